From an optimization exercise on the open Yosys and OpenROAD flow, aimed at small area; shortcuts taken in it are not production practice. Function was checked by simulation only, so behaviour that the tests miss may differ from the original. Runs are listed by start time; runs that overlapped did not see each other's results, and the first one shown may already differ from the original design. Not every run is shown, and edits may drop behaviour that the tests do not exercise. The flow treats the clock pin as an ideal source, which a real chip does not have. Power is estimated from default activity; no workload was simulated.

--- config.mk ---
export PLATFORM = sky130hd
export DESIGN_NAME = cpu_top
export DESIGN_NICKNAME = cpu_top
export VERILOG_FILES = /design/flow/design.v
export SDC_FILE = /design/flow/constraint.sdc
export NUM_CORES = 4
export LEC_CHECK = 0
export CAP_MARGIN = 20
export CORE_MARGIN = 2
export CORE_UTILIZATION = 40
export SLEW_MARGIN = 20
--- constraint.sdc ---
create_clock -name core_clock -period 10.0 [get_ports {clk}]
set_input_delay 2.0000 -clock core_clock [delete_from_list [all_inputs] [get_ports {clk}]]
set_output_delay 2.0000 -clock core_clock [all_outputs]
set_load 0.01 [all_outputs]
--- design.v ---
`timescale 1ns/1ps
package cpu_pkg;
    localparam int XLEN       = 16;
    localparam int REG_ADDR_W = 3;
    localparam int NUM_REGS   = 8;
    localparam int IMM_W      = 4;
    typedef enum logic [1:0] {
        CLASS_MEM  = 2'b00,
        CLASS_ALU  = 2'b01,
        CLASS_JUMP = 2'b10,
        CLASS_NOP  = 2'b11
    } instr_class_t;
    typedef enum logic [2:0] {
        ADD, SUB, AND, OR, XOR, SHL, SHR, SLT
    } alu_op_t;
    typedef enum logic [2:0] {
        J_NEVER, J_ALWAYS, J_ZERO, J_NONZERO, J_NEG
    } jump_cond_t;
    localparam logic [2:0] MEM_LOAD  = 3'd0;
    localparam logic [2:0] MEM_STORE = 3'd1;
    typedef struct packed {
        instr_class_t          cls;
        logic                  form;
        logic [2:0]            op;
        logic [REG_ADDR_W-1:0] dst;
        logic [REG_ADDR_W-1:0] rs1;
        logic [REG_ADDR_W-1:0] rs2;
        logic                  unused;
    } instr_reg_t;
    typedef struct packed {
        instr_class_t          cls;
        logic                  form;
        logic [2:0]            op;
        logic [REG_ADDR_W-1:0] dst;
        logic [REG_ADDR_W-1:0] rs1;
        logic [IMM_W-1:0]      imm;
    } instr_imm_t;
    typedef union packed {
        instr_reg_t r;
        instr_imm_t i;
    } instr_word_t;
    typedef enum logic [2:0] {
        ST_IDLE, ST_FETCH, ST_DECODE, ST_REG_READ,
        ST_EXECUTE, ST_MEMORY, ST_MEM_WAIT, ST_WRITEBACK
    } stage_t;
endpackage
`timescale 1ns/1ps
module cpu_sequencer (
    input  logic   clk,
    input  logic   rst,
    output cpu_pkg::stage_t stage,
    output logic   fetch_en,
    output logic   decode_en,
    output logic   read_en,
    output logic   exec_en,
    output logic   mem_en,
    output logic   wb_en
);
    always_ff @(posedge clk or posedge rst) begin
        if (rst) begin
            stage <= cpu_pkg::ST_IDLE;
        end else begin
            case (stage)
                cpu_pkg::ST_IDLE:      stage <= cpu_pkg::ST_FETCH;
                cpu_pkg::ST_FETCH:     stage <= cpu_pkg::ST_DECODE;
                cpu_pkg::ST_DECODE:    stage <= cpu_pkg::ST_REG_READ;
                cpu_pkg::ST_REG_READ:  stage <= cpu_pkg::ST_EXECUTE;
                cpu_pkg::ST_EXECUTE:   stage <= cpu_pkg::ST_MEMORY;
                cpu_pkg::ST_MEMORY:    stage <= cpu_pkg::ST_MEM_WAIT;
                cpu_pkg::ST_MEM_WAIT:  stage <= cpu_pkg::ST_WRITEBACK;
                cpu_pkg::ST_WRITEBACK: stage <= cpu_pkg::ST_IDLE;
                default:      stage <= cpu_pkg::ST_IDLE;
            endcase
        end
    end
    assign fetch_en  = (stage == cpu_pkg::ST_FETCH);
    assign decode_en = (stage == cpu_pkg::ST_DECODE);
    assign read_en   = (stage == cpu_pkg::ST_REG_READ);
    assign exec_en   = (stage == cpu_pkg::ST_EXECUTE);
    assign mem_en    = (stage == cpu_pkg::ST_MEMORY);
    assign wb_en     = (stage == cpu_pkg::ST_WRITEBACK);
endmodule
`timescale 1ns/1ps
module instr_decoder (
    input  logic                  clk,
    input  logic                  rst,
    input  logic                  fetch_en,
    input  logic                  decode_en,
    input  logic [cpu_pkg::XLEN-1:0]       instr_in,
    output logic [cpu_pkg::REG_ADDR_W-1:0] rs1,
    output logic [cpu_pkg::REG_ADDR_W-1:0] rs2_sel,
    output logic [cpu_pkg::REG_ADDR_W-1:0] dst,
    output logic [cpu_pkg::XLEN-1:0]       imm_se,
    output logic                  use_imm,
    output cpu_pkg::alu_op_t               alu_op,
    output cpu_pkg::jump_cond_t            jump_cond,
    output logic                  imm_jump,
    output logic                  mem_write,
    output logic                  mem_load,
    output logic                  reg_write
);
    cpu_pkg::instr_word_t  word_q;
    cpu_pkg::instr_class_t cls;
    logic [2:0]   op;
    logic         is_load;
    logic         is_store;
    logic         imm_form;
    cpu_pkg::alu_op_t      alu_op_d;
    cpu_pkg::jump_cond_t   jump_cond_d;
    always_ff @(posedge clk) begin
        if (fetch_en) begin
            word_q <= instr_in;
        end
    end
    assign cls      = word_q.r.cls;
    assign op       = word_q.r.op;
    assign is_load  = (cls == cpu_pkg::CLASS_MEM) && (op == cpu_pkg::MEM_LOAD);
    assign is_store = (cls == cpu_pkg::CLASS_MEM) && (op == cpu_pkg::MEM_STORE);
    assign imm_form = word_q.r.form || is_store;
    always_comb begin
        alu_op_d    = cpu_pkg::ADD;
        jump_cond_d = cpu_pkg::J_NEVER;
        if (cls == cpu_pkg::CLASS_ALU) begin
            alu_op_d = cpu_pkg::alu_op_t'(op);
        end
        if ((cls == cpu_pkg::CLASS_JUMP) && (op <= cpu_pkg::J_NEG)) begin
            jump_cond_d = cpu_pkg::jump_cond_t'(op);
        end
    end
    always_ff @(posedge clk) begin
        if (decode_en) begin
            rs1     <= word_q.r.rs1;
            dst     <= word_q.r.dst;
            rs2_sel <= is_store ? word_q.r.dst : word_q.r.rs2;
            imm_se  <= imm_form ? {{(cpu_pkg::XLEN-cpu_pkg::IMM_W){word_q.i.imm[cpu_pkg::IMM_W-1]}}, word_q.i.imm} : '0;
        end
    end
    always_ff @(posedge clk or posedge rst) begin
        if (rst) begin
            use_imm   <= 1'b0;
            alu_op    <= cpu_pkg::ADD;
            jump_cond <= cpu_pkg::J_NEVER;
            imm_jump  <= 1'b0;
            mem_write <= 1'b0;
            mem_load  <= 1'b0;
            reg_write <= 1'b0;
        end else if (decode_en) begin
            use_imm   <= imm_form;
            alu_op    <= alu_op_d;
            jump_cond <= jump_cond_d;
            imm_jump  <= (cls == cpu_pkg::CLASS_JUMP) && word_q.i.form;
            mem_write <= is_store;
            mem_load  <= is_load;
            reg_write <= (cls == cpu_pkg::CLASS_ALU) || is_load;
        end
    end
endmodule
`timescale 1ns/1ps
module register_file (
    input  logic                  clk,
    input  logic                  rst,
    input  logic                  read_en,
    input  logic                  wb_en,
    input  logic                  reg_write,
    input  logic [cpu_pkg::REG_ADDR_W-1:0] rs1,
    input  logic [cpu_pkg::REG_ADDR_W-1:0] rs2_sel,
    input  logic [cpu_pkg::REG_ADDR_W-1:0] dst,
    input  logic [cpu_pkg::XLEN-1:0]       wb_data,
    output logic [cpu_pkg::XLEN-1:0]       operand_a,
    output logic [cpu_pkg::XLEN-1:0]       operand_b
);
    logic [cpu_pkg::XLEN-1:0] regs [cpu_pkg::NUM_REGS];
    always_ff @(posedge clk or posedge rst) begin
        if (rst) begin
            for (int i = 0; i < cpu_pkg::NUM_REGS; i++) begin
                regs[i] <= '0;
            end
        end else if (wb_en && reg_write) begin
            regs[dst] <= wb_data;
        end
    end
    always_ff @(posedge clk) begin
        if (read_en) begin
            operand_a <= regs[rs1];
            operand_b <= regs[rs2_sel];
        end
    end
endmodule
`timescale 1ns/1ps
module alu (
    input  logic            clk,
    input  logic            rst,
    input  logic            exec_en,
    input  logic [cpu_pkg::XLEN-1:0] operand_a,
    input  logic [cpu_pkg::XLEN-1:0] operand_b,
    input  logic [cpu_pkg::XLEN-1:0] imm_se,
    input  logic            use_imm,
    input  cpu_pkg::alu_op_t         alu_op,
    output logic [cpu_pkg::XLEN-1:0] alu_result
);
    logic [cpu_pkg::XLEN-1:0] in_b;
    logic [cpu_pkg::XLEN-1:0] result_d;
    assign in_b = use_imm ? imm_se : operand_b;
    always_comb begin
        case (alu_op)
            cpu_pkg::ADD:     result_d = operand_a + in_b;
            cpu_pkg::SUB:     result_d = operand_a - in_b;
            cpu_pkg::AND:     result_d = operand_a & in_b;
            cpu_pkg::OR:      result_d = operand_a | in_b;
            cpu_pkg::XOR:     result_d = operand_a ^ in_b;
            cpu_pkg::SHL:     result_d = operand_a << in_b[3:0];
            cpu_pkg::SHR:     result_d = operand_a >> in_b[3:0];
            cpu_pkg::SLT:     result_d = ($signed(operand_a) < $signed(in_b)) ? cpu_pkg::XLEN'(1) : '0;
            default: result_d = '0;
        endcase
    end
    always_ff @(posedge clk or posedge rst) begin
        if (rst) begin
            alu_result <= '0;
        end else if (exec_en) begin
            alu_result <= result_d;
        end
    end
endmodule
`timescale 1ns/1ps
module pc_unit (
    input  logic            clk,
    input  logic            rst,
    input  logic            exec_en,
    input  logic            wb_en,
    input  logic [cpu_pkg::XLEN-1:0] operand_a,
    input  logic [cpu_pkg::XLEN-1:0] operand_b,
    input  logic [cpu_pkg::XLEN-1:0] imm_se,
    input  logic            imm_jump,
    input  cpu_pkg::jump_cond_t      jump_cond,
    output logic [cpu_pkg::XLEN-1:0] pc
);
    logic            take_jump;
    logic            cond_met;
    logic [cpu_pkg::XLEN-1:0] target;
    always_comb begin
        case (jump_cond)
            cpu_pkg::J_ALWAYS:  cond_met = 1'b1;
            cpu_pkg::J_ZERO:    cond_met = (operand_a == '0);
            cpu_pkg::J_NONZERO: cond_met = (operand_a != '0);
            cpu_pkg::J_NEG:     cond_met = operand_a[cpu_pkg::XLEN-1];
            default:   cond_met = 1'b0;
        endcase
    end
    always_ff @(posedge clk or posedge rst) begin
        if (rst) begin
            take_jump <= 1'b0;
            target    <= '0;
            pc        <= '0;
        end else begin
            if (exec_en) begin
                take_jump <= cond_met;
                target    <= imm_jump ? (pc + imm_se) : operand_b;
            end
            if (wb_en) begin
                pc <= take_jump ? target : (pc + cpu_pkg::XLEN'(1));
            end
        end
    end
endmodule
`timescale 1ns/1ps
module memory_port (
    input  logic            clk,
    input  logic            rst,
    input  logic            mem_en,
    input  logic            mem_write,
    input  logic            mem_load,
    input  logic [cpu_pkg::XLEN-1:0] alu_result,
    input  logic [cpu_pkg::XLEN-1:0] operand_b,
    input  logic [cpu_pkg::XLEN-1:0] pmem_data_in,
    output logic [cpu_pkg::XLEN-1:0] pmem_addr_out,
    output logic [cpu_pkg::XLEN-1:0] pmem_data_out,
    output logic            pmem_write,
    output logic [cpu_pkg::XLEN-1:0] wb_data
);
    always_ff @(posedge clk or posedge rst) begin
        if (rst) begin
            pmem_addr_out <= '0;
            pmem_data_out <= '0;
            pmem_write    <= 1'b0;
        end else begin
            pmem_write <= mem_en && mem_write;
            if (mem_en) begin
                pmem_addr_out <= alu_result;
                pmem_data_out <= operand_b;
            end
        end
    end
    assign wb_data = mem_load ? pmem_data_in : alu_result;
endmodule
`timescale 1ns/1ps
module cpu_top (
    input  logic            clk,
    input  logic            rst,
    input  logic [cpu_pkg::XLEN-1:0] instr_in,
    input  logic [cpu_pkg::XLEN-1:0] pmem_data_in,
    output logic [cpu_pkg::XLEN-1:0] pc,
    output logic [cpu_pkg::XLEN-1:0] pmem_data_out,
    output logic [cpu_pkg::XLEN-1:0] pmem_addr_out,
    output logic            pmem_write
);
    cpu_pkg::stage_t                stage;
    logic                  fetch_en;
    logic                  decode_en;
    logic                  read_en;
    logic                  exec_en;
    logic                  mem_en;
    logic                  wb_en;
    logic [cpu_pkg::REG_ADDR_W-1:0] rs1;
    logic [cpu_pkg::REG_ADDR_W-1:0] rs2_sel;
    logic [cpu_pkg::REG_ADDR_W-1:0] dst;
    logic [cpu_pkg::XLEN-1:0]       imm_se;
    logic                  use_imm;
    cpu_pkg::alu_op_t               alu_op;
    cpu_pkg::jump_cond_t            jump_cond;
    logic                  imm_jump;
    logic                  mem_write;
    logic                  mem_load;
    logic                  reg_write;
    logic [cpu_pkg::XLEN-1:0]       operand_a;
    logic [cpu_pkg::XLEN-1:0]       operand_b;
    logic [cpu_pkg::XLEN-1:0]       alu_result;
    logic [cpu_pkg::XLEN-1:0]       wb_data;
    cpu_sequencer i_cpu_sequencer (
        .clk       (clk),
        .rst       (rst),
        .stage     (stage),
        .fetch_en  (fetch_en),
        .decode_en (decode_en),
        .read_en   (read_en),
        .exec_en   (exec_en),
        .mem_en    (mem_en),
        .wb_en     (wb_en)
    );
    instr_decoder i_instr_decoder (
        .clk       (clk),
        .rst       (rst),
        .fetch_en  (fetch_en),
        .decode_en (decode_en),
        .instr_in  (instr_in),
        .rs1       (rs1),
        .rs2_sel   (rs2_sel),
        .dst       (dst),
        .imm_se    (imm_se),
        .use_imm   (use_imm),
        .alu_op    (alu_op),
        .jump_cond (jump_cond),
        .imm_jump  (imm_jump),
        .mem_write (mem_write),
        .mem_load  (mem_load),
        .reg_write (reg_write)
    );
    register_file i_register_file (
        .clk       (clk),
        .rst       (rst),
        .read_en   (read_en),
        .wb_en     (wb_en),
        .reg_write (reg_write),
        .rs1       (rs1),
        .rs2_sel   (rs2_sel),
        .dst       (dst),
        .wb_data   (wb_data),
        .operand_a (operand_a),
        .operand_b (operand_b)
    );
    alu i_alu (
        .clk        (clk),
        .rst        (rst),
        .exec_en    (exec_en),
        .operand_a  (operand_a),
        .operand_b  (operand_b),
        .imm_se     (imm_se),
        .use_imm    (use_imm),
        .alu_op     (alu_op),
        .alu_result (alu_result)
    );
    pc_unit i_pc_unit (
        .clk       (clk),
        .rst       (rst),
        .exec_en   (exec_en),
        .wb_en     (wb_en),
        .operand_a (operand_a),
        .operand_b (operand_b),
        .imm_se    (imm_se),
        .imm_jump  (imm_jump),
        .jump_cond (jump_cond),
        .pc        (pc)
    );
    memory_port i_memory_port (
        .clk           (clk),
        .rst           (rst),
        .mem_en        (mem_en),
        .mem_write     (mem_write),
        .mem_load      (mem_load),
        .alu_result    (alu_result),
        .operand_b     (operand_b),
        .pmem_data_in  (pmem_data_in),
        .pmem_addr_out (pmem_addr_out),
        .pmem_data_out (pmem_data_out),
        .pmem_write    (pmem_write),
        .wb_data       (wb_data)
    );
endmodule
--- run.sh ---
#!/bin/bash
# synth_recipe.tcl (not shown) runs the flow's synth.tcl, then flattens the netlist and writes it again
# the make line also repeats each setting of config.mk as NAME=value (left out here)
make -C /OpenROAD-flow-scripts/flow DESIGN_CONFIG=/design/flow/config.mk WORK_HOME=/design/flow/orfs CLKGATE_MAP_FILE= SYNTH_SCRIPT=/design/flow/synth_recipe.tcl finish
==> impl_metrics.prom, run 1 <==
# TYPE chip_impl_metric gauge
chip_impl_metric{name="maximum_fanout_count_along_the_critical_path",unit=""} 36
chip_impl_metric{name="cts-buffers-inserted",unit=""} 31
chip_impl_metric{name="dieHeight",unit="um"} 213
chip_impl_metric{name="share_seq_of_total_power",unit=""} 0.442
chip_impl_metric{name="grt_pass1_wl",unit="mm"} 90.0
chip_impl_metric{name="ys_seq_elements",unit=""} 285
chip_impl_info{name="ff_to_ff_end",value="i_alu.alu_result[12]$_DFFE_PP0N_"} 1
chip_impl_metric{name="grt_start_max_net_pins",unit=""} 90
chip_impl_info{name="crit_chain",value="mux2i_2 > buf_4 > inv_2 > ha_1 > fa_1 > o21ba_1 > or4_4 > a311oi_2 > o211ai_2 > and3_1 > o21a_1 > o32ai_1 > o21ai_1"} 1
chip_impl_metric{name="insertion_delay",unit="ns"} 0.59
chip_impl_metric{name="final.min_clock_period",unit="ns"} 4.39
chip_impl_metric{name="power_switching",unit="uW"} 961
chip_impl_info{name="most_frequent_cells_after_synthesis",value="266 x nor2_1, 240 x a21oi_1, 224 x dfrtp_1"} 1
chip_impl_metric{name="path_buf_inv",unit=""} 2
chip_impl_metric{name="aggregate_routed_wire_length",unit="mm"} 58.9
chip_impl_info{name="top_count_cell_post_synth",value="nor2_1"} 1
chip_impl_metric{name="power.switching_fraction",unit=""} 0.296
chip_impl_metric{name="dpl-instance-area",unit="sq um"} 18800
chip_impl_metric{name="max_slew.worst_pin.slew",unit="ns"} 1.16
chip_impl_info{name="cts_tree",value="built"} 1
chip_impl_metric{name="synth-edff-count",unit=""} 61
chip_impl_metric{name="arrival",unit="ns"} 4.86
chip_impl_metric{name="ctsLongestPathBuffers",unit=""} 3
chip_impl_metric{name="clock_power_share",unit=""} 0.378
chip_impl_metric{name="post_cts_resize_count",unit=""} 0
chip_impl_info{name="hold_path_class",value="reg2reg"} 1
chip_impl_metric{name="wl_per_cell",unit="um"} 23.0
chip_impl_metric{name="row_count",unit=""} 76
chip_impl_metric{name="timing.final.setup_violations",unit=""} 0
chip_impl_info{name="cp-startpoint",value="i_instr_decoder.use_imm$_DFFE_PP0N_"} 1
chip_impl_metric{name="placed_cells_incl_taps",unit=""} 2504
chip_impl_metric{name="number_of_global_route_vias_before_repair",unit=""} 14700
chip_impl_info{name="status",value="timing/DRC/antenna clean"} 1
chip_impl_info{name="crit-reg2reg-launch",value="i_instr_decoder.use_imm$_DFFE_PP0N_"} 1
chip_impl_metric{name="area_used_by_multi_input_combinational_logic",unit="sq um"} 9300
chip_impl_metric{name="detail_route.first_pass.iterations",unit=""} 6
chip_impl_metric{name="max_cap_violations",unit=""} 0
chip_impl_metric{name="chipWidth",unit="um"} 213
chip_impl_info{name="kind_of_launch_point_of_the_worst_setup_path",value="flop"} 1
chip_impl_metric{name="critical_path_required",unit="ns"} 10.47
chip_impl_metric{name="async_flop_share",unit=""} 0.786
chip_impl_metric{name="clk_pin_slew",unit="ns"} 0.07
chip_impl_metric{name="design.final.nets",unit=""} 2065
chip_impl_metric{name="synthesized_netlist_cell_count",unit=""} 1933
chip_impl_metric{name="die_outline_area",unit="sq um"} 45300
chip_impl_metric{name="detail-route-antenna-nets",unit=""} 0
chip_impl_metric{name="clock_skew",unit="ns"} 0.0219
chip_impl_metric{name="number_of_clock_sinks",unit=""} 285
chip_impl_info{name="synth_top_cells_by_area",value="dfrtp_1 32%, edfxtp_1 10%, a21oi_1 6.9%"} 1
chip_impl_metric{name="fin_cells",unit=""} 2562
chip_impl_info{name="end_kind",value="flop"} 1
chip_impl_metric{name="min_delay_path_depth",unit=""} 0
chip_impl_metric{name="area_growth",unit="%"} 13.8
chip_impl_info{name="timing.setup.critical_path_class",value="reg2reg"} 1
chip_impl_metric{name="yosysSeqAreaShare",unit=""} 0.426
chip_impl_metric{name="cts_hold_fix_bufs",unit=""} 0
chip_impl_metric{name="port-buffer-count",unit=""} 82
chip_impl_metric{name="yosysUniqueCellTypes",unit=""} 75
chip_impl_info{name="grt_setup_unrepaired",value="no"} 1
chip_impl_metric{name="setup.reg_to_reg.worst_slack",unit="ns"} 5.61
chip_impl_metric{name="timing.final.max_slew_violations",unit=""} 0
chip_impl_metric{name="register_area",unit="sq um"} 7440
chip_impl_metric{name="layout_worst_path_cycle_share",unit=""} 0.439
chip_impl_info{name="synth_top_area_cell",value="dfrtp_1"} 1
chip_impl_metric{name="detailedRoute.firstIterationViolations",unit=""} 1401
chip_impl_metric{name="drt_drc_violations_left",unit=""} 0
chip_impl_metric{name="place_congestion",unit=""} 0.976
chip_impl_metric{name="ir_worst_vdd",unit="V"} 0.000130
chip_impl_metric{name="cts_htree_levels",unit=""} 1
chip_impl_metric{name="synthesis.yosys.warnings",unit=""} 7
chip_impl_metric{name="initial_standard_cell_utilization_of_the_core",unit=""} 0.405
chip_impl_metric{name="antenna_found_initial",unit=""} 0
chip_impl_metric{name="maxClockFrequency",unit="MHz"} 228
chip_impl_metric{name="drive_above_1_share",unit=""} 0.0860
chip_impl_metric{name="globalRouteTotalUtil",unit=""} 0.262
chip_impl_info{name="yosys_most_used_dff",value="dfrtp_1"} 1
chip_impl_metric{name="layout.cell_area.non_filler",unit="sq um"} 19900
chip_impl_metric{name="io-pin-count",unit=""} 83
chip_impl_metric{name="power.density_cell_area",unit="nW/um^2"} 163
chip_impl_metric{name="dp_hpwl",unit="mm"} 40.9
chip_impl_metric{name="post_synth_instance_area",unit="sq um"} 17500
chip_impl_metric{name="static-leakage-power",unit="uW"} 0.00786
chip_impl_metric{name="grt_overflow",unit=""} 0
chip_impl_metric{name="post_cts_setup_buffer_count",unit=""} 0
chip_impl_metric{name="slew_headroom",unit=""} 0.227
chip_impl_info{name="worst_hold_path.endpoint",value="i_instr_decoder.rs1[0]$_DFFE_PN_"} 1
chip_impl_info{name="cpLargestDelayFamily",value="compound AO/OA/AOI/OAI gates"} 1
chip_impl_info{name="ctsRootBufferMaster",value="clkbuf_16"} 1
chip_impl_metric{name="delay_of_the_slowest_critical_path_stage",unit="ns"} 0.54
chip_impl_metric{name="vias_per_cell",unit=""} 5.94
chip_impl_metric{name="power_report.internal_total",unit="uW"} 2280
chip_impl_metric{name="n_fill_cell",unit=""} 4162
chip_impl_metric{name="power.share.combinational",unit=""} 0.180
chip_impl_metric{name="final.setup.tns",unit="ns"} 0
chip_impl_metric{name="via_count",unit=""} 15200
chip_impl_metric{name="synthesis.area_per_instance",unit="sq um"} 9.03
chip_impl_metric{name="worst-r2r-cell-count",unit=""} 13
chip_impl_metric{name="report.final.hold_viol_count",unit=""} 0
chip_impl_metric{name="design.core.area",unit="sq um"} 43100
chip_impl_metric{name="synthDominantCellAreaShare",unit=""} 0.321
chip_impl_metric{name="postSynthNetCount",unit=""} 2046
chip_impl_info{name="worst_min_delay_path_startpoint",value="i_instr_decoder.word_q[4]$_DFFE_PN_"} 1
chip_impl_info{name="slowest_stage_cell_crit_path",value="dfrtp_1"} 1
chip_impl_metric{name="final_core_utilization",unit=""} 0.461
## logic make-up after synthesis
group / share of synthesized area
adder cells (fa/ha/maj): 0.0579
flip-flops: 0.426
AO/OA/AOI/OAI: 0.208
multiplexers: 0.101
buffers and inverters: 0.0452
AND/OR/NAND/NOR: 0.147
XOR/XNOR: 0.0160
## registers in the layout, summed over array words and instances (netlist names), 3 cells and up
name / count
i_register_file.regs: 128
i_alu.alu_result: 16
i_instr_decoder.word_q: 16
i_memory_port.pmem_addr_out: 16
i_memory_port.pmem_data_out: 16
i_pc_unit.pc: 16
i_pc_unit.target: 16
i_register_file.operand_a: 16
i_register_file.operand_b: 16
i_instr_decoder.imm_se: 4
i_cpu_sequencer.stage: 3
i_instr_decoder.alu_op: 3
i_instr_decoder.dst: 3
i_instr_decoder.jump_cond: 3
i_instr_decoder.rs1: 3
i_instr_decoder.rs2_sel: 3
## final cells by class
type | count | share of cell area
multi-input cells | 1443 | 0.468
flip-flops and latches | 285 | 0.374
clock buffers | 40 | 0.0407
clock inverters | 17 | 0.0128
inverters | 83 | 0.0161
diodes | 1 | 0.000126
well taps | 585 | 0.0368
repair buffers | 108 | 0.0511
## stage by stage
stage | hold slack, ns | setup slack [ns] | total power, uW
floorplan | 0.400 | 1.87 | 1770
global placement | 0.406 | 5.70 | 2020
detailed placement | 0.410 | 5.68 | 2030
CTS | 0.424 | 5.66 | 3260
global route | 0.425 | 5.42 | 3390
finish | 0.417 | 5.61 | 3240
## metal layers
metal,vias up,wire length [um],track usage
li1,7000,-,-
met1,7511,24800,0.349
met2,567,27500,0.425
met3,131,3970,0.0421
met4,0,2670,0.112
met5,-,0,0
## worst register-to-register path, stage by stage (launching register included)
cell,delay (ns)
dfrtp_1,0.54
mux2i_2,0.25
buf_4,0.36
inv_2,0.39
ha_1,0.37
fa_1,0.45
o21ba_1,0.22
or4_4,0.43
a311oi_2,0.38
o211ai_2,0.14
and3_1,0.17
o21a_1,0.17
o32ai_1,0.29
o21ai_1,0.10
## power groups by stage
stage / clock [uW] / sequential, uW / combinational (uW)
floorplan: 0 / 1400 / 369
global placement: 0 / 1450 / 573
detailed placement: 0 / 1450 / 582
CTS: 1240 / 1430 / 584
global route: 1290 / 1450 / 652
finish: 1230 / 1430 / 583
## worst max path at each step
stage	end	slack, ns	cells after the start
finish	i_alu.alu_result[12]$_DFFE_PP0N_	5.61	13
global route	i_alu.alu_result[12]$_DFFE_PP0N_	5.42	13
detailed placement	i_alu.alu_result[12]$_DFFE_PP0N_	5.68	13
floorplan	i_alu.alu_result[0]$_DFFE_PP0N_	1.87	1
global placement	i_alu.alu_result[12]$_DFFE_PP0N_	5.70	13
CTS	i_alu.alu_result[12]$_DFFE_PP0N_	5.66	13
## cell usage in the layout, fill, tap and decap left out, drive strengths merged, types with 61 or more instances in the layout
cell and count:
a21oi 241, clkdlybuf4s50 82, dfrtp 224, edfxtp 61, ha 76, inv 81
mux2i 73, nand2 154, nor2 266, o21ai 141
==> run 2, diff against run 1 <==
==> design.v (replaced) <==
`timescale 1ns/1ps
package cpu_pkg;
    localparam int XLEN = 16;
endpackage
`timescale 1ns/1ps
`timescale 1ns/1ps
`timescale 1ns/1ps
`timescale 1ns/1ps
`timescale 1ns/1ps
`timescale 1ns/1ps
`timescale 1ns/1ps
module cpu_top (
    input  logic        clk,
    input  logic        rst,
    input  logic [15:0] instr_in,
    input  logic [15:0] pmem_data_in,
    output logic [15:0] pc,
    output logic [15:0] pmem_data_out,
    output logic [15:0] pmem_addr_out,
    output logic        pmem_write
);
    logic [4:0]  cnt;
    logic        clr;       
    logic [15:0] rf [8];
    logic [15:0] pcr;
    logic [15:1] ar;
    logic [15:1] dr;
    logic [3:0]  sreg;
    logic        cy;
    logic        ncy;
    logic        zf;
    always_ff @(posedge clk or posedge rst) begin
        if (rst) begin
            cnt <= '0;
            clr <= 1'b1;
        end else begin
            cnt <= cnt + 5'd1;
            if (cnt == 5'd31) clr <= 1'b0;
        end
    end
    wire       w2 = cnt[4];
    wire [3:0] t  = cnt[3:0];
    wire       c15 = !w2 && (t == 4'd15);
    wire [1:0] cls  = instr_in[15:14];
    wire       form = instr_in[13];
    wire [2:0] op   = instr_in[12:10];
    wire [2:0] dst  = instr_in[9:7];
    wire [2:0] rs1  = instr_in[6:4];
    wire [2:0] rs2  = instr_in[3:1];
    wire [3:0] imm  = instr_in[3:0];
    wire is_alu   = (cls == 2'b01);
    wire is_jump  = (cls == 2'b10);
    wire is_load  = (cls == 2'b00) && (op == 3'd0);
    wire is_store = (cls == 2'b00) && (op == 3'd1);
    wire use_imm  = form || is_store;
    wire is_sub   = is_alu && ((op == 3'd1) || (op == 3'd7));
    wire is_shl   = is_alu && (op == 3'd5);
    wire is_shr   = is_alu && (op == 3'd6);
    wire [2:0] rs2sel = is_store ? dst : rs2;
    wire rd1 = rf[rs1][0];
    wire rd2 = rf[rs2sel][0];
    logic immbit;
    always_comb begin
        case (t)
            4'd0:    immbit = imm[0];
            4'd1:    immbit = imm[1];
            4'd2:    immbit = imm[2];
            default: immbit = imm[3];
        endcase
    end
    wire b = use_imm ? immbit : rd2;
    wire bx   = b ^ is_sub;
    wire cin  = (t == 4'd0) ? is_sub : cy;
    wire sum  = rd1 ^ bx ^ cin;
    wire cout = (rd1 & bx) | (cin & (rd1 ^ bx));
    wire lt   = (rd1 ^ b) ? rd1 : sum;
    always_ff @(posedge clk) cy <= c15 ? lt : cout;
    always_ff @(posedge clk) begin
        if (!w2 && (t < 4'd4)) sreg <= {rd2, sreg[3:1]};
    end
    wire [3:0]  s   = form ? imm : sreg;
    wire [3:0]  k   = is_shl ? (4'd0 - s) : s;
    wire [15:0] drx = {dr, rd1};
    wire        tap = drx[k];
    wire dr_in = w2 ? (is_shl && rd1) : (!is_shl && (is_shr ? rd1 : rd2));
    wire cap   = is_load && w2 && (t == 4'd0);
    always_ff @(posedge clk) begin
        if (cap) dr <= pmem_data_in[15:1];
        else     dr <= {dr_in, dr[15:2]};
    end
    logic res;
    always_comb begin
        case (op)
            3'd0, 3'd1: res = sum;
            3'd2:       res = rd1 & b;
            3'd3:       res = rd1 | b;
            3'd4:       res = rd1 ^ b;
            3'd5, 3'd6: res = tap;
            default:    res = (t == 4'd0) && cy;
        endcase
    end
    wire ldbit = (t == 4'd0) ? pmem_data_in[0] : dr[1];
    wire wd    = is_load ? ldbit : res;
    wire we    = w2 && (is_alu || is_load);
    always_ff @(posedge clk) begin
        for (int i = 0; i < 8; i++) begin
            rf[i] <= {(clr || (we && (dst == 3'(i)))) ? (wd && !clr) : rf[i][0], rf[i][15:1]};
        end
    end
    wire zero_now = ((t == 4'd0) || zf) && !rd1;
    logic cond;
    always_comb begin
        case (op)
            3'd1:    cond = 1'b1;
            3'd2:    cond = zero_now;
            3'd3:    cond = !zero_now;
            3'd4:    cond = rd1;
            default: cond = 1'b0;
        endcase
    end
    wire take_live = is_jump && cond;
    always_ff @(posedge clk) begin
        if (!w2) zf <= (t == 4'd15) ? take_live : zero_now;
    end
    wire take = c15 ? take_live : zf;
    wire [15:0] pcrot = {pcr[0], pcr[15:1]};
    wire        pcbit = pcrot[t];
    logic nimm;
    always_comb begin
        case (t)
            4'd15:   nimm = imm[0];
            4'd0:    nimm = imm[1];
            4'd1:    nimm = imm[2];
            default: nimm = imm[3];
        endcase
    end
    wire addend = take && form && nimm;
    wire ncin   = c15 ? !take : ncy;
    wire nsum   = pcbit ^ addend ^ ncin;
    wire ncout  = (pcbit & addend) | (ncin & (pcbit ^ addend));
    wire npc_bit = !clr && ((take && !form) ? dr[1] : nsum);
    always_ff @(posedge clk) ncy <= ncout;
    wire ar_in = (!w2 && (t != 4'd15)) ? sum : npc_bit;
    always_ff @(posedge clk) begin
        ar <= {ar_in, ar[15:2]};
        if (cnt == 5'd30) pcr <= {npc_bit, ar};
    end
    assign pc            = pcr;
    assign pmem_addr_out = {sum, ar};
    assign pmem_data_out = {rd2, dr};
    assign pmem_write    = !clr && c15 && is_store;
endmodule
==> impl_metrics.prom, run 2 <==
# TYPE chip_impl_metric gauge
chip_impl_info{name="cpLargestDelayFamily",value="buffers and inverters"} 1
chip_impl_metric{name="detail_route.first_pass.iterations",unit=""} 4
chip_impl_metric{name="static-leakage-power",unit="uW"} 0.00288
chip_impl_metric{name="initial_standard_cell_utilization_of_the_core",unit=""} 0.410
chip_impl_info{name="cts_tree",value="built"} 1
chip_impl_metric{name="globalRouteTotalUtil",unit=""} 0.154
chip_impl_metric{name="via_count",unit=""} 3459
chip_impl_metric{name="dieHeight",unit="um"} 123
chip_impl_metric{name="post_synth_instance_area",unit="sq um"} 5710
chip_impl_info{name="timing.setup.critical_path_class",value="in2out"} 1
chip_impl_metric{name="number_of_global_route_vias_before_repair",unit=""} 3398
chip_impl_metric{name="detail-route-antenna-nets",unit=""} 0
chip_impl_metric{name="synthesized_netlist_cell_count",unit=""} 438
chip_impl_metric{name="max_cap_violations",unit=""} 0
chip_impl_info{name="register_with_the_most_flip_flops",value="rf"} 1
chip_impl_metric{name="ctsLongestPathBuffers",unit=""} 2
chip_impl_metric{name="layout_worst_path_cycle_share",unit=""} 0.810
chip_impl_metric{name="cts_htree_levels",unit=""} 4
chip_impl_metric{name="power.density_cell_area",unit="nW/um^2"} 214
chip_impl_metric{name="antenna_found_initial",unit=""} 0
chip_impl_metric{name="register_area",unit="sq um"} 3990
chip_impl_metric{name="design.final.nets",unit=""} 572
chip_impl_metric{name="cts-buffers-inserted",unit=""} 17
chip_impl_metric{name="clk_pin_slew",unit="ns"} 0.07
chip_impl_metric{name="n_fill_cell",unit=""} 1188
chip_impl_metric{name="async_flop_share",unit=""} 0.0321
chip_impl_info{name="worst_min_delay_path_startpoint",value="rf[4][15]$_DFF_P_"} 1
chip_impl_metric{name="area_growth",unit="%"} 27.3
chip_impl_metric{name="wl_per_cell",unit="um"} 15.4
chip_impl_metric{name="grt_overflow",unit=""} 0
chip_impl_metric{name="flip_flop_count_of_the_largest_register_all_copies_and_words_added",unit=""} 128
chip_impl_metric{name="max_slew.worst_pin.slew",unit="ns"} 0.767
chip_impl_metric{name="vias_per_cell",unit=""} 4.82
chip_impl_metric{name="drt_drc_violations_left",unit=""} 0
chip_impl_metric{name="timing.final.setup_violations",unit=""} 0
chip_impl_metric{name="insertion_delay",unit="ns"} 0.42
chip_impl_info{name="hold_path_class",value="reg2reg"} 1
chip_impl_info{name="slowest_stage_cell_crit_path",value="clkdlybuf4s50_1"} 1
chip_impl_info{name="most_frequent_cells_after_synthesis",value="160 x dfxtp_1, 58 x nand2_1, 21 x edfxtp_1"} 1
chip_impl_metric{name="path_buf_inv",unit=""} 3
chip_impl_info{name="cpMostUsedCell",value="clkdlybuf4s50_1"} 1
chip_impl_metric{name="postSynthNetCount",unit=""} 484
chip_impl_info{name="final_common_cell",value="dfxtp_1"} 1
chip_impl_metric{name="critical_path_required",unit="ns"} 8.00
chip_impl_metric{name="io-pin-count",unit=""} 83
chip_impl_metric{name="yosysSeqAreaShare",unit=""} 0.698
chip_impl_metric{name="grt_start_max_net_pins",unit=""} 20
chip_impl_info{name="leading_cell_types_in_the_layout_fill_and_taps_excluded",value="160 x dfxtp_1, 82 x clkdlybuf4s50_1, 58 x nand2_1"} 1
chip_impl_metric{name="yosysUniqueCellTypes",unit=""} 59
chip_impl_metric{name="fin_cells",unit=""} 718
chip_impl_info{name="yosys_most_used_dff",value="dfxtp_1"} 1
chip_impl_info{name="reg.largest.list",value="rf: 128 flops, pcr: 16 flops"} 1
chip_impl_metric{name="design.core.area",unit="sq um"} 13900
chip_impl_info{name="status",value="timing/DRC/antenna clean"} 1
chip_impl_metric{name="number_of_clock_sinks",unit=""} 187
chip_impl_metric{name="ys_seq_elements",unit=""} 187
chip_impl_metric{name="final.setup.tns",unit="ns"} 0
chip_impl_metric{name="aggregate_routed_wire_length",unit="mm"} 11.1
chip_impl_metric{name="port-buffer-count",unit=""} 82
chip_impl_metric{name="arrival",unit="ns"} 6.10
chip_impl_metric{name="dp_hpwl",unit="mm"} 7.68
chip_impl_metric{name="clock_skew",unit="ns"} 0.00906
chip_impl_metric{name="place_congestion",unit=""} 0.877
chip_impl_info{name="kind_of_launch_point_of_the_worst_setup_path",value="primary input"} 1
chip_impl_metric{name="row_count",unit=""} 43
chip_impl_info{name="end_kind",value="output pin"} 1
chip_impl_info{name="synth_top_area_cell",value="dfxtp_1"} 1
chip_impl_metric{name="ir_worst_vdd",unit="V"} 0.000125
chip_impl_info{name="synth_top_cells_by_area",value="dfxtp_1 56%, edfxtp_1 11%, nand2_1 3.8%"} 1
chip_impl_info{name="crit-reg2reg-launch",value="cnt[0]$_DFF_PP0_"} 1
chip_impl_metric{name="post_cts_resize_count",unit=""} 0
chip_impl_info{name="grt_setup_unrepaired",value="no"} 1
chip_impl_metric{name="slew_headroom",unit=""} 0.489
chip_impl_metric{name="report.final.hold_viol_count",unit=""} 0
chip_impl_metric{name="post_cts_setup_buffer_count",unit=""} 0
chip_impl_info{name="crit_chain",value="clkdlybuf4s50_1 > or4b_4 > nor2_8 > mux2i_2 > mux2i_1 > a32oi_1 > a32o_1 > xnor2_1 > fa_1 > inv_1 > clkdlybuf4s50_1"} 1
chip_impl_metric{name="synthesis.area_per_instance",unit="sq um"} 13.0
chip_impl_metric{name="synthDominantCellAreaShare",unit=""} 0.561
chip_impl_info{name="ctsRootBufferMaster",value="clkbuf_16"} 1
chip_impl_metric{name="grt_pass1_wl",unit="mm"} 17.5
chip_impl_metric{name="cts_hold_fix_bufs",unit=""} 0
chip_impl_metric{name="drive_above_1_share",unit=""} 0.0948
chip_impl_metric{name="synthesis.yosys.warnings",unit=""} 2
chip_impl_metric{name="area_used_by_multi_input_combinational_logic",unit="sq um"} 1580
chip_impl_metric{name="chipWidth",unit="um"} 123
chip_impl_metric{name="timing.final.max_slew_violations",unit=""} 0
chip_impl_info{name="top_count_cell_post_synth",value="dfxtp_1"} 1
chip_impl_metric{name="detailedRoute.firstIterationViolations",unit=""} 129
chip_impl_metric{name="final.min_clock_period",unit="ns"} 8.10
chip_impl_metric{name="maxClockFrequency",unit="MHz"} 123
chip_impl_metric{name="delay_of_the_slowest_critical_path_stage",unit="ns"} 0.74
chip_impl_metric{name="antenna-diode-count",unit=""} 0
chip_impl_metric{name="die_outline_area",unit="sq um"} 15200
chip_impl_metric{name="maximum_fanout_count_along_the_critical_path",unit=""} 19
chip_impl_metric{name="synth-edff-count",unit=""} 21
chip_impl_metric{name="placed_cells_incl_taps",unit=""} 687
chip_impl_info{name="cp-startpoint",value="instr_in[11]"} 1
run 2: cell count changes after synthesis, sizes merged, moves of 28 or more:
cell and change:
o21ai -124, nor2 -247, dfxtp +160, inv -64, mux2 -52, mux2i -59, ha -66, dfrtp -219
nor3 -28, nand2 -96, a21oi -233, edfxtp -40, clkbuf -93
run 2: layout make-up:
class | count | area share
clock buffers | 21 | 0.0661
well taps | 180 | 0.0310
inverters | 17 | 0.00878
repair buffers | 82 | 0.113
clock inverters | 10 | 0.0146
multi-input cells | 221 | 0.218
flip-flops and latches | 187 | 0.548
run 2: kinds of logic (layout without fill, tap and decap cells):
| logic type | after synthesis | count (layout) | synth area share |
|---|---|---|---|
| flip-flops | 187 | 187 | 0.698 |
| AND/OR/NAND/NOR | 125 | 125 | 0.107 |
| AO/OA/AOI/OAI | 54 | 54 | 0.0658 |
| buffers and inverters | 30 | 130 | 0.0241 |
| multiplexers | 24 | 24 | 0.0671 |
| adder cells (fa/ha/maj) | 12 | 12 | 0.0289 |
| XOR/XNOR | 6 | 6 | 0.00921 |
run 2: worst reg2reg max path, stage by stage, from the launching register on:
cell	delay (ns)
dfrtp_1	0.61
inv_1	0.15
ha_1	0.28
o21ai_0	0.30
o21ai_0	0.19
a21oi_1	0.18
a32o_1	0.20
xnor2_1	0.16
fa_1	0.50
nor2_1	0.12
nor2_1	0.06
a32oi_1	0.20
o21ai_0	0.15
o211ai_1	0.13
o21ai_2	0.16
o41ai_1	0.50
run 2: through the flow:
step            util  worst slack, ns  total power (uW)  hold WS (ns)  area [sq um]
2_1_floorplan      -             3.30               857         0.310          5710
3_3_place_gp   0.479             2.00               916         0.310          6680
3_5_place_dp   0.479             1.92               918         0.312          6680
4_1_cts        0.521             1.90              1570         0.327          7270
5_1_grt        0.521             1.69              1610         0.327          7270
6_report       0.521             1.90              1550         0.323          7270
run 2: path summary, 6_finish.rpt:
| path | end | slack, ns | cells past startpoint |
|---|---|---|---|
| setup / recovery | pmem_addr_out[15] | 1.90 | 11 |
| hold reg to reg | rf[4][14]$_DFF_P_ | 0.32 | 0 |
| hold / removal | rf[4][14]$_DFF_P_ | 0.32 | 0 |
| setup reg to reg | rf[6][15]$_DFF_P_ | 5.95 | 15 |
| max in group asynchronous | clr$_DFFE_PP1N_ | 7.94 | 2 |
| min in group asynchronous | cnt[1]$_DFF_PP0_ | 1.80 | 2 |
run 2: power by group:
| group | leakage [uW] | internal [uW] | switching (uW) |
|---|---|---|---|
| Combinational | 0.00104 | 57.0 | 45.7 |
| Clock | 0.000282 | 373 | 278 |
| Sequential | 0.00156 | 784 | 14.9 |
| Total | 0.00288 | 1210 | 339 |
run 2: per-layer routing:
| layer | global-route usage | vias to the layer above | wire length [um] |
|---|---|---|---|
| met5 | 0 | - | 0 |
| met4 | 0.0646 | 0 | 148 |
| met3 | 0.0475 | 11 | 598 |
| met2 | 0.241 | 77 | 5160 |
| met1 | 0.199 | 1669 | 5160 |
| li1 | - | 1702 | - |
==> run 3, diff against run 2 <==
==> flow/run.sh (new file) <==
#!/bin/bash
# The standard layout (standard.sh) with two changes:
#  - port buffers are plain buf_1 cells
#  - clock tree built from small clock buffers, without dummy loads
export BUFFER_PORTS_ARGS="-buffer_cell sky130_fd_sc_hd__buf_1"
export CTS_ARGS="-sink_clustering_enable -repair_clock_nets -buf_list sky130_fd_sc_hd__clkbuf_8 -root_buf sky130_fd_sc_hd__clkbuf_8 -sink_clustering_size 20 -sink_clustering_max_diameter 60 -dont_use_dummy_load"
bash standard.sh > standard.log 2>&1
==> standard.sh (new file) <==
#!/bin/bash
# synth_recipe.tcl (not shown) runs the flow's synth.tcl, then flattens the netlist and writes it again
# the make line also repeats each setting of config.mk as NAME=value (left out here)
make -C /OpenROAD-flow-scripts/flow DESIGN_CONFIG=/design/flow/config.mk WORK_HOME=/design/flow/orfs CLKGATE_MAP_FILE= SYNTH_SCRIPT=/design/flow/synth_recipe.tcl "${@:-finish}"
removed: run.sh
==> impl_metrics.prom, run 3 <==
# TYPE chip_impl_metric gauge
chip_impl_metric{name="number_of_clock_sinks",unit=""} 187
chip_impl_info{name="final_common_cell",value="dfxtp_1"} 1
chip_impl_metric{name="layout_worst_path_cycle_share",unit=""} 0.726
chip_impl_metric{name="area_growth",unit="%"} 12.1
chip_impl_metric{name="final_core_utilization",unit=""} 0.459
chip_impl_metric{name="aggregate_routed_wire_length",unit="mm"} 10.4
chip_impl_metric{name="detailedRoute.firstIterationViolations",unit=""} 177
chip_impl_metric{name="place_congestion",unit=""} 0.868
chip_impl_metric{name="yosysUniqueCellTypes",unit=""} 59
chip_impl_metric{name="maxClockFrequency",unit="MHz"} 138
chip_impl_metric{name="path_buf_inv",unit=""} 3
chip_impl_info{name="most_frequent_cells_after_synthesis",value="160 x dfxtp_1, 58 x nand2_1, 21 x edfxtp_1"} 1
chip_impl_metric{name="synthesized_netlist_cell_count",unit=""} 438
chip_impl_info{name="status",value="timing/DRC/antenna clean"} 1
chip_impl_metric{name="clock_skew",unit="ns"} 0.0225
chip_impl_metric{name="design.final.nets",unit=""} 572
chip_impl_metric{name="dp_hpwl",unit="mm"} 7.37
chip_impl_info{name="hold_path_class",value="reg2reg"} 1
chip_impl_metric{name="vias_per_cell",unit=""} 4.87
chip_impl_metric{name="port-buffer-count",unit=""} 82
chip_impl_metric{name="chipWidth",unit="um"} 123
chip_impl_metric{name="grt_pass1_wl",unit="mm"} 16.2
chip_impl_metric{name="fin_cells",unit=""} 704
chip_impl_metric{name="ir_worst_vdd",unit="V"} 0.000133
chip_impl_metric{name="detail-route-antenna-nets",unit=""} 0
chip_impl_info{name="reg.largest.list",value="rf: 128 flops, pcr: 16 flops"} 1
chip_impl_metric{name="initial_standard_cell_utilization_of_the_core",unit=""} 0.410
chip_impl_metric{name="maximum_fanout_count_along_the_critical_path",unit=""} 19
chip_impl_info{name="end_kind",value="output pin"} 1
chip_impl_metric{name="placed_cells_incl_taps",unit=""} 687
chip_impl_metric{name="timing.final.setup_violations",unit=""} 0
chip_impl_metric{name="cts_htree_levels",unit=""} 4
chip_impl_metric{name="final.min_clock_period",unit="ns"} 7.26
chip_impl_metric{name="yosysSeqAreaShare",unit=""} 0.698
chip_impl_info{name="cpMostUsedCell",value="buf_1"} 1
chip_impl_metric{name="max_cap_violations",unit=""} 0
chip_impl_metric{name="insertion_delay",unit="ns"} 0.44
chip_impl_info{name="cts_tree",value="built"} 1
chip_impl_metric{name="delay_of_the_slowest_critical_path_stage",unit="ns"} 0.68
chip_impl_metric{name="async_flop_share",unit=""} 0.0321
chip_impl_metric{name="detail_route.first_pass.iterations",unit=""} 5
chip_impl_metric{name="final.setup.tns",unit="ns"} 0
chip_impl_metric{name="globalRouteTotalUtil",unit=""} 0.145
chip_impl_metric{name="cts_hold_fix_bufs",unit=""} 0
chip_impl_metric{name="post_place_setup_slack",unit="ns"} 2.71
chip_impl_info{name="timing.setup.critical_path_class",value="in2out"} 1
chip_impl_metric{name="cts-buffers-inserted",unit=""} 17
chip_impl_metric{name="row_count",unit=""} 43
chip_impl_metric{name="report.final.hold_viol_count",unit=""} 0
chip_impl_metric{name="totalPowerFinal",unit="uW"} 1230
chip_impl_metric{name="timing.final.max_slew_violations",unit=""} 0
chip_impl_info{name="slowest_stage_cell_crit_path",value="or4b_4"} 1
chip_impl_metric{name="post_cts_resize_count",unit=""} 0
chip_impl_metric{name="synthesis.area_per_instance",unit="sq um"} 13.0
chip_impl_metric{name="number_of_global_route_vias_before_repair",unit=""} 3198
chip_impl_metric{name="antenna_found_initial",unit=""} 0
chip_impl_metric{name="max_slew.worst_pin.slew",unit="ns"} 0.753
chip_impl_metric{name="wl_per_cell",unit="um"} 14.7
chip_impl_info{name="synth_top_cells_by_area",value="dfxtp_1 56%, edfxtp_1 11%, nand2_1 3.8%"} 1
chip_impl_metric{name="power.density_cell_area",unit="nW/um^2"} 192
chip_impl_metric{name="finalWorstSetupSlack",unit="ns"} 2.74
chip_impl_metric{name="static-leakage-power",unit="uW"} 0.00251
chip_impl_metric{name="synthDominantCellAreaShare",unit=""} 0.561
chip_impl_metric{name="antenna-diode-count",unit=""} 0
chip_impl_metric{name="grt_start_max_net_pins",unit=""} 20
chip_impl_info{name="grt_setup_unrepaired",value="no"} 1
chip_impl_metric{name="die_outline_area",unit="sq um"} 15200
chip_impl_metric{name="drt_drc_violations_left",unit=""} 0
chip_impl_metric{name="ys_seq_elements",unit=""} 187
chip_impl_metric{name="clk_pin_slew",unit="ns"} 0.08
chip_impl_metric{name="drive_above_1_share",unit=""} 0.0706
chip_impl_metric{name="dieHeight",unit="um"} 123
chip_impl_metric{name="synth-edff-count",unit=""} 21
chip_impl_info{name="yosys_most_used_dff",value="dfxtp_1"} 1
chip_impl_info{name="top_count_cell_post_synth",value="dfxtp_1"} 1
chip_impl_metric{name="postSynthNetCount",unit=""} 484
chip_impl_metric{name="grt_overflow",unit=""} 0
chip_impl_metric{name="via_count",unit=""} 3430
chip_impl_info{name="synth_top_area_cell",value="dfxtp_1"} 1
chip_impl_info{name="kind_of_launch_point_of_the_worst_setup_path",value="primary input"} 1
chip_impl_info{name="ctsRootBufferMaster",value="clkbuf_8"} 1
chip_impl_metric{name="flip_flop_count_of_the_largest_register_all_copies_and_words_added",unit=""} 128
chip_impl_metric{name="ctsLongestPathBuffers",unit=""} 2
chip_impl_metric{name="n_fill_cell",unit=""} 1298
chip_impl_info{name="cpLargestDelayFamily",value="simple AND/OR/NAND/NOR gates"} 1
chip_impl_info{name="crit_chain",value="buf_1 > or4b_4 > nor2_8 > mux2i_2 > mux2i_1 > a32oi_1 > a32o_1 > xnor2_1 > fa_1 > inv_1 > buf_1"} 1
chip_impl_metric{name="slew_headroom",unit=""} 0.498
chip_impl_metric{name="design.core.area",unit="sq um"} 13900
chip_impl_metric{name="synthesis.yosys.warnings",unit=""} 2
chip_impl_metric{name="post_synth_instance_area",unit="sq um"} 5710
chip_impl_metric{name="critical_path_required",unit="ns"} 8.00
chip_impl_metric{name="post_cts_setup_buffer_count",unit=""} 0
chip_impl_metric{name="arrival",unit="ns"} 5.26
chip_impl_info{name="register_with_the_most_flip_flops",value="rf"} 1
chip_impl_info{name="leading_cell_types_in_the_layout_fill_and_taps_excluded",value="160 x dfxtp_1, 82 x buf_1, 58 x nand2_1"} 1
chip_impl_metric{name="io-pin-count",unit=""} 83
## run 3: layout make-up
class | count | area, sq um | area share
tap | 180 | 225 | 0.0352
sequential | 187 | 3990 | 0.623
multi-input combinational | 221 | 1580 | 0.248
clock buffer | 17 | 234 | 0.0366
inverter | 17 | 63.8 | 0.00997
timing repair buffer | 82 | 308 | 0.0481
## run 3: metal layers
layer,track usage,part of all wire,vias up
li1,-,-,1687
met3,0.0554,0.069,18
met5,0,0,-
met2,0.214,0.45,101
met1,0.188,0.46,1624
met4,0.0625,0.019,0
## run 3: power by group
group,internal [uW],switching (uW),leakage [uW]
clock network,150,210,0.000122
logic,27.4,44.7,0.000821
registers,783,14.9,0.00156
total,961,270,0.00251
## run 3: final timing paths
kind	startpoint	endpoint	slack, ns	cells after the start
max in group asynchronous	rst	clr$_DFFE_PP1N_	8.29	2
max reg2reg	cnt[0]$_DFF_PP0_	rf[1][15]$_DFF_P_	6.03	15
max	instr_in[11]	pmem_addr_out[15]	2.74	11
min in group asynchronous	rst	cnt[1]$_DFF_PP0_	1.45	2
min	rf[6][10]$_DFF_P_	rf[6][9]$_DFF_P_	0.31	0
min reg2reg	rf[6][10]$_DFF_P_	rf[6][9]$_DFF_P_	0.31	0
## run 3: worst reg2reg max path: stages, from the launching register on
cell,delay (ns)
dfrtp_1,0.61
inv_1,0.16
ha_1,0.29
o21ai_0,0.30
o21ai_0,0.18
a21oi_1,0.21
a32o_1,0.22
xnor2_1,0.12
fa_1,0.60
nor2_1,0.07
nor2_1,0.12
a32oi_1,0.07
o21ai_0,0.26
nand2_1,0.10
o21ai_2,0.33
o21ai_0,0.21
## run 3: kinds of logic after synthesis
group | synth area share
DFF | 0.698
and+or+nand+nor | 0.107
AOI/OAI and AO/OA | 0.0658
buffers and inverters | 0.0241
muxes | 0.0671
adders and majority gates | 0.0289
xor gates and xnor gates | 0.00921
## run 3: per-stage QoR
stage,instance area [sq um],hold slack (ns)
floorplan,5710,0.310
global placement,6170,0.310
detailed placement,6170,0.312
CTS,6400,0.315
global route,6400,0.323
finish,6400,0.313
==> run 4, diff against run 3 <==
--- a/config.mk
+++ b/config.mk
@@ -9,3 +9,3 @@
 export CORE_MARGIN = 2
-export CORE_UTILIZATION = 40
+export CORE_UTILIZATION = 65
 export SLEW_MARGIN = 20
==> impl_metrics.prom, run 4 <==
# TYPE chip_impl_metric gauge
chip_impl_info{name="final_common_cell",value="dfxtp_1"} 1
chip_impl_metric{name="clk_pin_slew",unit="ns"} 0.12
chip_impl_metric{name="design.final.nets",unit=""} 572
chip_impl_metric{name="ys_seq_elements",unit=""} 187
chip_impl_metric{name="post_cts_resize_count",unit=""} 0
chip_impl_info{name="grt_setup_unrepaired",value="no"} 1
chip_impl_metric{name="min_delay_path_depth",unit=""} 0
chip_impl_metric{name="yosysSeqAreaShare",unit=""} 0.698
chip_impl_metric{name="postSynthNetCount",unit=""} 484
chip_impl_metric{name="detail-route-antenna-nets",unit=""} 0
chip_impl_metric{name="worst-r2r-cell-count",unit=""} 15
chip_impl_metric{name="static-leakage-power",unit="uW"} 0.00251
chip_impl_metric{name="max_slew.worst_pin.slew",unit="ns"} 0.744
chip_impl_metric{name="antenna-diode-count",unit=""} 0
chip_impl_info{name="leading_cell_types_in_the_layout_fill_and_taps_excluded",value="160 x dfxtp_1, 82 x buf_1, 58 x nand2_1"} 1
chip_impl_info{name="ctsRootBufferMaster",value="clkbuf_8"} 1
chip_impl_info{name="synth_top_cells_by_area",value="dfxtp_1 56%, edfxtp_1 11%, nand2_1 3.8%"} 1
chip_impl_metric{name="grt_overflow",unit=""} 0
chip_impl_metric{name="maximum_fanout_count_along_the_critical_path",unit=""} 19
chip_impl_metric{name="chipWidth",unit="um"} 97.7
chip_impl_metric{name="drive_above_1_share",unit=""} 0.0706
chip_impl_info{name="yosys_most_used_dff",value="dfxtp_1"} 1
chip_impl_metric{name="die_outline_area",unit="sq um"} 9550
chip_impl_metric{name="n_fill_cell",unit=""} 596
chip_impl_metric{name="ctsLongestPathBuffers",unit=""} 2
chip_impl_metric{name="number_of_global_route_vias_before_repair",unit=""} 3477
chip_impl_info{name="timing.setup.critical_path_class",value="in2out"} 1
chip_impl_info{name="reg.largest.list",value="rf: 128 flops, pcr: 16 flops"} 1
chip_impl_metric{name="ir_worst_vdd",unit="V"} 0.000166
chip_impl_metric{name="initial_standard_cell_utilization_of_the_core",unit=""} 0.661
chip_impl_info{name="synth_top_area_cell",value="dfxtp_1"} 1
chip_impl_metric{name="area_growth",unit="%"} 10.6
chip_impl_metric{name="detailedRoute.firstIterationViolations",unit=""} 130
chip_impl_metric{name="power.share.combinational",unit=""} 0.059
chip_impl_metric{name="power.switching_fraction",unit=""} 0.221
chip_impl_metric{name="clock_power_share",unit=""} 0.295
chip_impl_metric{name="cts-buffers-inserted",unit=""} 17
chip_impl_metric{name="synth-edff-count",unit=""} 21
chip_impl_metric{name="dp_hpwl",unit="mm"} 7.29
chip_impl_metric{name="port-buffer-count",unit=""} 82
chip_impl_metric{name="layout_worst_path_cycle_share",unit=""} 0.729
chip_impl_metric{name="synthDominantCellAreaShare",unit=""} 0.561
chip_impl_metric{name="drt_drc_violations_left",unit=""} 0
chip_impl_metric{name="post_cts_setup_buffer_count",unit=""} 0
chip_impl_metric{name="final.setup.tns",unit="ns"} 0
chip_impl_metric{name="antenna_found_initial",unit=""} 0
chip_impl_metric{name="area_used_by_multi_input_combinational_logic",unit="sq um"} 1580
chip_impl_info{name="cts_tree",value="built"} 1
chip_impl_metric{name="async_flop_share",unit=""} 0.0321
chip_impl_metric{name="timing.final.max_slew_violations",unit=""} 0
chip_impl_metric{name="io-pin-count",unit=""} 83
chip_impl_metric{name="post_synth_instance_area",unit="sq um"} 5710
chip_impl_metric{name="power_switching",unit="uW"} 272
chip_impl_metric{name="arrival",unit="ns"} 5.29
chip_impl_metric{name="synthesis.area_per_instance",unit="sq um"} 13.0
chip_impl_metric{name="slew_headroom",unit=""} 0.504
chip_impl_info{name="most_frequent_cells_after_synthesis",value="160 x dfxtp_1, 58 x nand2_1, 21 x edfxtp_1"} 1
chip_impl_metric{name="critical_path_required",unit="ns"} 8.00
chip_impl_metric{name="flip_flop_count_of_the_largest_register_all_copies_and_words_added",unit=""} 128
chip_impl_metric{name="maxClockFrequency",unit="MHz"} 137
chip_impl_metric{name="max_cap_violations",unit=""} 0
chip_impl_info{name="top_count_cell_post_synth",value="dfxtp_1"} 1
chip_impl_metric{name="design.core.area",unit="sq um"} 8640
chip_impl_metric{name="row_count",unit=""} 34
chip_impl_metric{name="final.min_clock_period",unit="ns"} 7.29
chip_impl_metric{name="power_report.internal_total",unit="uW"} 962
chip_impl_metric{name="synthesis.yosys.warnings",unit=""} 2
chip_impl_metric{name="globalRouteTotalUtil",unit=""} 0.233
chip_impl_info{name="end_kind",value="output pin"} 1
chip_impl_info{name="status",value="timing/DRC/antenna clean"} 1
chip_impl_metric{name="wl_per_cell",unit="um"} 16.5
chip_impl_info{name="register_with_the_most_flip_flops",value="rf"} 1
chip_impl_metric{name="vias_per_cell",unit=""} 5.60
chip_impl_metric{name="power.density_cell_area",unit="nW/um^2"} 196
chip_impl_metric{name="place_congestion",unit=""} 0.941
chip_impl_metric{name="insertion_delay",unit="ns"} 0.45
chip_impl_metric{name="report.final.hold_viol_count",unit=""} 0
chip_impl_metric{name="yosysUniqueCellTypes",unit=""} 59
chip_impl_metric{name="synthesized_netlist_cell_count",unit=""} 438
chip_impl_metric{name="number_of_clock_sinks",unit=""} 187
chip_impl_metric{name="grt_start_max_net_pins",unit=""} 25
chip_impl_metric{name="register_area",unit="sq um"} 3990
chip_impl_metric{name="timing.final.setup_violations",unit=""} 0
chip_impl_metric{name="grt_pass1_wl",unit="mm"} 17.3
chip_impl_metric{name="aggregate_routed_wire_length",unit="mm"} 10.5
chip_impl_metric{name="cts_htree_levels",unit=""} 4
chip_impl_metric{name="hold-worst-slack",unit="ns"} 0.287
chip_impl_metric{name="detail_route.first_pass.iterations",unit=""} 5
chip_impl_metric{name="share_seq_of_total_power",unit=""} 0.647
chip_impl_metric{name="dieHeight",unit="um"} 97.7
chip_impl_metric{name="cts_hold_fix_bufs",unit=""} 0
chip_impl_info{name="kind_of_launch_point_of_the_worst_setup_path",value="primary input"} 1
chip_impl_metric{name="clock_skew",unit="ns"} 0.0517
chip_impl_info{name="hold_path_class",value="reg2reg"} 1
chip_impl_metric{name="via_count",unit=""} 3540
==> run 4: logic make-up (layout without fill, tap and decap cells) <==
family,Yosys count,in the layout,synth area share
AO/OA/AOI/OAI,54,54,0.0658
XOR/XNOR,6,6,0.00921
adder cells (fa/ha/maj),12,12,0.0289
buffers and inverters,30,116,0.0241
flip-flops,187,187,0.698
multiplexers,24,24,0.0671
AND/OR/NAND/NOR,125,125,0.107
==> run 4: routing by layer <==
metal | share of wire | vias to the layer above | global-route usage
met1 | 0.44 | 1694 | 0.311
met5 | 0 | - | 0
met3 | 0.070 | 24 | 0.0813
met2 | 0.47 | 140 | 0.359
met4 | 0.023 | 0 | 0.0844
li1 | - | 1682 | -
==> run 4: worst paths after layout <==
| check | slack (ns) | to | from |
|---|---|---|---|
| worst max-delay path | 2.71 | pmem_addr_out[15] | instr_in[11] |
| worst min register to register | 0.29 | rf[0][14]$_DFF_P_ | rf[0][15]$_DFF_P_ |
| min in group asynchronous | 1.46 | cnt[1]$_DFF_PP0_ | rst |
| worst min-delay path | 0.29 | rf[0][14]$_DFF_P_ | rf[0][15]$_DFF_P_ |
| max in group asynchronous | 8.25 | clr$_DFFE_PP1N_ | rst |
| worst max register to register | 6.07 | rf[0][15]$_DFF_P_ | cnt[0]$_DFF_PP0_ |
==> run 4: metrics by stage <==
stage	instance area [sq um]	power (uW)	setup slack (ns)	instances	util
final	6310	1230	2.71	632	0.731
after global placement	6080	884	2.86	615	0.704
after floorplan	5710	857	3.30	438	-
after detailed placement	6080	887	2.73	615	0.704
after global routing	6310	1280	2.48	632	0.731
after CTS	6310	1240	2.73	632	0.731
==> run 4: cell type report <==
class | count | area share
clock buffers | 17 | 0.0371
inverters | 17 | 0.0101
repair buffers | 82 | 0.0488
well taps | 108 | 0.0214
flip-flops and latches | 187 | 0.632
multi-input cells | 221 | 0.251
==> run 4: worst max-delay path, cell delays in order <==
cell     delay [ns]
buf_1          0.31
or4b_4         0.68
nor2_8         0.16
mux2i_2        0.40
mux2i_1        0.27
a32oi_1        0.14
a32o_1         0.30
xnor2_1        0.21
fa_1           0.50
inv_1          0.11
buf_1          0.19
==> run 4: power groups by stage <==
stage          Combinational, uW  Clock [uW]  Sequential [uW]
2_1_floorplan               38.3           0              819
3_3_place_gp                71.2           0              813
3_5_place_dp                72.2           0              815
4_1_cts                     73.0         372              798
5_1_grt                     79.9         403              801
6_report                    72.6         363              798
==> run 5, diff against run 4 <==
==> flow/run.sh (replaced) <==
#!/bin/bash
# The standard layout (standard.sh) with two changes:
#  - port buffers are plain buf_1 cells
#  - clock tree built from small clock buffers, without dummy loads
export BUFFER_PORTS_ARGS="-buffer_cell sky130_fd_sc_hd__buf_1"
export CTS_ARGS="-sink_clustering_enable -repair_clock_nets -buf_list sky130_fd_sc_hd__clkbuf_8 -root_buf sky130_fd_sc_hd__clkbuf_8 -sink_clustering_size 30 -sink_clustering_max_diameter 100 -dont_use_dummy_load"
bash standard.sh > standard.log 2>&1
==> impl_metrics.prom, run 5 <==
# TYPE chip_impl_metric gauge
chip_impl_metric{name="dieHeight",unit="um"} 97.7
chip_impl_metric{name="antenna_found_initial",unit=""} 0
chip_impl_metric{name="post_cts_setup_buffer_count",unit=""} 0
chip_impl_info{name="cpMostUsedCell",value="buf_1"} 1
chip_impl_metric{name="grt_pass1_wl",unit="mm"} 17.3
chip_impl_metric{name="post_cts_resize_count",unit=""} 0
chip_impl_metric{name="flip_flop_count_of_the_largest_register_all_copies_and_words_added",unit=""} 128
chip_impl_metric{name="drive_above_1_share",unit=""} 0.0706
chip_impl_metric{name="static-leakage-power",unit="uW"} 0.00251
chip_impl_info{name="top_count_cell_post_synth",value="dfxtp_1"} 1
chip_impl_metric{name="yosysSeqAreaShare",unit=""} 0.698
chip_impl_metric{name="yosysUniqueCellTypes",unit=""} 59
chip_impl_metric{name="arrival",unit="ns"} 5.29
chip_impl_metric{name="max_cap_violations",unit=""} 0
chip_impl_metric{name="async_flop_share",unit=""} 0.0321
chip_impl_info{name="grt_setup_unrepaired",value="no"} 1
chip_impl_info{name="leading_cell_types_in_the_layout_fill_and_taps_excluded",value="160 x dfxtp_1, 82 x buf_1, 58 x nand2_1"} 1
chip_impl_metric{name="die_outline_area",unit="sq um"} 9550
chip_impl_info{name="crit_chain",value="buf_1 > or4b_4 > nor2_8 > mux2i_2 > mux2i_1 > a32oi_1 > a32o_1 > xnor2_1 > fa_1 > inv_1 > buf_1"} 1
chip_impl_metric{name="power.density_cell_area",unit="nW/um^2"} 196
chip_impl_metric{name="chipWidth",unit="um"} 97.7
chip_impl_metric{name="vias_per_cell",unit=""} 5.60
chip_impl_metric{name="post_synth_instance_area",unit="sq um"} 5710
chip_impl_metric{name="ctsLongestPathBuffers",unit=""} 2
chip_impl_metric{name="antenna-diode-count",unit=""} 0
chip_impl_metric{name="design.core.area",unit="sq um"} 8640
chip_impl_metric{name="ir_worst_vdd",unit="V"} 0.000166
chip_impl_metric{name="maximum_fanout_count_along_the_critical_path",unit=""} 19
chip_impl_metric{name="final.setup.tns",unit="ns"} 0
chip_impl_info{name="end_kind",value="output pin"} 1
chip_impl_metric{name="number_of_clock_sinks",unit=""} 187
chip_impl_metric{name="dp_hpwl",unit="mm"} 7.29
chip_impl_info{name="reg.largest.list",value="rf: 128 flops, pcr: 16 flops"} 1
chip_impl_metric{name="report.final.hold_viol_count",unit=""} 0
chip_impl_metric{name="layout_worst_path_cycle_share",unit=""} 0.729
chip_impl_metric{name="maxClockFrequency",unit="MHz"} 137
chip_impl_metric{name="postSynthNetCount",unit=""} 484
chip_impl_metric{name="detail_route.first_pass.iterations",unit=""} 5
chip_impl_metric{name="row_count",unit=""} 34
chip_impl_metric{name="wl_per_cell",unit="um"} 16.5
chip_impl_metric{name="synthDominantCellAreaShare",unit=""} 0.561
chip_impl_metric{name="number_of_global_route_vias_before_repair",unit=""} 3477
chip_impl_metric{name="slew_headroom",unit=""} 0.504
chip_impl_info{name="cts_tree",value="built"} 1
chip_impl_metric{name="insertion_delay",unit="ns"} 0.45
chip_impl_info{name="status",value="timing/DRC/antenna clean"} 1
chip_impl_metric{name="cts-buffers-inserted",unit=""} 17
chip_impl_info{name="most_frequent_cells_after_synthesis",value="160 x dfxtp_1, 58 x nand2_1, 21 x edfxtp_1"} 1
chip_impl_info{name="register_with_the_most_flip_flops",value="rf"} 1
chip_impl_metric{name="drt_drc_violations_left",unit=""} 0
chip_impl_metric{name="hold-worst-slack",unit="ns"} 0.287
chip_impl_metric{name="ys_seq_elements",unit=""} 187
chip_impl_metric{name="port-buffer-count",unit=""} 82
chip_impl_info{name="hold_path_class",value="reg2reg"} 1
chip_impl_metric{name="aggregate_routed_wire_length",unit="mm"} 10.5
chip_impl_metric{name="cts_htree_levels",unit=""} 4
chip_impl_metric{name="detailedRoute.firstIterationViolations",unit=""} 130
chip_impl_metric{name="delay_of_the_slowest_critical_path_stage",unit="ns"} 0.68
chip_impl_metric{name="timing.final.setup_violations",unit=""} 0
chip_impl_metric{name="clock_skew",unit="ns"} 0.0517
chip_impl_metric{name="clk_pin_slew",unit="ns"} 0.12
chip_impl_metric{name="place_congestion",unit=""} 0.941
chip_impl_metric{name="area_growth",unit="%"} 10.6
chip_impl_metric{name="synthesized_netlist_cell_count",unit=""} 438
chip_impl_metric{name="io-pin-count",unit=""} 83
chip_impl_metric{name="timing.final.max_slew_violations",unit=""} 0
chip_impl_info{name="timing.setup.critical_path_class",value="in2out"} 1
chip_impl_metric{name="globalRouteTotalUtil",unit=""} 0.233
chip_impl_info{name="kind_of_launch_point_of_the_worst_setup_path",value="primary input"} 1
chip_impl_metric{name="via_count",unit=""} 3540
chip_impl_metric{name="final.min_clock_period",unit="ns"} 7.29
chip_impl_info{name="slowest_stage_cell_crit_path",value="or4b_4"} 1
chip_impl_info{name="ctsRootBufferMaster",value="clkbuf_8"} 1
chip_impl_info{name="yosys_most_used_dff",value="dfxtp_1"} 1
chip_impl_metric{name="synthesis.yosys.warnings",unit=""} 2
chip_impl_metric{name="detail-route-antenna-nets",unit=""} 0
chip_impl_metric{name="synth-edff-count",unit=""} 21
chip_impl_metric{name="grt_overflow",unit=""} 0
chip_impl_metric{name="cts_hold_fix_bufs",unit=""} 0
chip_impl_metric{name="critical_path_required",unit="ns"} 8.00
chip_impl_metric{name="grt_start_max_net_pins",unit=""} 25
chip_impl_metric{name="design.final.nets",unit=""} 572
chip_impl_info{name="synth_top_cells_by_area",value="dfxtp_1 56%, edfxtp_1 11%, nand2_1 3.8%"} 1
chip_impl_info{name="synth_top_area_cell",value="dfxtp_1"} 1
chip_impl_metric{name="max_slew.worst_pin.slew",unit="ns"} 0.744
chip_impl_metric{name="initial_standard_cell_utilization_of_the_core",unit=""} 0.661
chip_impl_metric{name="synthesis.area_per_instance",unit="sq um"} 13.0
chip_impl_info{name="final_common_cell",value="dfxtp_1"} 1
run 5: kinds of logic (layout without fill, tap and decap cells):
group	Yosys count	after routing	share of synthesized area
AO/OA/AOI/OAI	54	54	0.0658
XOR/XNOR	6	6	0.00921
adder cells (fa/ha/maj)	12	12	0.0289
buffers and inverters	30	116	0.0241
flip-flops	187	187	0.698
multiplexers	24	24	0.0671
AND/OR/NAND/NOR	125	125	0.107
run 5: per-layer routing:
| metal | routed length (um) | vias up | global-route usage | share of wire |
|---|---|---|---|---|
| met5 | 0 | - | 0 | 0 |
| met4 | 236 | 0 | 0.0844 | 0.023 |
| met3 | 727 | 24 | 0.0813 | 0.070 |
| met2 | 4870 | 140 | 0.359 | 0.47 |
| met1 | 4620 | 1694 | 0.311 | 0.44 |
| li1 | - | 1682 | - | - |
run 5: critical path: cells and delay by family:
family | cells | cell delay (ns)
multiplexers | 2 | 0.67
AND/OR/NAND/NOR | 2 | 0.84
adder cells (fa/ha/maj) | 1 | 0.50
buffers and inverters | 3 | 0.61
AO/OA/AOI/OAI | 2 | 0.44
XOR/XNOR | 1 | 0.21
run 5: area by class of cell:
cell class                 count  area [sq um]
clock buffer                  17           234
fill                         596          2330
inverter                      17          63.8
multi-input combinational    221          1580
sequential                   187          3990
tap                          108           135
timing repair buffer          82           308
run 5: where the power goes:
| part | switching [uW] | internal, uW |
|---|---|---|
| combinational | 45.2 | 27.4 |
| clock | 213 | 151 |
| sequential | 14.4 | 784 |
| total | 272 | 962 |
run 5: worst paths after layout:
path	slack, ns	depth (start not counted)	end	startpoint
worst max-delay path	2.71	11	pmem_addr_out[15]	instr_in[11]
max in group asynchronous	8.25	2	clr$_DFFE_PP1N_	rst
worst min-delay path	0.29	0	rf[0][14]$_DFF_P_	rf[0][15]$_DFF_P_
min in group asynchronous	1.46	2	cnt[1]$_DFF_PP0_	rst
worst max register to register	6.07	15	rf[0][15]$_DFF_P_	cnt[0]$_DFF_PP0_
worst min register to register	0.29	0	rf[0][14]$_DFF_P_	rf[0][15]$_DFF_P_
run 5: stage by stage:
step	util	instances	area, sq um	total power [uW]	worst slack, ns
3_3_place_gp	0.704	615	6080	884	2.86
3_5_place_dp	0.704	615	6080	887	2.73
4_1_cts	0.731	632	6310	1240	2.73
2_1_floorplan	-	438	5710	857	3.30
6_report	0.731	632	6310	1230	2.71
5_1_grt	0.731	632	6310	1280	2.48
==> run 6, diff against run 5 <==
==> flow/run.sh (replaced) <==
#!/bin/bash
# The standard layout (standard.sh) with three changes:
#  - ABC maps the logic with the area-oriented script flow/abc.script
#    (a copy of ORFS's scripts folder with only that script replaced)
#  - port buffers are plain buf_1 cells
#  - clock tree built from small clock buffers, without dummy loads
set -e
rm -rf scripts
cp -r "$FLOW_HOME/scripts" scripts
cp flow/abc.script scripts/abc_speed.script
cp flow/abc.script scripts/abc_area.script
export SCRIPTS_DIR="$PWD/scripts"
export BUFFER_PORTS_ARGS="-buffer_cell sky130_fd_sc_hd__buf_1"
export CTS_ARGS="-sink_clustering_enable -repair_clock_nets -buf_list sky130_fd_sc_hd__clkbuf_8 -root_buf sky130_fd_sc_hd__clkbuf_8 -sink_clustering_size 20 -sink_clustering_max_diameter 60 -dont_use_dummy_load"
bash standard.sh > standard.log 2>&1
==> flow/abc.script (new file) <==
strash
&get -n
&dch -f
&nf -R 1000 -p
&put
==> impl_metrics.prom, run 6 <==
# TYPE chip_impl_metric gauge
chip_impl_info{name="grt_setup_unrepaired",value="no"} 1
chip_impl_info{name="most_frequent_cells_after_synthesis",value="160 x dfxtp_1, 24 x mux2_1, 21 x edfxtp_1"} 1
chip_impl_metric{name="place_congestion",unit=""} 0.872
chip_impl_info{name="crit_chain",value="buf_1 > nor3b_1 > nand2_1 > mux2i_1 > mux2_1 > nand2_1 > o21ai_0 > mux2_1 > a21oi_1 > xnor2_1 > fa_1 > clkinv_1 > buf_1"} 1
chip_impl_metric{name="antenna_found_initial",unit=""} 0
chip_impl_metric{name="synth-edff-count",unit=""} 21
chip_impl_metric{name="dieHeight",unit="um"} 95.7
chip_impl_info{name="status",value="timing/DRC/antenna clean"} 1
chip_impl_metric{name="antenna-diode-count",unit=""} 0
chip_impl_metric{name="report.final.hold_viol_count",unit=""} 0
chip_impl_info{name="synth_top_cells_by_area",value="dfxtp_1 59%, edfxtp_1 12%, mux2_1 4.9%"} 1
chip_impl_metric{name="timing.final.max_slew_violations",unit=""} 0
chip_impl_metric{name="flip_flop_count_of_the_largest_register_all_copies_and_words_added",unit=""} 128
chip_impl_metric{name="insertion_delay",unit="ns"} 0.46
chip_impl_info{name="register_with_the_most_flip_flops",value="rf"} 1
chip_impl_info{name="timing.setup.critical_path_class",value="in2out"} 1
chip_impl_metric{name="post_cts_setup_buffer_count",unit=""} 0
chip_impl_info{name="cts_tree",value="built"} 1
chip_impl_metric{name="wl_per_cell",unit="um"} 18.8
chip_impl_metric{name="via_count",unit=""} 3203
chip_impl_metric{name="ir_worst_vdd",unit="V"} 0.000153
chip_impl_metric{name="io-pin-count",unit=""} 83
chip_impl_metric{name="detail-route-antenna-nets",unit=""} 0
chip_impl_metric{name="ys_seq_elements",unit=""} 187
chip_impl_metric{name="async_flop_share",unit=""} 0.0321
chip_impl_metric{name="register_area",unit="sq um"} 3990
chip_impl_metric{name="hold-worst-slack",unit="ns"} 0.287
chip_impl_metric{name="grt_overflow",unit=""} 0
chip_impl_metric{name="detailedRoute.firstIterationViolations",unit=""} 223
chip_impl_metric{name="area_growth",unit="%"} 12.3
chip_impl_metric{name="critical_path_required",unit="ns"} 8.00
chip_impl_metric{name="maxClockFrequency",unit="MHz"} 132
chip_impl_metric{name="post_cts_resize_count",unit=""} 0
chip_impl_metric{name="area_used_by_multi_input_combinational_logic",unit="sq um"} 1430
chip_impl_metric{name="grt_util_met3",unit=""} 0.0640
chip_impl_info{name="top_count_cell_post_synth",value="dfxtp_1"} 1
chip_impl_metric{name="number_of_clock_sinks",unit=""} 187
chip_impl_metric{name="drive_above_1_share",unit=""} 0.0634
chip_impl_metric{name="initial_standard_cell_utilization_of_the_core",unit=""} 0.668
chip_impl_metric{name="synthesized_netlist_cell_count",unit=""} 375
chip_impl_metric{name="die_outline_area",unit="sq um"} 9150
chip_impl_metric{name="grt_pass1_wl",unit="mm"} 17.0
chip_impl_metric{name="clock_skew",unit="ns"} 0.0520
chip_impl_metric{name="row_count",unit=""} 33
chip_impl_metric{name="synthesis.yosys.warnings",unit=""} 2
chip_impl_metric{name="number_of_global_route_vias_before_repair",unit=""} 3212
chip_impl_metric{name="delay_of_the_slowest_critical_path_stage",unit="ns"} 0.57
chip_impl_info{name="kind_of_launch_point_of_the_worst_setup_path",value="primary input"} 1
chip_impl_metric{name="vias_per_cell",unit=""} 5.54
chip_impl_metric{name="synthDominantCellAreaShare",unit=""} 0.586
chip_impl_info{name="reg.largest.list",value="rf: 128 flops, pcr: 16 flops"} 1
chip_impl_metric{name="clk_pin_slew",unit="ns"} 0.10
chip_impl_metric{name="aggregate_routed_wire_length",unit="mm"} 10.9
chip_impl_metric{name="arrival",unit="ns"} 5.57
chip_impl_metric{name="layout.cell_area.non_filler",unit="sq um"} 6140
chip_impl_metric{name="maximum_fanout_count_along_the_critical_path",unit=""} 13
chip_impl_info{name="globalRoute.busiestLayer",value="met2"} 1
chip_impl_metric{name="grt_start_max_net_pins",unit=""} 22
chip_impl_metric{name="yosysUniqueCellTypes",unit=""} 38
chip_impl_metric{name="final.setup.tns",unit="ns"} 0
chip_impl_metric{name="max_slew.worst_pin.slew",unit="ns"} 0.870
chip_impl_metric{name="finalWorstSetupSlack",unit="ns"} 2.43
chip_impl_metric{name="globalRouteTotalUtil",unit=""} 0.260
chip_impl_metric{name="power.density_cell_area",unit="nW/um^2"} 194
chip_impl_metric{name="postSynthNetCount",unit=""} 421
chip_impl_metric{name="globalRouteMet1Util",unit=""} 0.326
chip_impl_metric{name="max_cap_violations",unit=""} 0
chip_impl_info{name="yosys_most_used_dff",value="dfxtp_1"} 1
chip_impl_metric{name="post_place_setup_slack",unit="ns"} 2.48
chip_impl_metric{name="cts-buffers-inserted",unit=""} 17
chip_impl_info{name="slowest_stage_cell_crit_path",value="fa_1"} 1
chip_impl_info{name="ctsRootBufferMaster",value="clkbuf_8"} 1
chip_impl_metric{name="synthesis.area_per_instance",unit="sq um"} 14.6
chip_impl_metric{name="final.min_clock_period",unit="ns"} 7.57
chip_impl_info{name="hold_path_class",value="reg2reg"} 1
chip_impl_info{name="end_kind",value="output pin"} 1
chip_impl_metric{name="cts_htree_levels",unit=""} 4
chip_impl_info{name="final_common_cell",value="dfxtp_1"} 1
chip_impl_info{name="leading_cell_types_in_the_layout_fill_and_taps_excluded",value="160 x dfxtp_1, 82 x buf_1, 24 x mux2_1"} 1
chip_impl_metric{name="n_fill_cell",unit=""} 501
chip_impl_metric{name="timing.final.setup_violations",unit=""} 0
chip_impl_info{name="synth_top_area_cell",value="dfxtp_1"} 1
chip_impl_metric{name="static-leakage-power",unit="uW"} 0.00238
chip_impl_metric{name="cts_hold_fix_bufs",unit=""} 0
chip_impl_metric{name="detail_route.first_pass.iterations",unit=""} 4
chip_impl_metric{name="dpl-instance-area",unit="sq um"} 5900
chip_impl_metric{name="slew_headroom",unit=""} 0.419
chip_impl_metric{name="port-buffer-count",unit=""} 82
chip_impl_metric{name="post_synth_instance_area",unit="sq um"} 5460
chip_impl_metric{name="dp_hpwl",unit="mm"} 7.17
chip_impl_metric{name="design.core.area",unit="sq um"} 8180
chip_impl_metric{name="ctsLongestPathBuffers",unit=""} 2
chip_impl_metric{name="yosysSeqAreaShare",unit=""} 0.730
chip_impl_metric{name="use_met2",unit=""} 0.418
chip_impl_metric{name="design.final.nets",unit=""} 521
chip_impl_metric{name="chipWidth",unit="um"} 95.7
chip_impl_metric{name="drt_drc_violations_left",unit=""} 0
chip_impl_metric{name="layout_worst_path_cycle_share",unit=""} 0.757
run 6: cells by family (layout without fill, tap and decap cells):
group | count (synthesis) | after routing | synth area share
simple gates | 72 | 72 | 0.0662
buf+inv | 14 | 112 | 0.0110
mux | 47 | 47 | 0.112
xor+xnor | 5 | 5 | 0.00802
compound gates | 38 | 38 | 0.0428
flops | 187 | 187 | 0.730
fa+ha+maj | 12 | 12 | 0.0302
run 6: where the power goes:
| part | total (uW) | internal [uW] | leakage (uW) | switching (uW) |
|---|---|---|---|---|
| Combinational | 43.9 | 16.1 | 0.000706 | 27.8 |
| Clock | 367 | 151 | 0.000122 | 216 |
| Sequential | 780 | 772 | 0.00156 | 7.73 |
run 6: metal layers:
| metal | wire, um | share of wire |
|---|---|---|
| met2 | 5300 | 0.49 |
| met1 | 4570 | 0.42 |
| met5 | 0 | 0 |
| met4 | 345 | 0.032 |
| met3 | 656 | 0.060 |
run 6: worst paths after layout:
kind                                  start  depth (start not counted)                end  slack, ns
hold / removal             rf[6][3]$_DFF_P_                          0   rf[6][2]$_DFF_P_       0.29
setup reg to reg           cnt[0]$_DFF_PP0_                         14  rf[2][15]$_DFF_P_       5.91
hold reg to reg            rf[6][3]$_DFF_P_                          0   rf[6][2]$_DFF_P_       0.29
setup / recovery               instr_in[12]                         13  pmem_addr_out[15]       2.43
max in group asynchronous               rst                          2    clr$_DFFE_PP1N_       8.31
min in group asynchronous               rst                          2   cnt[0]$_DFF_PP0_       1.40
run 6: final cells by class:
class | count | share of cell area
sequential | 187 | 0.649
tap | 105 | 0.0214
clock buffer | 17 | 0.0381
multi-input combinational | 174 | 0.232
timing repair buffer | 83 | 0.0514
inverter | 12 | 0.00734
run 6: stage by stage:
step,utilization,total power [uW],instances
2_1_floorplan,-,817,375
3_3_place_gp,0.721,837,561
3_5_place_dp,0.721,839,561
4_1_cts,0.750,1200,578
5_1_grt,0.751,1230,578
6_report,0.751,1190,578
run 6: worst max-delay path, delay by kind of cell:
family / cells / cell delay (ns)
multiplexers: 3 / 1.12
AND/OR/NAND/NOR: 3 / 0.79
adder cells (fa/ha/maj): 1 / 0.57
buffers and inverters: 3 / 0.47
AO/OA/AOI/OAI: 2 / 0.44
XOR/XNOR: 1 / 0.16
==> run 7, diff against run 6 <==
--- a/design.v
+++ b/design.v
@@ -29,3 +29,2 @@
     logic        cy;
-    logic        ncy;
     logic        zf;
@@ -71,2 +70,3 @@
     wire b = use_imm ? immbit : rd2;
+    wire sel_alu = !w2 && (t != 4'd15);
     wire bx   = b ^ is_sub;
@@ -76,8 +76,8 @@
     wire lt   = (rd1 ^ b) ? rd1 : sum;
-    always_ff @(posedge clk) cy <= c15 ? lt : cout;
+    wire nz_prev = (t != 4'd0) && zf;
+    wire nz_now  = nz_prev || (is_jump ? rd1 : b);
     always_ff @(posedge clk) begin
-        if (!w2 && (t < 4'd4)) sreg <= {rd2, sreg[3:1]};
+        if (!w2 && (t < 4'd4)) sreg <= {b ^ (is_shl && nz_prev), sreg[3:1]};
     end
-    wire [3:0]  s   = form ? imm : sreg;
-    wire [3:0]  k   = is_shl ? (4'd0 - s) : s;
+    wire [3:0]  k   = sreg;
     wire [15:0] drx = {dr, rd1};
@@ -90,16 +90,16 @@
     end
-    logic res;
+    logic res1;
     always_comb begin
         case (op)
-            3'd0, 3'd1: res = sum;
-            3'd2:       res = rd1 & b;
-            3'd3:       res = rd1 | b;
-            3'd4:       res = rd1 ^ b;
-            3'd5, 3'd6: res = tap;
-            default:    res = (t == 4'd0) && cy;
+            3'd2:    res1 = rd1 & b;
+            3'd3:    res1 = rd1 | b;
+            3'd4:    res1 = rd1 ^ b;
+            default: res1 = sum;
         endcase
     end
+    wire late  = op[2] && (op[1] || op[0]);
     wire ldbit = (t == 4'd0) ? pmem_data_in[0] : dr[1];
-    wire wd    = is_load ? ldbit : res;
-    wire we    = w2 && (is_alu || is_load);
+    wire res2  = (op == 3'd7) ? ((t == 4'd0) && zf) : tap;
+    wire wd    = w2 ? (is_load ? ldbit : res2) : res1;
+    wire we    = w2 ? (is_load || (is_alu && late)) : (is_alu && !late);
     always_ff @(posedge clk) begin
@@ -109,3 +109,3 @@
     end
-    wire zero_now = ((t == 4'd0) || zf) && !rd1;
+    wire zero_now = !nz_now;
     logic cond;
@@ -122,5 +122,5 @@
     always_ff @(posedge clk) begin
-        if (!w2) zf <= (t == 4'd15) ? take_live : zero_now;
+        if (!w2) zf <= (t == 4'd15) ? (is_alu ? lt : take_live) : nz_now;
     end
-    wire take = c15 ? take_live : zf;
+    wire take = is_jump && (c15 ? cond : zf);
     wire [15:0] pcrot = {pcr[0], pcr[15:1]};
@@ -137,3 +137,3 @@
     wire addend = take && form && nimm;
-    wire ncin   = c15 ? !take : ncy;
+    wire ncin   = c15 ? !take : cy;
     wire nsum   = pcbit ^ addend ^ ncin;
@@ -141,4 +141,4 @@
     wire npc_bit = !clr && ((take && !form) ? dr[1] : nsum);
-    always_ff @(posedge clk) ncy <= ncout;
-    wire ar_in = (!w2 && (t != 4'd15)) ? sum : npc_bit;
+    always_ff @(posedge clk) cy <= sel_alu ? cout : ncout;
+    wire ar_in = sel_alu ? sum : npc_bit;
     always_ff @(posedge clk) begin
==> impl_metrics.prom, run 7 <==
# TYPE chip_impl_metric gauge
chip_impl_info{name="status",value="timing/DRC/antenna clean"} 1
chip_impl_info{name="kind_of_launch_point_of_the_worst_setup_path",value="primary input"} 1
chip_impl_metric{name="synthesis.area_per_instance",unit="sq um"} 14.9
chip_impl_metric{name="final.min_clock_period",unit="ns"} 7.59
chip_impl_metric{name="wl_per_cell",unit="um"} 17.6
chip_impl_metric{name="maxClockFrequency",unit="MHz"} 132
chip_impl_metric{name="antenna_found_initial",unit=""} 0
chip_impl_metric{name="flip_flop_count_of_the_largest_register_all_copies_and_words_added",unit=""} 128
chip_impl_metric{name="layout.cell_area.non_filler",unit="sq um"} 6040
chip_impl_info{name="worst_hold_path.endpoint",value="rf[7][1]$_DFF_P_"} 1
chip_impl_info{name="slowest_stage_cell_crit_path",value="fa_1"} 1
chip_impl_metric{name="yosysSeqAreaShare",unit=""} 0.738
chip_impl_metric{name="finalWorstSetupSlack",unit="ns"} 2.41
chip_impl_metric{name="detailedRoute.firstIterationViolations",unit=""} 140
chip_impl_metric{name="arrival",unit="ns"} 5.59
chip_impl_metric{name="postSynthNetCount",unit=""} 406
chip_impl_metric{name="drt-met1-wl",unit="mm"} 4.34
chip_impl_metric{name="n_fill_cell",unit=""} 543
chip_impl_metric{name="min_delay_path_depth",unit=""} 0
chip_impl_metric{name="place_congestion",unit=""} 0.898
chip_impl_info{name="cpLargestDelayFamily",value="multiplexers"} 1
chip_impl_metric{name="design.core.area",unit="sq um"} 8090
chip_impl_metric{name="delay_of_the_slowest_critical_path_stage",unit="ns"} 0.60
chip_impl_metric{name="register_area",unit="sq um"} 3970
chip_impl_info{name="register_with_the_most_flip_flops",value="rf"} 1
chip_impl_metric{name="grt_pass1_wl",unit="mm"} 15.3
chip_impl_info{name="crit-reg2reg-launch",value="cnt[0]$_DFF_PP0_"} 1
chip_impl_metric{name="met2WireLength",unit="mm"} 4.71
chip_impl_metric{name="critical_path_required",unit="ns"} 8.00
chip_impl_metric{name="grt_start_max_net_pins",unit=""} 23
chip_impl_metric{name="cts-buffers-inserted",unit=""} 17
chip_impl_metric{name="cts_hold_fix_bufs",unit=""} 0
chip_impl_info{name="top_count_cell_post_synth",value="dfxtp_1"} 1
chip_impl_metric{name="ir_worst_vdd",unit="V"} 0.000146
chip_impl_metric{name="setup.reg_to_reg.worst_slack",unit="ns"} 5.51
chip_impl_metric{name="drive_above_1_share",unit=""} 0.0654
chip_impl_metric{name="number_of_clock_sinks",unit=""} 186
chip_impl_metric{name="port-buffer-count",unit=""} 82
chip_impl_metric{name="globalRouteTotalUtil",unit=""} 0.231
chip_impl_metric{name="number_of_global_route_vias_before_repair",unit=""} 3119
chip_impl_metric{name="slew_headroom",unit=""} 0.498
chip_impl_metric{name="design.final.nets",unit=""} 506
chip_impl_metric{name="static-leakage-power",unit="uW"} 0.00233
chip_impl_metric{name="max_cap_violations",unit=""} 0
chip_impl_metric{name="met3WireLength",unit="um"} 696
chip_impl_metric{name="final.setup.tns",unit="ns"} 0
chip_impl_metric{name="path_buf_inv",unit=""} 2
chip_impl_metric{name="power.density_cell_area",unit="nW/um^2"} 198
chip_impl_metric{name="post_synth_instance_area",unit="sq um"} 5370
chip_impl_info{name="route.top_layer_used",value="met4"} 1
chip_impl_metric{name="maximum_fanout_count_along_the_critical_path",unit=""} 12
chip_impl_info{name="timing.setup.critical_path_class",value="in2out"} 1
chip_impl_metric{name="timing.final.setup_violations",unit=""} 0
chip_impl_info{name="ctsRootBufferMaster",value="clkbuf_8"} 1
chip_impl_info{name="leading_cell_types_in_the_layout_fill_and_taps_excluded",value="159 x dfxtp_1, 82 x buf_1, 25 x mux2_1"} 1
chip_impl_metric{name="synthesis.yosys.warnings",unit=""} 2
chip_impl_metric{name="fin_cells",unit=""} 564
chip_impl_metric{name="aggregate_routed_wire_length",unit="mm"} 9.95
chip_impl_metric{name="antenna-diode-count",unit=""} 0
chip_impl_info{name="reg.largest.list",value="rf: 128 flops, pcr: 16 flops"} 1
chip_impl_metric{name="worst-r2r-cell-count",unit=""} 16
chip_impl_info{name="cpMostUsedCell",value="buf_1"} 1
chip_impl_metric{name="async_flop_share",unit=""} 0.0323
chip_impl_metric{name="layout_worst_path_cycle_share",unit=""} 0.759
chip_impl_metric{name="clk_pin_slew",unit="ns"} 0.11
chip_impl_info{name="synth_top_cells_by_area",value="dfxtp_1 59%, edfxtp_1 12%, mux2_1 5.2%"} 1
chip_impl_metric{name="dp_hpwl",unit="mm"} 7.00
chip_impl_metric{name="dieHeight",unit="um"} 94.9
chip_impl_info{name="ff_to_ff_end",value="ar[15]$_DFF_P_"} 1
chip_impl_metric{name="detail-route-antenna-nets",unit=""} 0
chip_impl_info{name="hold_path_class",value="reg2reg"} 1
chip_impl_info{name="grt_setup_unrepaired",value="no"} 1
chip_impl_metric{name="ys_seq_elements",unit=""} 186
chip_impl_metric{name="drt_drc_violations_left",unit=""} 0
chip_impl_metric{name="vias_per_cell",unit=""} 5.54
chip_impl_metric{name="cts_htree_levels",unit=""} 4
chip_impl_metric{name="synthesized_netlist_cell_count",unit=""} 361
chip_impl_metric{name="timing.final.max_slew_violations",unit=""} 0
chip_impl_info{name="end_kind",value="output pin"} 1
chip_impl_metric{name="detail_route.first_pass.iterations",unit=""} 4
chip_impl_metric{name="io-pin-count",unit=""} 83
chip_impl_metric{name="yosysUniqueCellTypes",unit=""} 38
chip_impl_metric{name="final_core_utilization",unit=""} 0.747
chip_impl_info{name="crit_chain",value="buf_1 > nor3b_1 > nand2_1 > mux2i_1 > mux4_2 > nor2_1 > o21ai_0 > a21oi_1 > xor2_1 > fa_1 > buf_1"} 1
chip_impl_metric{name="placed_cells_incl_taps",unit=""} 547
chip_impl_metric{name="synthDominantCellAreaShare",unit=""} 0.592
chip_impl_metric{name="row_count",unit=""} 33
chip_impl_info{name="worst_min_delay_path_startpoint",value="rf[7][2]$_DFF_P_"} 1
chip_impl_metric{name="insertion_delay",unit="ns"} 0.44
chip_impl_metric{name="die_outline_area",unit="sq um"} 9010
chip_impl_metric{name="dpl-instance-area",unit="sq um"} 5800
chip_impl_metric{name="chipWidth",unit="um"} 94.9
chip_impl_metric{name="clock_skew",unit="ns"} 0.0484
chip_impl_info{name="yosys_most_used_dff",value="dfxtp_1"} 1
chip_impl_metric{name="synth-edff-count",unit=""} 21
chip_impl_info{name="synth_top_area_cell",value="dfxtp_1"} 1
chip_impl_metric{name="initial_standard_cell_utilization_of_the_core",unit=""} 0.664
chip_impl_metric{name="grt_overflow",unit=""} 0
chip_impl_metric{name="post_cts_setup_buffer_count",unit=""} 0
chip_impl_metric{name="post_cts_resize_count",unit=""} 0
chip_impl_metric{name="report.final.hold_viol_count",unit=""} 0
chip_impl_info{name="most_frequent_cells_after_synthesis",value="159 x dfxtp_1, 25 x mux2_1, 21 x edfxtp_1"} 1
chip_impl_info{name="final_common_cell",value="dfxtp_1"} 1
chip_impl_metric{name="post_place_setup_slack",unit="ns"} 2.47
chip_impl_metric{name="via_count",unit=""} 3122
chip_impl_metric{name="area_used_by_multi_input_combinational_logic",unit="sq um"} 1360
chip_impl_info{name="cts_tree",value="built"} 1
chip_impl_metric{name="ctsLongestPathBuffers",unit=""} 2
chip_impl_metric{name="area_growth",unit="%"} 12.5
chip_impl_metric{name="max_slew.worst_pin.slew",unit="ns"} 0.751
## run 7: cell count changes in the layout (fill, tap and decap cells not counted), sizes merged, moves of 3 or more
cell / delta
mux2i: -6
a221oi: +3
nor2: -6
a41oi: -3
nor2b: +3
nand2b: -3
a31oi: +6
## run 7: worst register-to-register path, delay by kind of cell (launching register included)
family                     cells  cell delay, ns
adders and majority gates      2            0.80
buffers and inverters          1            0.21
DFF                            1            0.59
and+or+nand+nor                5            0.90
AOI/OAI and AO/OA              7            1.59
muxes                          1            0.30
## run 7: final cells by class
cell class | instances | area share
Timing Repair Buffer | 83 | 0.0522
Sequential cell | 186 | 0.656
Multi-Input combinational cell | 163 | 0.225
Tap cell | 105 | 0.0217
Inverter | 10 | 0.00621
Clock buffer | 17 | 0.0387
## run 7: report_power, final
group / internal (uW) / switching, uW / total (uW)
Sequential: 777 / 11.8 / 788
Clock: 151 / 207 / 357
Combinational: 19.3 / 30.3 / 49.5
## run 7: metal layers
metal / global-route usage / vias to the layer above
met2: 0.353 / 121
met4: 0.105 / 0
met1: 0.299 / 1521
li1: - / 1459
met5: 0 / -
met3: 0.0806 / 21
## run 7: logic make-up (layout without fill, tap and decap cells)
kind of cell    count (synthesis)  after routing  synth area share
fa+ha+maj                      11             11            0.0284
flops                         186            186             0.738
mux                            43             43             0.109
buf+inv                        12            110           0.00978
simple gates                   58             58            0.0545
compound gates                 46             46            0.0519
xor+xnor                        5              5           0.00815
## run 7: per-stage QoR
stage | hold WS, ns | total power, uW
5_1_grt | 0.316 | 1240
2_1_floorplan | 0.310 | 828
6_report | 0.313 | 1200
4_1_cts | 0.313 | 1200
3_3_place_gp | 0.311 | 851
3_5_place_dp | 0.313 | 854
## run 7: worst max-delay path by stage
stage | cells after the start | from | to
floorplan | 10 | instr_in[11] | pmem_addr_out[15]
global placement | 11 | instr_in[12] | pmem_addr_out[15]
detailed placement | 11 | instr_in[12] | pmem_addr_out[15]
CTS | 11 | instr_in[10] | pmem_addr_out[15]
global route | 11 | instr_in[12] | pmem_addr_out[15]
finish | 11 | instr_in[12] | pmem_addr_out[15]
==> run 8, diff against run 7 <==
--- a/flow/run.sh
+++ b/flow/run.sh
@@ -1,7 +1,9 @@
 #!/bin/bash
-# The standard layout (standard.sh) with three changes:
-#  - ABC maps the logic with the area-oriented script flow/abc.script
-#    (a copy of ORFS's scripts folder with only that script replaced)
+# The standard layout (standard.sh) with these changes:
+#  - ABC maps all the logic, full adders included (no ADDER_MAP_FILE), with
+#    the area-oriented script flow/abc.script (in a copy of ORFS's scripts
+#    folder where only the ABC scripts are replaced)
 #  - port buffers are plain buf_1 cells
-#  - clock tree built from small clock buffers, without dummy loads
+#  - clock tree built from clkbuf_8 cells, without dummy loads
+# Every tool's output is in standard.log and in orfs/logs.
 set -e
@@ -12,2 +14,3 @@
 export SCRIPTS_DIR="$PWD/scripts"
+export ADDER_MAP_FILE=
 export BUFFER_PORTS_ARGS="-buffer_cell sky130_fd_sc_hd__buf_1"
==> flow/abc.script (replaced) <==
strash
&get -n
&dch -f
&nf -R 1000 -p
&put
strash
&get -n
&dch -f
&nf -R 1000 -p
&put
==> impl_metrics.prom, run 8 <==
# TYPE chip_impl_metric gauge
chip_impl_metric{name="report.final.hold_viol_count",unit=""} 0
chip_impl_info{name="yosys_most_used_dff",value="dfxtp_1"} 1
chip_impl_metric{name="slew_headroom",unit=""} 0.277
chip_impl_metric{name="static-leakage-power",unit="uW"} 0.00223
chip_impl_metric{name="wl_per_cell",unit="um"} 17.0
chip_impl_metric{name="detail_route.first_pass.iterations",unit=""} 4
chip_impl_metric{name="post_cts_setup_buffer_count",unit=""} 0
chip_impl_metric{name="initial_standard_cell_utilization_of_the_core",unit=""} 0.677
chip_impl_metric{name="yosysSeqAreaShare",unit=""} 0.750
chip_impl_metric{name="yosysUniqueCellTypes",unit=""} 40
chip_impl_info{name="ctsRootBufferMaster",value="clkbuf_8"} 1
chip_impl_metric{name="grt_start_max_net_pins",unit=""} 20
chip_impl_metric{name="aggregate_routed_wire_length",unit="mm"} 9.82
chip_impl_info{name="grt_setup_unrepaired",value="no"} 1
chip_impl_metric{name="number_of_clock_sinks",unit=""} 186
chip_impl_metric{name="dp_hpwl",unit="mm"} 6.82
chip_impl_metric{name="flip_flop_count_of_the_largest_register_all_copies_and_words_added",unit=""} 128
chip_impl_metric{name="power.density_cell_area",unit="nW/um^2"} 199
chip_impl_metric{name="drt_drc_violations_left",unit=""} 0
chip_impl_info{name="final_common_cell",value="dfxtp_1"} 1
chip_impl_metric{name="dpl-instance-area",unit="sq um"} 5710
chip_impl_metric{name="design.final.nets",unit=""} 512
chip_impl_metric{name="port-buffer-count",unit=""} 82
chip_impl_metric{name="arrival",unit="ns"} 5.56
chip_impl_metric{name="cts_htree_levels",unit=""} 4
chip_impl_info{name="end_kind",value="output pin"} 1
chip_impl_metric{name="antenna_found_initial",unit=""} 0
chip_impl_metric{name="clock_skew",unit="ns"} 0.0345
chip_impl_metric{name="clk_pin_slew",unit="ns"} 0.08
chip_impl_metric{name="synthDominantCellAreaShare",unit=""} 0.602
chip_impl_metric{name="vias_per_cell",unit=""} 5.58
chip_impl_metric{name="synthesis.yosys.warnings",unit=""} 2
chip_impl_metric{name="post_place_setup_slack",unit="ns"} 2.48
chip_impl_metric{name="cts-buffers-inserted",unit=""} 17
chip_impl_metric{name="layout.cell_area.non_filler",unit="sq um"} 5950
chip_impl_metric{name="synthesis.area_per_instance",unit="sq um"} 14.0
chip_impl_metric{name="ir_worst_vdd",unit="V"} 0.000153
chip_impl_info{name="cts_tree",value="built"} 1
chip_impl_info{name="kind_of_launch_point_of_the_worst_setup_path",value="primary input"} 1
chip_impl_metric{name="synthesized_netlist_cell_count",unit=""} 378
chip_impl_metric{name="row_count",unit=""} 32
chip_impl_metric{name="globalRouteTotalUtil",unit=""} 0.241
chip_impl_metric{name="postSynthNetCount",unit=""} 412
chip_impl_info{name="synth_top_area_cell",value="dfxtp_1"} 1
chip_impl_metric{name="timing.final.max_slew_violations",unit=""} 0
chip_impl_metric{name="detailedRoute.firstIterationViolations",unit=""} 127
chip_impl_metric{name="ys_seq_elements",unit=""} 186
chip_impl_metric{name="final.setup.tns",unit="ns"} 0
chip_impl_metric{name="io-pin-count",unit=""} 83
chip_impl_metric{name="final.min_clock_period",unit="ns"} 7.56
chip_impl_metric{name="layout_worst_path_cycle_share",unit=""} 0.756
chip_impl_metric{name="finalWorstSetupSlack",unit="ns"} 2.44
chip_impl_info{name="leading_cell_types_in_the_layout_fill_and_taps_excluded",value="159 x dfxtp_1, 82 x buf_1, 21 x nand2_1, 21 x a21oi_1, 21 x edfxtp_1"} 1
chip_impl_metric{name="chipWidth",unit="um"} 94.2
chip_impl_metric{name="post_synth_instance_area",unit="sq um"} 5280
chip_impl_metric{name="critical_path_required",unit="ns"} 8.00
chip_impl_info{name="top_count_cell_post_synth",value="dfxtp_1"} 1
chip_impl_info{name="register_with_the_most_flip_flops",value="rf"} 1
chip_impl_metric{name="via_count",unit=""} 3226
chip_impl_metric{name="ctsLongestPathBuffers",unit=""} 2
chip_impl_metric{name="insertion_delay",unit="ns"} 0.44
chip_impl_metric{name="design.core.area",unit="sq um"} 7810
chip_impl_metric{name="drive_above_1_share",unit=""} 0.0546
chip_impl_metric{name="post_cts_resize_count",unit=""} 0
chip_impl_info{name="reg.largest.list",value="rf: 128 flops, pcr: 16 flops"} 1
chip_impl_metric{name="number_of_global_route_vias_before_repair",unit=""} 3175
chip_impl_metric{name="detail-route-antenna-nets",unit=""} 0
chip_impl_info{name="timing.setup.critical_path_class",value="in2out"} 1
chip_impl_info{name="most_frequent_cells_after_synthesis",value="159 x dfxtp_1, 21 x a21oi_1, 21 x edfxtp_1, 21 x nand2_1"} 1
chip_impl_metric{name="n_fill_cell",unit=""} 508
chip_impl_info{name="status",value="timing/DRC/antenna clean"} 1
chip_impl_metric{name="dieHeight",unit="um"} 94.2
chip_impl_metric{name="synth-edff-count",unit=""} 21
chip_impl_metric{name="cts_hold_fix_bufs",unit=""} 0
chip_impl_metric{name="totalPowerFinal",unit="uW"} 1190
chip_impl_metric{name="area_growth",unit="%"} 12.6
chip_impl_metric{name="die_outline_area",unit="sq um"} 8870
chip_impl_metric{name="maxClockFrequency",unit="MHz"} 132
chip_impl_metric{name="max_slew.worst_pin.slew",unit="ns"} 1.07
chip_impl_metric{name="place_congestion",unit=""} 0.875
chip_impl_info{name="hold_path_class",value="reg2reg"} 1
chip_impl_metric{name="maximum_fanout_count_along_the_critical_path",unit=""} 10
chip_impl_metric{name="async_flop_share",unit=""} 0.0323
chip_impl_info{name="synth_top_cells_by_area",value="dfxtp_1 60%, edfxtp_1 12%, mux2_1 3.4%"} 1
chip_impl_metric{name="antenna-diode-count",unit=""} 0
chip_impl_metric{name="max_cap_violations",unit=""} 0
chip_impl_metric{name="grt_pass1_wl",unit="mm"} 15.7
chip_impl_metric{name="grt_overflow",unit=""} 0
chip_impl_metric{name="timing.final.setup_violations",unit=""} 0
## run 8: changes by cell type after synthesis, moves of 5 or more
cell and delta:
a21oi_1 +8, nor3_1 -5, mux2_1 -9, nand2_1 +6
o31ai_1 +8, a22oi_1 +10, ha_1 -9, nor2_1 +5
## run 8: path summary, 6_finish.rpt
check                      slack [ns]  cells after the start              from                 to
min in group asynchronous        1.41                      2               rst   cnt[0]$_DFF_PP0_
min reg2reg                      0.31                      0  rf[4][9]$_DFF_P_   rf[4][8]$_DFF_P_
max in group asynchronous        8.32                      2               rst    clr$_DFFE_PP1N_
max                              2.44                     12      instr_in[11]  pmem_addr_out[15]
min                              0.31                      0  rf[4][9]$_DFF_P_   rf[4][8]$_DFF_P_
max reg2reg                      5.77                     17  cnt[1]$_DFF_PP0_     ar[15]$_DFF_P_
## run 8: cell type report
cell class              count  area [sq um]  share of cell area
repair buffers             83           315              0.0530
multi-input cells         183          1280               0.216
well taps                 102           128              0.0214
clock buffers              17           234              0.0393
flip-flops and latches    186          3970               0.666
inverters                   7          26.3             0.00441
## run 8: routing by layer
layer  track usage  routed length, um  up-vias
met5             0                  0        -
met4         0.103                196        0
met3        0.0883                782       20
met2         0.367               4620      132
met1         0.312               4230     1531
li1              -                  -     1543
## run 8: kinds of logic (layout without fill, tap and decap cells)
| logic type | Yosys count | in the layout | share of synthesized area |
|---|---|---|---|
| XOR/XNOR | 8 | 8 | 0.0133 |
| AND/OR/NAND/NOR | 70 | 70 | 0.0651 |
| adder cells (fa/ha/maj) | 1 | 1 | 0.00189 |
| AO/OA/AOI/OAI | 76 | 76 | 0.0905 |
| flip-flops | 186 | 186 | 0.750 |
| buffers and inverters | 9 | 107 | 0.00781 |
| multiplexers | 28 | 28 | 0.0710 |
## run 8: power by group
| part | total (uW) | leakage (uW) | internal [uW] | switching (uW) |
|---|---|---|---|---|
| registers | 785 | 0.00155 | 774 | 10.7 |
| clock network | 356 | 0.000122 | 150 | 205 |
| logic | 46.2 | 0.000562 | 18.4 | 27.8 |
| total | 1190 | 0.00223 | 943 | 243 |
## run 8: critical path, cell delays in order
cell and delay, ns:
buf_1 0.18, nor2_1 0.14, nand2_1 0.09, or3_1 0.48, mux2i_1 0.40, mux4_2 0.55, a22o_1 0.27, a31oi_1 0.50
xnor2_1 0.22, xor2_1 0.19, xnor2_1 0.32, buf_1 0.21
## run 8: stage by stage
stage / util / cells / hold slack, ns
2_1_floorplan: - / 378 / 0.310
3_3_place_gp: 0.732 / 561 / 0.311
3_5_place_dp: 0.732 / 561 / 0.312
4_1_cts: 0.762 / 578 / 0.305
5_1_grt: 0.762 / 578 / 0.302
6_report: 0.762 / 578 / 0.307
==> run 9, diff against run 8 <==
==> flow/run.sh (replaced) <==
#!/bin/bash
# The standard layout (standard.sh) with these changes:
#  - ABC maps all the logic, full adders included (no ADDER_MAP_FILE), with
#    the area-oriented script flow/abc.script (in a copy of ORFS's scripts
#    folder where only the two ABC scripts are replaced)
#  - port buffers are plain buf_1 cells
#  - the clock tree is built by flow/cts_hook.tcl (run as PRE_CTS_TCL): one
#    root buffer and equal clusters of flip-flops, each under a leaf buffer;
#    TritonCTS skips those nets
# Every tool's output is in standard.log and in orfs/logs.
set -e
rm -rf scripts
cp -r "$FLOW_HOME/scripts" scripts
cp flow/abc.script scripts/abc_speed.script
cp flow/abc.script scripts/abc_area.script
export SCRIPTS_DIR="$PWD/scripts"
export ADDER_MAP_FILE=
export BUFFER_PORTS_ARGS="-buffer_cell sky130_fd_sc_hd__buf_1"
export PRE_CTS_TCL="$PWD/flow/cts_hook.tcl"
export CTS_ARGS="-repair_clock_nets -buf_list sky130_fd_sc_hd__clkbuf_8 -root_buf sky130_fd_sc_hd__clkbuf_8 -dont_use_dummy_load"
bash standard.sh > standard.log 2>&1
==> flow/cts_hook.tcl (new file) <==
# Clock tree built here instead of by TritonCTS (sourced as PRE_CTS_TCL).
# Two levels: clk -> one root buffer -> NCL leaf buffers -> the flip-flops.
# The flip-flops are split into NCL clusters of equal size (k-means with a
# size cap), each leaf buffer sits at the centre of its cluster. The tree
# tried are all leaf counts and leaf cells below; the one with the least
# buffer area whose estimated clock-pin slew is under the target is kept.
# TritonCTS is then told to skip these nets.
set cts_leaf_cells {sky130_fd_sc_hd__clkbuf_4 sky130_fd_sc_hd__clkbuf_8}
set cts_root_cell sky130_fd_sc_hd__clkbuf_8
set cts_slew_target 0.105
set cts_db [ord::get_db]
set cts_block [ord::get_db_block]
set cts_clk [$cts_block findNet clk]
set cts_sinks [$cts_clk getITerms]
set cts_xs {}; set cts_ys {}
foreach it $cts_sinks {
  set b [[$it getInst] getBBox]
  lappend cts_xs [expr {([$b xMin]+[$b xMax])/2.0}]
  lappend cts_ys [expr {([$b yMin]+[$b yMax])/2.0}]
}
set cts_n [llength $cts_sinks]

proc cts_cluster {ncl} {
  global cts_xs cts_ys cts_n
  set n $cts_n
  set order [lsort -real -indices $cts_xs]
  set cx {}; set cy {}
  for {set k 0} {$k < $ncl} {incr k} {
    set i [lindex $order [expr {int(($k+0.5)*$n/$ncl)}]]
    lappend cx [lindex $cts_xs $i]; lappend cy [lindex $cts_ys $i]
  }
  set cap [expr {int(ceil(double($n)/$ncl))}]
  for {set iter 0} {$iter < 30} {incr iter} {
    set pairs {}
    for {set i 0} {$i < $n} {incr i} {
      for {set k 0} {$k < $ncl} {incr k} {
        set d [expr {abs([lindex $cts_xs $i]-[lindex $cx $k])+abs([lindex $cts_ys $i]-[lindex $cy $k])}]
        lappend pairs [list $d $i $k]
      }
    }
    set pairs [lsort -real -index 0 $pairs]
    set asg {}; set sc {}
    for {set i 0} {$i < $n} {incr i} {lappend asg -1}
    for {set k 0} {$k < $ncl} {incr k} {lappend sc 0}
    foreach p $pairs {
      lassign $p d i k
      if {[lindex $asg $i] >= 0 || [lindex $sc $k] >= $cap} continue
      lset asg $i $k; lset sc $k [expr {[lindex $sc $k]+1}]
    }
    set sx {}; set sy {}
    for {set k 0} {$k < $ncl} {incr k} {lappend sx 0.0; lappend sy 0.0}
    for {set i 0} {$i < $n} {incr i} {
      set k [lindex $asg $i]
      lset sx $k [expr {[lindex $sx $k]+[lindex $cts_xs $i]}]
      lset sy $k [expr {[lindex $sy $k]+[lindex $cts_ys $i]}]
    }
    for {set k 0} {$k < $ncl} {incr k} {
      if {[lindex $sc $k] > 0} {
        lset cx $k [expr {[lindex $sx $k]/[lindex $sc $k]}]
        lset cy $k [expr {[lindex $sy $k]/[lindex $sc $k]}]
      }
    }
  }
  return [list $asg $cx $cy]
}

proc cts_build {ncl leaf} {
  global cts_db cts_block cts_clk cts_sinks cts_n cts_root_cell
  lassign [cts_cluster $ncl] asg cx cy
  set lm [$cts_db findMaster $leaf]
  set rm [$cts_db findMaster $cts_root_cell]
  set rx 0.0; set ry 0.0
  for {set k 0} {$k < $ncl} {incr k} {
    set rx [expr {$rx+[lindex $cx $k]/$ncl}]; set ry [expr {$ry+[lindex $cy $k]/$ncl}]
  }
  set root [odb::dbInst_create $cts_block $rm clktree_root]
  $root setLocation [expr {int($rx)}] [expr {int($ry)}]
  $root setPlacementStatus PLACED
  set trunk [odb::dbNet_create $cts_block clktree_trunk]
  $trunk setSigType CLOCK
  [$root findITerm A] connect $cts_clk
  [$root findITerm X] connect $trunk
  set insts [list $root]; set nets [list $trunk]
  for {set k 0} {$k < $ncl} {incr k} {
    set inst [odb::dbInst_create $cts_block $lm clktree_leaf_$k]
    $inst setLocation [expr {int([lindex $cx $k])}] [expr {int([lindex $cy $k])}]
    $inst setPlacementStatus PLACED
    set net [odb::dbNet_create $cts_block clktree_net_$k]
    $net setSigType CLOCK
    [$inst findITerm A] connect $trunk
    [$inst findITerm X] connect $net
    lappend insts $inst; lappend nets $net
  }
  for {set i 0} {$i < $cts_n} {incr i} {
    set it [lindex $cts_sinks $i]
    $it disconnect
    $it connect [lindex $nets [expr {[lindex $asg $i]+1}]]
  }
  return [list $insts $nets]
}

proc cts_undo {built} {
  global cts_clk cts_sinks
  lassign $built insts nets
  foreach it $cts_sinks { $it disconnect; $it connect $cts_clk }
  foreach inst $insts { odb::dbInst_destroy $inst }
  foreach net $nets { odb::dbNet_destroy $net }
}

proc cts_max_slew {} {
  estimate_parasitics -placement
  set m 0.0
  foreach p [get_pins -hierarchical */CLK] {
    set s [get_property $p slew_max]
    if {$s > $m} {set m $s}
  }
  return $m
}

set_propagated_clock [all_clocks]
set cts_best {}
foreach leaf $cts_leaf_cells {
  set la [[$cts_db findMaster $leaf] getArea]
  for {set ncl 6} {$ncl <= 24} {incr ncl} {
    set area [expr {$ncl*$la}]
    if {$cts_best ne {} && $area >= [lindex $cts_best 0]} continue
    set built [cts_build $ncl $leaf]
    set s [cts_max_slew]
    cts_undo $built
    puts "clock tree trial: $ncl x $leaf, max clock-pin slew [format %.4f $s]"
    if {$s <= $cts_slew_target} { set cts_best [list $area $ncl $leaf]; break }
  }
}
if {$cts_best eq {}} { set cts_best [list 0 24 sky130_fd_sc_hd__clkbuf_8] }
lassign $cts_best area ncl leaf
puts "clock tree: root $cts_root_cell, $ncl x $leaf"
set built [cts_build $ncl $leaf]
puts "clock tree: max clock-pin slew [format %.4f [cts_max_slew]]"
unset_propagated_clock [all_clocks]
set cts_skip [list clk]
foreach net [lindex $built 1] { lappend cts_skip [$net getName] }
set_cts_config -skip_nets $cts_skip
==> impl_metrics.prom, run 9 <==
# TYPE chip_impl_metric gauge
chip_impl_info{name="status",value="stopped before the end"} 1
chip_impl_info{name="stop_stage",value="clock tree synthesis"} 1
chip_impl_info{name="run.stop_error",value="Error: cts.tcl, 6 can't read \"cts_n\": no such variable"} 1
chip_impl_metric{name="synthesized_netlist_cell_count",unit=""} 378
chip_impl_info{name="most_frequent_cells_after_synthesis",value="159 x dfxtp_1, 21 x a21oi_1, 21 x edfxtp_1, 21 x nand2_1"} 1
chip_impl_metric{name="chipWidth",unit="um"} 94.2
chip_impl_info{name="combinational_family_with_the_most_area_after_synthesis",value="compound AO/OA/AOI/OAI gates"} 1
chip_impl_metric{name="dieHeight",unit="um"} 94.2
chip_impl_metric{name="yosys.area_share.xor_xnor",unit=""} 0.0133
chip_impl_metric{name="synthDominantCellAreaShare",unit=""} 0.602
chip_impl_metric{name="synth_compound_gate_area_share",unit=""} 0.0905
chip_impl_metric{name="io-pin-count",unit=""} 83
chip_impl_metric{name="port-buffer-count",unit=""} 82
chip_impl_metric{name="initial_standard_cell_utilization_of_the_core",unit=""} 0.677
chip_impl_metric{name="async_flop_share",unit=""} 0.0323
chip_impl_info{name="synth_top_area_cell",value="dfxtp_1"} 1
chip_impl_metric{name="dp_hpwl",unit="mm"} 6.82
chip_impl_metric{name="post_synth_instance_area",unit="sq um"} 5280
chip_impl_metric{name="yosysSeqAreaShare",unit=""} 0.750
chip_impl_metric{name="muxShareOfSynthArea",unit=""} 0.0710
chip_impl_info{name="synth_top_cells_by_area",value="dfxtp_1 60%, edfxtp_1 12%, mux2_1 3.4%"} 1
chip_impl_metric{name="postSynthNetCount",unit=""} 412
chip_impl_metric{name="synthesis.yosys.warnings",unit=""} 2
chip_impl_metric{name="yosys.area_share.simple",unit=""} 0.0651
chip_impl_metric{name="synth_fa_ha_area_frac",unit=""} 0.00189
chip_impl_metric{name="dpl-instance-area",unit="sq um"} 5710
chip_impl_info{name="yosys_most_used_dff",value="dfxtp_1"} 1
chip_impl_metric{name="ys_seq_elements",unit=""} 186
chip_impl_metric{name="synthesis.area_per_instance",unit="sq um"} 14.0
chip_impl_metric{name="row_count",unit=""} 32
chip_impl_metric{name="place_congestion",unit=""} 0.875
chip_impl_metric{name="synth-edff-count",unit=""} 21
chip_impl_metric{name="yosysUniqueCellTypes",unit=""} 40
chip_impl_info{name="top_count_cell_post_synth",value="dfxtp_1"} 1
==> run 9: cell counts after synthesis <==
No cell type changed its count.
==> run 9: how the worst max path moves through the flow <==
stage | end | slack [ns] | cells past startpoint
after detailed placement | pmem_addr_out[15] | 2.48 | 12
after floorplan | pmem_addr_out[15] | 3.13 | 11
after global placement | pmem_addr_out[15] | 2.63 | 12
==> run 9: kinds of logic after synthesis <==
group / count (synthesis)
flops: 186
buf+inv: 9
xor+xnor: 8
simple gates: 70
mux: 28
compound gates: 76
fa+ha+maj: 1
==> run 9: power by group through the flow <==
stage	registers, uW	logic, uW	clock network, uW
after global placement	800	45.0	0
after floorplan	804	20.7	0
after detailed placement	801	45.8	0
==> run 9: per-stage QoR <==
step | power (uW) | util | hold WS, ns | std cells | worst slack, ns
after floorplan | 824 | - | 0.310 | 378 | 3.13
after global placement | 845 | 0.732 | 0.311 | 561 | 2.63
after detailed placement | 847 | 0.732 | 0.312 | 561 | 2.48
==> run 10, diff against run 9 <==
--- a/flow/cts_hook.tcl
+++ b/flow/cts_hook.tcl
@@ -1 +1,3 @@
+# Runs at global level: ORFS sources this file from inside a proc.
+uplevel #0 {
 # Clock tree built here instead of by TritonCTS (sourced as PRE_CTS_TCL).
@@ -142 +144,2 @@
 set_cts_config -skip_nets $cts_skip
+}
==> impl_metrics.prom, run 10 <==
# TYPE chip_impl_metric gauge
chip_impl_info{name="status",value="timing/DRC/antenna clean"} 1
chip_impl_metric{name="timing.final.setup_violations",unit=""} 0
chip_impl_metric{name="initial_standard_cell_utilization_of_the_core",unit=""} 0.677
chip_impl_metric{name="wl_per_cell",unit="um"} 16.6
chip_impl_metric{name="path_buf_inv",unit=""} 2
chip_impl_metric{name="ir_worst_vdd",unit="V"} 0.000151
chip_impl_info{name="yosys_most_used_dff",value="dfxtp_1"} 1
chip_impl_metric{name="synthDominantCellAreaShare",unit=""} 0.602
chip_impl_metric{name="dieHeight",unit="um"} 94.2
chip_impl_metric{name="yosys.area_share.simple",unit=""} 0.0651
chip_impl_metric{name="post_cts_setup_buffer_count",unit=""} 0
chip_impl_metric{name="layout.cell_area.non_filler",unit="sq um"} 5870
chip_impl_metric{name="synthesized_netlist_cell_count",unit=""} 378
chip_impl_metric{name="cts_hold_fix_bufs",unit=""} 0
chip_impl_info{name="crit_chain",value="buf_1 > nor2_1 > nand2_1 > or3_1 > mux2i_1 > mux4_2 > a22o_1 > a31oi_1 > xnor2_1 > xor2_1 > xnor2_1 > buf_1"} 1
chip_impl_metric{name="aggregate_routed_wire_length",unit="mm"} 9.66
chip_impl_metric{name="timing.final.max_slew_violations",unit=""} 0
chip_impl_info{name="combinational_family_with_the_most_area_after_synthesis",value="compound AO/OA/AOI/OAI gates"} 1
chip_impl_metric{name="via_count",unit=""} 3230
chip_impl_metric{name="row_count",unit=""} 32
chip_impl_metric{name="clk_pin_slew",unit="ns"} 0.09
chip_impl_metric{name="grt_pass1_wl",unit="mm"} 15.4
chip_impl_info{name="reg.largest.list",value="rf: 128 flops, pcr: 16 flops"} 1
chip_impl_metric{name="synth-edff-count",unit=""} 21
chip_impl_metric{name="max_cap_violations",unit=""} 0
chip_impl_metric{name="synth_compound_gate_area_share",unit=""} 0.0905
chip_impl_metric{name="vias_per_cell",unit=""} 5.56
chip_impl_info{name="final_common_cell",value="dfxtp_1"} 1
chip_impl_metric{name="dpl-instance-area",unit="sq um"} 5710
chip_impl_metric{name="final.setup.tns",unit="ns"} 0
chip_impl_metric{name="synthesis.area_per_instance",unit="sq um"} 14.0
chip_impl_metric{name="yosysSeqAreaShare",unit=""} 0.750
chip_impl_info{name="grt_setup_unrepaired",value="no"} 1
chip_impl_metric{name="synthesis.yosys.warnings",unit=""} 2
chip_impl_metric{name="chipWidth",unit="um"} 94.2
chip_impl_metric{name="static-leakage-power",unit="uW"} 0.00221
chip_impl_metric{name="post_synth_instance_area",unit="sq um"} 5280
chip_impl_metric{name="antenna_found_initial",unit=""} 0
chip_impl_metric{name="yosys.area_share.xor_xnor",unit=""} 0.0133
chip_impl_metric{name="critical_path_required",unit="ns"} 8.00
chip_impl_metric{name="report.final.hold_viol_count",unit=""} 0
chip_impl_metric{name="place_congestion",unit=""} 0.875
chip_impl_metric{name="grt_overflow",unit=""} 0
chip_impl_metric{name="clock_skew",unit="ns"} 0.0139
chip_impl_metric{name="delay_of_the_slowest_critical_path_stage",unit="ns"} 0.55
chip_impl_metric{name="ys_seq_elements",unit=""} 186
chip_impl_metric{name="drive_above_1_share",unit=""} 0.0605
chip_impl_metric{name="die_outline_area",unit="sq um"} 8870
chip_impl_metric{name="flip_flop_count_of_the_largest_register_all_copies_and_words_added",unit=""} 128
chip_impl_metric{name="maximum_fanout_count_along_the_critical_path",unit=""} 10
chip_impl_info{name="timing.setup.critical_path_class",value="in2out"} 1
chip_impl_metric{name="max_slew.worst_pin.slew",unit="ns"} 1.08
chip_impl_metric{name="port-buffer-count",unit=""} 82
chip_impl_metric{name="final.min_clock_period",unit="ns"} 7.53
chip_impl_metric{name="slew_headroom",unit=""} 0.269
chip_impl_info{name="slowest_stage_cell_crit_path",value="mux4_2"} 1
chip_impl_metric{name="arrival",unit="ns"} 5.53
chip_impl_info{name="synth_top_cells_by_area",value="dfxtp_1 60%, edfxtp_1 12%, mux2_1 3.4%"} 1
chip_impl_metric{name="dp_hpwl",unit="mm"} 6.82
chip_impl_metric{name="antenna-diode-count",unit=""} 0
chip_impl_metric{name="globalRouteTotalUtil",unit=""} 0.219
chip_impl_metric{name="grt_start_max_net_pins",unit=""} 20
chip_impl_metric{name="postSynthNetCount",unit=""} 412
chip_impl_metric{name="detail_route.first_pass.iterations",unit=""} 5
chip_impl_metric{name="area_growth",unit="%"} 11.2
chip_impl_metric{name="async_flop_share",unit=""} 0.0323
chip_impl_info{name="cpLargestDelayFamily",value="multiplexers"} 1
chip_impl_metric{name="io-pin-count",unit=""} 83
chip_impl_metric{name="insertion_delay",unit="ns"} 0.43
chip_impl_metric{name="drt_drc_violations_left",unit=""} 0
chip_impl_metric{name="design.core.area",unit="sq um"} 7810
chip_impl_info{name="most_frequent_cells_after_synthesis",value="159 x dfxtp_1, 21 x a21oi_1, 21 x edfxtp_1, 21 x nand2_1"} 1
chip_impl_info{name="leading_cell_types_in_the_layout_fill_and_taps_excluded",value="159 x dfxtp_1, 82 x buf_1, 21 x nand2_1, 21 x a21oi_1, 21 x edfxtp_1"} 1
chip_impl_info{name="top_count_cell_post_synth",value="dfxtp_1"} 1
chip_impl_metric{name="design.final.nets",unit=""} 515
chip_impl_info{name="synth_top_area_cell",value="dfxtp_1"} 1
chip_impl_metric{name="number_of_global_route_vias_before_repair",unit=""} 3143
chip_impl_metric{name="maxClockFrequency",unit="MHz"} 133
chip_impl_info{name="end_kind",value="output pin"} 1
chip_impl_info{name="kind_of_launch_point_of_the_worst_setup_path",value="primary input"} 1
chip_impl_info{name="register_with_the_most_flip_flops",value="rf"} 1
chip_impl_metric{name="n_fill_cell",unit=""} 512
chip_impl_metric{name="layout_worst_path_cycle_share",unit=""} 0.753
chip_impl_metric{name="detailedRoute.firstIterationViolations",unit=""} 89
chip_impl_metric{name="yosysUniqueCellTypes",unit=""} 40
chip_impl_metric{name="post_cts_resize_count",unit=""} 0
chip_impl_metric{name="power.density_cell_area",unit="nW/um^2"} 192
chip_impl_info{name="hold_path_class",value="reg2reg"} 1
chip_impl_metric{name="muxShareOfSynthArea",unit=""} 0.0710
chip_impl_metric{name="detail-route-antenna-nets",unit=""} 0
chip_impl_metric{name="synth_fa_ha_area_frac",unit=""} 0.00189
[run 10: cell counts after synthesis]
No cell type changed its count.
[run 10: routing by layer]
metal,up-vias,track usage,wire length [um]
met4,0,0.0459,199
met2,128,0.362,4530
li1,1552,-,-
met5,-,0,0
met3,19,0.0425,714
met1,1531,0.304,4210
[run 10: worst paths after layout]
kind,from,endpoint,slack [ns],cells after the start
max,instr_in[11],pmem_addr_out[15],2.47,12
min,rf[2][12]$_DFF_P_,rf[2][11]$_DFF_P_,0.33,0
max reg2reg,cnt[1]$_DFF_PP0_,ar[15]$_DFF_P_,5.85,17
min reg2reg,rf[2][12]$_DFF_P_,rf[2][11]$_DFF_P_,0.33,0
max in group asynchronous,rst,clr$_DFFE_PP1N_,8.34,2
min in group asynchronous,rst,cnt[3]$_DFF_PP0_,1.42,2
[run 10: logic make-up (layout without fill, tap and decap cells)]
logic type,count (synthesis),count (layout)
adder cells (fa/ha/maj),1,1
XOR/XNOR,8,8
multiplexers,28,28
flip-flops,186,186
AND/OR/NAND/NOR,70,70
AO/OA/AOI/OAI,76,76
buffers and inverters,9,110
[run 10: area by class of cell]
type	count	area [sq um]	share of cell area
Sequential cell	186	3970	0.675
Timing Repair Buffer	83	315	0.0537
Multi-Input combinational cell	183	1280	0.219
Tap cell	102	128	0.0217
Buffer	20	156	0.0266
Inverter	7	26.3	0.00447
[run 10: report_power, final]
group / switching (uW) / total [uW] / internal [uW]
clock network: 198 / 295 / 97.0
registers: 10.6 / 784 / 774
logic: 27.7 / 46.0 / 18.4
[run 10: through the flow]
stage | std cells | hold WS (ns) | power (uW) | utilization | setup slack (ns)
after global routing | 581 | 0.337 | 1170 | 0.752 | 2.12
final | 581 | 0.329 | 1130 | 0.752 | 2.47
after CTS | 581 | 0.312 | 1070 | 0.752 | 2.48
after detailed placement | 561 | 0.312 | 847 | 0.732 | 2.48
after global placement | 561 | 0.311 | 845 | 0.732 | 2.63
after floorplan | 378 | 0.310 | 824 | - | 3.13
==> run 11, diff against run 10 <==
--- a/config.mk
+++ b/config.mk
@@ -9,3 +9,4 @@
 export CORE_MARGIN = 2
-export CORE_UTILIZATION = 65
+export CORE_UTILIZATION = 80
+export PLACE_DENSITY = 0.85
 export SLEW_MARGIN = 20
==> impl_metrics.prom, run 11 <==
# TYPE chip_impl_metric gauge
chip_impl_metric{name="delay_of_the_slowest_critical_path_stage",unit="ns"} 0.63
chip_impl_info{name="leading_cell_types_in_the_layout_fill_and_taps_excluded",value="159 x dfxtp_1, 82 x buf_1, 21 x nand2_1, 21 x a21oi_1, 21 x edfxtp_1"} 1
chip_impl_metric{name="detailedRoute.firstIterationViolations",unit=""} 464
chip_impl_metric{name="aggregate_routed_wire_length",unit="mm"} 13.7
chip_impl_metric{name="antenna-diode-count",unit=""} 0
chip_impl_info{name="synth_top_area_cell",value="dfxtp_1"} 1
chip_impl_metric{name="timing.final.setup_violations",unit=""} 0
chip_impl_metric{name="wl_per_cell",unit="um"} 24.4
chip_impl_metric{name="post_cts_setup_buffer_count",unit=""} 0
chip_impl_info{name="slowest_stage_cell_crit_path",value="mux4_2"} 1
chip_impl_metric{name="dp_hpwl",unit="mm"} 8.53
chip_impl_metric{name="post_synth_instance_area",unit="sq um"} 5280
chip_impl_metric{name="synthesis.yosys.warnings",unit=""} 2
chip_impl_metric{name="yosysUniqueCellTypes",unit=""} 40
chip_impl_metric{name="detail_route.first_pass.iterations",unit=""} 6
chip_impl_metric{name="number_of_global_route_vias_before_repair",unit=""} 3776
chip_impl_info{name="end_kind",value="output pin"} 1
chip_impl_info{name="crit_chain",value="buf_1 > nor2_1 > nand2_1 > or3_1 > mux2i_1 > mux4_2 > a22o_1 > a31oi_1 > xnor2_1 > xor2_1 > xnor2_1 > buf_1"} 1
chip_impl_metric{name="dieHeight",unit="um"} 85.3
chip_impl_info{name="synth_top_cells_by_area",value="dfxtp_1 60%, edfxtp_1 12%, mux2_1 3.4%"} 1
chip_impl_metric{name="vias_per_cell",unit=""} 6.71
chip_impl_metric{name="insertion_delay",unit="ns"} 0.46
chip_impl_info{name="cpLargestDelayFamily",value="multiplexers"} 1
chip_impl_info{name="reg.largest.list",value="rf: 128 flops, pcr: 16 flops"} 1
chip_impl_info{name="kind_of_launch_point_of_the_worst_setup_path",value="primary input"} 1
chip_impl_metric{name="path_buf_inv",unit=""} 2
chip_impl_metric{name="finalWorstSetupSlack",unit="ns"} 1.99
chip_impl_metric{name="cts_hold_fix_bufs",unit=""} 0
chip_impl_metric{name="report.final.hold_viol_count",unit=""} 0
chip_impl_metric{name="synthesis.area_per_instance",unit="sq um"} 14.0
chip_impl_metric{name="grt_overflow",unit=""} 0
chip_impl_metric{name="globalRouteTotalUtil",unit=""} 0.373
chip_impl_metric{name="place_congestion",unit=""} 0.876
chip_impl_metric{name="ir_worst_vdd",unit="V"} 0.000223
chip_impl_info{name="grt_setup_unrepaired",value="no"} 1
chip_impl_metric{name="timing.final.max_slew_violations",unit=""} 0
chip_impl_metric{name="ys_seq_elements",unit=""} 186
chip_impl_metric{name="post_place_setup_slack",unit="ns"} 2.31
chip_impl_metric{name="chipWidth",unit="um"} 85.3
chip_impl_metric{name="max_cap_violations",unit=""} 0
chip_impl_metric{name="initial_standard_cell_utilization_of_the_core",unit=""} 0.827
chip_impl_metric{name="flip_flop_count_of_the_largest_register_all_copies_and_words_added",unit=""} 128
chip_impl_info{name="timing.setup.critical_path_class",value="in2out"} 1
chip_impl_metric{name="critical_path_required",unit="ns"} 8.00
chip_impl_metric{name="port-buffer-count",unit=""} 82
chip_impl_info{name="register_with_the_most_flip_flops",value="rf"} 1
chip_impl_metric{name="static-leakage-power",unit="uW"} 0.00222
chip_impl_metric{name="layout_worst_path_cycle_share",unit=""} 0.801
chip_impl_metric{name="io-pin-count",unit=""} 83
chip_impl_info{name="hold_path_class",value="reg2reg"} 1
chip_impl_metric{name="maximum_fanout_count_along_the_critical_path",unit=""} 10
chip_impl_metric{name="power.density_cell_area",unit="nW/um^2"} 196
chip_impl_info{name="yosys_most_used_dff",value="dfxtp_1"} 1
chip_impl_metric{name="synthesized_netlist_cell_count",unit=""} 378
chip_impl_info{name="status",value="timing/DRC/antenna clean"} 1
chip_impl_info{name="most_frequent_cells_after_synthesis",value="159 x dfxtp_1, 21 x a21oi_1, 21 x edfxtp_1, 21 x nand2_1"} 1
chip_impl_metric{name="postSynthNetCount",unit=""} 412
chip_impl_metric{name="die_outline_area",unit="sq um"} 7270
chip_impl_metric{name="grt_start_max_net_pins",unit=""} 21
chip_impl_metric{name="arrival",unit="ns"} 6.01
chip_impl_metric{name="post_cts_resize_count",unit=""} 0
chip_impl_metric{name="placed_cells_incl_taps",unit=""} 538
chip_impl_metric{name="design.core.area",unit="sq um"} 6390
chip_impl_metric{name="antenna_found_initial",unit=""} 0
chip_impl_metric{name="fin_cells",unit=""} 559
chip_impl_metric{name="row_count",unit=""} 29
chip_impl_metric{name="final.setup.tns",unit="ns"} 0
chip_impl_metric{name="yosysSeqAreaShare",unit=""} 0.750
chip_impl_metric{name="drt_drc_violations_left",unit=""} 0
chip_impl_metric{name="grt_pass1_wl",unit="mm"} 20.5
chip_impl_metric{name="maxClockFrequency",unit="MHz"} 125
chip_impl_metric{name="synth-edff-count",unit=""} 21
chip_impl_metric{name="async_flop_share",unit=""} 0.0323
chip_impl_metric{name="slew_headroom",unit=""} 0.370
chip_impl_metric{name="max_slew.worst_pin.slew",unit="ns"} 0.931
chip_impl_metric{name="drive_above_1_share",unit=""} 0.0643
chip_impl_metric{name="design.final.nets",unit=""} 518
chip_impl_metric{name="clock_skew",unit="ns"} 0.0272
chip_impl_metric{name="detail-route-antenna-nets",unit=""} 0
chip_impl_metric{name="hold-worst-slack",unit="ns"} 0.316
chip_impl_metric{name="area_growth",unit="%"} 10.9
chip_impl_metric{name="final_core_utilization",unit=""} 0.918
chip_impl_metric{name="clk_pin_slew",unit="ns"} 0.11
chip_impl_metric{name="synthDominantCellAreaShare",unit=""} 0.602
chip_impl_metric{name="final.min_clock_period",unit="ns"} 8.01
chip_impl_metric{name="via_count",unit=""} 3751
chip_impl_info{name="top_count_cell_post_synth",value="dfxtp_1"} 1
chip_impl_info{name="final_common_cell",value="dfxtp_1"} 1
run 11: report_power, final:
part	total [uW]	leakage, uW	internal (uW)	switching, uW
registers	786	0.00155	774	12.7
clock network	310	0.0000992	101	208
logic	51.5	0.000571	18.5	33.0
run 11: layout make-up:
| cell class | count | area [sq um] |
|---|---|---|
| sequential | 186 | 3970 |
| multi-input combinational | 183 | 1280 |
| fill | 222 | 527 |
| timing repair buffer | 85 | 330 |
| buffer | 21 | 164 |
| tap | 77 | 96.3 |
| inverter | 7 | 26.3 |
run 11: cells by family (layout without fill, tap and decap cells):
family / count (synthesis) / after routing / share of synthesized area
flip-flops: 186 / 186 / 0.750
AO/OA/AOI/OAI: 76 / 76 / 0.0905
AND/OR/NAND/NOR: 70 / 70 / 0.0651
multiplexers: 28 / 28 / 0.0710
buffers and inverters: 9 / 113 / 0.00781
XOR/XNOR: 8 / 8 / 0.0133
adder cells (fa/ha/maj): 1 / 1 / 0.00189
run 11: path summary, 6_finish.rpt:
path,slack (ns),startpoint,to,depth (start not counted)
setup reg to reg,5.28,cnt[1]$_DFF_PP0_,ar[15]$_DFF_P_,17
min in group asynchronous,1.40,rst,cnt[2]$_DFF_PP0_,2
hold reg to reg,0.32,rf[1][9]$_DFF_P_,rf[1][8]$_DFF_P_,0
hold / removal,0.32,rf[1][9]$_DFF_P_,rf[1][8]$_DFF_P_,0
setup / recovery,1.99,instr_in[11],pmem_addr_out[15],12
max in group asynchronous,8.34,rst,clr$_DFFE_PP1N_,2
run 11: through the flow:
stage                     power [uW]  area [sq um]
after floorplan                  824          5280
after global placement           844          5700
after detailed placement         850          5700
after CTS                       1080          5860
after global routing            1180          5860
final                           1150          5860
run 11: routing by layer:
| metal | vias to the layer above | GRT usage | routed length, um |
|---|---|---|---|
| met2 | 337 | 0.653 | 6670 |
| met4 | 0 | 0.201 | 1000 |
| met3 | 96 | 0.0652 | 1420 |
| li1 | 1554 | - | - |
| met5 | - | 0 | 0 |
| met1 | 1764 | 0.438 | 4570 |
==> run 12, diff against run 11 <==
--- a/config.mk
+++ b/config.mk
@@ -9,4 +9,4 @@
 export CORE_MARGIN = 2
-export CORE_UTILIZATION = 80
-export PLACE_DENSITY = 0.85
+export CORE_UTILIZATION = 70
+export PLACE_DENSITY = 0.75
 export SLEW_MARGIN = 20
==> impl_metrics.prom, run 12 <==
# TYPE chip_impl_metric gauge
chip_impl_info{name="status",value="timing/DRC/antenna clean"} 1
chip_impl_metric{name="initial_standard_cell_utilization_of_the_core",unit=""} 0.725
chip_impl_metric{name="async_flop_share",unit=""} 0.0323
chip_impl_metric{name="place_congestion",unit=""} 0.852
chip_impl_metric{name="synthesis.area_per_instance",unit="sq um"} 14.0
chip_impl_metric{name="yosysUniqueCellTypes",unit=""} 40
chip_impl_metric{name="dpl-instance-area",unit="sq um"} 5710
chip_impl_metric{name="power.density_cell_area",unit="nW/um^2"} 192
chip_impl_metric{name="antenna_found_initial",unit=""} 0
chip_impl_metric{name="yosys.area_share.simple",unit=""} 0.0651
chip_impl_metric{name="number_of_global_route_vias_before_repair",unit=""} 3287
chip_impl_metric{name="timing.final.setup_violations",unit=""} 0
chip_impl_metric{name="chipWidth",unit="um"} 90.9
chip_impl_metric{name="design.final.nets",unit=""} 516
chip_impl_metric{name="dp_hpwl",unit="mm"} 6.82
chip_impl_metric{name="grt_start_max_net_pins",unit=""} 21
chip_impl_info{name="timing.setup.critical_path_class",value="in2out"} 1
chip_impl_info{name="slowest_stage_cell_crit_path",value="mux4_2"} 1
chip_impl_metric{name="clk_pin_slew",unit="ns"} 0.09
chip_impl_info{name="leading_cell_types_in_the_layout_fill_and_taps_excluded",value="159 x dfxtp_1, 82 x buf_1, 21 x nand2_1, 21 x a21oi_1, 21 x edfxtp_1"} 1
chip_impl_info{name="cpLargestDelayFamily",value="multiplexers"} 1
chip_impl_metric{name="arrival",unit="ns"} 5.59
chip_impl_info{name="end_kind",value="output pin"} 1
chip_impl_metric{name="delay_of_the_slowest_critical_path_stage",unit="ns"} 0.55
chip_impl_info{name="most_frequent_cells_after_synthesis",value="159 x dfxtp_1, 21 x a21oi_1, 21 x edfxtp_1, 21 x nand2_1"} 1
chip_impl_metric{name="muxShareOfSynthArea",unit=""} 0.0710
chip_impl_metric{name="final_core_utilization",unit=""} 0.806
chip_impl_metric{name="layout.cell_area.non_filler",unit="sq um"} 5880
chip_impl_metric{name="slew_headroom",unit=""} 0.317
chip_impl_metric{name="synth_compound_gate_area_share",unit=""} 0.0905
chip_impl_metric{name="design.core.area",unit="sq um"} 7290
chip_impl_info{name="synth_top_area_cell",value="dfxtp_1"} 1
chip_impl_metric{name="ir_worst_vdd",unit="V"} 0.000151
chip_impl_metric{name="area_growth",unit="%"} 11.2
chip_impl_metric{name="drt_drc_violations_left",unit=""} 0
chip_impl_metric{name="timing.final.max_slew_violations",unit=""} 0
chip_impl_metric{name="post_cts_resize_count",unit=""} 0
chip_impl_metric{name="drive_above_1_share",unit=""} 0.0625
chip_impl_metric{name="max_cap_violations",unit=""} 0
chip_impl_metric{name="synth-edff-count",unit=""} 21
chip_impl_metric{name="row_count",unit=""} 31
chip_impl_metric{name="final.min_clock_period",unit="ns"} 7.59
chip_impl_metric{name="maximum_fanout_count_along_the_critical_path",unit=""} 10
chip_impl_metric{name="ys_seq_elements",unit=""} 186
chip_impl_metric{name="detail-route-antenna-nets",unit=""} 0
chip_impl_metric{name="dieHeight",unit="um"} 90.9
chip_impl_metric{name="antenna-diode-count",unit=""} 0
chip_impl_metric{name="synth_fa_ha_area_frac",unit=""} 0.00189
chip_impl_metric{name="postSynthNetCount",unit=""} 412
chip_impl_metric{name="detailedRoute.firstIterationViolations",unit=""} 262
chip_impl_metric{name="vias_per_cell",unit=""} 5.69
chip_impl_metric{name="die_outline_area",unit="sq um"} 8260
chip_impl_metric{name="via_count",unit=""} 3294
chip_impl_metric{name="synthDominantCellAreaShare",unit=""} 0.602
chip_impl_metric{name="final.setup.tns",unit="ns"} 0
chip_impl_metric{name="insertion_delay",unit="ns"} 0.44
chip_impl_metric{name="static-leakage-power",unit="uW"} 0.00221
chip_impl_metric{name="wl_per_cell",unit="um"} 16.9
chip_impl_metric{name="detail_route.first_pass.iterations",unit=""} 5
chip_impl_metric{name="synthesis.yosys.warnings",unit=""} 2
chip_impl_metric{name="globalRouteTotalUtil",unit=""} 0.238
chip_impl_info{name="synth_top_cells_by_area",value="dfxtp_1 60%, edfxtp_1 12%, mux2_1 3.4%"} 1
chip_impl_metric{name="report.final.hold_viol_count",unit=""} 0
chip_impl_info{name="hold_path_class",value="reg2reg"} 1
chip_impl_metric{name="maxClockFrequency",unit="MHz"} 132
chip_impl_metric{name="post_synth_instance_area",unit="sq um"} 5280
chip_impl_info{name="final_common_cell",value="dfxtp_1"} 1
chip_impl_metric{name="grt_overflow",unit=""} 0
chip_impl_metric{name="synthesized_netlist_cell_count",unit=""} 378
chip_impl_metric{name="cts_hold_fix_bufs",unit=""} 0
chip_impl_metric{name="yosys.area_share.xor_xnor",unit=""} 0.0133
chip_impl_metric{name="yosysSeqAreaShare",unit=""} 0.750
chip_impl_info{name="register_with_the_most_flip_flops",value="rf"} 1
chip_impl_metric{name="aggregate_routed_wire_length",unit="mm"} 9.80
chip_impl_info{name="grt_setup_unrepaired",value="no"} 1
chip_impl_metric{name="flip_flop_count_of_the_largest_register_all_copies_and_words_added",unit=""} 128
chip_impl_info{name="kind_of_launch_point_of_the_worst_setup_path",value="primary input"} 1
chip_impl_metric{name="port-buffer-count",unit=""} 82
chip_impl_metric{name="path_buf_inv",unit=""} 2
chip_impl_metric{name="critical_path_required",unit="ns"} 8.00
chip_impl_metric{name="max_slew.worst_pin.slew",unit="ns"} 1.01
chip_impl_info{name="combinational_family_with_the_most_area_after_synthesis",value="compound AO/OA/AOI/OAI gates"} 1
chip_impl_info{name="yosys_most_used_dff",value="dfxtp_1"} 1
chip_impl_metric{name="io-pin-count",unit=""} 83
chip_impl_metric{name="layout_worst_path_cycle_share",unit=""} 0.759
chip_impl_info{name="crit_chain",value="buf_1 > nor2_1 > nand2_1 > or3_1 > mux2i_1 > mux4_2 > a22o_1 > a31oi_1 > xnor2_1 > xor2_1 > xnor2_1 > buf_1"} 1
chip_impl_metric{name="post_cts_setup_buffer_count",unit=""} 0
chip_impl_metric{name="grt_pass1_wl",unit="mm"} 16.0
chip_impl_info{name="reg.largest.list",value="rf: 128 flops, pcr: 16 flops"} 1
chip_impl_info{name="top_count_cell_post_synth",value="dfxtp_1"} 1
chip_impl_metric{name="clock_skew",unit="ns"} 0.0233
chip_impl_metric{name="n_fill_cell",unit=""} 432
run 12: layout make-up:
| type | instances | area [sq um] | share of cell area |
|---|---|---|---|
| inverter | 7 | 26.3 | 0.00447 |
| sequential | 186 | 3970 | 0.675 |
| buffer | 21 | 164 | 0.0279 |
| multi-input combinational | 183 | 1280 | 0.218 |
| timing repair buffer | 83 | 315 | 0.0536 |
| tap | 99 | 124 | 0.0211 |
run 12: path summary, 6_finish.rpt:
check,startpoint,to,slack (ns),depth (start not counted)
max,instr_in[11],pmem_addr_out[15],2.41,12
min,rf[3][10]$_DFF_P_,rf[3][9]$_DFF_P_,0.32,0
max reg2reg,cnt[1]$_DFF_PP0_,ar[15]$_DFF_P_,5.79,17
min reg2reg,rf[3][10]$_DFF_P_,rf[3][9]$_DFF_P_,0.32,0
max in group asynchronous,rst,clr$_DFFE_PP1N_,8.35,2
min in group asynchronous,rst,cnt[3]$_DFF_PP0_,1.41,2
run 12: report_power, final:
| part | switching, uW | leakage [uW] | internal [uW] |
|---|---|---|---|
| Clock | 199 | 0.0000992 | 101 |
| Combinational | 28.2 | 0.000562 | 18.4 |
| Sequential | 10.4 | 0.00155 | 774 |
| Total | 237 | 0.00221 | 893 |
run 12: routing by layer:
layer / track usage / vias to the layer above / share of wire / wire (um)
li1: - / 1557 / - / -
met1: 0.322 / 1557 / 0.43 / 4210
met2: 0.403 / 156 / 0.48 / 4700
met3: 0.0409 / 24 / 0.071 / 693
met4: 0.0631 / 0 / 0.020 / 198
met5: 0 / - / 0 / 0
run 12: kinds of logic after synthesis:
family	Yosys count
buffers and inverters	9
and+or+nand+nor	70
muxes	28
adders and majority gates	1
DFF	186
xor gates and xnor gates	8
AOI/OAI and AO/OA	76
run 12: per-stage QoR:
stage	total power (uW)	worst slack [ns]	hold slack [ns]	std cells
after global placement	844	2.66	0.310	558
after CTS	1080	2.46	0.312	579
after detailed placement	847	2.47	0.312	558
after floorplan	824	3.13	0.310	378
after global routing	1170	2.22	0.322	579
final	1130	2.41	0.321	579
==> run 13, diff against run 12 <==
--- a/flow/abc.script
+++ b/flow/abc.script
@@ -7,2 +7,6 @@
 &get -n
+&dc2
+&put
+strash
+&get -n
 &dch -f
--- a/config.mk
+++ b/config.mk
@@ -9,4 +9,3 @@
 export CORE_MARGIN = 2
-export CORE_UTILIZATION = 70
-export PLACE_DENSITY = 0.75
+export CORE_UTILIZATION = 65
 export SLEW_MARGIN = 20
==> impl_metrics.prom, run 13 <==
# TYPE chip_impl_metric gauge
chip_impl_metric{name="maxClockFrequency",unit="MHz"} 137
chip_impl_metric{name="setup.reg_to_reg.worst_slack",unit="ns"} 6.21
chip_impl_info{name="hold_path_class",value="reg2reg"} 1
chip_impl_metric{name="worst-r2r-cell-count",unit=""} 16
chip_impl_info{name="final_common_cell",value="dfxtp_1"} 1
chip_impl_info{name="crit_chain",value="buf_1 > nand2b_1 > nor2_1 > nand2_1 > mux2i_1 > mux4_2 > nand2_1 > o31ai_1 > a21oi_1 > xnor2_1 > nand2_1 > nor2b_1 > xnor2_1 > buf_1"} 1
chip_impl_metric{name="arrival",unit="ns"} 5.32
chip_impl_metric{name="grt_overflow",unit=""} 0
chip_impl_info{name="crit-reg2reg-launch",value="cnt[3]$_DFF_PP0_"} 1
chip_impl_info{name="slowest_stage_cell_crit_path",value="mux4_2"} 1
chip_impl_metric{name="drt_drc_violations_left",unit=""} 0
chip_impl_info{name="ff_to_ff_end",value="ar[15]$_DFF_P_"} 1
chip_impl_info{name="synth_top_area_cell",value="dfxtp_1"} 1
chip_impl_metric{name="n_fill_cell",unit=""} 485
chip_impl_metric{name="timing.final.setup_violations",unit=""} 0
chip_impl_metric{name="antenna_found_initial",unit=""} 0
chip_impl_metric{name="synthesis.area_per_instance",unit="sq um"} 13.9
chip_impl_metric{name="report.final.hold_viol_count",unit=""} 0
chip_impl_info{name="reg.largest.list",value="rf: 128 flops, pcr: 16 flops"} 1
chip_impl_metric{name="delay_of_the_slowest_critical_path_stage",unit="ns"} 0.55
chip_impl_metric{name="grt_pass1_wl",unit="mm"} 14.7
chip_impl_metric{name="io-pin-count",unit=""} 83
chip_impl_info{name="top_count_cell_post_synth",value="dfxtp_1"} 1
chip_impl_metric{name="final.setup.tns",unit="ns"} 0
chip_impl_metric{name="design.final.nets",unit=""} 517
chip_impl_metric{name="cts_hold_fix_bufs",unit=""} 0
chip_impl_metric{name="static-leakage-power",unit="uW"} 0.00223
chip_impl_metric{name="antenna-diode-count",unit=""} 0
chip_impl_metric{name="wl_per_cell",unit="um"} 15.7
chip_impl_metric{name="grt_start_max_net_pins",unit=""} 21
chip_impl_metric{name="port-buffer-count",unit=""} 82
chip_impl_info{name="status",value="timing/DRC/antenna clean"} 1
chip_impl_metric{name="detail-route-antenna-nets",unit=""} 0
chip_impl_metric{name="slew_headroom",unit=""} 0.404
chip_impl_metric{name="maximum_fanout_count_along_the_critical_path",unit=""} 8
chip_impl_metric{name="synthDominantCellAreaShare",unit=""} 0.604
chip_impl_metric{name="placed_cells_incl_taps",unit=""} 562
chip_impl_info{name="leading_cell_types_in_the_layout_fill_and_taps_excluded",value="159 x dfxtp_1, 82 x buf_1, 25 x nor2_1"} 1
chip_impl_metric{name="vias_per_cell",unit=""} 5.49
chip_impl_metric{name="max_slew.worst_pin.slew",unit="ns"} 0.886
chip_impl_metric{name="synthesized_netlist_cell_count",unit=""} 380
chip_impl_metric{name="initial_standard_cell_utilization_of_the_core",unit=""} 0.675
chip_impl_metric{name="detail_route.first_pass.iterations",unit=""} 4
chip_impl_info{name="yosys_most_used_dff",value="dfxtp_1"} 1
chip_impl_info{name="kind_of_launch_point_of_the_worst_setup_path",value="primary input"} 1
chip_impl_metric{name="async_flop_share",unit=""} 0.0323
chip_impl_info{name="cp-startpoint",value="instr_in[11]"} 1
chip_impl_metric{name="synth-edff-count",unit=""} 21
chip_impl_metric{name="timing.final.max_slew_violations",unit=""} 0
chip_impl_info{name="register_with_the_most_flip_flops",value="rf"} 1
chip_impl_metric{name="ir_worst_vdd",unit="V"} 0.000136
chip_impl_metric{name="place_congestion",unit=""} 0.929
chip_impl_metric{name="area_growth",unit="%"} 11.1
chip_impl_info{name="end_kind",value="output pin"} 1
chip_impl_metric{name="drive_above_1_share",unit=""} 0.0561
chip_impl_metric{name="post_synth_instance_area",unit="sq um"} 5270
chip_impl_metric{name="aggregate_routed_wire_length",unit="mm"} 9.18
chip_impl_metric{name="yosysSeqAreaShare",unit=""} 0.752
chip_impl_metric{name="clk_pin_slew",unit="ns"} 0.09
chip_impl_metric{name="layout_worst_path_cycle_share",unit=""} 0.732
chip_impl_metric{name="design.core.area",unit="sq um"} 7810
chip_impl_metric{name="number_of_global_route_vias_before_repair",unit=""} 3017
chip_impl_metric{name="dieHeight",unit="um"} 94.0
chip_impl_metric{name="row_count",unit=""} 32
chip_impl_info{name="timing.setup.critical_path_class",value="in2out"} 1
chip_impl_metric{name="max_cap_violations",unit=""} 0
chip_impl_metric{name="chipWidth",unit="um"} 94.0
chip_impl_metric{name="post_cts_setup_buffer_count",unit=""} 0
chip_impl_metric{name="postSynthNetCount",unit=""} 414
chip_impl_metric{name="clock_skew",unit="ns"} 0.0279
chip_impl_metric{name="post_cts_resize_count",unit=""} 0
chip_impl_metric{name="dp_hpwl",unit="mm"} 6.66
chip_impl_metric{name="detailedRoute.firstIterationViolations",unit=""} 147
chip_impl_metric{name="final.min_clock_period",unit="ns"} 7.32
chip_impl_info{name="grt_setup_unrepaired",value="no"} 1
chip_impl_metric{name="flip_flop_count_of_the_largest_register_all_copies_and_words_added",unit=""} 128
chip_impl_info{name="cpMostUsedCell",value="nand2_1"} 1
chip_impl_info{name="crit_end",value="pmem_addr_out[15]"} 1
chip_impl_metric{name="yosysUniqueCellTypes",unit=""} 44
chip_impl_metric{name="ys_seq_elements",unit=""} 186
chip_impl_metric{name="via_count",unit=""} 3199
chip_impl_metric{name="fin_cells",unit=""} 583
chip_impl_metric{name="insertion_delay",unit="ns"} 0.43
chip_impl_metric{name="synthesis.yosys.warnings",unit=""} 2
chip_impl_info{name="synth_top_cells_by_area",value="dfxtp_1 60%, edfxtp_1 12%, mux2_1 4.9%"} 1
chip_impl_metric{name="critical_path_required",unit="ns"} 8.00
chip_impl_metric{name="die_outline_area",unit="sq um"} 8840
chip_impl_metric{name="power.density_cell_area",unit="nW/um^2"} 192
chip_impl_metric{name="globalRouteTotalUtil",unit=""} 0.209
chip_impl_info{name="most_frequent_cells_after_synthesis",value="159 x dfxtp_1, 25 x nor2_1, 23 x mux2_1, 23 x nand2_1"} 1
==> run 13: worst min path at each step <==
stage,from,endpoint,slack [ns],cells after the start
floorplan,rf[0][1]$_DFF_P_,rf[0][0]$_DFF_P_,0.31,0
global placement,rf[4][6]$_DFF_P_,rf[4][5]$_DFF_P_,0.31,0
detailed placement,rf[7][15]$_DFF_P_,rf[7][14]$_DFF_P_,0.31,0
CTS,rf[4][1]$_DFF_P_,rf[4][0]$_DFF_P_,0.31,0
global route,rf[3][4]$_DFF_P_,rf[3][3]$_DFF_P_,0.30,0
finish,rf[3][4]$_DFF_P_,rf[3][3]$_DFF_P_,0.30,0
==> run 13: layer usage <==
metal	part of all wire	track usage	routed length, um
met1	0.43	0.288	3950
met2	0.48	0.343	4370
met3	0.071	0.0313	655
met4	0.023	0.0676	210
met5	0	0	0
==> run 13: final cells by class <==
class,count,area (sq um),area share
multi-input cells,184,1260,0.215
inverters,8,30.0,0.00513
well taps,102,128,0.0218
flip-flops and latches,186,3970,0.677
repair buffers,82,308,0.0526
plain buffers,21,164,0.0280
==> run 13: report_power, final <==
group,internal [uW],switching (uW),leakage [uW]
combinational,17.3,27.8,0.000584
sequential,772,9.33,0.00155
clock,101,195,0.0000992
total,891,232,0.00223
==> run 13: through the flow <==
step / total power (uW) / hold slack [ns] / util / setup WS, ns / instance area [sq um]
final: 1120 / 0.297 / 0.750 / 2.68 / 5850
after global routing: 1170 / 0.303 / 0.750 / 2.39 / 5850
after CTS: 1080 / 0.312 / 0.750 / 2.72 / 5850
after detailed placement: 844 / 0.312 / 0.729 / 2.74 / 5690
after global placement: 841 / 0.310 / 0.729 / 3.00 / 5690
after floorplan: 821 / 0.310 / - / 3.41 / 5270
==> run 13: logic make-up after synthesis <==
| family | count (synthesis) | synth area share |
|---|---|---|
| buf+inv | 10 | 0.00855 |
| mux | 31 | 0.0762 |
| flops | 186 | 0.752 |
| simple gates | 82 | 0.0741 |
| xor+xnor | 7 | 0.0116 |
| compound gates | 64 | 0.0772 |
==> run 13: worst max-delay path: cells and delay by family <==
kind	cells	cell delay, ns
muxes	2	0.95
buffers and inverters	2	0.35
AOI/OAI and AO/OA	2	0.55
and+or+nand+nor	6	0.97
xor gates and xnor gates	2	0.47
==> run 14, diff against run 13 <==
--- a/flow/cts_hook.tcl
+++ b/flow/cts_hook.tcl
@@ -10,3 +10,3 @@
 set cts_leaf_cells {sky130_fd_sc_hd__clkbuf_4 sky130_fd_sc_hd__clkbuf_8}
-set cts_root_cell sky130_fd_sc_hd__clkbuf_8
+set cts_root_cell sky130_fd_sc_hd__clkbuf_4
 set cts_slew_target 0.105
==> impl_metrics.prom, run 14 <==
# TYPE chip_impl_metric gauge
chip_impl_metric{name="drt_drc_violations_left",unit=""} 0
chip_impl_metric{name="dp_hpwl",unit="mm"} 6.66
chip_impl_metric{name="yosys.area_share.xor_xnor",unit=""} 0.0116
chip_impl_metric{name="yosysUniqueCellTypes",unit=""} 44
chip_impl_metric{name="number_of_global_route_vias_before_repair",unit=""} 3044
chip_impl_metric{name="critical_path_required",unit="ns"} 8.00
chip_impl_metric{name="post_place_setup_slack",unit="ns"} 2.74
chip_impl_metric{name="finalWorstSetupSlack",unit="ns"} 2.68
chip_impl_info{name="leading_cell_types_in_the_layout_fill_and_taps_excluded",value="159 x dfxtp_1, 82 x buf_1, 25 x nor2_1"} 1
chip_impl_metric{name="synthesis.yosys.warnings",unit=""} 2
chip_impl_metric{name="grt_start_max_net_pins",unit=""} 22
chip_impl_metric{name="power.share.combinational",unit=""} 0.040
chip_impl_metric{name="delay_of_the_slowest_critical_path_stage",unit="ns"} 0.55
chip_impl_metric{name="initial_standard_cell_utilization_of_the_core",unit=""} 0.675
chip_impl_metric{name="detailedRoute.firstIterationViolations",unit=""} 218
chip_impl_info{name="synth_top_area_cell",value="dfxtp_1"} 1
chip_impl_metric{name="synth_fa_ha_area_frac",unit=""} 0
chip_impl_info{name="slowest_stage_cell_crit_path",value="mux4_2"} 1
chip_impl_metric{name="muxShareOfSynthArea",unit=""} 0.0762
chip_impl_metric{name="clk_pin_slew",unit="ns"} 0.11
chip_impl_metric{name="row_count",unit=""} 32
chip_impl_metric{name="final_core_utilization",unit=""} 0.750
chip_impl_info{name="status",value="timing/DRC/antenna clean"} 1
chip_impl_metric{name="power_report.internal_total",unit="uW"} 890
chip_impl_info{name="register_with_the_most_flip_flops",value="rf"} 1
chip_impl_metric{name="yosys.area_share.simple",unit=""} 0.0741
chip_impl_metric{name="timing.final.max_slew_violations",unit=""} 0
chip_impl_metric{name="design.core.area",unit="sq um"} 7810
chip_impl_metric{name="dieHeight",unit="um"} 94.0
chip_impl_metric{name="post_cts_setup_buffer_count",unit=""} 0
chip_impl_metric{name="async_flop_share",unit=""} 0.0323
chip_impl_metric{name="synth_compound_gate_area_share",unit=""} 0.0772
chip_impl_metric{name="drive_above_1_share",unit=""} 0.0581
chip_impl_metric{name="static-leakage-power",unit="uW"} 0.00224
chip_impl_metric{name="synthesis.area_per_instance",unit="sq um"} 13.9
chip_impl_info{name="most_frequent_cells_after_synthesis",value="159 x dfxtp_1, 25 x nor2_1, 23 x mux2_1, 23 x nand2_1"} 1
chip_impl_metric{name="wl_per_cell",unit="um"} 15.8
chip_impl_info{name="worst_min_delay_path_startpoint",value="rf[4][1]$_DFF_P_"} 1
chip_impl_metric{name="ys_seq_elements",unit=""} 186
chip_impl_metric{name="grt_pass1_wl",unit="mm"} 14.8
chip_impl_metric{name="place_congestion",unit=""} 0.929
chip_impl_metric{name="postSynthNetCount",unit=""} 414
chip_impl_info{name="final_common_cell",value="dfxtp_1"} 1
chip_impl_metric{name="die_outline_area",unit="sq um"} 8840
chip_impl_metric{name="port-buffer-count",unit=""} 82
chip_impl_metric{name="path_buf_inv",unit=""} 2
chip_impl_metric{name="max_slew.worst_pin.slew",unit="ns"} 0.880
chip_impl_metric{name="slew_headroom",unit=""} 0.408
chip_impl_info{name="reg.largest.list",value="rf: 128 flops, pcr: 16 flops"} 1
chip_impl_metric{name="via_count",unit=""} 3218
chip_impl_info{name="end_kind",value="output pin"} 1
chip_impl_info{name="cpLargestDelayFamily",value="simple AND/OR/NAND/NOR gates"} 1
chip_impl_metric{name="detail-route-antenna-nets",unit=""} 0
chip_impl_info{name="grt_setup_unrepaired",value="no"} 1
chip_impl_info{name="synth_top_cells_by_area",value="dfxtp_1 60%, edfxtp_1 12%, mux2_1 4.9%"} 1
chip_impl_info{name="hold_path_class",value="reg2reg"} 1
chip_impl_info{name="top_count_cell_post_synth",value="dfxtp_1"} 1
chip_impl_metric{name="arrival",unit="ns"} 5.32
chip_impl_metric{name="antenna_found_initial",unit=""} 0
chip_impl_metric{name="flip_flop_count_of_the_largest_register_all_copies_and_words_added",unit=""} 128
chip_impl_info{name="crit-reg2reg-launch",value="cnt[3]$_DFF_PP0_"} 1
chip_impl_metric{name="post_cts_resize_count",unit=""} 0
chip_impl_metric{name="synth-edff-count",unit=""} 21
chip_impl_metric{name="yosysSeqAreaShare",unit=""} 0.752
chip_impl_metric{name="report.final.hold_viol_count",unit=""} 0
chip_impl_metric{name="maxClockFrequency",unit="MHz"} 137
chip_impl_info{name="timing.setup.critical_path_class",value="in2out"} 1
chip_impl_metric{name="design.final.nets",unit=""} 518
chip_impl_metric{name="cts_hold_fix_bufs",unit=""} 0
chip_impl_metric{name="final.min_clock_period",unit="ns"} 7.32
chip_impl_info{name="crit_chain",value="buf_1 > nand2b_1 > nor2_1 > nand2_1 > mux2i_1 > mux4_2 > nand2_1 > o31ai_1 > a21oi_1 > xnor2_1 > nand2_1 > nor2b_1 > xnor2_1 > buf_1"} 1
chip_impl_metric{name="power.density_cell_area",unit="nW/um^2"} 192
chip_impl_info{name="cp-startpoint",value="instr_in[11]"} 1
chip_impl_metric{name="chipWidth",unit="um"} 94.0
chip_impl_metric{name="area_growth",unit="%"} 11.1
chip_impl_metric{name="globalRouteTotalUtil",unit=""} 0.210
chip_impl_metric{name="final.setup.tns",unit="ns"} 0
chip_impl_metric{name="clock_power_share",unit=""} 0.265
chip_impl_metric{name="ir_worst_vdd",unit="V"} 0.000136
chip_impl_metric{name="aggregate_routed_wire_length",unit="mm"} 9.26
chip_impl_metric{name="max_cap_violations",unit=""} 0
chip_impl_metric{name="maximum_fanout_count_along_the_critical_path",unit=""} 8
chip_impl_info{name="yosys_most_used_dff",value="dfxtp_1"} 1
chip_impl_metric{name="share_seq_of_total_power",unit=""} 0.695
chip_impl_info{name="cpMostUsedCell",value="nand2_1"} 1
chip_impl_metric{name="grt_overflow",unit=""} 0
chip_impl_metric{name="layout_worst_path_cycle_share",unit=""} 0.732
chip_impl_metric{name="io-pin-count",unit=""} 83
chip_impl_metric{name="synthDominantCellAreaShare",unit=""} 0.604
chip_impl_metric{name="clock_skew",unit="ns"} 0.0254
chip_impl_metric{name="antenna-diode-count",unit=""} 0
chip_impl_info{name="kind_of_launch_point_of_the_worst_setup_path",value="primary input"} 1
chip_impl_metric{name="vias_per_cell",unit=""} 5.51
chip_impl_metric{name="timing.final.setup_violations",unit=""} 0
chip_impl_metric{name="detail_route.first_pass.iterations",unit=""} 5
chip_impl_metric{name="synthesized_netlist_cell_count",unit=""} 380
chip_impl_metric{name="power_switching",unit="uW"} 235
chip_impl_metric{name="insertion_delay",unit="ns"} 0.57
chip_impl_metric{name="power.switching_fraction",unit=""} 0.209
chip_impl_info{name="combinational_family_with_the_most_area_after_synthesis",value="compound AO/OA/AOI/OAI gates"} 1
chip_impl_metric{name="post_synth_instance_area",unit="sq um"} 5270
## run 14: changes by cell type in the layout (fill, tap and decap cells not counted)
| cell | change |
|---|---|
| clkbuf_8 | -1 |
| clkbuf_4 | +2 |
## run 14: power by group through the flow
stage / clock [uW] / combinational, uW / sequential [uW]
final: 298 / 45.2 / 782
after global routing: 336 / 49.5 / 784
after CTS: 233 / 45.1 / 799
after detailed placement: 0 / 44.9 / 799
after floorplan: 0 / 19.4 / 802
after global placement: 0 / 43.1 / 798
## run 14: logic make-up (layout without fill, tap and decap cells)
family                    count (synthesis)  after routing
xor gates and xnor gates                  7              7
DFF                                     186            186
buffers and inverters                    10            112
muxes                                    31             31
and+or+nand+nor                          82             82
AOI/OAI and AO/OA                        64             64
## run 14: worst register-to-register path: cells and delay by family, from the launching register on
kind | cells | cell delay, ns
compound gates | 3 | 0.60
xor+xnor | 2 | 0.53
flops | 1 | 0.51
mux | 1 | 0.26
simple gates | 5 | 1.82
## run 14: routing by layer
metal | track usage | vias to the layer above | routed length [um]
met4 | 0.0640 | 0 | 174
li1 | - | 1545 | -
met2 | 0.344 | 127 | 4430
met5 | 0 | - | 0
met3 | 0.0337 | 17 | 680
met1 | 0.292 | 1529 | 3970
## run 14: per-stage QoR
stage	cell area, sq um	std cells	hold WS [ns]	total power (uW)
3_3_place_gp	5690	562	0.310	841
4_1_cts	5860	584	0.312	1080
5_1_grt	5860	584	0.329	1170
6_report	5860	584	0.309	1120
2_1_floorplan	5270	380	0.310	821
3_5_place_dp	5690	562	0.312	844
## run 14: final timing paths
path	to	slack (ns)	cells after the start
worst max-delay path	pmem_addr_out[15]	2.68	14
worst max register to register	rf[6][15]$_DFF_P_	6.20	11
worst min register to register	rf[4][0]$_DFF_P_	0.31	0
min in group asynchronous	cnt[2]$_DFF_PP0_	1.26	2
max in group asynchronous	clr$_DFFE_PP1N_	8.51	2
worst min-delay path	rf[4][0]$_DFF_P_	0.31	0
## run 14: area by class of cell
type	instances	area [sq um]
Timing Repair Buffer	82	308
Buffer	22	165
Tap cell	102	128
Fill cell	487	1950
Inverter	8	30.0
Sequential cell	186	3970
Multi-Input combinational cell	184	1260

separate check: timing with driven ports:
In the flow no input, the clock included, has a driving cell. The finished layouts below were timed again as built, in two steps. Step 1 sets driving cells, clkbuf_16 on the clock port and buf_2 on the other inputs (assumed; they add their load-dependent delay and slew). Step 2 adds t to the input delays and takes it off the output delays; t is the mean of the earliest and latest rising clock arrival at the registers after step 1. Input paths then give back, and output paths get back, about the clock's delay inside the block. Slacks: no drivers / after step 1 / after step 2; pairs: no drivers / after step 1.
run	shift t [ns]	slack for setup (ns)	worst setup path at the end	worst register clock-pin slew, ns
run 1	0.637	5.612 / 5.612 / 5.612	register to register	0.07 / 0.07
run 2	0.453	1.898 / 1.862 / 1.862	input to output	0.07 / 0.07
run 3	0.464	2.735 / 2.697 / 2.697	input to output	0.09 / 0.09
run 4	0.460	2.710 / 2.688 / 2.688	input to output	0.12 / 0.12
run 5	0.460	2.710 / 2.688 / 2.688	input to output	0.12 / 0.12
run 6	0.464	2.427 / 2.407 / 2.407	input to output	0.12 / 0.12
run 7	0.451	2.407 / 2.380 / 2.380	input to output	0.11 / 0.11
run 8	0.458	2.439 / 2.417 / 2.417	input to output	0.10 / 0.10
run 10	0.458	2.466 / 2.444 / 2.444	input to output	0.10 / 0.10
run 11	0.486	1.991 / 1.968 / 1.968	input to output	0.11 / 0.11
run 12	0.460	2.414 / 2.392 / 2.392	input to output	0.10 / 0.10
run 13	0.451	2.680 / 2.648 / 2.648	input to output	0.10 / 0.10
run 14	0.587	2.675 / 2.644 / 2.644	input to output	0.11 / 0.11
After both steps every run listed still meets setup and hold. For run 3, which loses most, drivers alone change the setup slack by -0.038 ns; drivers and shift together by -0.038 ns.
